This is an optimization exercise on Yosys and OpenROAD, whose aim is small area, not a production implementation. At most, simulation tests tie the RTL to the original design; equivalence was not proved. Order is by start time. A run may have started before the one above it ended, and the first run may already hold edits. Not every run is shown, and edits may drop behaviour that the tests do not exercise. Only the layout flow was run in runs 10 to 12 and 20; the RTL was not checked for function there. Power is estimated from default activity; no workload was simulated.

[flow/run.sh]
#!/bin/bash
# synth_recipe.tcl (not shown) runs the flow's synth.tcl, then flattens the netlist and writes it again
# the make line also repeats each setting of config.mk as NAME=value (left out here)
make -C /OpenROAD-flow-scripts/flow DESIGN_CONFIG=/design/flow/config.mk WORK_HOME=/design/flow/orfs CLKGATE_MAP_FILE= SYNTH_SCRIPT=/design/flow/synth_recipe.tcl finish
[flow/config.mk]
export PLATFORM = sky130hd
export DESIGN_NAME = frame_ctrl_top
export DESIGN_NICKNAME = frame_ctrl_top
export VERILOG_FILES = /design/flow/design.v
export SDC_FILE = /design/flow/constraint.sdc
export NUM_CORES = 4
export LEC_CHECK = 0
export CAP_MARGIN = 20
export CORE_MARGIN = 2
export CORE_UTILIZATION = 40
export SLEW_MARGIN = 20
[flow/constraint.sdc]
create_clock -name core_clock -period 6.0 [get_ports {clk}]
set_input_delay 1.2000 -clock core_clock [delete_from_list [all_inputs] [get_ports {clk}]]
set_output_delay 1.2000 -clock core_clock [all_outputs]
set_load 0.01 [all_outputs]
[flow/design.v]
package frame_ctrl_pkg;
    typedef logic [32-1:0] addr_t;
    typedef logic [7:0] byte_t;
    typedef logic [8*9-1:0] fm_word_t;
    typedef logic [8-1:0] buf_addr_t;
    typedef logic [7:0] frm_idx_t;
    typedef struct packed {
        logic [7:0] rsvd;
        addr_t saddr;
        logic [7:0] tag;
        logic dm_type;  
        logic [23-1:0] btt;
    } dm_cmd_t;
    typedef struct packed {
        logic en;
        buf_addr_t addr;
        fm_word_t data;
    } fm_wr_t;
    typedef enum logic [2:0] {IDLE, LOAD, CORE, SAVE, FINISH} seq_state_e;
    typedef enum logic [1:0] {STOP, CMD, XFER} eng_state_e;
endpackage
`timescale 1ns/1ps
module frame_ctrl_top (
    input  logic                                              clk,
    input  logic                                              rst_n,
    input  logic                                              start,
    input  frame_ctrl_pkg::frm_idx_t                          frm_index,
    input  frame_ctrl_pkg::addr_t                             dma_addr,
    output logic                                              mm2s_cmd_valid,
    input  logic                                              mm2s_cmd_ready,
    output logic [71:0]                                       mm2s_cmd,
    input  logic                                              s_tvalid,
    output logic                                              s_tready,
    input  frame_ctrl_pkg::byte_t                             s_tdata,
    input  logic                                              s_tlast,
    output logic                                              s2mm_cmd_valid,
    input  logic                                              s2mm_cmd_ready,
    output logic [71:0]                                       s2mm_cmd,
    output logic                                              m_tvalid,
    input  logic                                              m_tready,
    output frame_ctrl_pkg::byte_t                             m_tdata,
    output logic                                              m_tkeep,
    output logic                                              m_tlast,
    output logic                                              core_valid,
    input  logic                                              core_finish,
    output logic [3*(8+8*9+1)-1:0] fm_wr,
    output logic [4*8-1:0]                 fm_rd_addr,
    input  logic [4*8*9-1:0]           fm_dout,
    output logic                                              irq
);
    localparam logic [3:0] S_IDLE  = 4'd0;
    localparam logic [3:0] S_GO    = 4'd1;   
    localparam logic [3:0] S_LCMD  = 4'd2;
    localparam logic [3:0] S_LXFER = 4'd3;
    localparam logic [3:0] S_CV    = 4'd4;   
    localparam logic [3:0] S_CW    = 4'd5;
    localparam logic [3:0] S_SGO   = 4'd6;
    localparam logic [3:0] S_SCMD  = 4'd7;
    localparam logic [3:0] S_SXFER = 4'd8;
    localparam logic [3:0] S_SDONE = 4'd9;
    localparam logic [3:0] S_FIN   = 4'd10;  
    logic [3:0] st, st_nx;
    logic beat, hs;
    logic [1:0] col;
    logic [3:0] slot;
    logic [1:0] word;
    logic [3:0] b;
    logic [4:0] w;
    logic [31:0] da;
    logic [7:0]  fi;
    logic [15:0] ahi;
    logic [7:0] sl [0:2][0:7];
    assign mm2s_cmd_valid = (st == S_LCMD);
    assign s_tready       = (st == S_LXFER);
    assign core_valid     = (st == S_CV);
    assign s2mm_cmd_valid = (st == S_SCMD);
    assign irq            = (st == S_FIN);
    assign m_tvalid       = (b != 4'd0);
    assign beat = s_tvalid & s_tready;
    assign hs   = m_tvalid & m_tready;
    always_comb begin
        st_nx = st;
        case (st)
            S_IDLE:  if (start) st_nx = S_GO;
            S_GO:    st_nx = S_LCMD;
            S_LCMD:  if (mm2s_cmd_ready) st_nx = S_LXFER;
            S_LXFER: if (s_tvalid && s_tlast) st_nx = S_CV;
            S_CV,
            S_CW:    st_nx = core_finish ? S_SGO : S_CW;
            S_SGO:   st_nx = S_SCMD;
            S_SCMD:  if (s2mm_cmd_ready) st_nx = S_SXFER;
            S_SXFER: if (hs && m_tlast) st_nx = S_SDONE;
            S_SDONE: st_nx = S_FIN;
            default: st_nx = S_IDLE;
        endcase
    end
    always_ff @(posedge clk or negedge rst_n) begin
        if (!rst_n) st <= S_IDLE;
        else        st <= st_nx;
    end
    always_ff @(posedge clk) begin
        if (st == S_GO) da <= dma_addr;
    end
    always_ff @(posedge clk) begin
        if (st == S_GO)      fi <= frm_index;
        else if (st == S_CV) fi <= 8'(17);
    end
    assign ahi = da[31:16] + {6'd0, fi, 2'b00} + {7'd0, fi, 1'b0};
    assign mm2s_cmd = {8'h00, ahi, da[15:0], 8'h00, 1'b0, 23'(100)};
    assign s2mm_cmd = {8'h00, ahi, da[15:0], 8'h00, 1'b0, 23'(288)};
    always_ff @(posedge clk or negedge rst_n) begin
        if (!rst_n) begin
            col  <= '0;
            slot <= '0;
            word <= '0;
        end else if (beat) begin
            if (s_tlast) begin
                col  <= '0;
                slot <= '0;
                word <= '0;
            end else if (col == 2'd2) begin
                col <= '0;
                if (slot == 4'd8) begin
                    slot <= '0;
                    word <= word + 1'b1;
                end else begin
                    slot <= slot + 1'b1;
                end
            end else begin
                col <= col + 1'b1;
            end
        end
    end
    for (genvar j = 0; j < 3; j++) begin : g_col
        for (genvar i = 0; i < 8; i++) begin : g_slot
            if (i < 6) begin : g_plain
                always_ff @(posedge clk) begin
                    if (beat && col == 2'(j) && slot == 4'(i)) sl[j][i] <= s_tdata;
                end
            end else begin : g_clr
                always_ff @(posedge clk) begin
                    if (beat && col == 2'(j) && (slot == 4'(i) || slot == 4'd8))
                        sl[j][i] <= (slot == 4'd8) ? 8'h00 : s_tdata;
                end
            end
        end
    end
    logic [7:0] low_byte, p6_0;
    assign low_byte = s_tlast ? 8'h00 : s_tdata;
    assign p6_0     = sl[0][6] | (s_tlast ? s_tdata : 8'h00);
    assign fm_wr[80]     = beat && ((col == 2'd0 && slot == 4'd8) || s_tlast);
    assign fm_wr[79:72]  = {6'd0, word};
    assign fm_wr[71:0]   = {sl[0][0], sl[0][1], sl[0][2], sl[0][3], sl[0][4], sl[0][5],
                            p6_0, sl[0][7], low_byte};
    assign fm_wr[161]    = beat && ((col == 2'd1 && slot == 4'd8) || s_tlast);
    assign fm_wr[160:153] = {6'd0, word};
    assign fm_wr[152:81] = {sl[1][0], sl[1][1], sl[1][2], sl[1][3], sl[1][4], sl[1][5],
                            sl[1][6], sl[1][7], low_byte};
    assign fm_wr[242]    = beat && ((col == 2'd2 && slot == 4'd8) || s_tlast);
    assign fm_wr[241:234] = {6'd0, word};
    assign fm_wr[233:162] = {sl[2][0], sl[2][1], sl[2][2], sl[2][3], sl[2][4], sl[2][5],
                            sl[2][6], sl[2][7], low_byte};
    always_ff @(posedge clk or negedge rst_n) begin
        if (!rst_n) begin
            b <= '0;
            w <= '0;
        end else if (b == 4'd0) begin
            if (st == S_SXFER) b <= 4'd1;
        end else if (m_tready) begin
            if (b == 4'd9) begin
                b <= '0;
                w <= w + 1'b1;
            end else begin
                b <= b + 1'b1;
            end
        end
    end
    assign m_tlast = (b == 4'd9) && (w == 5'd31);
    assign m_tkeep = 1'b1;
    logic [71:0] rd_word;
    assign rd_word = fm_dout[72*w[2:1] +: 72];
    assign m_tdata = rd_word[8*(4'd9 - b) +: 8];
    assign fm_rd_addr = {4{5'd0, w[4:3], w[0]}};
endmodule
==> results.sh, run 1 <==
export IMPL_error="[ERROR PPL-0024] Number of IO pins (780) exceeds maximum number of available positions (668). Increase the die perimeter from 746.08um to 1060.80um."
export IMPL_async_reset_ff_share_pct=8.30
export IMPL_yosys_warnings=2
export IMPL_synth_area_leaders="edfxtp_1 (52%), buf_4 (12%), mux2i_1 (5.3%)"
export IMPL_syn_area_um2=13300
export IMPL_start_util_pct=40.7
export IMPL_dieHeight_um=187
export IMPL_outcome="did not finish"
export IMPL_yosys_top_cells_count="edfxtp_1 (232), buf_4 (207), mux2i_1 (71), nor2_1 (58), mux4_2 (31)"
export IMPL_synth_top_area_cell="edfxtp_1"
export IMPL_synth_edff_count=232
export IMPL_yosysMostFrequentCell="edfxtp_1"
export IMPL_haltStage="I/O pin placement"
export IMPL_die_x_um=187
export IMPL_ys_ff_latch=253
export IMPL_yosysSeqAreaShare_pct=56.2
export IMPL_yosysUniqueCellTypes=65
export IMPL_postSynthAreaPerCell_um2=13.7
export IMPL_synth_ff_type="edfxtp_1"
export IMPL_rows=66
export IMPL_synth_top_area_share_pct=52.3
export IMPL_synth_cells=974
cells by family after synthesis:
group	Yosys count	share of synthesized area [%]
compound gates	134	6.83
flops	253	56.2
simple gates	172	6.77
buf+inv	255	13.7
mux	114	12.3
fa+ha+maj	30	3.27
other cells	2	0.0564
xor+xnor	14	0.920
==> run 2: changes to the inputs <==
--- a/flow/config.mk
+++ b/flow/config.mk
@@ -8,4 +8,4 @@
 export CAP_MARGIN = 20
-export CORE_MARGIN = 2
-export CORE_UTILIZATION = 40
+export CORE_AREA = 2 2 298 238
+export DIE_AREA = 0 0 300 240
 export SLEW_MARGIN = 20
==> results.sh, run 2 <==
export IMPL_grt_max_degree=42
export IMPL_coreArea_um2=69100
export IMPL_synth_cells=974
export IMPL_synth_ff_type="edfxtp_1"
export IMPL_outcome="complete, no violations"
export IMPL_postSynthAreaPerCell_um2=13.7
export IMPL_p_total_w=0.00813
export IMPL_min_period_over_period_pct=85.9
export IMPL_cp_max_fo=19
export IMPL_postLayoutCellArea_um2=20900
export IMPL_num_vias=10040
export IMPL_clk_pin_slew_ns=0.06
export IMPL_largestRegisters="sl: 192 flops, da: 32 flops, fi: 8 flops"
export IMPL_syn2layout_area_growth_pct=56.7
export IMPL_cts_buffer_depth=3
export IMPL_yosysUniqueCellTypes=65
export IMPL_regMostFlops="sl"
export IMPL_final_common_cell="clkdlybuf4s50_1"
export IMPL_worst_slack_ns=0.849
export IMPL_critPathTopFamily="buffers and inverters"
export IMPL_max_stage_delay_ns=0.69
export IMPL_syn_area_um2=13300
export IMPL_grt_pass1_vias=9970
export IMPL_rsz0062_at_grt="false"
export IMPL_cp_end_kind="primary output"
export IMPL_die_area_um2=72000
export IMPL_clock_latency_ns=0.55
export IMPL_p_leak_nw=7.42
export IMPL_cts_inserted_buffers=27
export IMPL_drive_gt1_share_pct=7.59
export IMPL_antenna_found_initial=12
export IMPL_seqCellArea_um2=7500
export IMPL_yosysSeqAreaShare_pct=56.2
export IMPL_ir_drop_v=0.000585
export IMPL_firstDrtPassIters=5
export IMPL_multi_input_area_um2=4460
export IMPL_required_ns=4.80
export IMPL_synth_top_area_cell="edfxtp_1"
export IMPL_worst_path_most_repeated_cell="buf_4"
export IMPL_min_period_ns=5.15
export IMPL_crit_buf_inv=5
export IMPL_cts_max_level=1
export IMPL_mostFrequentLayoutCells="clkdlybuf4s50_1 (659), edfxtp_1 (232), conb_1 (119)"
export IMPL_grt_overflow=0
export IMPL_ys_ff_latch=253
export IMPL_final_max_slew_viol_count=0
export IMPL_cp_arrival_ns=3.95
export IMPL_async_reset_ff_share_pct=8.30
export IMPL_nets=1937
export IMPL_dpl_worst_slack_ns=1.37
export IMPL_fin_setup_tns_ns=0
export IMPL_clock_skew_ns=0.0125
export IMPL_n_fill_cell=6965
export IMPL_cts_sinks=253
export IMPL_grt_first_pass_wirelength_mm=72.1
export IMPL_place_area_um2=19900
export IMPL_wire_per_inst_um=21.2
export IMPL_crit_type="reg -> out"
export IMPL_cp_slowest_cell="a211oi_1"
export IMPL_cts_root_buf="clkbuf_16"
export IMPL_cp_cell_sequence="buf_4 -> inv_1 -> ha_1 -> buf_4 -> nand2b_1 -> a2111oi_4 -> buf_4 -> a22oi_1 -> a211oi_1 -> clkdlybuf4s50_1"
export IMPL_largest_reg_flops=192
export IMPL_synth_top_area_share_pct=52.3
export IMPL_die_x_um=300
export IMPL_postCtsHoldBufs=0
export IMPL_tightest_slew_ns=0.990
export IMPL_yosys_top_cells_count="edfxtp_1 (232), buf_4 (207), mux2i_1 (71), nor2_1 (58), mux4_2 (31)"
export IMPL_drc=0
export IMPL_viasPerCell=4.00
export IMPL_totalWireLength_mm=53.3
export IMPL_cts_resized=0
export IMPL_cts_tree="built"
export IMPL_hold_viol=0
export IMPL_p_per_area_nw_per_um2=389
export IMPL_setup_viol=0
export IMPL_hold_ws_ns=0.580
export IMPL_slew_headroom_pct=33.7
export IMPL_maxCapViolCount=0
export IMPL_dieHeight_um=240
export IMPL_drtAntennaViolNets=0
export IMPL_dp_hpwl_mm=43.4
export IMPL_hp_class="reg -> reg"
export IMPL_start_kind="flip-flop"
export IMPL_globalplace_congestion=0.947
export IMPL_start_util_pct=19.3
export IMPL_fmax_ghz=0.194
export IMPL_cts_setup_buffers=0
export IMPL_io_pin_count=780
export IMPL_portBuffers=660
export IMPL_synth_edff_count=232
export IMPL_first_iter_violations=642
export IMPL_yosysMostFrequentCell="edfxtp_1"
export IMPL_rows=86
export IMPL_synth_area_leaders="edfxtp_1 (52%), buf_4 (12%), mux2i_1 (5.3%)"
export IMPL_grt_util_all_layers_pct=13.8
export IMPL_yosys_warnings=2
==> run 2: cell counts after synthesis <==
No cell type changed its count.
==> run 2: metal layers <==
layer,wire [um],track usage (%),vias to the layer above
met5,173,1.09,-
met4,1130,3.29,12
met3,5800,5.02,73
met2,24200,21.3,548
met1,21900,18.3,4912
li1,-,-,4495
==> run 2: per-stage QoR <==
step / instances / utilization (%)
3_3_place_gp: 2457 / 28.9
2_1_floorplan: 1091 / -
5_1_grt: 2511 / 30.2
4_1_cts: 2506 / 30.2
6_report: 2512 / 30.2
3_5_place_dp: 2457 / 28.9
==> run 2: cell families after synthesis <==
family | count (synthesis) | share of synthesized area, %
multiplexers | 114 | 12.3
adder cells (fa/ha/maj) | 30 | 3.27
flip-flops | 253 | 56.2
other | 2 | 0.0564
XOR/XNOR | 14 | 0.920
AND/OR/NAND/NOR | 172 | 6.77
AO/OA/AOI/OAI | 134 | 6.83
buffers and inverters | 255 | 13.7
==> run 2: path summary, 6_finish.rpt <==
check	from	end	slack, ns	cells past startpoint
max in group asynchronous	rst_n	w[1]	4.97	1
min in group asynchronous	rst_n	word[0]	0.62	1
worst min register to register	slot[1]	slot[1]	0.58	1
worst min-delay path	slot[1]	slot[1]	0.58	1
worst max register to register	col[0]	sl[16][5]	3.00	3
worst max-delay path	b[1]	m_tdata[5]	0.85	10
==> run 2: power by group <==
part | internal (W) | switching [W] | total (W)
logic | 0.00204 | 0.00208 | 0.00411
clock network | 0.00101 | 0.000724 | 0.00173
registers | 0.00210 | 0.000182 | 0.00228
==> run 2: area by class of cell <==
type	count	area share, %
Inverter	14	0.252
Antenna cell	6	0.0719
Clock inverter	14	0.899
Clock buffer	35	3.52
Sequential cell	253	35.9
Tap cell	924	5.54
Multi-Input combinational cell	583	21.4
Timing Repair Buffer	683	32.4
==> run 3: changes to the inputs <==
==> flow/flow/run.sh (new file) <==
#!/bin/bash
# The standard layout, with the port buffers made from the smallest buffer
export BUFFER_PORTS_ARGS="-buffer_cell sky130_fd_sc_hd__buf_1"
bash standard.sh > standard.log 2>&1
==> flow/standard.sh (new file) <==
#!/bin/bash
# synth_recipe.tcl (not shown) runs the flow's synth.tcl, then flattens the netlist and writes it again
# the make line also repeats each setting of config.mk as NAME=value (left out here)
make -C /OpenROAD-flow-scripts/flow DESIGN_CONFIG=/design/flow/config.mk WORK_HOME=/design/flow/orfs CLKGATE_MAP_FILE= SYNTH_SCRIPT=/design/flow/synth_recipe.tcl "${@:-finish}"
removed: flow/run.sh
==> results.sh, run 3 <==
export IMPL_outcome="complete, no violations"
export IMPL_cp_end_kind="primary output"
export IMPL_mostFrequentLayoutCells="buf_1 (660), edfxtp_1 (232), conb_1 (119)"
export IMPL_yosys_warnings=2
export IMPL_min_period_ns=5.34
export IMPL_firstDrtPassIters=5
export IMPL_dieHeight_um=240
export IMPL_n_fill_cell=7410
export IMPL_p_leak_nw=5.57
export IMPL_p_clk_share_pct=22.8
export IMPL_grt_overflow=0
export IMPL_cts_buffer_depth=3
export IMPL_largestRegisters="sl: 192 flops, da: 32 flops, fi: 8 flops"
export IMPL_first_iter_violations=832
export IMPL_grt_pass1_vias=9147
export IMPL_cts_sinks=253
export IMPL_synth_top_area_share_pct=52.3
export IMPL_hold_viol=0
export IMPL_tightest_slew_ns=1.02
export IMPL_drive_gt1_share_pct=7.10
export IMPL_synth_top_area_cell="edfxtp_1"
export IMPL_required_ns=4.80
export IMPL_crit_path_end="m_tdata[5]"
export IMPL_hp_class="reg -> reg"
export IMPL_clock_skew_ns=0.0272
export IMPL_start_kind="flip-flop"
export IMPL_ys_ff_latch=253
export IMPL_clk_pin_slew_ns=0.06
export IMPL_syn2layout_area_growth_pct=24.8
export IMPL_cts_root_buf="clkbuf_16"
export IMPL_ir_drop_v=0.000430
export IMPL_reg2reg_from="col[0]"
export IMPL_clock_latency_ns=0.58
export IMPL_synth_cells=974
export IMPL_yosysMostFrequentCell="edfxtp_1"
export IMPL_grt_first_pass_wirelength_mm=65.7
export IMPL_synth_ff_type="edfxtp_1"
export IMPL_cts_inserted_buffers=27
export IMPL_hold_ws_ns=0.573
export IMPL_yosysSeqAreaShare_pct=56.2
export IMPL_synth_edff_count=232
export IMPL_switching_share_pct=41.5
export IMPL_fmax_ghz=0.187
export IMPL_regMostFlops="sl"
export IMPL_cp_max_fo=19
export IMPL_coreArea_um2=69100
export IMPL_cts_resized=0
export IMPL_maxCapViolCount=0
export IMPL_sequentialPowerShare_pct=33.0
export IMPL_wire_per_inst_um=19.7
export IMPL_grt_util_all_layers_pct=12.6
export IMPL_fin_setup_tns_ns=0
export IMPL_die_x_um=300
export IMPL_final_common_cell="buf_1"
export IMPL_grt_max_degree=48
export IMPL_rows=86
export IMPL_cp_arrival_ns=4.14
export IMPL_final_max_slew_viol_count=0
export IMPL_rr_worst_depth=3
export IMPL_comb_power_share_pct=44.2
export IMPL_drtAntennaViolNets=0
export IMPL_cts_max_level=1
export IMPL_drc=0
export IMPL_p_per_area_nw_per_um2=433
export IMPL_postSynthAreaPerCell_um2=13.7
export IMPL_portBuffers=660
export IMPL_min_period_over_period_pct=89.0
export IMPL_start_util_pct=19.3
export IMPL_cts_setup_buffers=0
export IMPL_slew_headroom_pct=31.6
export IMPL_synth_area_leaders="edfxtp_1 (52%), buf_4 (12%), mux2i_1 (5.3%)"
export IMPL_yosys_top_cells_count="edfxtp_1 (232), buf_4 (207), mux2i_1 (71), nor2_1 (58), mux4_2 (31)"
export IMPL_antenna_found_initial=9
export IMPL_totalWireLength_mm=49.3
export IMPL_p_sw_w=0.00299
export IMPL_die_area_um2=72000
export IMPL_r2r_end="sl[16][6]"
export IMPL_setup_viol=0
export IMPL_dp_hpwl_mm=39.9
export IMPL_nets=1932
export IMPL_viasPerCell=4.06
export IMPL_multi_input_area_um2=4460
export IMPL_seqCellArea_um2=7500
export IMPL_startpoint="b[1]"
export IMPL_regToRegSetupSlack_ns=2.89
export IMPL_io_pin_count=780
export IMPL_postCtsHoldBufs=0
export IMPL_num_vias=10158
export IMPL_p_int_w=0.00422
export IMPL_async_reset_ff_share_pct=8.30
export IMPL_syn_area_um2=13300
export IMPL_globalplace_congestion=0.992
export IMPL_crit_type="reg -> out"
export IMPL_rsz0062_at_grt="false"
export IMPL_yosysUniqueCellTypes=65
export IMPL_largest_reg_flops=192
export IMPL_cts_tree="built"
-- run 3: cell families (layout without fill, tap and decap cells) --
| kind of cell | Yosys count | count (layout) | synth area share (%) |
|---|---|---|---|
| xor+xnor | 14 | 14 | 0.920 |
| other cells | 2 | 120 | 0.0564 |
| mux | 114 | 114 | 12.3 |
| buf+inv | 255 | 742 | 13.7 |
| compound gates | 134 | 134 | 6.83 |
| fa+ha+maj | 30 | 30 | 3.27 |
| flops | 253 | 253 | 56.2 |
| simple gates | 172 | 172 | 6.77 |
-- run 3: stage by stage --
stage                     area (um^2)  total power, W  cells  util (%)  setup WS (ns)
after detailed placement        15800         0.00557   2452      22.8           1.31
final                           16600         0.00720   2503      24.1          0.659
after global placement          15800         0.00557   2452      22.8           1.30
after CTS                       16600         0.00725   2502      24.1          0.674
after global routing            16600         0.00764   2502      24.1          0.407
after floorplan                 13800         0.00484   1091         -           2.16
-- run 3: critical path, stage by stage (launching register included) --
cell       delay [ns]
dfrtp_1          0.78
inv_1            0.15
ha_1             0.60
nand2b_1         0.29
a2111oi_4        0.74
a22oi_1          0.20
a211oi_1         0.60
buf_1            0.21
-- run 3: area by class of cell --
type	instances	share of cell area, %
tap	924	6.95
sequential	253	45.1
clock buffer	33	4.20
antenna	1	0.0150
multi-input combinational	583	26.8
clock inverter	17	0.940
timing repair buffer	678	15.7
inverter	14	0.316
-- run 3: power by group through the flow --
stage	Sequential, W	Combinational [W]	Clock [W]
final	0.00237	0.00318	0.00165
after global routing	0.00241	0.00346	0.00177
after CTS	0.00238	0.00318	0.00170
after detailed placement	0.00241	0.00316	0
after global placement	0.00241	0.00317	0
after floorplan	0.00223	0.00261	0
-- run 3: metal layers --
metal	GRT usage, %	part of all wire, %
met4	2.61	2.0
met5	0	0.18
met1	17.2	42
met2	18.7	44
met3	4.88	12
-- run 3: worst min-delay path by stage --
stage                      start     end  slack, ns  cells past startpoint
final                     col[1]  col[1]       0.57                      1
after global routing      col[1]  col[1]       0.60                      1
after CTS                  rst_n    b[3]       0.57                      2
after detailed placement  col[1]  col[1]       0.56                      1
after global placement    col[1]  col[1]       0.55                      1
after floorplan             w[3]    w[3]       0.52                      1
==> run 4: changes to the inputs <==
==> flow/run.sh (new file) <==
#!/bin/bash
# synth_recipe.tcl (not shown) runs the flow's synth.tcl, then flattens the netlist and writes it again
# the make line also repeats each setting of config.mk as NAME=value (left out here)
make -C /OpenROAD-flow-scripts/flow DESIGN_CONFIG=/design/flow/config.mk WORK_HOME=/design/flow/orfs CLKGATE_MAP_FILE= SYNTH_SCRIPT=/design/flow/synth_recipe.tcl finish
--- a/flow/config.mk
+++ b/flow/config.mk
@@ -9,2 +9,3 @@
 export CORE_AREA = 2 2 298 238
+export CTS_BUF_LIST = sky130_fd_sc_hd__clkbuf_4 sky130_fd_sc_hd__clkbuf_8
 export DIE_AREA = 0 0 300 240
removed: flow/flow/run.sh
removed: flow/standard.sh
==> results.sh, run 4 <==
export IMPL_wire_per_inst_um=21.1
export IMPL_cts_setup_buffers=0
export IMPL_grt_overflow=0
export IMPL_die_area_um2=72000
export IMPL_synth_edff_count=232
export IMPL_startpoint="b[1]"
export IMPL_clock_skew_ns=0.0520
export IMPL_dr_max_layer_used="met5"
export IMPL_yosysSeqAreaShare_pct=56.2
export IMPL_dp_hpwl_mm=43.4
export IMPL_required_ns=4.80
export IMPL_nets=1954
export IMPL_dieHeight_um=240
export IMPL_yosys_warnings=2
export IMPL_hold_viol=0
export IMPL_coreArea_um2=69100
export IMPL_mostFrequentLayoutCells="clkdlybuf4s50_1 (659), edfxtp_1 (232), conb_1 (119)"
export IMPL_route_met2_wl_mm=24.5
export IMPL_totalWireLength_mm=53.6
export IMPL_final_core_util_pct=30.2
export IMPL_fin_setup_tns_ns=0
export IMPL_clk_pin_slew_ns=0.06
export IMPL_clock_latency_ns=0.62
export IMPL_comb_power_share_pct=51.2
export IMPL_synth_top_area_cell="edfxtp_1"
export IMPL_cts_max_level=2
export IMPL_p_clk_share_pct=20.4
export IMPL_syn2layout_area_growth_pct=56.5
export IMPL_maxCapViolCount=0
export IMPL_synth_ff_type="edfxtp_1"
export IMPL_cp_end_kind="primary output"
export IMPL_drive_gt1_share_pct=8.99
export IMPL_yosys_top_cells_count="edfxtp_1 (232), buf_4 (207), mux2i_1 (71), nor2_1 (58), mux4_2 (31)"
export IMPL_start_kind="flip-flop"
export IMPL_viasPerCell=4.02
export IMPL_p_per_area_nw_per_um2=385
export IMPL_r2r_end="sl[16][2]"
export IMPL_regToRegSetupSlack_ns=3.03
export IMPL_slew_headroom_pct=35.6
export IMPL_portBuffers=660
export IMPL_cp_max_fo=19
export IMPL_first_iter_violations=653
export IMPL_cts_resized=0
export IMPL_drtAntennaViolNets=0
export IMPL_grt_pass1_vias=10153
export IMPL_ir_drop_v=0.000596
export IMPL_hp_class="reg -> reg"
export IMPL_reg2reg_from="col[0]"
export IMPL_regMostFlops="sl"
export IMPL_wl_met3_mm=5.86
export IMPL_grt_first_pass_wirelength_mm=72.6
export IMPL_async_reset_ff_share_pct=8.30
export IMPL_postCtsHoldBufs=0
export IMPL_switching_share_pct=37.6
export IMPL_cts_buffer_depth=3
export IMPL_grt_util_all_layers_pct=14.0
export IMPL_final_common_cell="clkdlybuf4s50_1"
export IMPL_firstDrtPassIters=5
export IMPL_p_int_w=0.00501
export IMPL_outcome="complete, no violations"
export IMPL_drt_met1_wl_mm=21.9
export IMPL_num_vias=10214
export IMPL_syn_area_um2=13300
export IMPL_io_pin_count=780
export IMPL_synth_top_area_share_pct=52.3
export IMPL_globalplace_congestion=0.947
export IMPL_rr_worst_depth=3
export IMPL_final_max_slew_viol_count=0
export IMPL_p_sw_w=0.00302
export IMPL_cts_tree="built"
export IMPL_largest_reg_flops=192
export IMPL_cts_sinks=253
export IMPL_cts_inserted_buffers=44
export IMPL_antenna_found_initial=12
export IMPL_p_leak_nw=7.43
export IMPL_setup_viol=0
export IMPL_crit_path_end="m_tdata[5]"
export IMPL_fmax_ghz=0.195
export IMPL_grt_max_degree=42
export IMPL_synth_area_leaders="edfxtp_1 (52%), buf_4 (12%), mux2i_1 (5.3%)"
export IMPL_sequentialPowerShare_pct=28.4
export IMPL_cp_arrival_ns=3.93
export IMPL_cts_root_buf="clkbuf_8"
export IMPL_rsz0062_at_grt="false"
export IMPL_largestRegisters="sl: 192 flops, da: 32 flops, fi: 8 flops"
export IMPL_min_period_over_period_pct=85.5
export IMPL_tightest_slew_ns=0.962
export IMPL_rows=86
export IMPL_min_period_ns=5.13
export IMPL_drc=0
export IMPL_crit_type="reg -> out"
export IMPL_die_x_um=300
export IMPL_yosysUniqueCellTypes=65
export IMPL_ys_ff_latch=253
export IMPL_yosysMostFrequentCell="edfxtp_1"
export IMPL_start_util_pct=19.3
export IMPL_postSynthAreaPerCell_um2=13.7
export IMPL_synth_cells=974
run 4: cell count changes in the layout (fill, tap and decap cells not counted), moves of 3 or more:
| cell | previous run | this run |
|---|---|---|
| buf_1 | 660 | 0 |
| buf_4 | 18 | 23 |
| clkbuf_1 | 6 | 0 |
| clkbuf_16 | 27 | 0 |
| clkbuf_4 | 0 | 7 |
| clkbuf_8 | 0 | 44 |
| clkdlybuf4s50_1 | 0 | 659 |
| clkinv_1 | 2 | 11 |
| clkinv_2 | 5 | 8 |
| diode_2 | 1 | 6 |
run 4: cell families (layout without fill, tap and decap cells):
family / count (synthesis) / count (layout) / synth area share, %
mux: 114 / 114 / 12.3
fa+ha+maj: 30 / 30 / 3.27
compound gates: 134 / 134 / 6.83
simple gates: 172 / 172 / 6.77
other cells: 2 / 125 / 0.0564
buf+inv: 255 / 777 / 13.7
flops: 253 / 253 / 56.2
xor+xnor: 14 / 14 / 0.920
run 4: final cells by class:
type	count	area, um^2
Antenna cell	6	15.0
Clock buffer	51	658
Clock inverter	29	243
Fill cell	6984	48200
Inverter	14	52.6
Multi-Input combinational cell	583	4460
Sequential cell	253	7500
Tap cell	924	1160
Timing Repair Buffer	683	6770
run 4: metal layers:
layer  vias to the layer above  track usage (%)
met5                         -             1.09
met4                        12             4.02
met3                        86             5.36
met2                       560             21.5
met1                      5018             18.2
li1                       4538                -
run 4: per-stage QoR:
stage                     setup WS (ns)  cells  hold WS (ns)  area (um^2)  total power (W)
after floorplan                    2.16   1091         0.519        13800          0.00484
after CTS                         0.803   2537         0.580        20800          0.00812
after detailed placement           1.37   2457         0.565        19900          0.00644
after global placement             1.32   2457         0.551        19900          0.00642
after global routing              0.580   2542         0.585        20900          0.00851
final                             0.868   2543         0.580        20900          0.00802
run 4: power groups by stage:
stage / Clock (W) / Sequential [W] / Combinational, W
2_1_floorplan: 0 / 0.00223 / 0.00261
3_3_place_gp: 0 / 0.00231 / 0.00410
3_5_place_dp: 0 / 0.00232 / 0.00412
4_1_cts: 0.00169 / 0.00229 / 0.00414
5_1_grt: 0.00176 / 0.00231 / 0.00444
6_report: 0.00164 / 0.00228 / 0.00411
run 4: worst min-delay path by stage:
stage / start / end / slack (ns) / depth (start not counted)
2_1_floorplan: w[3] / w[3] / 0.52 / 1
3_3_place_gp: col[1] / col[1] / 0.55 / 1
3_5_place_dp: slot[1] / slot[1] / 0.56 / 1
4_1_cts: slot[1] / slot[1] / 0.58 / 1
5_1_grt: rst_n / word[0] / 0.59 / 1
6_report: slot[1] / slot[1] / 0.58 / 1
run 4: worst max-delay path: stages (launching register included):
cell and delay [ns]:
dfrtp_1 0.32, buf_4 0.23, inv_1 0.09, ha_1 0.29, buf_4 0.20, nand2b_1 0.19
a2111oi_4 0.29, buf_4 0.26, a22oi_1 0.11, a211oi_1 0.66, clkdlybuf4s50_1 0.68
==> run 5: changes to the inputs <==
==> flow/flow/run.sh (new file) <==
#!/bin/bash
export BUFFER_PORTS_ARGS="-buffer_cell sky130_fd_sc_hd__buf_1"
export CTS_ARGS="-sink_clustering_enable -repair_clock_nets -dont_use_dummy_load -buf_list sky130_fd_sc_hd__clkbuf_8 -sink_clustering_size 16 -sink_clustering_max_diameter 50"

bash standard.sh > standard.log 2>&1
==> flow/standard.sh (new file) <==
#!/bin/bash
# synth_recipe.tcl (not shown) runs the flow's synth.tcl, then flattens the netlist and writes it again
# the make line also repeats each setting of config.mk as NAME=value (left out here)
make -C /OpenROAD-flow-scripts/flow DESIGN_CONFIG=/design/flow/config.mk WORK_HOME=/design/flow/orfs CLKGATE_MAP_FILE= SYNTH_SCRIPT=/design/flow/synth_recipe.tcl "${@:-finish}"
--- a/flow/config.mk
+++ b/flow/config.mk
@@ -9,3 +9,2 @@
 export CORE_AREA = 2 2 298 238
-export CTS_BUF_LIST = sky130_fd_sc_hd__clkbuf_4 sky130_fd_sc_hd__clkbuf_8
 export DIE_AREA = 0 0 300 240
removed: flow/run.sh
==> results.sh, run 5 <==
export IMPL_fin_setup_tns_ns=0
export IMPL_first_iter_violations=839
export IMPL_postLayoutCellArea_um2=16100
export IMPL_regMostFlops="sl"
export IMPL_clock_skew_ns=0.0976
export IMPL_cts_buffer_depth=3
export IMPL_clock_latency_ns=0.61
export IMPL_cts_setup_buffers=0
export IMPL_cts_root_buf="clkbuf_8"
export IMPL_postSynthAreaPerCell_um2=13.7
export IMPL_cts_tree="built"
export IMPL_mostFrequentLayoutCells="buf_1 (660), edfxtp_1 (232), conb_1 (119)"
export IMPL_maxCapViolCount=0
export IMPL_synth_top_area_cell="edfxtp_1"
export IMPL_synth_area_leaders="edfxtp_1 (52%), buf_4 (12%), mux2i_1 (5.3%)"
export IMPL_required_ns=4.80
export IMPL_grt_first_pass_wirelength_mm=65.0
export IMPL_final_max_slew_viol_count=0
export IMPL_synth_cells=974
export IMPL_layoutNonFillerInstCount=2479
export IMPL_globalplace_congestion=0.992
export IMPL_fmax_ghz=0.189
export IMPL_drive_gt1_share_pct=6.18
export IMPL_grt_max_degree=48
export IMPL_p_leak_nw=5.34
export IMPL_p_per_area_nw_per_um2=403
export IMPL_ys_ff_latch=253
export IMPL_place_area_um2=15800
export IMPL_hp_start="col[1]"
export IMPL_postCtsHoldBufs=0
export IMPL_hold_ws_ns=0.564
export IMPL_yosysSeqAreaShare_pct=56.2
export IMPL_hold_viol=0
export IMPL_largestRegisters="sl: 192 flops, da: 32 flops, fi: 8 flops"
export IMPL_syn2layout_area_growth_pct=21.1
export IMPL_viasPerCell=4.06
export IMPL_rr_worst_depth=8
export IMPL_dieHeight_um=240
export IMPL_portBuffers=660
export IMPL_wire_per_inst_um=19.7
export IMPL_drc=0
export IMPL_die_area_um2=72000
export IMPL_final_common_cell="buf_1"
export IMPL_totalWireLength_mm=48.9
export IMPL_cp_max_fo=19
export IMPL_yosys_top_cells_count="edfxtp_1 (232), buf_4 (207), mux2i_1 (71), nor2_1 (58), mux4_2 (31)"
export IMPL_num_vias=10060
export IMPL_hp_class="reg -> reg"
export IMPL_rows=86
export IMPL_crit_type="reg -> out"
export IMPL_coreArea_um2=69100
export IMPL_min_period_ns=5.30
export IMPL_grt_overflow=0
export IMPL_drtAntennaViolNets=0
export IMPL_clk_pin_slew_ns=0.05
export IMPL_yosysUniqueCellTypes=65
export IMPL_cts_sinks=253
export IMPL_hold_depth=1
export IMPL_slew_headroom_pct=34.8
export IMPL_outcome="complete, no violations"
export IMPL_cts_resized=0
export IMPL_cp_cell_sequence="inv_1 -> ha_1 -> nand2b_1 -> a2111oi_4 -> a22oi_1 -> a211oi_1 -> buf_1"
export IMPL_cp_end_kind="primary output"
export IMPL_firstDrtPassIters=5
export IMPL_synth_top_area_share_pct=52.3
export IMPL_antenna_found_initial=10
export IMPL_grt_util_all_layers_pct=12.4
export IMPL_dp_hpwl_mm=39.9
export IMPL_ir_drop_v=0.000432
export IMPL_cts_max_level=1
export IMPL_cp_arrival_ns=4.10
export IMPL_tightest_slew_ns=0.975
export IMPL_die_x_um=300
export IMPL_rsz0062_at_grt="false"
export IMPL_grt_pass1_vias=9049
export IMPL_syn_area_um2=13300
export IMPL_io_pin_count=780
export IMPL_start_util_pct=19.3
export IMPL_yosysMostFrequentCell="edfxtp_1"
export IMPL_nets=1931
export IMPL_max_stage_delay_ns=0.76
export IMPL_largest_reg_flops=192
export IMPL_yosys_warnings=2
export IMPL_reg2reg_from="w[1]"
export IMPL_min_period_over_period_pct=88.4
export IMPL_cts_inserted_buffers=26
export IMPL_start_kind="flip-flop"
export IMPL_cp_slowest_cell="dfrtp_1"
export IMPL_async_reset_ff_share_pct=8.30
export IMPL_startpoint="b[1]"
export IMPL_synth_ff_type="edfxtp_1"
export IMPL_place_inst=2452
export IMPL_setup_viol=0
export IMPL_synth_edff_count=232
-- run 5: cell counts after synthesis --
No cell type changed its count.
-- run 5: worst max-delay path: cells and delay by family, from the launching register on --
| family | cells | cell delay, ns |
|---|---|---|
| compound gates | 3 | 1.50 |
| buf+inv | 2 | 0.38 |
| simple gates | 1 | 0.30 |
| flops | 1 | 0.76 |
| fa+ha+maj | 1 | 0.60 |
-- run 5: routing by layer --
metal	GRT usage (%)	up-vias	wire [um]
li1	-	4438	-
met1	17.0	4922	20500
met2	18.5	611	21700
met3	4.79	75	5780
met4	2.39	14	850
met5	0	-	90
-- run 5: area by class of cell --
cell class / count / area (um^2)
Inverter: 14 / 52.6
Sequential cell: 253 / 7500
Antenna cell: 1 / 2.50
Timing Repair Buffer: 678 / 2610
Fill cell: 7454 / 52900
Tap cell: 924 / 1160
Clock buffer: 26 / 358
Multi-Input combinational cell: 583 / 4460
-- run 5: power breakdown --
| part | total [W] | switching, W | internal, W | leakage [nW] |
|---|---|---|---|---|
| Clock | 0.000946 | 0.000564 | 0.000383 | 0.187 |
| Sequential | 0.00237 | 0.000280 | 0.00209 | 2.35 |
| Combinational | 0.00319 | 0.00195 | 0.00123 | 2.80 |
-- run 5: final timing paths --
check	slack [ns]	end
setup reg to reg	2.99	st[1]
max in group asynchronous	5.08	w[1]
min in group asynchronous	0.64	w[4]
hold / removal	0.56	col[1]
setup / recovery	0.70	m_tdata[6]
hold reg to reg	0.56	col[1]
-- run 5: kinds of logic after synthesis --
family | count (synthesis) | synth area share, %
flip-flops | 253 | 56.2
AND/OR/NAND/NOR | 172 | 6.77
AO/OA/AOI/OAI | 134 | 6.83
XOR/XNOR | 14 | 0.920
buffers and inverters | 255 | 13.7
other | 2 | 0.0564
adder cells (fa/ha/maj) | 30 | 3.27
multiplexers | 114 | 12.3
-- run 5: through the flow --
step / utilization [%] / setup WS, ns / total power (W)
floorplan: - / 2.16 / 0.00484
global placement: 22.8 / 1.30 / 0.00557
detailed placement: 22.8 / 1.31 / 0.00557
CTS: 23.4 / 0.681 / 0.00654
global route: 23.4 / 0.408 / 0.00692
finish: 23.4 / 0.698 / 0.00651
==> run 6: changes to the inputs <==
==> flow/flow/run.sh (replaced) <==
#!/bin/bash
export BUFFER_PORTS_ARGS="-buffer_cell sky130_fd_sc_hd__buf_1"
export CTS_ARGS="-sink_clustering_enable -repair_clock_nets -dont_use_dummy_load -buf_list sky130_fd_sc_hd__clkbuf_16 -sink_clustering_size 30 -sink_clustering_max_diameter 80"

bash standard.sh > standard.log 2>&1
==> results.sh, run 6 <==
export IMPL_outcome="complete, no violations"
export IMPL_drc=0
export IMPL_start_util_pct=19.3
export IMPL_dpl_worst_slack_ns=1.31
export IMPL_firstDrtPassIters=5
export IMPL_grt_max_degree=48
export IMPL_start_kind="flip-flop"
export IMPL_p_sw_w=0.00278
export IMPL_worst_slack_ns=0.797
export IMPL_clk_pin_slew_ns=0.09
export IMPL_cts_tree="built"
export IMPL_clock_skew_ns=0.0852
export IMPL_final_max_slew_viol_count=0
export IMPL_synth_area_leaders="edfxtp_1 (52%), buf_4 (12%), mux2i_1 (5.3%)"
export IMPL_clock_latency_ns=0.53
export IMPL_place_inst=2452
export IMPL_synth_ff_type="edfxtp_1"
export IMPL_synth_adder_area_share_pct=3.27
export IMPL_ir_drop_v=0.000435
export IMPL_cts_root_buf="clkbuf_16"
export IMPL_yosys_top_cells_count="edfxtp_1 (232), buf_4 (207), mux2i_1 (71), nor2_1 (58), mux4_2 (31)"
export IMPL_dp_hpwl_mm=39.9
export IMPL_synthXorXnorAreaFrac_pct=0.920
export IMPL_yosys_warnings=2
export IMPL_first_iter_violations=830
export IMPL_cp_arrival_ns=4.00
export IMPL_grt_util_all_layers_pct=12.4
export IMPL_required_ns=4.80
export IMPL_hold_ws_ns=0.574
export IMPL_wire_per_inst_um=19.7
export IMPL_synth_compound_area_share_pct=6.83
export IMPL_synth_mux_area_share_pct=12.3
export IMPL_yosysMostFrequentCell="edfxtp_1"
export IMPL_ys_ff_latch=253
export IMPL_cts_resized=0
export IMPL_p_int_w=0.00377
export IMPL_grt_first_pass_wirelength_mm=64.6
export IMPL_yosysUniqueCellTypes=65
export IMPL_cp_max_fo=19
export IMPL_num_vias=10009
export IMPL_rsz0062_at_grt="false"
export IMPL_postSynthAreaPerCell_um2=13.7
export IMPL_drtAntennaViolNets=0
export IMPL_cts_inserted_buffers=15
export IMPL_synth_top_area_cell="edfxtp_1"
export IMPL_hp_class="reg -> reg"
export IMPL_regMostFlops="sl"
export IMPL_nets=1920
export IMPL_grt_overflow=0
export IMPL_postLayoutCellArea_um2=16200
export IMPL_die_x_um=300
export IMPL_yosysSeqAreaShare_pct=56.2
export IMPL_io_pin_count=780
export IMPL_dieHeight_um=240
export IMPL_antenna_found_initial=10
export IMPL_maxCapViolCount=0
export IMPL_min_period_ns=5.20
export IMPL_largestRegisters="sl: 192 flops, da: 32 flops, fi: 8 flops"
export IMPL_cts_setup_buffers=0
export IMPL_tightest_slew_ns=0.974
export IMPL_crit_type="reg -> out"
export IMPL_comb_power_share_pct=48.6
export IMPL_slew_headroom_pct=34.8
export IMPL_n_fill_cell=7440
export IMPL_layoutNonFillerInstCount=2469
export IMPL_final_common_cell="buf_1"
export IMPL_cts_max_level=1
export IMPL_syn_area_um2=13300
export IMPL_portBuffers=660
export IMPL_cp_end_kind="primary output"
export IMPL_synth_simple_area_share_pct=6.77
export IMPL_place_area_um2=15800
export IMPL_synth_cells=974
export IMPL_die_area_um2=72000
export IMPL_viasPerCell=4.05
export IMPL_switching_share_pct=42.4
export IMPL_postCtsHoldBufs=0
export IMPL_largest_reg_flops=192
export IMPL_p_leak_nw=5.34
export IMPL_fin_setup_tns_ns=0
export IMPL_totalWireLength_mm=48.6
export IMPL_grt_pass1_vias=8982
export IMPL_setup_viol=0
export IMPL_mostFrequentLayoutCells="buf_1 (660), edfxtp_1 (232), conb_1 (119)"
export IMPL_p_per_area_nw_per_um2=406
export IMPL_async_reset_ff_share_pct=8.30
export IMPL_p_clk_share_pct=15.2
export IMPL_fmax_ghz=0.192
export IMPL_hold_viol=0
export IMPL_synth_comb_area_leader="buffers and inverters"
export IMPL_synth_top_area_share_pct=52.3
export IMPL_min_period_over_period_pct=86.7
export IMPL_cts_sinks=253
export IMPL_drive_gt1_share_pct=5.51
export IMPL_coreArea_um2=69100
export IMPL_synth_edff_count=232
export IMPL_syn2layout_area_growth_pct=21.3
export IMPL_sequentialPowerShare_pct=36.2
export IMPL_globalplace_congestion=0.992
export IMPL_cts_buffer_depth=3
export IMPL_rows=86
run 6: changes by cell type in the layout (fill, tap and decap cells not counted), sizes merged:
cell / delta
diode: +1
clkbuf: -11
run 6: final timing paths:
kind                         from    endpoint  slack (ns)  cells past startpoint
max                          b[1]  m_tdata[2]        0.80                      7
min                        col[0]      col[1]        0.57                      1
max reg2reg                col[1]   sl[16][4]        2.97                      3
min reg2reg                col[0]      col[1]        0.57                      1
max in group asynchronous   rst_n        w[1]        4.99                      2
min in group asynchronous   rst_n      col[1]        0.69                      2
run 6: logic make-up (layout without fill, tap and decap cells):
kind of cell,after synthesis,count (layout)
buffers and inverters,255,707
DFF,253,253
adders and majority gates,30,30
muxes,114,114
xor gates and xnor gates,14,14
other,2,121
and+or+nand+nor,172,172
AOI/OAI and AO/OA,134,134
run 6: final cells by class:
cell class	instances	area, um^2	share of cell area [%]
tap	924	1160	7.16
antenna	2	5.00	0.0310
sequential	253	7500	46.4
clock buffer	15	375	2.32
inverter	14	52.6	0.325
multi-input combinational	583	4460	27.6
timing repair buffer	678	2610	16.2
run 6: critical path, cell delays in order, from the launching register on:
cell and delay, ns:
dfrtp_1 0.77, inv_1 0.15, ha_1 0.60, nand2b_1 0.30
a2111oi_4 0.72, a22oi_1 0.20, a211oi_1 0.59, buf_1 0.21
run 6: metal layers:
layer  vias to the layer above  wire length [um]  track usage [%]
met4                        14               891             2.33
li1                       4419                 -                -
met5                         -                90                0
met2                       619             21600             18.5
met1                      4886             20200             17.0
met3                        71              5770             4.62
run 6: power groups by stage:
stage | Clock [W] | Sequential [W] | Combinational (W)
3_3_place_gp | 0 | 0.00241 | 0.00317
2_1_floorplan | 0 | 0.00223 | 0.00261
3_5_place_dp | 0 | 0.00241 | 0.00316
6_report | 0.000997 | 0.00237 | 0.00319
4_1_cts | 0.00104 | 0.00237 | 0.00318
5_1_grt | 0.00109 | 0.00241 | 0.00346
run 6: per-stage QoR:
step	utilization [%]	total power [W]
3_5_place_dp	22.8	0.00557
6_report	23.4	0.00655
4_1_cts	23.4	0.00659
5_1_grt	23.4	0.00696
3_3_place_gp	22.8	0.00557
2_1_floorplan	-	0.00484
==> run 7: changes to the inputs <==
--- a/flow/design.v
+++ b/flow/design.v
@@ -62,8 +62,6 @@
     logic [3:0] st, st_nx;
-    logic beat, hs;
-    logic [1:0] col;
-    logic [3:0] slot;
-    logic [1:0] word;
-    logic [3:0] b;
+    logic lx, sx, beat;
+    logic [8:0] bv;
     logic [4:0] w;
+    logic       bz;
     logic [31:0] da;
@@ -72,4 +70,7 @@
     logic [7:0] sl [0:2][0:7];
+    assign lx = (st == S_LXFER);
+    assign sx = (st == S_SXFER);
+    assign bz = (bv == 9'd0);
     assign mm2s_cmd_valid = (st == S_LCMD);
-    assign s_tready       = (st == S_LXFER);
+    assign s_tready       = lx;
     assign core_valid     = (st == S_CV);
@@ -77,5 +78,4 @@
     assign irq            = (st == S_FIN);
-    assign m_tvalid       = (b != 4'd0);
-    assign beat = s_tvalid & s_tready;
-    assign hs   = m_tvalid & m_tready;
+    assign m_tvalid       = sx && !bz;
+    assign beat = s_tvalid && lx;
     always_comb begin
@@ -91,3 +91,3 @@
             S_SCMD:  if (s2mm_cmd_ready) st_nx = S_SXFER;
-            S_SXFER: if (hs && m_tlast) st_nx = S_SDONE;
+            S_SXFER: if (m_tvalid && m_tready && m_tlast) st_nx = S_SDONE;
             S_SDONE: st_nx = S_FIN;
@@ -112,22 +112,30 @@
         if (!rst_n) begin
-            col  <= '0;
-            slot <= '0;
-            word <= '0;
-        end else if (beat) begin
-            if (s_tlast) begin
-                col  <= '0;
-                slot <= '0;
-                word <= '0;
-            end else if (col == 2'd2) begin
-                col <= '0;
-                if (slot == 4'd8) begin
-                    slot <= '0;
-                    word <= word + 1'b1;
+            bv <= '0;
+            w  <= '0;
+        end else if (lx) begin
+            if (s_tvalid) begin
+                if (s_tlast) begin
+                    bv <= '0;
+                    w  <= '0;
+                end else if (w[2:1] == 2'd2) begin
+                    w[2:1] <= 2'd0;
+                    bv     <= bz ? 9'd1 : (bv[7] ? 9'd0 : {bv[7:0], 1'b0});
+                    if (bv[7]) w[4:3] <= w[4:3] + 1'b1;
                 end else begin
-                    slot <= slot + 1'b1;
+                    w[2:1] <= w[2:1] + 1'b1;
                 end
-            end else begin
-                col <= col + 1'b1;
             end
+        end else if (bz) begin
+            if (sx) bv <= 9'd1;
+        end else if (m_tready) begin
+            bv <= {bv[7:0], 1'b0};
+            if (bv[8]) w <= w + 1'b1;
         end
+    end
+    logic [3:0] lcol;    
+    logic [8:0] lslot;   
+    always_comb begin
+        for (int j = 0; j < 3; j++) lcol[j] = (w[2:1] == 2'(j));
+        lcol[3] = 1'b0;
+        lslot = {bv[7:0], bz};
     end
@@ -137,3 +145,3 @@
                 always_ff @(posedge clk) begin
-                    if (beat && col == 2'(j) && slot == 4'(i)) sl[j][i] <= s_tdata;
+                    if (beat && lcol[j] && lslot[i]) sl[j][i] <= s_tdata;
                 end
@@ -141,4 +149,4 @@
                 always_ff @(posedge clk) begin
-                    if (beat && col == 2'(j) && (slot == 4'(i) || slot == 4'd8))
-                        sl[j][i] <= (slot == 4'd8) ? 8'h00 : s_tdata;
+                    if (beat && lcol[j] && (lslot[i] || lslot[8]))
+                        sl[j][i] <= lslot[8] ? 8'h00 : s_tdata;
                 end
@@ -150,34 +158,24 @@
     assign p6_0     = sl[0][6] | (s_tlast ? s_tdata : 8'h00);
-    assign fm_wr[80]     = beat && ((col == 2'd0 && slot == 4'd8) || s_tlast);
-    assign fm_wr[79:72]  = {6'd0, word};
-    assign fm_wr[71:0]   = {sl[0][0], sl[0][1], sl[0][2], sl[0][3], sl[0][4], sl[0][5],
-                            p6_0, sl[0][7], low_byte};
-    assign fm_wr[161]    = beat && ((col == 2'd1 && slot == 4'd8) || s_tlast);
-    assign fm_wr[160:153] = {6'd0, word};
-    assign fm_wr[152:81] = {sl[1][0], sl[1][1], sl[1][2], sl[1][3], sl[1][4], sl[1][5],
-                            sl[1][6], sl[1][7], low_byte};
-    assign fm_wr[242]    = beat && ((col == 2'd2 && slot == 4'd8) || s_tlast);
-    assign fm_wr[241:234] = {6'd0, word};
+    assign fm_wr[80]      = beat && ((lcol[0] && lslot[8]) || s_tlast);
+    assign fm_wr[79:72]   = {6'd0, w[4:3]};
+    assign fm_wr[71:0]    = {sl[0][0], sl[0][1], sl[0][2], sl[0][3], sl[0][4], sl[0][5],
+                             p6_0, sl[0][7], low_byte};
+    assign fm_wr[161]     = beat && ((lcol[1] && lslot[8]) || s_tlast);
+    assign fm_wr[160:153] = {6'd0, w[4:3]};
+    assign fm_wr[152:81]  = {sl[1][0], sl[1][1], sl[1][2], sl[1][3], sl[1][4], sl[1][5],
+                             sl[1][6], sl[1][7], low_byte};
+    assign fm_wr[242]     = beat && ((lcol[2] && lslot[8]) || s_tlast);
+    assign fm_wr[241:234] = {6'd0, w[4:3]};
     assign fm_wr[233:162] = {sl[2][0], sl[2][1], sl[2][2], sl[2][3], sl[2][4], sl[2][5],
-                            sl[2][6], sl[2][7], low_byte};
-    always_ff @(posedge clk or negedge rst_n) begin
-        if (!rst_n) begin
-            b <= '0;
-            w <= '0;
-        end else if (b == 4'd0) begin
-            if (st == S_SXFER) b <= 4'd1;
-        end else if (m_tready) begin
-            if (b == 4'd9) begin
-                b <= '0;
-                w <= w + 1'b1;
-            end else begin
-                b <= b + 1'b1;
-            end
-        end
+                             sl[2][6], sl[2][7], low_byte};
+    assign m_tlast = bv[8] && (w == 5'd31);
+    assign m_tkeep = 1'b1;
+    logic [3:0] scol;
+    always_comb begin
+        for (int c = 0; c < 4; c++) scol[c] = (w[2:1] == 2'(c));
+        m_tdata = '0;
+        for (int c = 0; c < 4; c++)
+            for (int i = 0; i < 9; i++)
+                m_tdata = m_tdata | ({8{scol[c] & bv[i]}} & fm_dout[72*c + 8*(8-i) +: 8]);
     end
-    assign m_tlast = (b == 4'd9) && (w == 5'd31);
-    assign m_tkeep = 1'b1;
-    logic [71:0] rd_word;
-    assign rd_word = fm_dout[72*w[2:1] +: 72];
-    assign m_tdata = rd_word[8*(4'd9 - b) +: 8];
     assign fm_rd_addr = {4{5'd0, w[4:3], w[0]}};
==> flow/flow/run.sh (replaced) <==
#!/bin/bash
export BUFFER_PORTS_ARGS="-buffer_cell sky130_fd_sc_hd__buf_1"
export CTS_ARGS="-sink_clustering_enable -repair_clock_nets -dont_use_dummy_load -buf_list sky130_fd_sc_hd__clkbuf_8 -sink_clustering_size 16 -sink_clustering_max_diameter 50"
export SKIP_REPAIR_TIE_FANOUT=1
bash standard.sh > standard.log 2>&1
==> results.sh, run 7 <==
export IMPL_synth_cells=1013
export IMPL_cts_buffer_depth=3
export IMPL_start_kind="flip-flop"
export IMPL_cp_end_kind="primary output"
export IMPL_first_iter_violations=946
export IMPL_drive_gt1_share_pct=6.41
export IMPL_wire_per_inst_um=23.0
export IMPL_postCtsHoldBufs=0
export IMPL_dieHeight_um=240
export IMPL_route_met2_wl_mm=25.2
export IMPL_die_area_um2=72000
export IMPL_drc=0
export IMPL_grt_util_all_layers_pct=14.4
export IMPL_p_leak_nw=4.64
export IMPL_synth_top_area_share_pct=54.9
export IMPL_dr_max_layer_used="met5"
export IMPL_comb_power_share_pct=49.6
export IMPL_switching_share_pct=45.9
export IMPL_grt_first_pass_wirelength_mm=73.7
export IMPL_num_vias=10355
export IMPL_final_common_cell="buf_1"
export IMPL_slew_headroom_pct=31.9
export IMPL_yosysUniqueCellTypes=65
export IMPL_ys_ff_latch=250
export IMPL_regToRegSetupSlack_ns=2.70
export IMPL_outcome="complete, no violations"
export IMPL_die_x_um=300
export IMPL_cts_tree="built"
export IMPL_cts_setup_buffers=0
export IMPL_grt_pass1_vias=9952
export IMPL_rows=86
export IMPL_syn_area_um2=12700
export IMPL_r2r_end="sl[16][3]"
export IMPL_synth_ff_type="edfxtp_1"
export IMPL_cts_sinks=250
export IMPL_p_total_w=0.00656
export IMPL_largestRegisters="sl: 192 flops, da: 32 flops, bv: 9 flops"
export IMPL_async_reset_ff_share_pct=7.20
export IMPL_final_core_util_pct=21.9
export IMPL_drt_met1_wl_mm=22.4
export IMPL_reg2reg_from="w[1]"
export IMPL_cts_resized=0
export IMPL_nets=1834
export IMPL_syn2layout_area_growth_pct=19.2
export IMPL_totalWireLength_mm=55.2
export IMPL_cp_max_fo=53
export IMPL_p_sw_w=0.00302
export IMPL_clock_skew_ns=0.0539
export IMPL_p_int_w=0.00355
export IMPL_synth_top_area_cell="edfxtp_1"
export IMPL_rsz0062_at_grt="false"
export IMPL_clk_pin_slew_ns=0.08
export IMPL_min_period_over_period_pct=78.3
export IMPL_multi_input_area_um2=3450
export IMPL_crit_type="reg -> out"
export IMPL_yosys_warnings=2
export IMPL_rr_worst_depth=3
export IMPL_synth_area_leaders="edfxtp_1 (55%), buf_4 (12%), a22oi_1 (3.7%)"
export IMPL_fin_setup_tns_ns=0
export IMPL_start_util_pct=18.4
export IMPL_tightest_slew_ns=1.02
export IMPL_synth_edff_count=232
export IMPL_firstDrtPassIters=8
export IMPL_setup_viol=0
export IMPL_largest_reg_flops=192
export IMPL_final_max_slew_viol_count=0
export IMPL_io_pin_count=780
export IMPL_postSynthAreaPerCell_um2=12.5
export IMPL_cp_arrival_ns=3.50
export IMPL_required_ns=4.80
export IMPL_wl_met3_mm=6.45
export IMPL_coreArea_um2=69100
export IMPL_cts_max_level=1
export IMPL_min_period_ns=4.70
export IMPL_portBuffers=660
export IMPL_regMostFlops="sl"
export IMPL_cts_inserted_buffers=23
export IMPL_hold_viol=0
export IMPL_n_fill_cell=7535
export IMPL_p_per_area_nw_per_um2=434
export IMPL_grt_max_degree=114
export IMPL_yosys_top_cells_count="edfxtp_1 (232), buf_4 (205), a22oi_1 (62), nand2_1 (43), a21oi_1 (41)"
export IMPL_hp_class="in -> async"
export IMPL_maxCapViolCount=0
export IMPL_mostFrequentLayoutCells="buf_1 (659), edfxtp_1 (232), a22oi_1 (62)"
export IMPL_viasPerCell=4.32
export IMPL_grt_overflow=0
export IMPL_cts_root_buf="clkbuf_8"
export IMPL_p_clk_share_pct=13.4
export IMPL_fmax_ghz=0.213
export IMPL_drtAntennaViolNets=0
export IMPL_antenna_found_initial=13
export IMPL_globalplace_congestion=0.928
export IMPL_ir_drop_v=0.000438
export IMPL_sequentialPowerShare_pct=37.0
export IMPL_yosysSeqAreaShare_pct=58.5
export IMPL_dp_hpwl_mm=42.4
export IMPL_yosysMostFrequentCell="edfxtp_1"
export IMPL_seqCellArea_um2=7430
export IMPL_clock_latency_ns=0.59
==> run 7: cell type report <==
cell class                 instances  share of cell area, %
multi-input combinational        492                   22.8
timing repair buffer             692                   18.0
antenna                            6                 0.0993
tap                              924                   7.65
inverter                           9                  0.223
clock buffer                      23                   2.09
sequential                       250                   49.1
==> run 7: logic make-up (layout without fill, tap and decap cells) <==
kind of cell / after synthesis / after routing / synth area share (%)
AO/OA/AOI/OAI: 232 / 232 / 13.3
XOR/XNOR: 12 / 12 / 0.828
adder cells (fa/ha/maj): 21 / 21 / 2.54
buffers and inverters: 271 / 724 / 14.6
flip-flops: 250 / 250 / 58.5
multiplexers: 18 / 18 / 1.78
other: 2 / 8 / 0.0592
AND/OR/NAND/NOR: 207 / 207 / 8.47
==> run 7: worst max-delay path by stage <==
stage,startpoint,endpoint
floorplan,st[1],fi[0]
global placement,fm_dout[266],m_tdata[2]
detailed placement,fm_dout[266],m_tdata[2]
CTS,bv[8],m_tdata[2]
global route,w[1],m_tdata[0]
finish,w[1],m_tdata[2]
==> run 7: power by group through the flow <==
stage          sequential (W)  combinational [W]  clock [W]
6_report              0.00243            0.00325   0.000878
4_1_cts               0.00243            0.00329   0.000921
2_1_floorplan         0.00223            0.00245          0
3_3_place_gp          0.00247            0.00327          0
3_5_place_dp          0.00247            0.00328          0
5_1_grt               0.00246            0.00359   0.000975
==> run 7: stage by stage <==
step | cells | setup slack, ns | hold WS [ns] | cell area [um^2]
after detailed placement | 2367 | 1.37 | 0.553 | 14800
final | 2396 | 1.30 | 0.561 | 15100
after floorplan | 1013 | 2.01 | 0.580 | 12700
after global placement | 2367 | 1.36 | 0.547 | 14800
after global routing | 2392 | 1.24 | 0.547 | 15100
after CTS | 2390 | 1.14 | 0.512 | 15100
==> run 7: critical path, stage by stage (launching register included) <==
cell,delay (ns)
dfrtp_4,0.73
buf_4,0.36
nand3_1,0.26
o21ai_0,0.15
a2111oi_2,0.84
buf_4,0.26
o211ai_1,0.10
buf_1,0.15
==> run 7: layer usage <==
metal	track usage [%]	vias to the layer above
met5	0	-
met2	22.9	663
li1	-	4510
met1	18.5	5100
met3	5.57	76
met4	3.17	6
==> run 8: changes to the inputs <==
==> flow/flow/run.sh (replaced) <==
#!/bin/bash
export BUFFER_PORTS_ARGS="-buffer_cell sky130_fd_sc_hd__buf_1"
export CTS_ARGS="-sink_clustering_enable -repair_clock_nets -dont_use_dummy_load -buf_list sky130_fd_sc_hd__clkbuf_8 -sink_clustering_size 16 -sink_clustering_max_diameter 50"

bash standard.sh > standard.log 2>&1
==> results.sh, run 8 <==
export IMPL_outcome="complete, no violations"
export IMPL_dp_hpwl_mm=43.5
export IMPL_die_x_um=300
export IMPL_grt_util_all_layers_pct=14.6
export IMPL_yosysUniqueCellTypes=65
export IMPL_postCtsHoldBufs=0
export IMPL_synth_cells=1013
export IMPL_synth_top_area_cell="edfxtp_1"
export IMPL_multi_input_area_um2=3880
export IMPL_clk_pin_slew_ns=0.09
export IMPL_cts_buffer_depth=3
export IMPL_worst_path_most_repeated_cell="fa_1"
export IMPL_coreArea_um2=69100
export IMPL_required_ns=4.80
export IMPL_viasPerCell=4.18
export IMPL_fin_setup_tns_ns=0
export IMPL_regMostFlops="sl"
export IMPL_globalplace_congestion=0.943
export IMPL_drive_gt1_share_pct=5.33
export IMPL_start_kind="flip-flop"
export IMPL_rows=86
export IMPL_n_fill_cell=7523
export IMPL_setup_viol=0
export IMPL_cts_setup_buffers=0
export IMPL_p_per_area_nw_per_um2=419
export IMPL_cp_end_kind="primary output"
export IMPL_wire_per_inst_um=22.2
export IMPL_totalWireLength_mm=55.9
export IMPL_grt_max_degree=42
export IMPL_final_max_slew_viol_count=0
export IMPL_switching_share_pct=45.6
export IMPL_clock_latency_ns=0.60
export IMPL_largestRegisters="sl: 192 flops, da: 32 flops, bv: 9 flops"
export IMPL_yosys_warnings=2
export IMPL_syn_area_um2=12700
export IMPL_crit_type="reg -> out"
export IMPL_nets=1944
export IMPL_synth_area_leaders="edfxtp_1 (55%), buf_4 (12%), a22oi_1 (3.7%)"
export IMPL_largest_reg_flops=192
export IMPL_mostFrequentLayoutCells="buf_1 (659), edfxtp_1 (232), conb_1 (119)"
export IMPL_synth_top_area_share_pct=54.9
export IMPL_die_area_um2=72000
export IMPL_start_util_pct=18.4
export IMPL_p_sw_w=0.00297
export IMPL_p_leak_nw=4.99
export IMPL_grt_first_pass_wirelength_mm=74.7
export IMPL_synth_edff_count=232
export IMPL_rsz0062_at_grt="false"
export IMPL_cts_inserted_buffers=23
export IMPL_num_vias=10507
export IMPL_max_stage_delay_ns=0.53
export IMPL_first_iter_violations=924
export IMPL_drtAntennaViolNets=0
export IMPL_p_int_w=0.00353
export IMPL_io_pin_count=780
export IMPL_cts_tree="built"
export IMPL_postSynthAreaPerCell_um2=12.5
export IMPL_syn2layout_area_growth_pct=22.2
export IMPL_yosysMostFrequentCell="edfxtp_1"
export IMPL_cts_resized=0
export IMPL_hp_class="in -> async"
export IMPL_drc=0
export IMPL_slew_headroom_pct=30.7
export IMPL_cp_cell_sequence="fa_1 -> ha_1 -> inv_1 -> fa_1 -> nor2b_1 -> o31ai_2 -> a211o_1 -> nand2_1 -> xor2_1 -> buf_1"
export IMPL_clock_skew_ns=0.0887
export IMPL_ys_ff_latch=250
export IMPL_async_reset_ff_share_pct=7.20
export IMPL_tightest_slew_ns=1.04
export IMPL_place_area_um2=15200
export IMPL_hold_viol=0
export IMPL_firstDrtPassIters=6
export IMPL_ir_drop_v=0.000375
export IMPL_dieHeight_um=240
export IMPL_yosysSeqAreaShare_pct=58.5
export IMPL_final_common_cell="buf_1"
export IMPL_grt_pass1_vias=9926
export IMPL_min_period_ns=4.59
export IMPL_maxCapViolCount=0
export IMPL_cp_slowest_cell="fa_1"
export IMPL_grt_overflow=0
export IMPL_comb_power_share_pct=48.4
export IMPL_cts_root_buf="clkbuf_8"
export IMPL_postLayoutCellArea_um2=15500
export IMPL_min_period_over_period_pct=76.5
export IMPL_cp_max_fo=5
export IMPL_fmax_ghz=0.218
export IMPL_cts_sinks=250
export IMPL_seqCellArea_um2=7430
export IMPL_sequentialPowerShare_pct=37.9
export IMPL_antenna_found_initial=11
export IMPL_yosys_top_cells_count="edfxtp_1 (232), buf_4 (205), a22oi_1 (62), nand2_1 (43), a21oi_1 (41)"
export IMPL_portBuffers=660
export IMPL_cp_arrival_ns=3.39
export IMPL_p_clk_share_pct=13.7
export IMPL_cts_max_level=1
export IMPL_synth_ff_type="edfxtp_1"
-- run 8: cell counts after synthesis --
No cell type changed its count.
-- run 8: area by class of cell --
cell class / instances / share of cell area [%]
Sequential cell: 250 / 47.9
Multi-Input combinational cell: 609 / 25.0
Timing Repair Buffer: 685 / 17.2
Tap cell: 924 / 7.45
Clock buffer: 23 / 2.04
Inverter: 9 / 0.218
Antenna cell: 13 / 0.210
-- run 8: power by group through the flow --
stage / Sequential, W / Combinational [W] / Clock, W
2_1_floorplan: 0.00223 / 0.00245 / 0
3_3_place_gp: 0.00251 / 0.00312 / 0
3_5_place_dp: 0.00251 / 0.00314 / 0
4_1_cts: 0.00247 / 0.00315 / 0.000928
5_1_grt: 0.00250 / 0.00345 / 0.000987
6_report: 0.00246 / 0.00315 / 0.000889
-- run 8: cell families after synthesis --
family,after synthesis,share of synthesized area [%]
and+or+nand+nor,207,8.47
AOI/OAI and AO/OA,232,13.3
adders and majority gates,21,2.54
other,2,0.0592
buffers and inverters,271,14.6
muxes,18,1.78
DFF,250,58.5
xor gates and xnor gates,12,0.828
-- run 8: path summary, 6_finish.rpt --
path	from	slack, ns	endpoint	cells past startpoint
min in group core_clock	bv[0]	0.66	bv[0]	1
hold reg to reg	bv[0]	0.66	bv[0]	1
max in group asynchronous	rst_n	5.16	bv[4]	2
hold / removal	rst_n	0.57	st[3]	2
setup / recovery	fi[0]	1.41	mm2s_cmd[62]	10
setup reg to reg	st[2]	2.49	sl[0][4]	5
-- run 8: critical path, delay by kind of cell (launching register included) --
kind / cells / cell delay, ns
adder cells (fa/ha/maj): 3 / 1.16
AO/OA/AOI/OAI: 2 / 0.42
AND/OR/NAND/NOR: 2 / 0.26
buffers and inverters: 2 / 0.25
XOR/XNOR: 1 / 0.27
flip-flops: 1 / 0.43
-- run 8: per-stage QoR --
stage,power [W],hold slack [ns],util [%],worst slack [ns],cells
finish,0.00650,0.566,22.5,1.41,2513
global placement,0.00563,0.638,21.9,1.88,2477
CTS,0.00655,0.515,22.4,1.37,2500
floorplan,0.00468,0.580,-,2.01,1130
detailed placement,0.00565,0.637,21.9,1.88,2477
global route,0.00694,0.545,22.4,1.25,2505
-- run 8: routing by layer --
layer	up-vias	routed length (um)	track usage, %
li1	4614	-	-
met1	5095	22300	18.4
met2	714	25500	23.0
met3	84	6410	5.58
met4	0	1630	4.06
met5	-	0	0.748
==> run 9: changes to the inputs <==
==> flow/flow/run.sh (replaced) <==
#!/bin/bash
# The standard layout (standard.sh: ORFS synthesis to finish) with three
# layout choices changed:
#  - port buffers use the smallest buffer cell instead of ORFS's default pick
#  - the clock tree uses clkbuf_8 with clusters of at most 16 sinks and no
#    dummy loads
#  - tie cells are not duplicated per load
# standard.sh's own output (every ORFS step) goes to standard.log here; ORFS
# writes each tool's full log under orfs/logs/.
export BUFFER_PORTS_ARGS="-buffer_cell sky130_fd_sc_hd__buf_1"
export CTS_ARGS="-sink_clustering_enable -repair_clock_nets -dont_use_dummy_load -buf_list sky130_fd_sc_hd__clkbuf_8 -sink_clustering_size 16 -sink_clustering_max_diameter 50"
export SKIP_REPAIR_TIE_FANOUT=1
bash standard.sh > standard.log 2>&1
==> results.sh, run 9 <==
export IMPL_outcome="complete, no violations"
export IMPL_synth_area_leaders="edfxtp_1 (55%), buf_4 (12%), a22oi_1 (3.7%)"
export IMPL_cts_inserted_buffers=23
export IMPL_mostFrequentLayoutCells="buf_1 (659), edfxtp_1 (232), a22oi_1 (62)"
export IMPL_crit_path_end="m_tdata[2]"
export IMPL_cts_resized=0
export IMPL_crit_type="reg -> out"
export IMPL_hp_class="in -> async"
export IMPL_ir_drop_v=0.000438
export IMPL_p_leak_nw=4.64
export IMPL_synth_adder_area_share_pct=2.54
export IMPL_met3_usage_pct=5.57
export IMPL_cp_max_fo=53
export IMPL_rows=86
export IMPL_largest_reg_flops=192
export IMPL_p_clk_share_pct=13.4
export IMPL_hold_ws_ns=0.561
export IMPL_synth_edff_count=232
export IMPL_comb_power_share_pct=49.6
export IMPL_largestRegisters="sl: 192 flops, da: 32 flops, bv: 9 flops"
export IMPL_rsz0062_at_grt="false"
export IMPL_hold_viol=0
export IMPL_final_common_cell="buf_1"
export IMPL_start_kind="flip-flop"
export IMPL_synth_mux_area_share_pct=1.78
export IMPL_cts_tree="built"
export IMPL_cts_buffer_depth=3
export IMPL_fin_setup_tns_ns=0
export IMPL_yosysSeqAreaShare_pct=58.5
export IMPL_grt_pass1_vias=9952
export IMPL_setup_viol=0
export IMPL_regMostFlops="sl"
export IMPL_synth_comb_area_leader="buffers and inverters"
export IMPL_regToRegSetupSlack_ns=2.70
export IMPL_postSynthAreaPerCell_um2=12.5
export IMPL_met2_usage_pct=22.9
export IMPL_synthXorXnorAreaFrac_pct=0.828
export IMPL_grt_util_all_layers_pct=14.4
export IMPL_tightest_slew_ns=1.02
export IMPL_synth_top_area_cell="edfxtp_1"
export IMPL_cts_sinks=250
export IMPL_reg2reg_from="w[1]"
export IMPL_cts_setup_buffers=0
export IMPL_startpoint="w[1]"
export IMPL_synth_simple_area_share_pct=8.47
export IMPL_cp_arrival_ns=3.50
export IMPL_p_per_area_nw_per_um2=434
export IMPL_globalplace_congestion=0.928
export IMPL_final_max_slew_viol_count=0
export IMPL_postCtsHoldBufs=0
export IMPL_portBuffers=660
export IMPL_syn_area_um2=12700
export IMPL_start_util_pct=18.4
export IMPL_grt_overflow=0
export IMPL_synth_ff_type="edfxtp_1"
export IMPL_antenna_found_initial=13
export IMPL_io_pin_count=780
export IMPL_totalWireLength_mm=55.2
export IMPL_cts_root_buf="clkbuf_8"
export IMPL_synth_cells=1013
export IMPL_min_period_ns=4.70
export IMPL_grt_max_degree=114
export IMPL_min_period_over_period_pct=78.3
export IMPL_dp_hpwl_mm=42.4
export IMPL_p_int_w=0.00355
export IMPL_fmax_ghz=0.213
export IMPL_cts_max_level=1
export IMPL_yosysMostFrequentCell="edfxtp_1"
export IMPL_yosys_top_cells_count="edfxtp_1 (232), buf_4 (205), a22oi_1 (62), nand2_1 (43), a21oi_1 (41)"
export IMPL_clk_pin_slew_ns=0.08
export IMPL_grt_first_pass_wirelength_mm=73.7
export IMPL_viasPerCell=4.32
export IMPL_synth_compound_area_share_pct=13.3
export IMPL_r2r_end="sl[16][3]"
export IMPL_slew_headroom_pct=31.9
export IMPL_required_ns=4.80
export IMPL_first_iter_violations=946
export IMPL_die_area_um2=72000
export IMPL_cp_end_kind="primary output"
export IMPL_num_vias=10355
export IMPL_drc=0
export IMPL_yosys_warnings=2
export IMPL_clock_skew_ns=0.0539
export IMPL_drtAntennaViolNets=0
export IMPL_switching_share_pct=45.9
export IMPL_rr_worst_depth=3
export IMPL_wire_per_inst_um=23.0
export IMPL_drive_gt1_share_pct=6.41
export IMPL_maxCapViolCount=0
export IMPL_async_reset_ff_share_pct=7.20
export IMPL_yosysUniqueCellTypes=65
export IMPL_busiest_layer="met2"
export IMPL_dieHeight_um=240
export IMPL_ys_ff_latch=250
export IMPL_coreArea_um2=69100
export IMPL_synth_top_area_share_pct=54.9
export IMPL_syn2layout_area_growth_pct=19.2
export IMPL_p_sw_w=0.00302
export IMPL_die_x_um=300
export IMPL_met1_usage_pct=18.5
export IMPL_nets=1834
export IMPL_clock_latency_ns=0.59
export IMPL_sequentialPowerShare_pct=37.0
export IMPL_firstDrtPassIters=8
run 9: area by class of cell:
| cell class | instances | area (um^2) |
|---|---|---|
| diodes | 6 | 15.0 |
| clock buffers | 23 | 317 |
| fillers | 7535 | 54000 |
| inverters | 9 | 33.8 |
| multi-input cells | 492 | 3450 |
| flip-flops and latches | 250 | 7430 |
| well taps | 924 | 1160 |
| repair buffers | 692 | 2720 |
run 9: logic make-up after synthesis:
| logic type | count (synthesis) |
|---|---|
| AO/OA/AOI/OAI | 232 |
| XOR/XNOR | 12 |
| adder cells (fa/ha/maj) | 21 |
| buffers and inverters | 271 |
| flip-flops | 250 |
| multiplexers | 18 |
| other | 2 |
| AND/OR/NAND/NOR | 207 |
run 9: how the worst min path moves through the flow:
stage            end  slack (ns)
2_1_floorplan   w[0]        0.58
3_3_place_gp    w[2]        0.55
3_5_place_dp    w[2]        0.55
4_1_cts        st[3]        0.51
5_1_grt        st[3]        0.55
6_report       st[3]        0.56
run 9: per-layer routing:
metal	part of all wire (%)	wire [um]
met3	12	6450
met2	46	25200
met1	41	22400
met4	2.2	1190
met5	0.076	42
run 9: stage by stage:
step | area [um^2] | setup slack [ns] | util [%] | total power [W] | cells
4_1_cts | 15100 | 1.14 | 21.9 | 0.00665 | 2390
3_3_place_gp | 14800 | 1.36 | 21.4 | 0.00574 | 2367
3_5_place_dp | 14800 | 1.37 | 21.4 | 0.00575 | 2367
2_1_floorplan | 12700 | 2.01 | - | 0.00468 | 1013
5_1_grt | 15100 | 1.24 | 21.9 | 0.00702 | 2392
6_report | 15100 | 1.30 | 21.9 | 0.00656 | 2396
run 9: critical path: stages, from the launching register on:
cell and delay [ns]:
dfrtp_4 0.73, buf_4 0.36, nand3_1 0.26, o21ai_0 0.15, a2111oi_2 0.84, buf_4 0.26, o211ai_1 0.10, buf_1 0.15
run 9: power by group through the flow:
stage                     Sequential, W  Clock, W  Combinational, W
final                           0.00243  0.000878           0.00325
after CTS                       0.00243  0.000921           0.00329
after global routing            0.00246  0.000975           0.00359
after detailed placement        0.00247         0           0.00328
after global placement          0.00247         0           0.00327
after floorplan                 0.00223         0           0.00245
==> run 10: changes to the inputs <==
--- a/flow/design.v
+++ b/flow/design.v
@@ -107,3 +107,16 @@
     end
-    assign ahi = da[31:16] + {6'd0, fi, 2'b00} + {7'd0, fi, 1'b0};
+    logic [15:0] ax, ay, az, cs, cc;
+    logic [16:0] rc;
+    always_comb begin
+        ax = da[31:16];
+        ay = {6'd0, fi, 2'b00};
+        az = {7'd0, fi, 1'b0};
+        cs = ax ^ ay ^ az;
+        cc = {(ax[14:0] & ay[14:0]) | (ax[14:0] & az[14:0]) | (ay[14:0] & az[14:0]), 1'b0};
+        rc[0] = 1'b0;
+        for (int i = 0; i < 16; i++) begin
+            ahi[i]  = cs[i] ^ cc[i] ^ rc[i];
+            rc[i+1] = (cs[i] & cc[i]) | (cs[i] & rc[i]) | (cc[i] & rc[i]);
+        end
+    end
     assign mm2s_cmd = {8'h00, ahi, da[15:0], 8'h00, 1'b0, 23'(100)};
==> results.sh, run 10 <==
export IMPL_largestRegisters="sl: 192 flops, da: 32 flops, bv: 9 flops"
export IMPL_grt_util_all_layers_pct=14.3
export IMPL_portBuffers=660
export IMPL_synth_cells=969
export IMPL_postCtsHoldBufs=0
export IMPL_cts_inserted_buffers=27
export IMPL_cp_max_fo=2
export IMPL_ys_ff_latch=250
export IMPL_tightest_slew_ns=1.16
export IMPL_regMostFlops="sl"
export IMPL_yosysSeqAreaShare_pct=59.8
export IMPL_p_leak_nw=4.58
export IMPL_async_reset_ff_share_pct=7.20
export IMPL_synth_top_area_share_pct=56.1
export IMPL_cp_end_kind="primary output"
export IMPL_start_kind="flip-flop"
export IMPL_cts_root_buf="clkbuf_8"
export IMPL_wire_per_inst_um=23.2
export IMPL_largest_reg_flops=192
export IMPL_cts_sinks=250
export IMPL_coreArea_um2=69100
export IMPL_cp_slowest_cell="fa_1"
export IMPL_worst_path_most_repeated_cell="fa_2"
export IMPL_grt_pass1_vias=9966
export IMPL_postSynthAreaPerCell_um2=12.8
export IMPL_drtAntennaViolNets=0
export IMPL_place_inst=2335
export IMPL_min_period_ns=6.56
export IMPL_mostFrequentLayoutCells="buf_1 (646), edfxtp_1 (232), nand2_1 (67)"
export IMPL_cp_cell_sequence="fa_1 -> ha_2 -> inv_2 -> fa_2 -> inv_2 -> fa_2 -> fa_2 -> fa_2 -> fa_2 -> fa_2 -> fa_2 -> fa_2 -> ha_4 -> ha_4 -> ha_4 -> ha_4 -> xor2_2 -> buf_2"
export IMPL_dieHeight_um=240
export IMPL_ir_drop_v=0.000564
export IMPL_syn2layout_area_growth_pct=21.9
export IMPL_required_ns=4.80
export IMPL_drive_gt1_share_pct=7.92
export IMPL_grt_first_pass_wirelength_mm=73.2
export IMPL_globalplace_congestion=0.896
export IMPL_cp_arrival_ns=5.36
export IMPL_grt_max_degree=114
export IMPL_violations="negative setup slack"
export IMPL_final_common_cell="buf_1"
export IMPL_layoutNonFillerInstCount=2374
export IMPL_synth_ff_type="edfxtp_1"
export IMPL_clock_latency_ns=0.63
export IMPL_grt_overflow=0
export IMPL_drc=0
export IMPL_clock_skew_ns=0.131
export IMPL_slew_headroom_pct=22.7
export IMPL_yosys_warnings=2
export IMPL_first_iter_violations=880
export IMPL_nets=1810
export IMPL_crit_type="reg -> out"
export IMPL_totalWireLength_mm=55.1
export IMPL_die_x_um=300
export IMPL_cts_tree="built"
export IMPL_rsz0062_at_grt="true"
export IMPL_antenna_found_initial=17
export IMPL_cts_buffer_depth=3
export IMPL_yosys_top_cells_count="edfxtp_1 (232), buf_4 (190), nand2_1 (67), a22oi_1 (59), a21oi_1 (36)"
export IMPL_yosysUniqueCellTypes=69
export IMPL_die_area_um2=72000
export IMPL_syn_area_um2=12400
export IMPL_clk_pin_slew_ns=0.09
export IMPL_max_stage_delay_ns=0.47
export IMPL_min_period_over_period_pct=109
export IMPL_synth_edff_count=232
export IMPL_worst_slack_ns=-0.565
export IMPL_hold_viol=0
export IMPL_maxCapViolCount=0
export IMPL_num_vias=10171
export IMPL_yosysMostFrequentCell="edfxtp_1"
export IMPL_viasPerCell=4.28
export IMPL_fmax_ghz=0.152
export IMPL_startpoint="fi[0]"
export IMPL_final_max_slew_viol_count=0
export IMPL_p_per_area_nw_per_um2=403
export IMPL_io_pin_count=780
export IMPL_synth_area_leaders="edfxtp_1 (56%), buf_4 (11%), dfrtp_1 (3.6%)"
export IMPL_final_core_util_pct=21.9
export IMPL_firstDrtPassIters=10
export IMPL_hp_class="in -> async"
export IMPL_reg2reg_from="w[2]"
export IMPL_outcome="finished with violations"
export IMPL_start_util_pct=18.0
export IMPL_rows=86
export IMPL_dp_hpwl_mm=42.3
export IMPL_setup_viol=10
export IMPL_synth_top_area_cell="edfxtp_1"
export IMPL_cts_max_level=1
run 10: where the power goes:
part / internal (W) / switching, W / total [W]
Combinational: 0.00106 / 0.00176 / 0.00282
Sequential: 0.00207 / 0.000259 / 0.00233
Clock: 0.000396 / 0.000558 / 0.000954
Total: 0.00353 / 0.00257 / 0.00610
run 10: metrics by stage:
stage	setup WS, ns	TNS, ns	hold slack [ns]	total power (W)	instance area, um^2
after detailed placement	-0.104	-0.332	0.674	0.00504	14600
final	-0.565	-3.30	0.528	0.00610	15100
after global routing	-0.800	-5.78	0.505	0.00648	15100
after floorplan	0.00980	0	0.561	0.00424	12400
after CTS	-0.651	-4.15	0.666	0.00616	15100
after global placement	-0.0994	-0.304	0.659	0.00502	14600
run 10: path summary, 6_finish.rpt:
kind / end / depth (start not counted) / slack (ns)
max in group asynchronous: bv[1] / 1 / 5.02
min reg2reg: w[1] / 2 / 0.69
max: mm2s_cmd[63] / 18 / -0.56
min: w[0] / 1 / 0.53
max reg2reg: sl[23][6] / 4 / 2.69
min in group core_clock: w[1] / 2 / 0.69
run 10: logic make-up (layout without fill, tap and decap cells):
| kind of cell | after synthesis | in the layout | synth area share [%] |
|---|---|---|---|
| compound gates | 221 | 221 | 13.1 |
| xor+xnor | 1 | 1 | 0.0706 |
| fa+ha+maj | 24 | 24 | 3.33 |
| buf+inv | 258 | 728 | 14.3 |
| flops | 250 | 250 | 59.8 |
| mux | 6 | 6 | 0.706 |
| other cells | 2 | 13 | 0.0605 |
| simple gates | 207 | 207 | 8.68 |
run 10: what timing repair did:
item | 4_1_cts | 5_1_grt
endpoints found under the hold margin | 0 | 0
pin swaps | 1 | 0
resized for setup | 32 | 0
setup buffers | 1 | 0
endpoints found under the setup margin | 12 | 12
cloned | 0 | 0
run 10: worst max-delay path: cells and delay by family, from the launching register on:
family	cells	cell delay, ns
fa+ha+maj	14	3.98
buf+inv	3	0.23
xor+xnor	1	0.14
flops	1	0.41
run 10: routing by layer:
layer / vias up / GRT usage, % / share of wire [%]
li1: 4396 / - / -
met1: 4994 / 18.0 / 41
met2: 668 / 23.5 / 47
met3: 101 / 4.83 / 9.8
met4: 12 / 3.74 / 2.5
met5: - / 0 / 0.14
run 10: final cells by class:
cell class	instances	area [um^2]
Antenna cell	11	27.5
Multi-Input combinational cell	461	3310
Clock buffer	27	372
Sequential cell	250	7430
Tap cell	924	1160
Inverter	10	40.0
Fill cell	7520	54000
Timing Repair Buffer	691	2790
==> run 11: changes to the inputs <==
--- a/flow/design.v
+++ b/flow/design.v
@@ -107,12 +107,13 @@
     end
-    logic [15:0] ax, ay, az, cs, cc;
-    logic [16:0] rc;
-    always_comb begin
-        ax = da[31:16];
-        ay = {6'd0, fi, 2'b00};
-        az = {7'd0, fi, 1'b0};
+    logic [10:0] ax, ay, az, cs, cc;
+    logic [11:0] rc;
+    logic [4:0]  hi_inc;
+    always_comb begin
+        ax = da[26:16];
+        ay = {1'b0, fi, 2'b00};
+        az = {2'd0, fi, 1'b0};
         cs = ax ^ ay ^ az;
-        cc = {(ax[14:0] & ay[14:0]) | (ax[14:0] & az[14:0]) | (ay[14:0] & az[14:0]), 1'b0};
+        cc = {(ax[9:0] & ay[9:0]) | (ax[9:0] & az[9:0]) | (ay[9:0] & az[9:0]), 1'b0};
         rc[0] = 1'b0;
-        for (int i = 0; i < 16; i++) begin
+        for (int i = 0; i < 11; i++) begin
             ahi[i]  = cs[i] ^ cc[i] ^ rc[i];
@@ -120,2 +121,4 @@
         end
+        hi_inc = da[31:27] + 1'b1;
+        ahi[15:11] = rc[11] ? hi_inc : da[31:27];
     end
@@ -186,8 +189,11 @@
     logic [3:0] scol;
+    logic [7:0] cbyte [0:3];
     always_comb begin
         for (int c = 0; c < 4; c++) scol[c] = (w[2:1] == 2'(c));
-        m_tdata = '0;
-        for (int c = 0; c < 4; c++)
+        for (int c = 0; c < 4; c++) begin
+            cbyte[c] = '0;
             for (int i = 0; i < 9; i++)
-                m_tdata = m_tdata | ({8{scol[c] & bv[i]}} & fm_dout[72*c + 8*(8-i) +: 8]);
+                cbyte[c] = cbyte[c] | ({8{bv[i]}} & fm_dout[72*c + 8*(8-i) +: 8]);
+        end
+        m_tdata = cbyte[w[2:1]];
     end
==> results.sh, run 11 <==
export IMPL_outcome="finished with violations"
export IMPL_violations="negative setup slack"
export IMPL_largestRegisters="sl: 192 flops, da: 32 flops, bv: 9 flops"
export IMPL_p_per_area_nw_per_um2=395
export IMPL_drt_met1_wl_mm=22.3
export IMPL_cts_inserted_buffers=23
export IMPL_crit_type="reg -> out"
export IMPL_reg2reg_from="st[2]"
export IMPL_final_max_slew_viol_count=0
export IMPL_grt_first_pass_wirelength_mm=71.7
export IMPL_synth_edff_count=232
export IMPL_yosysUniqueCellTypes=62
export IMPL_cts_buffer_depth=3
export IMPL_rsz0062_at_grt="true"
export IMPL_place_inst=2287
export IMPL_viasPerCell=4.31
export IMPL_rr_worst_depth=5
export IMPL_coreArea_um2=69100
export IMPL_dp_hpwl_mm=42.6
export IMPL_wire_per_inst_um=23.3
export IMPL_cp_max_fo=5
export IMPL_postSynthAreaPerCell_um2=13.2
export IMPL_io_pin_count=780
export IMPL_min_period_ns=6.27
export IMPL_r2r_end="sl[23][1]"
export IMPL_cp_end_kind="primary output"
export IMPL_place_area_um2=14400
export IMPL_synth_ff_type="edfxtp_1"
export IMPL_start_util_pct=17.7
export IMPL_synth_cells=926
export IMPL_clock_latency_ns=0.58
export IMPL_drive_gt1_share_pct=8.50
export IMPL_yosysMostFrequentCell="edfxtp_1"
export IMPL_wl_met3_mm=5.87
export IMPL_async_reset_ff_share_pct=7.20
export IMPL_firstDrtPassIters=8
export IMPL_clock_skew_ns=0.0454
export IMPL_postLayoutCellArea_um2=14900
export IMPL_yosys_top_cells_count="edfxtp_1 (232), buf_4 (204), a22oi_1 (56), a221oi_1 (30), nand2_1 (30)"
export IMPL_layoutNonFillerInstCount=2317
export IMPL_fin_setup_tns_ns=-2.05
export IMPL_cts_tree="built"
export IMPL_worst_slack_ns=-0.271
export IMPL_num_vias=9976
export IMPL_route_met2_wl_mm=25.0
export IMPL_syn_area_um2=12300
export IMPL_die_area_um2=72000
export IMPL_setup_viol=12
export IMPL_regToRegSetupSlack_ns=2.67
export IMPL_nets=1756
export IMPL_clk_pin_slew_ns=0.07
export IMPL_tightest_slew_ns=1.02
export IMPL_min_period_over_period_pct=105
export IMPL_final_common_cell="buf_1"
export IMPL_fmax_ghz=0.159
export IMPL_hold_viol=0
export IMPL_grt_util_all_layers_pct=14.0
export IMPL_slew_headroom_pct=31.7
export IMPL_die_x_um=300
export IMPL_totalWireLength_mm=54.1
export IMPL_drtAntennaViolNets=0
export IMPL_worst_path_most_repeated_cell="fa_2"
export IMPL_grt_max_degree=114
export IMPL_max_stage_delay_ns=0.41
export IMPL_cp_arrival_ns=5.07
export IMPL_portBuffers=660
export IMPL_cts_max_level=1
export IMPL_syn2layout_area_growth_pct=21.1
export IMPL_yosysSeqAreaShare_pct=60.5
export IMPL_rows=86
export IMPL_cts_root_buf="clkbuf_8"
export IMPL_ys_ff_latch=250
export IMPL_globalplace_congestion=0.938
export IMPL_grt_pass1_vias=9630
export IMPL_ir_drop_v=0.000580
export IMPL_antenna_found_initial=8
export IMPL_postCtsHoldBufs=0
export IMPL_n_fill_cell=7504
export IMPL_dieHeight_um=240
export IMPL_hp_class="in -> async"
export IMPL_grt_overflow=0
export IMPL_cp_cell_sequence="buf_4 -> buf_4 -> buf_4 -> ha_2 -> ha_2 -> fa_2 -> fa_2 -> fa_2 -> fa_2 -> fa_2 -> fa_2 -> fa_2 -> fa_2 -> nand4_1 -> xnor2_4 -> buf_6"
export IMPL_largest_reg_flops=192
export IMPL_p_leak_nw=4.51
export IMPL_yosys_warnings=3
export IMPL_mostFrequentLayoutCells="buf_1 (646), edfxtp_1 (232), a22oi_1 (56)"
export IMPL_multi_input_area_um2=3090
export IMPL_start_kind="flip-flop"
export IMPL_first_iter_violations=1023
export IMPL_synth_area_leaders="edfxtp_1 (57%), buf_4 (12%), dfrtp_1 (3.7%)"
export IMPL_maxCapViolCount=0
export IMPL_synth_top_area_cell="edfxtp_1"
export IMPL_required_ns=4.80
export IMPL_seqCellArea_um2=7430
export IMPL_hold_ws_ns=0.586
export IMPL_cts_sinks=250
export IMPL_cp_slowest_cell="fa_2"
export IMPL_regMostFlops="sl"
export IMPL_synth_top_area_share_pct=56.8
export IMPL_dr_max_layer_used="met5"
export IMPL_drc=0
-- run 11: cell types whose count changed after synthesis, moves of 7 or more --
cell and delta:
buf_2 -8, buf_4 +14, nor2_1 -14, nor3_1 +7
a21oi_1 -14, a22o_1 +17, a221oi_1 +12, nand2_1 -37
-- run 11: how the worst max path moves through the flow --
stage / from / end / depth (start not counted)
2_1_floorplan: fi[1] / s2mm_cmd[60] / 14
3_3_place_gp: da[18] / mm2s_cmd[62] / 15
3_5_place_dp: fi[0] / mm2s_cmd[62] / 15
4_1_cts: da[18] / mm2s_cmd[62] / 15
5_1_grt: fi[0] / mm2s_cmd[62] / 15
6_report: fi[0] / mm2s_cmd[62] / 16
-- run 11: metal layers --
layer	GRT usage (%)	up-vias
met5	0	-
met4	2.52	2
met3	5.18	63
met2	22.4	650
met1	18.1	5026
li1	-	4235
-- run 11: final cells by class --
class / instances / area share (%)
Antenna cell: 5 / 0.0842
Clock buffer: 23 / 2.13
Inverter: 11 / 0.286
Multi-Input combinational cell: 410 / 20.8
Sequential cell: 250 / 50.0
Tap cell: 924 / 7.78
Timing Repair Buffer: 694 / 18.9
-- run 11: per-stage QoR --
step	util (%)	worst slack [ns]	total power, W
3_3_place_gp	20.9	-0.199	0.00500
3_5_place_dp	20.9	-0.247	0.00502
6_report	21.5	-0.271	0.00587
5_1_grt	21.5	-0.456	0.00623
2_1_floorplan	-	0.00563	0.00407
4_1_cts	21.5	-0.360	0.00597
-- run 11: what timing repair did --
item | 4_1_cts | 5_1_grt
resized for setup | 19 | 2
cloned | 0 | 0
pin swaps | 11 | 2
endpoints found under the setup margin | 14 | 12
setup buffers | 1 | 1
-- run 11: kinds of logic (layout without fill, tap and decap cells) --
logic type,Yosys count,count (layout),share of synthesized area [%]
muxes,1,1,0.0918
and+or+nand+nor,159,159,7.21
buffers and inverters,266,728,14.9
AOI/OAI and AO/OA,223,223,13.9
adders and majority gates,21,21,3.06
DFF,250,250,60.5
other,2,7,0.0612
xor gates and xnor gates,4,4,0.286
-- run 11: report_power, final --
group / leakage (nW) / total (W) / internal (W) / switching (W)
Clock: 0.165 / 0.000883 / 0.000341 / 0.000542
Sequential: 2.32 / 0.00224 / 0.00205 / 0.000188
Combinational: 2.03 / 0.00275 / 0.000951 / 0.00180
-- run 11: worst max-delay path, delay by kind of cell (launching register included) --
family | cells | cell delay [ns]
DFF | 1 | 0.40
buffers and inverters | 4 | 0.56
and+or+nand+nor | 1 | 0.19
adders and majority gates | 10 | 3.19
xor gates and xnor gates | 1 | 0.19
==> run 12: changes to the inputs <==
--- a/flow/config.mk
+++ b/flow/config.mk
@@ -7,5 +7,5 @@
 export LEC_CHECK = 0
-export CAP_MARGIN = 20
+export CAP_MARGIN = 0
 export CORE_AREA = 2 2 298 238
 export DIE_AREA = 0 0 300 240
-export SLEW_MARGIN = 20
+export SLEW_MARGIN = 0
==> results.sh, run 12 <==
export IMPL_ir_drop_v=0.000580
export IMPL_outcome="finished with violations"
export IMPL_clock_skew_ns=0.0454
export IMPL_ys_ff_latch=250
export IMPL_postLayoutCellArea_um2=14900
export IMPL_dieHeight_um=240
export IMPL_p_sw_w=0.00253
export IMPL_violations="negative setup slack"
export IMPL_hp_class="reg -> reg"
export IMPL_slew_headroom_pct=29.9
export IMPL_synth_area_leaders="edfxtp_1 (57%), buf_4 (12%), dfrtp_1 (3.7%)"
export IMPL_die_x_um=300
export IMPL_p_per_area_nw_per_um2=395
export IMPL_clk_pin_slew_ns=0.07
export IMPL_multi_input_area_um2=3090
export IMPL_cts_inserted_buffers=23
export IMPL_yosysUniqueCellTypes=62
export IMPL_coreArea_um2=69100
export IMPL_syn_area_um2=12300
export IMPL_first_iter_violations=1020
export IMPL_final_common_cell="buf_1"
export IMPL_final_max_slew_viol_count=0
export IMPL_required_ns=4.80
export IMPL_viasPerCell=4.31
export IMPL_die_area_um2=72000
export IMPL_totalWireLength_mm=54.1
export IMPL_reg2reg_from="st[2]"
export IMPL_grt_first_pass_wirelength_mm=71.7
export IMPL_async_reset_ff_share_pct=7.20
export IMPL_cts_root_buf="clkbuf_8"
export IMPL_p_clk_share_pct=15.0
export IMPL_cts_buffer_depth=3
export IMPL_fmax_ghz=0.159
export IMPL_synth_top_area_cell="edfxtp_1"
export IMPL_antenna_found_initial=8
export IMPL_yosysMostFrequentCell="edfxtp_1"
export IMPL_dp_hpwl_mm=42.6
export IMPL_setup_viol=12
export IMPL_yosys_top_cells_count="edfxtp_1 (232), buf_4 (204), a22oi_1 (56), a221oi_1 (30), nand2_1 (30)"
export IMPL_synth_edff_count=232
export IMPL_min_period_ns=6.27
export IMPL_hold_viol=0
export IMPL_cp_arrival_ns=5.07
export IMPL_grt_max_degree=114
export IMPL_comb_power_share_pct=46.8
export IMPL_sequentialPowerShare_pct=38.2
export IMPL_seqCellArea_um2=7430
export IMPL_postSynthAreaPerCell_um2=13.2
export IMPL_postCtsHoldBufs=0
export IMPL_rsz0062_at_grt="true"
export IMPL_cts_sinks=250
export IMPL_synth_cells=926
export IMPL_drc=0
export IMPL_start_util_pct=17.7
export IMPL_io_pin_count=780
export IMPL_n_fill_cell=7505
export IMPL_drive_gt1_share_pct=8.43
export IMPL_mostFrequentLayoutCells="buf_1 (647), edfxtp_1 (232), a22oi_1 (56)"
export IMPL_grt_pass1_vias=9630
export IMPL_hp_start="st[0]"
export IMPL_startpoint="fi[0]"
export IMPL_yosys_warnings=3
export IMPL_cp_end_kind="primary output"
export IMPL_drtAntennaViolNets=0
export IMPL_grt_util_all_layers_pct=14.0
export IMPL_regMostFlops="sl"
export IMPL_syn2layout_area_growth_pct=21.1
export IMPL_largestRegisters="sl: 192 flops, da: 32 flops, bv: 9 flops"
export IMPL_largest_reg_flops=192
export IMPL_worst_slack_ns=-0.271
export IMPL_start_kind="flip-flop"
export IMPL_nets=1756
export IMPL_synth_ff_type="edfxtp_1"
export IMPL_synth_top_area_share_pct=56.8
export IMPL_cts_max_level=1
export IMPL_crit_type="reg -> out"
export IMPL_portBuffers=660
export IMPL_firstDrtPassIters=9
export IMPL_grt_overflow=0
export IMPL_min_period_over_period_pct=105
export IMPL_wire_per_inst_um=23.3
export IMPL_clock_latency_ns=0.58
export IMPL_rows=86
export IMPL_fin_setup_tns_ns=-2.05
export IMPL_maxCapViolCount=0
export IMPL_switching_share_pct=43.0
export IMPL_yosysSeqAreaShare_pct=60.5
export IMPL_globalplace_congestion=0.938
export IMPL_p_leak_nw=4.51
export IMPL_cts_tree="built"
export IMPL_num_vias=9987
export IMPL_place_area_um2=14400
export IMPL_p_int_w=0.00335
export IMPL_cp_max_fo=5
export IMPL_tightest_slew_ns=1.05
==> run 12: cell counts after synthesis <==
Identical to the previous run, type by type.
==> run 12: power by group through the flow <==
stage / registers [W] / logic (W) / clock network, W
floorplan: 0.00217 / 0.00190 / 0
global placement: 0.00228 / 0.00273 / 0
detailed placement: 0.00228 / 0.00274 / 0
CTS: 0.00224 / 0.00282 / 0.000902
global route: 0.00227 / 0.00299 / 0.000967
finish: 0.00224 / 0.00275 / 0.000884
==> run 12: final timing paths <==
kind | endpoint | slack (ns) | depth (start not counted)
max | mm2s_cmd[62] | -0.27 | 16
min | st[0] | 0.73 | 1
max reg2reg | sl[23][1] | 2.67 | 5
min reg2reg | st[0] | 0.73 | 1
max in group asynchronous | bv[3] | 4.46 | 1
min in group asynchronous | st[0] | 0.80 | 1
==> run 12: final cells by class <==
type	count	area share (%)
Tap cell	924	7.78
Multi-Input combinational cell	410	20.8
Inverter	11	0.286
Timing Repair Buffer	694	18.9
Antenna cell	5	0.0842
Clock buffer	23	2.13
Sequential cell	250	50.0
==> run 12: per-stage QoR <==
step / instances / hold WS [ns] / setup WS [ns] / power (W) / utilization (%)
after detailed placement: 2287 / 0.737 / -0.247 / 0.00502 / 20.9
after global routing: 2314 / 0.744 / -0.456 / 0.00623 / 21.5
after global placement: 2287 / 0.717 / -0.199 / 0.00500 / 20.9
after floorplan: 926 / 0.580 / 0.00563 / 0.00407 / -
final: 2317 / 0.732 / -0.271 / 0.00587 / 21.5
after CTS: 2311 / 0.742 / -0.360 / 0.00597 / 21.5
==> run 12: cell families (layout without fill, tap and decap cells) <==
kind of cell,Yosys count,in the layout,synth area share (%)
AOI/OAI and AO/OA,223,223,13.9
buffers and inverters,266,728,14.9
muxes,1,1,0.0918
adders and majority gates,21,21,3.06
other,2,7,0.0612
xor gates and xnor gates,4,4,0.286
DFF,250,250,60.5
and+or+nand+nor,159,159,7.21
==> run 12: worst max-delay path: stages, from the launching register on <==
cell and delay, ns:
edfxtp_1 0.40, buf_4 0.15, buf_4 0.12, buf_4 0.12, ha_2 0.16, ha_2 0.19, fa_2 0.34, fa_2 0.35
fa_2 0.34, fa_2 0.35, fa_2 0.34, fa_2 0.34, fa_2 0.37, fa_2 0.41, nand4_1 0.19, xnor2_4 0.19
buf_6 0.17
==> run 12: timing repair <==
action	in CTS	in global routing
pin swaps	11	2
setup buffers	1	1
resized for setup	19	2
setup endpoints to repair	14	12
==> run 12: layer usage <==
layer  wire [um]  vias to the layer above  track usage [%]
met4         941                        2             2.52
met3        5890                       67             5.18
met2       25000                      666             22.4
li1            -                     4235                -
met5          11                        -                0
met1       22300                     5017             18.1
==> run 13: changes to the inputs <==
--- a/flow/design.v
+++ b/flow/design.v
@@ -107,18 +107,8 @@
     end
-    logic [10:0] ax, ay, az, cs, cc;
-    logic [11:0] rc;
+    logic [11:0] lo_sum;
     logic [4:0]  hi_inc;
     always_comb begin
-        ax = da[26:16];
-        ay = {1'b0, fi, 2'b00};
-        az = {2'd0, fi, 1'b0};
-        cs = ax ^ ay ^ az;
-        cc = {(ax[9:0] & ay[9:0]) | (ax[9:0] & az[9:0]) | (ay[9:0] & az[9:0]), 1'b0};
-        rc[0] = 1'b0;
-        for (int i = 0; i < 11; i++) begin
-            ahi[i]  = cs[i] ^ cc[i] ^ rc[i];
-            rc[i+1] = (cs[i] & cc[i]) | (cs[i] & rc[i]) | (cc[i] & rc[i]);
-        end
+        lo_sum = {1'b0, da[26:16]} + {2'd0, fi, 2'b00} + {3'd0, fi, 1'b0};
         hi_inc = da[31:27] + 1'b1;
-        ahi[15:11] = rc[11] ? hi_inc : da[31:27];
+        ahi = {lo_sum[11] ? hi_inc : da[31:27], lo_sum[10:0]};
     end
--- a/flow/config.mk
+++ b/flow/config.mk
@@ -7,5 +7,5 @@
 export LEC_CHECK = 0
-export CAP_MARGIN = 0
+export CAP_MARGIN = 20
 export CORE_AREA = 2 2 298 238
 export DIE_AREA = 0 0 300 240
-export SLEW_MARGIN = 0
+export SLEW_MARGIN = 20
==> results.sh, run 13 <==
export IMPL_yosys_top_cells_count="edfxtp_1 (232), buf_4 (202), a22oi_1 (45), nor2_1 (38), clkbuf_1 (36)"
export IMPL_reg2reg_from="st[1]"
export IMPL_cts_resized=0
export IMPL_tightest_slew_ns=0.871
export IMPL_fmax_ghz=0.225
export IMPL_portBuffers=660
export IMPL_largestRegisters="sl: 192 flops, da: 32 flops, bv: 9 flops"
export IMPL_clock_latency_ns=0.57
export IMPL_wl_met3_mm=5.93
export IMPL_syn_area_um2=12200
export IMPL_cts_sinks=250
export IMPL_cts_tree="built"
export IMPL_hold_viol=0
export IMPL_grt_util_all_layers_pct=13.4
export IMPL_drc=0
export IMPL_largest_reg_flops=192
export IMPL_required_ns=4.80
export IMPL_rsz0062_at_grt="false"
export IMPL_cts_setup_buffers=0
export IMPL_fin_setup_tns_ns=0
export IMPL_max_stage_delay_ns=0.62
export IMPL_final_max_slew_viol_count=0
export IMPL_slew_headroom_pct=41.9
export IMPL_dieHeight_um=240
export IMPL_n_fill_cell=7592
export IMPL_regToRegSetupSlack_ns=2.38
export IMPL_p_per_area_nw_per_um2=427
export IMPL_syn2layout_area_growth_pct=20.2
export IMPL_outcome="complete, no violations"
export IMPL_multi_input_area_um2=3060
export IMPL_start_kind="flip-flop"
export IMPL_wire_per_inst_um=22.2
export IMPL_min_period_ns=4.45
export IMPL_cp_max_fo=33
export IMPL_cp_arrival_ns=3.25
export IMPL_dr_max_layer_used="met5"
export IMPL_layoutNonFillerInstCount=2330
export IMPL_start_util_pct=17.7
export IMPL_r2r_end="sl[22][0]"
export IMPL_regMostFlops="sl"
export IMPL_crit_buf_inv=2
export IMPL_critPathTopFamily="compound AO/OA/AOI/OAI gates"
export IMPL_p_leak_nw=4.46
export IMPL_first_iter_violations=959
export IMPL_drive_gt1_share_pct=5.00
export IMPL_synth_top_area_share_pct=56.9
export IMPL_globalplace_congestion=0.950
export IMPL_viasPerCell=4.24
export IMPL_setup_viol=0
export IMPL_totalWireLength_mm=51.6
export IMPL_cp_slowest_cell="dfrtp_2"
export IMPL_route_met2_wl_mm=22.5
export IMPL_clk_pin_slew_ns=0.07
export IMPL_synth_cells=944
export IMPL_rr_worst_depth=5
export IMPL_postSynthAreaPerCell_um2=13.0
export IMPL_antenna_found_initial=7
export IMPL_cts_root_buf="clkbuf_8"
export IMPL_seqCellArea_um2=7420
export IMPL_yosysUniqueCellTypes=58
export IMPL_firstDrtPassIters=7
export IMPL_maxCapViolCount=0
export IMPL_grt_overflow=0
export IMPL_final_common_cell="buf_1"
export IMPL_rows=86
export IMPL_synth_ff_type="edfxtp_1"
export IMPL_ys_ff_latch=250
export IMPL_ir_drop_v=0.000432
export IMPL_grt_max_degree=114
export IMPL_nets=1770
export IMPL_postCtsHoldBufs=0
export IMPL_yosysMostFrequentCell="edfxtp_1"
export IMPL_min_period_over_period_pct=74.1
export IMPL_cts_max_level=1
export IMPL_coreArea_um2=69100
export IMPL_yosys_warnings=3
export IMPL_dp_hpwl_mm=41.0
export IMPL_num_vias=9874
export IMPL_grt_first_pass_wirelength_mm=69.5
export IMPL_cts_inserted_buffers=25
export IMPL_grt_pass1_vias=9463
export IMPL_hold_ws_ns=0.589
export IMPL_die_area_um2=72000
export IMPL_synth_edff_count=232
export IMPL_hp_class="in -> async"
export IMPL_yosysSeqAreaShare_pct=60.6
export IMPL_synth_top_area_cell="edfxtp_1"
export IMPL_die_x_um=300
export IMPL_cts_buffer_depth=3
export IMPL_drtAntennaViolNets=0
export IMPL_worst_path_most_repeated_cell="a31oi_1"
export IMPL_place_inst=2300
export IMPL_cp_cell_sequence="buf_4 -> a22o_1 -> a221oi_1 -> nand4_1 -> a31oi_1 -> a31oi_1 -> buf_1"
export IMPL_cp_end_kind="primary output"
export IMPL_synth_area_leaders="edfxtp_1 (57%), buf_4 (12%), dfrtp_1 (3.7%)"
export IMPL_final_core_util_pct=21.3
export IMPL_drt_met1_wl_mm=21.8
export IMPL_clock_skew_ns=0.0674
export IMPL_crit_type="reg -> out"
export IMPL_mostFrequentLayoutCells="buf_1 (659), edfxtp_1 (232), a22oi_1 (45)"
export IMPL_io_pin_count=780
export IMPL_async_reset_ff_share_pct=7.20
[run 13: metal layers]
layer,vias up,global-route usage [%]
li1,4292,-
met1,4873,18.2
met2,637,19.7
met3,70,5.29
met4,2,2.91
met5,-,1.90
[run 13: per-stage QoR]
stage | setup slack [ns] | area [um^2] | total power (W)
2_1_floorplan | 0.551 | 12200 | 0.00454
3_3_place_gp | 0.697 | 14300 | 0.00541
3_5_place_dp | 1.62 | 14400 | 0.00543
4_1_cts | 1.36 | 14700 | 0.00636
5_1_grt | 1.22 | 14700 | 0.00674
6_report | 1.55 | 14700 | 0.00629
[run 13: layout make-up]
class / count / share of cell area [%]
Inverter: 14 / 0.357
Antenna cell: 5 / 0.0850
Clock buffer: 25 / 2.34
Sequential cell: 250 / 50.4
Timing Repair Buffer: 685 / 18.1
Tap cell: 924 / 7.85
Multi-Input combinational cell: 427 / 20.8
[run 13: how the worst max path moves through the flow]
stage | start | end | slack (ns) | cells past startpoint
6_report | bv[7] | m_tdata[6] | 1.55 | 7
3_3_place_gp | fm_dout[254] | m_tdata[6] | 0.70 | 7
2_1_floorplan | st[1] | fi[0] | 0.55 | 3
3_5_place_dp | fm_dout[182] | m_tdata[6] | 1.62 | 7
4_1_cts | bv[7] | m_tdata[6] | 1.36 | 7
5_1_grt | bv[7] | m_tdata[6] | 1.22 | 7
[run 13: power by group]
group	total (W)	switching [W]	internal (W)
sequential	0.00229	0.000190	0.00210
combinational	0.00308	0.00204	0.00105
clock	0.000914	0.000544	0.000369
total	0.00629	0.00277	0.00352
[run 13: cells by family after synthesis]
logic type	count (synthesis)	share of synthesized area, %
XOR/XNOR	11	0.787
AO/OA/AOI/OAI	222	13.6
multiplexers	10	0.879
AND/OR/NAND/NOR	160	6.86
buffers and inverters	267	14.5
other	2	0.0613
adder cells (fa/ha/maj)	22	2.74
flip-flops	250	60.6
==> run 14: changes to the inputs <==
--- a/flow/flow/run.sh
+++ b/flow/flow/run.sh
@@ -1,4 +1,6 @@
 #!/bin/bash
-# The standard layout (standard.sh: ORFS synthesis to finish) with three
+# The standard layout (standard.sh: ORFS synthesis to finish) with these
 # layout choices changed:
+#  - ABC maps the combinational logic for area (flow/abc_area_map.script in
+#    place of ORFS's abc_speed.script; registers are mapped as before)
 #  - port buffers use the smallest buffer cell instead of ORFS's default pick
@@ -7,4 +9,9 @@
 #  - tie cells are not duplicated per load
-# standard.sh's own output (every ORFS step) goes to standard.log here; ORFS
-# writes each tool's full log under orfs/logs/.
+# standard.sh's own output goes to standard.log here; ORFS writes each tool's
+# full log under orfs/logs/.
+set -e
+rm -rf scripts
+cp -r "$FLOW_HOME/scripts" scripts
+cp flow/abc_area_map.script scripts/abc_speed.script
+export SCRIPTS_DIR="$PWD/scripts"
 export BUFFER_PORTS_ARGS="-buffer_cell sky130_fd_sc_hd__buf_1"
==> flow/flow/abc_area_map.script (new file) <==
strash
dch -f
amap
strash
dch -f
amap
topo
dnsize -c
==> results.sh, run 14 <==
export IMPL_outcome="complete, no violations"
export IMPL_async_reset_ff_share_pct=7.20
export IMPL_final_max_slew_viol_count=0
export IMPL_clock_latency_ns=0.61
export IMPL_ys_ff_latch=250
export IMPL_cts_setup_buffers=0
export IMPL_yosysUniqueCellTypes=36
export IMPL_synth_top_area_cell="edfxtp_1"
export IMPL_first_iter_violations=1558
export IMPL_p_per_area_nw_per_um2=408
export IMPL_p_total_w=0.00586
export IMPL_r2r_end="bv[4]"
export IMPL_largestRegisters="sl: 192 flops, da: 32 flops, bv: 9 flops"
export IMPL_final_core_util_pct=20.8
export IMPL_totalWireLength_mm=55.6
export IMPL_hold_viol=0
export IMPL_start_util_pct=16.9
export IMPL_start_kind="flip-flop"
export IMPL_rows=86
export IMPL_coreArea_um2=69100
export IMPL_cp_end_kind="primary output"
export IMPL_cts_sinks=250
export IMPL_slew_headroom_pct=26.7
export IMPL_final_common_cell="buf_1"
export IMPL_yosysMostFrequentCell="edfxtp_1"
export IMPL_cts_resized=0
export IMPL_nets=1735
export IMPL_cp_max_fo=6
export IMPL_n_fill_cell=7626
export IMPL_largest_reg_flops=192
export IMPL_dieHeight_um=240
export IMPL_yosys_top_cells_count="edfxtp_1 (232), buf_4 (202), a222oi_1 (94), nor2_1 (76), clkinv_1 (49)"
export IMPL_viasPerCell=4.27
export IMPL_regMostFlops="sl"
export IMPL_grt_util_all_layers_pct=14.4
export IMPL_cts_max_level=1
export IMPL_drive_gt1_share_pct=4.32
export IMPL_reg2reg_from="bv[4]"
export IMPL_ir_drop_v=0.000196
export IMPL_grt_first_pass_wirelength_mm=72.8
export IMPL_synth_ff_type="edfxtp_1"
export IMPL_postCtsHoldBufs=0
export IMPL_grt_pass1_vias=9361
export IMPL_drtAntennaViolNets=0
export IMPL_cts_inserted_buffers=27
export IMPL_crit_type="reg -> out"
export IMPL_clock_skew_ns=0.0644
export IMPL_regToRegSetupSlack_ns=2.19
export IMPL_min_period_over_period_pct=83.8
export IMPL_cts_root_buf="clkbuf_8"
export IMPL_seqCellArea_um2=7420
export IMPL_antenna_found_initial=18
export IMPL_yosys_warnings=3
export IMPL_die_area_um2=72000
export IMPL_synth_top_area_share_pct=59.8
export IMPL_fmax_ghz=0.199
export IMPL_synth_area_leaders="edfxtp_1 (60%), buf_4 (13%), a222oi_1 (8.1%)"
export IMPL_mostFrequentLayoutCells="buf_1 (660), edfxtp_1 (232), a222oi_1 (94)"
export IMPL_yosysSeqAreaShare_pct=63.7
export IMPL_cts_tree="built"
export IMPL_io_pin_count=780
export IMPL_multi_input_area_um2=2530
export IMPL_cp_arrival_ns=3.83
export IMPL_maxCapViolCount=0
export IMPL_synth_edff_count=232
export IMPL_cts_buffer_depth=3
export IMPL_postSynthAreaPerCell_um2=13.6
export IMPL_firstDrtPassIters=13
export IMPL_fin_setup_tns_ns=0
export IMPL_required_ns=4.80
export IMPL_rsz0062_at_grt="false"
export IMPL_grt_max_degree=114
export IMPL_min_period_ns=5.03
export IMPL_die_x_um=300
export IMPL_grt_overflow=0
export IMPL_globalplace_congestion=1.01
export IMPL_setup_viol=0
export IMPL_syn_area_um2=11600
export IMPL_synth_cells=855
export IMPL_hp_class="in -> async"
export IMPL_clk_pin_slew_ns=0.05
export IMPL_dp_hpwl_mm=43.8
export IMPL_syn2layout_area_growth_pct=23.4
export IMPL_rr_worst_depth=10
export IMPL_portBuffers=660
export IMPL_drc=0
export IMPL_p_leak_nw=4.22
export IMPL_wire_per_inst_um=24.2
export IMPL_num_vias=9823
export IMPL_tightest_slew_ns=1.10
## run 14: cell types whose count changed after synthesis, sizes merged, moves of 15 or more
cell,change
clkinv,+49
a222oi,+79
a31oi,+25
a22o,-33
a221oi,-35
nand4,-19
clkbuf,-36
buf,-15
a22oi,-41
nor2,+38
a21oi,-24
## run 14: worst max path at each step
stage                     startpoint            to  slack (ns)  depth (start not counted)
after global routing           fi[1]  mm2s_cmd[63]        0.63                         15
after floorplan                fi[2]  s2mm_cmd[63]        1.69                         14
after CTS                      fi[2]  s2mm_cmd[63]        0.93                         14
after global placement         fi[2]  s2mm_cmd[63]        1.57                         14
final                          fi[2]  s2mm_cmd[63]        0.97                         14
after detailed placement       fi[2]  mm2s_cmd[63]        1.60                         14
## run 14: area by class of cell
cell class,instances,area share [%]
Timing Repair Buffer,686,18.6
Sequential cell,250,51.7
Antenna cell,10,0.174
Tap cell,924,8.05
Inverter,49,1.28
Multi-Input combinational cell,354,17.6
Clock buffer,27,2.59
## run 14: worst max-delay path: stages (launching register included)
cell and delay [ns]:
edfxtp_1 0.43, fa_1 0.47, ha_1 0.33, clkinv_1 0.08
o21bai_1 0.24, a311o_1 0.23, nand2_1 0.08, nor2_1 0.09
a211oi_1 0.07, o21ai_0 0.50, nand2_1 0.14, nor2_1 0.14
nand2_1 0.08, o21ai_0 0.21, buf_1 0.18
## run 14: per-stage QoR
stage / std cells / hold slack (ns) / setup WS [ns] / cell area (um^2)
final: 2300 / 0.578 / 0.975 / 14400
after global routing: 2294 / 0.539 / 0.625 / 14400
after CTS: 2290 / 0.531 / 0.934 / 14300
after detailed placement: 2263 / 0.633 / 1.60 / 14000
after global placement: 2262 / 0.625 / 1.57 / 14000
after floorplan: 855 / 0.562 / 1.69 / 11600
## run 14: where the power goes
part	total, W	switching, W	internal [W]
Clock	0.000959	0.000563	0.000396
Sequential	0.00231	0.000233	0.00208
Combinational	0.00259	0.00177	0.000823
Total	0.00586	0.00256	0.00330
## run 14: logic make-up after synthesis
family	synth area share, %
other	0.0645
DFF	63.7
buffers and inverters	14.6
adders and majority gates	2.88
and+or+nand+nor	5.34
AOI/OAI and AO/OA	13.4
## run 14: routing by layer
| layer | up-vias | part of all wire, % | track usage, % |
|---|---|---|---|
| li1 | 4193 | - | - |
| met1 | 4832 | 40 | 18.2 |
| met2 | 675 | 43 | 21.4 |
| met3 | 105 | 13 | 7.47 |
| met4 | 18 | 2.7 | 3.83 |
| met5 | - | 0.21 | 0 |
==> run 15: changes to the inputs <==
--- a/flow/config.mk
+++ b/flow/config.mk
@@ -10,2 +10,3 @@
 export DIE_AREA = 0 0 300 240
+export PLACE_DENSITY = 0.45
 export SLEW_MARGIN = 20
==> results.sh, run 15 <==
export IMPL_outcome="complete, no violations"
export IMPL_coreArea_um2=69100
export IMPL_crit_type="reg -> out"
export IMPL_drc=0
export IMPL_min_period_ns=5.10
export IMPL_postSynthAreaPerCell_um2=13.6
export IMPL_yosysSeqAreaShare_pct=63.7
export IMPL_tightest_slew_ns=1.09
export IMPL_cts_root_buf="clkbuf_8"
export IMPL_cts_buffer_depth=3
export IMPL_slew_headroom_pct=27.3
export IMPL_cp_arrival_ns=3.90
export IMPL_rr_worst_depth=11
export IMPL_io_pin_count=780
export IMPL_clock_skew_ns=0.0720
export IMPL_regMostFlops="sl"
export IMPL_cts_max_level=1
export IMPL_start_kind="flip-flop"
export IMPL_totalWireLength_mm=56.0
export IMPL_hp_class="reg -> reg"
export IMPL_setup_viol=0
export IMPL_grt_first_pass_wirelength_mm=75.0
export IMPL_cts_setup_buffers=0
export IMPL_wire_per_inst_um=24.4
export IMPL_yosys_warnings=3
export IMPL_yosysUniqueCellTypes=36
export IMPL_fmax_ghz=0.196
export IMPL_num_vias=9883
export IMPL_regToRegSetupSlack_ns=2.33
export IMPL_postCtsHoldBufs=0
export IMPL_clock_latency_ns=0.58
export IMPL_drtAntennaViolNets=0
export IMPL_dieHeight_um=240
export IMPL_max_stage_delay_ns=0.49
export IMPL_reg2reg_from="bv[6]"
export IMPL_viasPerCell=4.30
export IMPL_rows=86
export IMPL_syn_area_um2=11600
export IMPL_synth_ff_type="edfxtp_1"
export IMPL_final_max_slew_viol_count=0
export IMPL_synth_top_area_cell="edfxtp_1"
export IMPL_start_util_pct=16.9
export IMPL_syn2layout_area_growth_pct=23.2
export IMPL_p_per_area_nw_per_um2=402
export IMPL_crit_cells=14
export IMPL_cts_resized=0
export IMPL_die_x_um=300
export IMPL_fin_setup_tns_ns=0
export IMPL_antenna_found_initial=19
export IMPL_hold_viol=0
export IMPL_nets=1733
export IMPL_rsz0062_at_grt="false"
export IMPL_async_reset_ff_share_pct=7.20
export IMPL_worst_path_most_repeated_cell="nand2_1"
export IMPL_mostFrequentLayoutCells="buf_1 (659), edfxtp_1 (232), a222oi_1 (94)"
export IMPL_final_common_cell="buf_1"
export IMPL_crit_buf_inv=2
export IMPL_yosysMostFrequentCell="edfxtp_1"
export IMPL_required_ns=4.80
export IMPL_largestRegisters="sl: 192 flops, da: 32 flops, bv: 9 flops"
export IMPL_grt_pass1_vias=9867
export IMPL_synth_edff_count=232
export IMPL_synth_area_leaders="edfxtp_1 (60%), buf_4 (13%), a222oi_1 (8.1%)"
export IMPL_synth_cells=855
export IMPL_hold_depth=2
export IMPL_grt_util_all_layers_pct=14.7
export IMPL_portBuffers=660
export IMPL_globalplace_congestion=0.929
export IMPL_cp_slowest_cell="o21ai_0"
export IMPL_grt_max_degree=114
export IMPL_dp_hpwl_mm=44.4
export IMPL_holdPathEnd="bv[6]"
export IMPL_clk_pin_slew_ns=0.08
export IMPL_die_area_um2=72000
export IMPL_final_core_util_pct=20.8
export IMPL_p_leak_nw=4.21
export IMPL_cts_tree="built"
export IMPL_grt_overflow=0
export IMPL_hp_start="bv[6]"
export IMPL_drive_gt1_share_pct=4.03
export IMPL_cts_inserted_buffers=25
export IMPL_maxCapViolCount=0
export IMPL_critPathTopFamily="compound AO/OA/AOI/OAI gates"
export IMPL_cp_end_kind="primary output"
export IMPL_largest_reg_flops=192
export IMPL_r2r_end="bv[4]"
export IMPL_synth_top_area_share_pct=59.8
export IMPL_yosys_top_cells_count="edfxtp_1 (232), buf_4 (202), a222oi_1 (94), nor2_1 (76), clkinv_1 (49)"
export IMPL_ir_drop_v=0.000286
export IMPL_ys_ff_latch=250
export IMPL_cts_sinks=250
export IMPL_min_period_over_period_pct=85.0
export IMPL_cp_max_fo=6
export IMPL_first_iter_violations=1223
export IMPL_firstDrtPassIters=15
export IMPL_cp_cell_sequence="fa_1 -> ha_1 -> clkinv_1 -> o21bai_1 -> a311o_1 -> nand2_1 -> nor2_1 -> a211oi_1 -> o21ai_0 -> nand2_1 -> nor2_1 -> nand2_1 -> o21ai_0 -> buf_1"
## run 15: cell counts after synthesis
No cell type changed its count.
## run 15: how the worst max path moves through the flow
| stage | slack (ns) | to | start |
|---|---|---|---|
| 6_report | 0.90 | mm2s_cmd[63] | fi[2] |
| 2_1_floorplan | 1.69 | s2mm_cmd[63] | fi[2] |
| 3_3_place_gp | 1.53 | mm2s_cmd[63] | fi[2] |
| 4_1_cts | 0.82 | mm2s_cmd[63] | fi[2] |
| 3_5_place_dp | 1.53 | mm2s_cmd[63] | fi[2] |
| 5_1_grt | 0.46 | mm2s_cmd[63] | fi[2] |
## run 15: metal layers
layer,up-vias,GRT usage (%),part of all wire [%],routed length [um]
met1,4954,18.9,41,23000
met4,12,2.65,1.8,1030
met2,665,23.8,46,25700
met3,72,5.33,11,6160
met5,-,0,0.14,76
li1,4180,-,-,-
## run 15: layout make-up
cell class | count | area [um^2]
flip-flops and latches | 250 | 7420
inverters | 49 | 184
clock buffers | 25 | 344
multi-input cells | 354 | 2550
fillers | 7611 | 54700
diodes | 9 | 22.5
well taps | 924 | 1160
repair buffers | 686 | 2670
## run 15: logic make-up after synthesis
| group | after synthesis | synth area share, % |
|---|---|---|
| adders and majority gates | 22 | 2.88 |
| buffers and inverters | 251 | 14.6 |
| and+or+nand+nor | 140 | 5.34 |
| other | 2 | 0.0645 |
| AOI/OAI and AO/OA | 190 | 13.4 |
| DFF | 250 | 63.7 |
## run 15: worst reg2reg max path, stage by stage (launching register included)
cell	delay [ns]
dfrtp_1	0.38
buf_4	0.26
nor2_1	0.50
nand3_1	0.14
nor4_1	0.21
nand3_1	0.31
clkinv_1	0.17
nor2_1	0.09
a2111oi_4	0.71
o21ai_0	0.26
or2_0	0.35
o22ai_1	0.20
## run 15: report_power, final
| group | internal [W] | leakage (nW) | switching, W |
|---|---|---|---|
| registers | 0.00208 | 2.32 | 0.000144 |
| logic | 0.000823 | 1.71 | 0.00179 |
| clock network | 0.000369 | 0.180 | 0.000561 |
| total | 0.00327 | 4.21 | 0.00249 |
## run 15: metrics by stage
stage	instances	power (W)	hold slack, ns	setup WS (ns)	area, um^2
floorplan	855	0.00402	0.562	1.69	11600
global placement	2262	0.00488	0.537	1.53	14000
detailed placement	2263	0.00488	0.543	1.53	14000
CTS	2288	0.00583	0.556	0.816	14300
global route	2288	0.00613	0.553	0.458	14300
finish	2297	0.00576	0.554	0.898	14300
==> run 16: changes to the inputs <==
--- a/flow/flow/run.sh
+++ b/flow/flow/run.sh
@@ -17,3 +17,3 @@
 export BUFFER_PORTS_ARGS="-buffer_cell sky130_fd_sc_hd__buf_1"
-export CTS_ARGS="-sink_clustering_enable -repair_clock_nets -dont_use_dummy_load -buf_list sky130_fd_sc_hd__clkbuf_8 -sink_clustering_size 16 -sink_clustering_max_diameter 50"
+export CTS_ARGS="-sink_clustering_enable -repair_clock_nets -dont_use_dummy_load -buf_list sky130_fd_sc_hd__clkbuf_16 -sink_clustering_size 24 -sink_clustering_max_diameter 60"
 export SKIP_REPAIR_TIE_FANOUT=1
--- a/flow/config.mk
+++ b/flow/config.mk
@@ -10,3 +10,2 @@
 export DIE_AREA = 0 0 300 240
-export PLACE_DENSITY = 0.45
 export SLEW_MARGIN = 20
==> results.sh, run 16 <==
export IMPL_rows=86
export IMPL_clock_latency_ns=0.53
export IMPL_dp_hpwl_mm=43.8
export IMPL_mostFrequentLayoutCells="buf_1 (660), edfxtp_1 (232), a222oi_1 (94)"
export IMPL_cp_max_fo=6
export IMPL_hp_class="in -> async"
export IMPL_ir_drop_v=0.000209
export IMPL_r2r_end="bv[4]"
export IMPL_syn_area_um2=11600
export IMPL_synth_comb_area_leader="buffers and inverters"
export IMPL_min_period_ns=4.97
export IMPL_grt_first_pass_wirelength_mm=72.5
export IMPL_cts_setup_buffers=0
export IMPL_setup_viol=0
export IMPL_wire_per_inst_um=24.1
export IMPL_nets=1729
export IMPL_postSynthAreaPerCell_um2=13.6
export IMPL_cts_buffer_depth=3
export IMPL_synth_adder_area_share_pct=2.88
export IMPL_layoutNonFillerInstCount=2297
export IMPL_final_common_cell="buf_1"
export IMPL_required_ns=4.80
export IMPL_largest_reg_flops=192
export IMPL_synth_simple_area_share_pct=5.34
export IMPL_synth_top_area_cell="edfxtp_1"
export IMPL_viasPerCell=4.27
export IMPL_max_stage_delay_ns=0.51
export IMPL_p_int_w=0.00351
export IMPL_grt_overflow=0
export IMPL_switching_share_pct=42.3
export IMPL_clk_pin_slew_ns=0.06
export IMPL_final_max_slew_viol_count=0
export IMPL_p_leak_nw=4.28
export IMPL_syn2layout_area_growth_pct=24.8
export IMPL_cts_max_level=1
export IMPL_synth_area_leaders="edfxtp_1 (60%), buf_4 (13%), a222oi_1 (8.1%)"
export IMPL_cp_arrival_ns=3.77
export IMPL_rsz0062_at_grt="false"
export IMPL_coreArea_um2=69100
export IMPL_clock_skew_ns=0.0558
export IMPL_yosys_top_cells_count="edfxtp_1 (232), buf_4 (202), a222oi_1 (94), nor2_1 (76), clkinv_1 (49)"
export IMPL_synth_edff_count=232
export IMPL_critPathTopFamily="compound AO/OA/AOI/OAI gates"
export IMPL_tightest_slew_ns=1.12
export IMPL_grt_pass1_vias=9308
export IMPL_fin_setup_tns_ns=0
export IMPL_p_sw_w=0.00258
export IMPL_cts_tree="built"
export IMPL_cp_cell_sequence="fa_1 -> ha_1 -> clkinv_1 -> o21bai_1 -> a311o_1 -> nand2_1 -> nor2_1 -> a211oi_1 -> o21ai_0 -> nand2_1 -> nor2_1 -> nand2_1 -> o21ai_0 -> buf_1"
export IMPL_io_pin_count=780
export IMPL_synth_cells=855
export IMPL_ys_ff_latch=250
export IMPL_cts_resized=0
export IMPL_rr_worst_depth=11
export IMPL_crit_buf_inv=2
export IMPL_yosysSeqAreaShare_pct=63.7
export IMPL_grt_util_all_layers_pct=14.3
export IMPL_regMostFlops="sl"
export IMPL_synth_mux_area_share_pct=0
export IMPL_slew_headroom_pct=25.3
export IMPL_outcome="complete, no violations"
export IMPL_postCtsHoldBufs=0
export IMPL_maxCapViolCount=0
export IMPL_comb_power_share_pct=42.6
export IMPL_place_inst=2263
export IMPL_first_iter_violations=1390
export IMPL_cp_end_kind="primary output"
export IMPL_p_clk_share_pct=19.5
export IMPL_yosys_warnings=3
export IMPL_die_area_um2=72000
export IMPL_reg2reg_from="bv[7]"
export IMPL_drc=0
export IMPL_start_util_pct=16.9
export IMPL_drtAntennaViolNets=0
export IMPL_num_vias=9814
export IMPL_hold_viol=0
export IMPL_die_x_um=300
export IMPL_cts_root_buf="clkbuf_16"
export IMPL_largestRegisters="sl: 192 flops, da: 32 flops, bv: 9 flops"
export IMPL_drive_gt1_share_pct=3.90
export IMPL_fmax_ghz=0.201
export IMPL_synthXorXnorAreaFrac_pct=0
export IMPL_synth_ff_type="edfxtp_1"
export IMPL_portBuffers=660
export IMPL_synth_compound_area_share_pct=13.4
export IMPL_synth_top_area_share_pct=59.8
export IMPL_regToRegSetupSlack_ns=2.20
export IMPL_start_kind="flip-flop"
export IMPL_totalWireLength_mm=55.3
export IMPL_worst_path_most_repeated_cell="nand2_1"
export IMPL_antenna_found_initial=20
export IMPL_dieHeight_um=240
export IMPL_crit_type="reg -> out"
export IMPL_globalplace_congestion=1.01
export IMPL_cp_slowest_cell="o21ai_0"
export IMPL_yosysUniqueCellTypes=36
export IMPL_grt_max_degree=114
export IMPL_p_per_area_nw_per_um2=419
export IMPL_yosysMostFrequentCell="edfxtp_1"
export IMPL_cts_sinks=250
export IMPL_cts_inserted_buffers=21
export IMPL_min_period_over_period_pct=82.9
export IMPL_async_reset_ff_share_pct=7.20
export IMPL_firstDrtPassIters=12
export IMPL_sequentialPowerShare_pct=37.9
[run 16: power by group through the flow]
stage / sequential, W / combinational (W) / clock [W]
detailed placement: 0.00235 / 0.00260 / 0
finish: 0.00231 / 0.00260 / 0.00119
global route: 0.00233 / 0.00285 / 0.00127
floorplan: 0.00230 / 0.00171 / 0
CTS: 0.00231 / 0.00261 / 0.00123
global placement: 0.00234 / 0.00260 / 0
[run 16: cell type report]
class / instances / area, um^2
Antenna cell: 13 / 32.5
Clock buffer: 21 / 526
Fill cell: 7609 / 54600
Inverter: 49 / 184
Sequential cell: 250 / 7420
Timing Repair Buffer: 686 / 2680
Multi-Input combinational cell: 354 / 2530
Tap cell: 924 / 1160
[run 16: worst max-delay path by stage]
stage | end | cells after the start | start | slack [ns]
4_1_cts | s2mm_cmd[63] | 15 | da[19] | 1.01
3_3_place_gp | s2mm_cmd[63] | 14 | fi[2] | 1.57
6_report | s2mm_cmd[63] | 14 | fi[2] | 1.03
2_1_floorplan | s2mm_cmd[63] | 14 | fi[2] | 1.69
3_5_place_dp | mm2s_cmd[63] | 14 | fi[2] | 1.60
5_1_grt | mm2s_cmd[63] | 15 | da[19] | 0.72
[run 16: cell families (layout without fill, tap and decap cells)]
| group | after synthesis | after routing |
|---|---|---|
| other cells | 2 | 15 |
| compound gates | 190 | 190 |
| simple gates | 140 | 140 |
| buf+inv | 251 | 756 |
| fa+ha+maj | 22 | 22 |
| flops | 250 | 250 |
[run 16: routing by layer]
metal	global-route usage, %	wire [um]
met2	21.4	24500
met1	18.4	22500
met5	1.50	126
met4	3.53	1190
met3	6.72	7060
[run 16: metrics by stage]
step	utilization (%)	total power [W]	hold slack (ns)	setup slack, ns	cell area (um^2)
floorplan	-	0.00402	0.562	1.69	11600
global placement	20.2	0.00495	0.625	1.57	14000
detailed placement	20.2	0.00495	0.633	1.60	14000
CTS	21.0	0.00615	0.602	1.01	14500
global route	21.0	0.00646	0.622	0.720	14500
finish	21.0	0.00609	0.621	1.03	14500
==> run 17: changes to the inputs <==
--- a/flow/flow/run.sh
+++ b/flow/flow/run.sh
@@ -17,3 +17,3 @@
 export BUFFER_PORTS_ARGS="-buffer_cell sky130_fd_sc_hd__buf_1"
-export CTS_ARGS="-sink_clustering_enable -repair_clock_nets -dont_use_dummy_load -buf_list sky130_fd_sc_hd__clkbuf_16 -sink_clustering_size 24 -sink_clustering_max_diameter 60"
+export CTS_ARGS="-sink_clustering_enable -repair_clock_nets -dont_use_dummy_load -buf_list {sky130_fd_sc_hd__clkbuf_8 sky130_fd_sc_hd__clkbuf_16} -sink_clustering_size 20 -sink_clustering_max_diameter 50"
 export SKIP_REPAIR_TIE_FANOUT=1
==> results.sh, run 17 <==
export IMPL_hold_viol=0
export IMPL_grt_util_all_layers_pct=14.4
export IMPL_yosysUniqueCellTypes=36
export IMPL_wire_per_inst_um=24.1
export IMPL_drc=0
export IMPL_io_pin_count=780
export IMPL_synth_edff_count=232
export IMPL_cts_max_level=1
export IMPL_met2_usage_pct=21.4
export IMPL_max_stage_delay_ns=0.50
export IMPL_cts_root_buf="clkbuf_16"
export IMPL_totalWireLength_mm=55.4
export IMPL_fmax_ghz=0.200
export IMPL_critPathTopFamily="compound AO/OA/AOI/OAI gates"
export IMPL_n_fill_cell=7595
export IMPL_final_core_util_pct=21.2
export IMPL_crit_type="reg -> out"
export IMPL_ir_drop_v=0.000204
export IMPL_cp_end_kind="primary output"
export IMPL_cp_arrival_ns=3.79
export IMPL_cp_cell_sequence="fa_1 -> ha_1 -> clkinv_1 -> o21bai_1 -> a311o_1 -> nand2_1 -> nor2_1 -> a211oi_1 -> o21ai_0 -> nand2_1 -> nor2_1 -> nand2_1 -> o21ai_0 -> buf_1"
export IMPL_synth_cells=855
export IMPL_tightest_slew_ns=1.08
export IMPL_synth_ff_type="edfxtp_1"
export IMPL_die_area_um2=72000
export IMPL_coreArea_um2=69100
export IMPL_nets=1734
export IMPL_grt_first_pass_wirelength_mm=72.8
export IMPL_syn_area_um2=11600
export IMPL_final_common_cell="buf_1"
export IMPL_dp_hpwl_mm=43.8
export IMPL_clock_latency_ns=0.56
export IMPL_cp_slowest_cell="o21ai_0"
export IMPL_regMostFlops="sl"
export IMPL_globalplace_congestion=1.01
export IMPL_largest_reg_flops=192
export IMPL_drtAntennaViolNets=0
export IMPL_firstDrtPassIters=14
export IMPL_viasPerCell=4.26
export IMPL_layoutNonFillerInstCount=2302
export IMPL_met3_usage_pct=7.08
export IMPL_yosys_warnings=3
export IMPL_cts_sinks=250
export IMPL_rsz0062_at_grt="false"
export IMPL_required_ns=4.80
export IMPL_cts_setup_buffers=0
export IMPL_cts_buffer_depth=3
export IMPL_fin_setup_tns_ns=0
export IMPL_ys_ff_latch=250
export IMPL_met1_usage_pct=18.4
export IMPL_r2r_end="bv[4]"
export IMPL_yosysMostFrequentCell="edfxtp_1"
export IMPL_cts_inserted_buffers=26
export IMPL_p_total_w=0.00628
export IMPL_p_per_area_nw_per_um2=429
export IMPL_crit_buf_inv=2
export IMPL_final_max_slew_viol_count=0
export IMPL_hp_class="in -> async"
export IMPL_cts_resized=0
export IMPL_setup_viol=0
export IMPL_yosysSeqAreaShare_pct=63.7
export IMPL_cts_tree="built"
export IMPL_slew_headroom_pct=27.5
export IMPL_grt_overflow=0
export IMPL_yosys_top_cells_count="edfxtp_1 (232), buf_4 (202), a222oi_1 (94), nor2_1 (76), clkinv_1 (49)"
export IMPL_syn2layout_area_growth_pct=25.9
export IMPL_min_period_over_period_pct=83.1
export IMPL_mostFrequentLayoutCells="buf_1 (660), edfxtp_1 (232), a222oi_1 (94)"
export IMPL_rows=86
export IMPL_regToRegSetupSlack_ns=2.19
export IMPL_drive_gt1_share_pct=4.25
export IMPL_worst_path_most_repeated_cell="nand2_1"
export IMPL_postCtsHoldBufs=0
export IMPL_grt_max_degree=114
export IMPL_multi_input_area_um2=2530
export IMPL_maxCapViolCount=0
export IMPL_grt_pass1_vias=9396
export IMPL_rr_worst_depth=11
export IMPL_async_reset_ff_share_pct=7.20
export IMPL_seqCellArea_um2=7420
export IMPL_dieHeight_um=240
export IMPL_synth_area_leaders="edfxtp_1 (60%), buf_4 (13%), a222oi_1 (8.1%)"
export IMPL_busiest_layer="met2"
export IMPL_postSynthAreaPerCell_um2=13.6
export IMPL_clk_pin_slew_ns=0.04
export IMPL_reg2reg_from="bv[7]"
export IMPL_outcome="complete, no violations"
export IMPL_cp_max_fo=6
export IMPL_synth_top_area_share_pct=59.8
export IMPL_antenna_found_initial=20
export IMPL_p_leak_nw=4.35
export IMPL_min_period_ns=4.99
export IMPL_first_iter_violations=1555
export IMPL_portBuffers=660
export IMPL_start_kind="flip-flop"
export IMPL_die_x_um=300
export IMPL_largestRegisters="sl: 192 flops, da: 32 flops, bv: 9 flops"
export IMPL_num_vias=9808
export IMPL_start_util_pct=16.9
export IMPL_clock_skew_ns=0.0557
export IMPL_place_area_um2=14000
export IMPL_postLayoutCellArea_um2=14700
export IMPL_place_inst=2263
export IMPL_synth_top_area_cell="edfxtp_1"
==> run 17: cell counts after synthesis <==
No cell type changed its count.
==> run 17: kinds of logic after synthesis <==
logic type                 Yosys count  synth area share (%)
DFF                                250                  63.7
and+or+nand+nor                    140                  5.34
adders and majority gates           22                  2.88
AOI/OAI and AO/OA                  190                  13.4
buffers and inverters              251                  14.6
other                                2                0.0645
==> run 17: worst max-delay path by stage <==
stage,startpoint,to,slack (ns),depth (start not counted)
detailed placement,fi[2],mm2s_cmd[63],1.60,14
finish,fi[2],s2mm_cmd[63],1.01,14
CTS,da[19],s2mm_cmd[63],1.0,15
global route,fi[1],mm2s_cmd[63],0.70,15
floorplan,fi[2],s2mm_cmd[63],1.69,14
global placement,fi[2],s2mm_cmd[63],1.57,14
==> run 17: metrics by stage <==
step | setup slack, ns | hold slack (ns)
finish | 1.01 | 0.619
global route | 0.703 | 0.614
CTS | 0.997 | 0.595
detailed placement | 1.60 | 0.633
global placement | 1.57 | 0.625
floorplan | 1.69 | 0.562
==> run 17: metal layers <==
| metal | share of wire, % | up-vias | routed length, um |
|---|---|---|---|
| met5 | 0.49 | - | 273 |
| met4 | 2.4 | 14 | 1310 |
| met3 | 13 | 108 | 7090 |
| met2 | 44 | 648 | 24300 |
| met1 | 41 | 4837 | 22400 |
| li1 | - | 4201 | - |
==> run 17: worst reg2reg max path: cells and delay by family, from the launching register on <==
kind | cells | cell delay (ns)
AND/OR/NAND/NOR | 6 | 1.76
buffers and inverters | 2 | 0.48
flip-flops | 1 | 0.70
AO/OA/AOI/OAI | 3 | 0.76
==> run 17: where the power goes <==
group / internal [W] / switching (W) / leakage (nW)
Clock: 0.000752 / 0.000615 / 0.320
Sequential: 0.00208 / 0.000231 / 2.32
Combinational: 0.000822 / 0.00178 / 1.71
Total: 0.00365 / 0.00263 / 4.35
==> run 17: layout make-up <==
type                       instances  share of cell area [%]
multi-input combinational        354                    17.3
timing repair buffer             686                    18.3
sequential                       250                    50.7
clock buffer                      26                    4.44
inverter                          49                    1.26
antenna                           13                   0.222
tap                              924                    7.89
==> run 18: changes to the inputs <==
--- a/flow/flow/run.sh
+++ b/flow/flow/run.sh
@@ -17,3 +17,3 @@
 export BUFFER_PORTS_ARGS="-buffer_cell sky130_fd_sc_hd__buf_1"
-export CTS_ARGS="-sink_clustering_enable -repair_clock_nets -dont_use_dummy_load -buf_list {sky130_fd_sc_hd__clkbuf_8 sky130_fd_sc_hd__clkbuf_16} -sink_clustering_size 20 -sink_clustering_max_diameter 50"
+export CTS_ARGS="-sink_clustering_enable -repair_clock_nets -dont_use_dummy_load -buf_list sky130_fd_sc_hd__clkbuf_4 -sink_clustering_size 10 -sink_clustering_max_diameter 30"
 export SKIP_REPAIR_TIE_FANOUT=1
==> results.sh, run 18 <==
export IMPL_outcome="complete, no violations"
export IMPL_regToRegSetupSlack_ns=2.22
export IMPL_clock_latency_ns=0.71
export IMPL_critPathTopFamily="compound AO/OA/AOI/OAI gates"
export IMPL_synth_mux_area_share_pct=0
export IMPL_p_leak_nw=4.23
export IMPL_synth_top_area_cell="edfxtp_1"
export IMPL_synth_top_area_share_pct=59.8
export IMPL_fin_setup_tns_ns=0
export IMPL_ys_ff_latch=250
export IMPL_yosys_top_cells_count="edfxtp_1 (232), buf_4 (202), a222oi_1 (94), nor2_1 (76), clkinv_1 (49)"
export IMPL_first_iter_violations=1392
export IMPL_rr_worst_depth=10
export IMPL_cp_slowest_cell="o21ai_0"
export IMPL_die_x_um=300
export IMPL_met3_usage_pct=7.15
export IMPL_mostFrequentLayoutCells="buf_1 (660), edfxtp_1 (232), a222oi_1 (94)"
export IMPL_synth_edff_count=232
export IMPL_n_fill_cell=7647
export IMPL_yosys_warnings=3
export IMPL_rsz0062_at_grt="false"
export IMPL_met1_usage_pct=18.4
export IMPL_synth_compound_area_share_pct=13.4
export IMPL_totalWireLength_mm=55.5
export IMPL_cp_cell_sequence="fa_1 -> ha_1 -> clkinv_1 -> o21bai_1 -> a311o_1 -> nand2_1 -> nor2_1 -> a211oi_1 -> o21ai_0 -> nand2_1 -> nor2_1 -> nand2_1 -> o21ai_0 -> buf_1"
export IMPL_cts_setup_buffers=0
export IMPL_clk_pin_slew_ns=0.06
export IMPL_postSynthAreaPerCell_um2=13.6
export IMPL_final_common_cell="buf_1"
export IMPL_drtAntennaViolNets=0
export IMPL_clock_skew_ns=0.0946
export IMPL_yosysMostFrequentCell="edfxtp_1"
export IMPL_synth_ff_type="edfxtp_1"
export IMPL_die_area_um2=72000
export IMPL_multi_input_area_um2=2530
export IMPL_coreArea_um2=69100
export IMPL_reg2reg_from="bv[4]"
export IMPL_viasPerCell=4.28
export IMPL_busiest_layer="met2"
export IMPL_crit_type="reg -> out"
export IMPL_synth_cells=855
export IMPL_syn_area_um2=11600
export IMPL_antenna_found_initial=20
export IMPL_slew_headroom_pct=26.0
export IMPL_cts_buffer_depth=3
export IMPL_postCtsHoldBufs=0
export IMPL_regMostFlops="sl"
export IMPL_cts_tree="built"
export IMPL_required_ns=4.80
export IMPL_start_util_pct=16.9
export IMPL_grt_first_pass_wirelength_mm=72.8
export IMPL_grt_max_degree=114
export IMPL_async_reset_ff_share_pct=7.20
export IMPL_place_area_um2=14000
export IMPL_cts_sinks=250
export IMPL_cp_arrival_ns=3.94
export IMPL_io_pin_count=780
export IMPL_postLayoutCellArea_um2=14300
export IMPL_cts_max_level=2
export IMPL_cts_resized=0
export IMPL_drive_gt1_share_pct=5.56
export IMPL_synth_area_leaders="edfxtp_1 (60%), buf_4 (13%), a222oi_1 (8.1%)"
export IMPL_cp_max_fo=6
export IMPL_fmax_ghz=0.194
export IMPL_dieHeight_um=240
export IMPL_crit_buf_inv=2
export IMPL_yosysUniqueCellTypes=36
export IMPL_num_vias=9931
export IMPL_cts_inserted_buffers=45
export IMPL_synth_simple_area_share_pct=5.34
export IMPL_final_max_slew_viol_count=0
export IMPL_nets=1753
export IMPL_rows=86
export IMPL_tightest_slew_ns=1.11
export IMPL_cp_end_kind="primary output"
export IMPL_synth_adder_area_share_pct=2.88
export IMPL_portBuffers=660
export IMPL_largest_reg_flops=192
export IMPL_min_period_ns=5.14
export IMPL_cts_root_buf="clkbuf_4"
export IMPL_maxCapViolCount=0
export IMPL_firstDrtPassIters=14
export IMPL_min_period_over_period_pct=85.7
export IMPL_dp_hpwl_mm=43.8
export IMPL_grt_overflow=0
export IMPL_yosysSeqAreaShare_pct=63.7
export IMPL_hold_ws_ns=0.493
export IMPL_layoutNonFillerInstCount=2323
export IMPL_syn2layout_area_growth_pct=23.2
export IMPL_r2r_end="bv[4]"
export IMPL_synth_comb_area_leader="buffers and inverters"
export IMPL_p_per_area_nw_per_um2=405
export IMPL_max_stage_delay_ns=0.51
export IMPL_largestRegisters="sl: 192 flops, da: 32 flops, bv: 9 flops"
export IMPL_met2_usage_pct=21.3
export IMPL_start_kind="flip-flop"
export IMPL_setup_viol=0
export IMPL_place_inst=2263
export IMPL_hold_viol=0
export IMPL_grt_util_all_layers_pct=14.5
export IMPL_grt_pass1_vias=9473
export IMPL_ir_drop_v=0.000199
export IMPL_hp_class="in -> async"
export IMPL_wire_per_inst_um=23.9
export IMPL_globalplace_congestion=1.01
export IMPL_seqCellArea_um2=7420
export IMPL_synthXorXnorAreaFrac_pct=0
export IMPL_worst_path_most_repeated_cell="nand2_1"
export IMPL_drc=0
## run 18: changes by cell type in the layout (fill, tap and decap cells not counted), sizes merged
| cell | change |
|---|---|
| clkbuf | +19 |
| diode | +2 |
## run 18: per-layer routing
layer  vias to the layer above  wire [um]
met5                         -        264
met1                      4825      22500
li1                       4252          -
met3                        85       7250
met4                        10       1280
met2                       759      24200
## run 18: cell type report
class                      instances  share of cell area (%)
tap                              924                    8.06
timing repair buffer             686                    18.7
clock buffer                      45                    2.35
multi-input combinational        354                    17.7
inverter                          49                    1.28
antenna                           15                   0.262
sequential                       250                    51.7
## run 18: cell families (layout without fill, tap and decap cells)
family | Yosys count | count (layout)
compound gates | 190 | 190
fa+ha+maj | 22 | 22
buf+inv | 251 | 780
flops | 250 | 250
other cells | 2 | 17
simple gates | 140 | 140
## run 18: how the worst max path moves through the flow
stage                    to  depth (start not counted)   start  slack [ns]
4_1_cts        s2mm_cmd[63]                         14   fi[2]        0.78
5_1_grt        mm2s_cmd[63]                         15  da[19]        0.53
3_5_place_dp   mm2s_cmd[63]                         14   fi[2]        1.60
6_report       s2mm_cmd[63]                         14   fi[2]        0.86
2_1_floorplan  s2mm_cmd[63]                         14   fi[2]        1.69
3_3_place_gp   s2mm_cmd[63]                         14   fi[2]        1.57
## run 18: per-stage QoR
| step | setup WS, ns | utilization, % | total power (W) |
|---|---|---|---|
| after floorplan | 1.69 | - | 0.00402 |
| after global placement | 1.57 | 20.2 | 0.00495 |
| after detailed placement | 1.60 | 20.2 | 0.00495 |
| after CTS | 0.776 | 20.7 | 0.00587 |
| after global routing | 0.532 | 20.7 | 0.00618 |
| final | 0.858 | 20.8 | 0.00582 |
## run 18: power by group
group / internal [W] / leakage [nW] / switching, W
Clock: 0.000341 / 0.207 / 0.000571
Combinational: 0.000822 / 1.71 / 0.00177
Sequential: 0.00208 / 2.32 / 0.000233
Total: 0.00324 / 4.23 / 0.00258
==> run 19: changes to the inputs <==
--- a/flow/design.v
+++ b/flow/design.v
@@ -103,6 +103,3 @@
     end
-    always_ff @(posedge clk) begin
-        if (st == S_GO)      fi <= frm_index;
-        else if (st == S_CV) fi <= 8'(17);
-    end
+    assign fi = sl[0][0];
     logic [11:0] lo_sum;
@@ -149,3 +146,9 @@
         for (genvar i = 0; i < 8; i++) begin : g_slot
-            if (i < 6) begin : g_plain
+            if (i == 0 && j == 0) begin : g_cfg
+                always_ff @(posedge clk) begin
+                    if (st == S_GO)                     sl[j][i] <= frm_index;
+                    else if (st == S_CV)                sl[j][i] <= 8'(17);
+                    else if (beat && lcol[j] && lslot[i]) sl[j][i] <= s_tdata;
+                end
+            end else if (i < 6) begin : g_plain
                 always_ff @(posedge clk) begin
--- a/flow/flow/run.sh
+++ b/flow/flow/run.sh
@@ -17,3 +17,3 @@
 export BUFFER_PORTS_ARGS="-buffer_cell sky130_fd_sc_hd__buf_1"
-export CTS_ARGS="-sink_clustering_enable -repair_clock_nets -dont_use_dummy_load -buf_list sky130_fd_sc_hd__clkbuf_4 -sink_clustering_size 10 -sink_clustering_max_diameter 30"
+export CTS_ARGS="-sink_clustering_enable -repair_clock_nets -dont_use_dummy_load -buf_list sky130_fd_sc_hd__clkbuf_8 -sink_clustering_size 16 -sink_clustering_max_diameter 50"
 export SKIP_REPAIR_TIE_FANOUT=1
==> results.sh, run 19 <==
export IMPL_start_util_pct=16.5
export IMPL_grt_max_degree=114
export IMPL_grt_util_all_layers_pct=13.2
export IMPL_cts_buffer_depth=3
export IMPL_cp_slowest_cell="o21ai_0"
export IMPL_n_fill_cell=7598
export IMPL_cts_setup_buffers=0
export IMPL_syn2layout_area_growth_pct=23.4
export IMPL_drc=0
export IMPL_totalWireLength_mm=51.3
export IMPL_final_common_cell="buf_1"
export IMPL_yosysSeqAreaShare_pct=62.8
export IMPL_setup_viol=0
export IMPL_async_reset_ff_share_pct=7.44
export IMPL_seqCellArea_um2=7180
export IMPL_synth_top_area_share_pct=58.9
export IMPL_worst_path_most_repeated_cell="nand2_1"
export IMPL_wl_met3_mm=7.42
export IMPL_reg2reg_from="bv[7]"
export IMPL_largest_reg_flops=192
export IMPL_cts_sinks=242
export IMPL_grt_first_pass_wirelength_mm=67.2
export IMPL_place_inst=2266
export IMPL_rsz0062_at_grt="false"
export IMPL_ys_ff_latch=242
export IMPL_postLayoutCellArea_um2=14100
export IMPL_synth_edff_count=224
export IMPL_tightest_slew_ns=1.01
export IMPL_clock_latency_ns=0.60
export IMPL_first_iter_violations=1469
export IMPL_mostFrequentLayoutCells="buf_1 (659), edfxtp_1 (224), a222oi_1 (92)"
export IMPL_synth_area_leaders="edfxtp_1 (59%), buf_4 (13%), a222oi_1 (8.1%)"
export IMPL_viasPerCell=4.22
export IMPL_p_per_area_nw_per_um2=419
export IMPL_slew_headroom_pct=32.7
export IMPL_fmax_ghz=0.191
export IMPL_globalplace_congestion=0.998
export IMPL_num_vias=9687
export IMPL_firstDrtPassIters=14
export IMPL_p_leak_nw=4.14
export IMPL_yosysMostFrequentCell="edfxtp_1"
export IMPL_yosys_top_cells_count="edfxtp_1 (224), buf_4 (202), a222oi_1 (92), nor2_1 (81), clkinv_1 (50)"
export IMPL_yosysUniqueCellTypes=33
export IMPL_p_total_w=0.00591
export IMPL_cts_inserted_buffers=24
export IMPL_required_ns=4.80
export IMPL_largestRegisters="sl: 192 flops, da: 32 flops, bv: 9 flops"
export IMPL_place_area_um2=13700
export IMPL_synth_cells=857
export IMPL_cp_end_kind="primary output"
export IMPL_cts_root_buf="clkbuf_8"
export IMPL_rows=86
export IMPL_antenna_found_initial=4
export IMPL_rr_worst_depth=6
export IMPL_final_max_slew_viol_count=0
export IMPL_outcome="complete, no violations"
export IMPL_io_pin_count=780
export IMPL_synth_ff_type="edfxtp_1"
export IMPL_ir_drop_v=0.000276
export IMPL_hold_ws_ns=0.598
export IMPL_clk_pin_slew_ns=0.10
export IMPL_min_period_ns=5.22
export IMPL_grt_pass1_vias=8716
export IMPL_max_stage_delay_ns=0.56
export IMPL_cp_arrival_ns=4.02
export IMPL_route_met2_wl_mm=20.7
export IMPL_postSynthAreaPerCell_um2=13.3
export IMPL_cp_max_fo=6
export IMPL_wire_per_inst_um=22.4
export IMPL_portBuffers=660
export IMPL_die_area_um2=72000
export IMPL_layoutNonFillerInstCount=2296
export IMPL_drtAntennaViolNets=0
export IMPL_min_period_over_period_pct=87.1
export IMPL_cts_resized=0
export IMPL_dieHeight_um=240
export IMPL_cts_max_level=1
export IMPL_dr_max_layer_used="met5"
export IMPL_clock_skew_ns=0.0567
export IMPL_crit_type="reg -> out"
export IMPL_grt_overflow=0
export IMPL_nets=1735
export IMPL_syn_area_um2=11400
export IMPL_startpoint="sl[0][1]"
export IMPL_die_x_um=300
export IMPL_hold_viol=0
export IMPL_synth_top_area_cell="edfxtp_1"
export IMPL_cts_tree="built"
export IMPL_drt_met1_wl_mm=21.8
export IMPL_drive_gt1_share_pct=4.10
export IMPL_cp_cell_sequence="fa_1 -> ha_1 -> a21oi_1 -> o21bai_1 -> a311o_1 -> nand2_1 -> nor2_1 -> a211oi_1 -> o21ai_0 -> nand2_1 -> nor2_1 -> nand2_1 -> o21ai_0 -> buf_1"
export IMPL_maxCapViolCount=0
export IMPL_regMostFlops="sl"
export IMPL_yosys_warnings=3
export IMPL_hp_class="in -> async"
export IMPL_start_kind="flip-flop"
export IMPL_multi_input_area_um2=2550
export IMPL_postCtsHoldBufs=0
export IMPL_dp_hpwl_mm=41.3
export IMPL_fin_setup_tns_ns=0
export IMPL_coreArea_um2=69100
[run 19: cell types whose count changed in the layout (fill, tap and decap cells not counted), moves of 4 or more]
cell | previous run | this run
clkbuf_4 | 45 | 0
clkbuf_8 | 0 | 24
diode_2 | 15 | 6
edfxtp_1 | 232 | 224
nand2_1 | 23 | 30
nor2b_1 | 9 | 2
a21oi_1 | 11 | 16
o22ai_1 | 8 | 13
nor2_1 | 76 | 80
[run 19: worst paths after layout]
check                               endpoint  slack [ns]
max in group asynchronous               w[3]        5.00
worst max register to register     sl[16][5]        2.58
worst min register to register         st[1]        0.62
min in group core_clock                st[1]        0.62
worst max-delay path            mm2s_cmd[63]        0.78
worst min-delay path                   st[2]        0.60
[run 19: power by group]
part / switching (W) / total (W) / internal (W)
sequential: 0.000203 / 0.00224 / 0.00204
combinational: 0.00191 / 0.00280 / 0.000888
clock: 0.000524 / 0.000878 / 0.000355
total: 0.00264 / 0.00591 / 0.00328
[run 19: critical path: cells and delay by family, from the launching register on]
kind            cells  cell delay, ns
simple gates        5            0.54
compound gates      6            1.39
buf+inv             1            0.19
flops               1            0.48
fa+ha+maj           2            0.82
[run 19: cell type report]
class	count	area share, %
multi-input cells	363	18.1
inverters	50	1.33
flip-flops and latches	242	50.9
diodes	6	0.106
repair buffers	687	19.0
clock buffers	24	2.34
well taps	924	8.20
[run 19: cells by family after synthesis]
logic type / after synthesis / synth area share, %
buffers and inverters: 252 / 14.9
AOI/OAI and AO/OA: 203 / 14.3
DFF: 242 / 62.8
and+or+nand+nor: 136 / 5.02
adders and majority gates: 22 / 2.93
other: 2 / 0.0657
[run 19: per-layer routing]
layer	up-vias	track usage (%)
met5	-	0.884
met4	6	2.98
met3	93	6.89
met2	747	18.0
met1	4654	17.9
li1	4187	-
[run 19: per-stage QoR]
step                      setup WS, ns  utilization [%]
after global placement            1.41             19.9
after global routing             0.492             20.4
after CTS                        0.745             20.4
after floorplan                   1.59                -
after detailed placement          1.40             19.9
final                            0.777             20.4
==> run 20: changes to the inputs <==
--- a/flow/design.v
+++ b/flow/design.v
@@ -104,8 +104,18 @@
     assign fi = sl[0][0];
-    logic [11:0] lo_sum;
+    logic [10:0] ax, ay, az, cs, cc;
+    logic [11:0] rc;
     logic [4:0]  hi_inc;
     always_comb begin
-        lo_sum = {1'b0, da[26:16]} + {2'd0, fi, 2'b00} + {3'd0, fi, 1'b0};
+        ax = da[26:16];
+        ay = {1'b0, fi, 2'b00};
+        az = {2'd0, fi, 1'b0};
+        cs = ax ^ ay ^ az;
+        cc = {(ax[9:0] & ay[9:0]) | (ax[9:0] & az[9:0]) | (ay[9:0] & az[9:0]), 1'b0};
+        rc[0] = 1'b0;
+        for (int i = 0; i < 11; i++) begin
+            ahi[i]  = cs[i] ^ cc[i] ^ rc[i];
+            rc[i+1] = (cs[i] & cc[i]) | (cs[i] & rc[i]) | (cc[i] & rc[i]);
+        end
         hi_inc = da[31:27] + 1'b1;
-        ahi = {lo_sum[11] ? hi_inc : da[31:27], lo_sum[10:0]};
+        ahi[15:11] = rc[11] ? hi_inc : da[31:27];
     end
==> results.sh, run 20 <==
export IMPL_fmax_ghz=0.154
export IMPL_cp_cell_sequence="clkinv_2 -> fa_1 -> clkinv_2 -> ha_4 -> fa_2 -> fa_2 -> fa_2 -> fa_2 -> fa_2 -> fa_2 -> fa_2 -> fa_2 -> buf_6 -> nand4_1 -> nand2_1 -> o21ai_2 -> buf_2"
export IMPL_postLayoutCellArea_um2=14200
export IMPL_portBuffers=660
export IMPL_worst_path_most_repeated_cell="fa_2"
export IMPL_outcome="finished with violations"
export IMPL_start_kind="flip-flop"
export IMPL_rows=86
export IMPL_rr_worst_depth=9
export IMPL_hold_viol=0
export IMPL_drive_gt1_share_pct=7.06
export IMPL_postSynthAreaPerCell_um2=13.8
export IMPL_dieHeight_um=240
export IMPL_synth_top_area_cell="edfxtp_1"
export IMPL_hold_ws_ns=0.614
export IMPL_maxCapViolCount=0
export IMPL_cp_max_fo=4
export IMPL_p_total_w=0.00632
export IMPL_regMostFlops="sl"
export IMPL_start_util_pct=16.4
export IMPL_grt_pass1_vias=9027
export IMPL_coreArea_um2=69100
export IMPL_yosys_top_cells_count="edfxtp_1 (224), buf_4 (202), a222oi_1 (89), nor2_1 (66), clkinv_1 (50)"
export IMPL_first_iter_violations=1495
export IMPL_yosysUniqueCellTypes=32
export IMPL_min_period_over_period_pct=108
export IMPL_mostFrequentLayoutCells="buf_1 (645), edfxtp_1 (224), a222oi_1 (89)"
export IMPL_io_pin_count=780
export IMPL_grt_max_degree=114
export IMPL_globalplace_congestion=0.906
export IMPL_synth_comb_area_leader="buffers and inverters"
export IMPL_clock_latency_ns=0.62
export IMPL_hp_class="in -> async"
export IMPL_cts_root_buf="clkbuf_8"
export IMPL_synth_area_leaders="edfxtp_1 (59%), buf_4 (13%), a222oi_1 (7.9%)"
export IMPL_p_leak_nw=4.22
export IMPL_layoutNonFillerInstCount=2265
export IMPL_nets=1700
export IMPL_synth_cells=820
export IMPL_yosys_warnings=3
export IMPL_place_area_um2=13600
export IMPL_grt_overflow=0
export IMPL_largestRegisters="sl: 192 flops, da: 32 flops, bv: 9 flops"
export IMPL_place_inst=2226
export IMPL_cts_sinks=242
export IMPL_grt_first_pass_wirelength_mm=68.1
export IMPL_worst_slack_ns=-0.507
export IMPL_num_vias=9493
export IMPL_firstDrtPassIters=9
export IMPL_cts_inserted_buffers=27
export IMPL_dp_hpwl_mm=40.1
export IMPL_setup_viol=12
export IMPL_synth_mux_area_share_pct=0
export IMPL_clk_pin_slew_ns=0.08
export IMPL_synthXorXnorAreaFrac_pct=0
export IMPL_yosysSeqAreaShare_pct=63.4
export IMPL_drtAntennaViolNets=0
export IMPL_totalWireLength_mm=51.7
export IMPL_n_fill_cell=7602
export IMPL_cp_slowest_cell="fa_1"
export IMPL_synth_compound_area_share_pct=13.7
export IMPL_tightest_slew_ns=1.08
export IMPL_cp_end_kind="primary output"
export IMPL_ys_ff_latch=242
export IMPL_clock_skew_ns=0.127
export IMPL_die_x_um=300
export IMPL_slew_headroom_pct=28.0
export IMPL_yosysMostFrequentCell="edfxtp_1"
export IMPL_final_max_slew_viol_count=0
export IMPL_required_ns=4.80
export IMPL_cts_tree="built"
export IMPL_synth_adder_area_share_pct=3.32
export IMPL_synth_edff_count=224
export IMPL_antenna_found_initial=13
export IMPL_max_stage_delay_ns=0.56
export IMPL_async_reset_ff_share_pct=7.44
export IMPL_final_common_cell="buf_1"
export IMPL_grt_util_all_layers_pct=13.4
export IMPL_rsz0062_at_grt="true"
export IMPL_cp_arrival_ns=5.31
export IMPL_synth_simple_area_share_pct=4.37
export IMPL_p_per_area_nw_per_um2=446
export IMPL_crit_type="reg -> out"
export IMPL_cts_buffer_depth=3
export IMPL_violations="negative setup slack"
export IMPL_min_period_ns=6.51
export IMPL_synth_ff_type="edfxtp_1"
export IMPL_die_area_um2=72000
export IMPL_ir_drop_v=0.000312
export IMPL_wire_per_inst_um=22.8
export IMPL_drc=0
export IMPL_syn_area_um2=11300
export IMPL_syn2layout_area_growth_pct=25.5
export IMPL_cts_max_level=1
export IMPL_largest_reg_flops=192
export IMPL_viasPerCell=4.19
export IMPL_synth_top_area_share_pct=59.5
-- run 20: changes by cell type after synthesis, moves of 4 or more --
cell,delta
nor2_1,-15
o21ai_0,-9
ha_1,-8
fa_1,+7
a22o_1,+6
a21oi_1,-4
nand2_1,-4
-- run 20: final cells by class --
cell class | count | area [um^2] | area share (%)
Clock buffer | 27 | 372 | 2.62
Multi-Input combinational cell | 326 | 2510 | 17.7
Antenna cell | 9 | 22.5 | 0.159
Tap cell | 924 | 1160 | 8.15
Timing Repair Buffer | 687 | 2750 | 19.4
Sequential cell | 242 | 7180 | 50.6
Inverter | 50 | 193 | 1.36
-- run 20: metal layers --
metal  GRT usage (%)  vias up  wire [um]  share of wire [%]
li1                -     4069          -                  -
met1            17.7     4613      21700                 42
met2            21.0      725      23300                 45
met3            4.54       80       5490                 11
met4            3.52        6       1220                2.4
met5               0        -         27              0.052
-- run 20: timing repair --
action	4_1_cts	5_1_grt
setup buffers	3	0
hold buffers	0	0
gates resized for setup	29	10
pin swaps	10	5
setup endpoints to repair	14	14
-- run 20: stage by stage --
step                util, %  TNS, ns  worst slack, ns
finish                 20.5    -4.76           -0.507
global route           20.5    -7.08           -0.711
CTS                    20.4    -7.15           -0.656
detailed placement     19.8   -0.181          -0.0716
global placement       19.8        0           0.0375
floorplan                 -        0           0.0381
-- run 20: power breakdown --
part	internal, W	switching, W	total [W]
Combinational	0.00112	0.00192	0.00303
Clock	0.000396	0.000526	0.000922
Sequential	0.00206	0.000307	0.00237
-- run 20: logic make-up (layout without fill, tap and decap cells) --
logic type,after synthesis,in the layout
AOI/OAI and AO/OA,187,187
buffers and inverters,252,764
and+or+nand+nor,116,116
other,2,11
DFF,242,242
adders and majority gates,21,21
-- run 20: worst max-delay path, delay by kind of cell (launching register included) --
family | cells | cell delay (ns)
buffers and inverters | 4 | 0.43
adders and majority gates | 10 | 3.57
and+or+nand+nor | 2 | 0.23
AOI/OAI and AO/OA | 1 | 0.08
DFF | 1 | 0.37
-- run 20: worst paths after layout --
path | from | endpoint | slack (ns)
hold reg to reg | st[0] | st[0] | 0.62
setup / recovery | sl[0][0] | mm2s_cmd[62] | -0.51
max in group asynchronous | rst_n | bv[5] | 4.99
hold / removal | rst_n | st[1] | 0.61
min in group core_clock | st[0] | st[0] | 0.62
setup reg to reg | bv[0] | bv[6] | 2.17
==> run 21: changes to the inputs <==
--- a/flow/design.v
+++ b/flow/design.v
@@ -104,18 +104,8 @@
     assign fi = sl[0][0];
-    logic [10:0] ax, ay, az, cs, cc;
-    logic [11:0] rc;
+    logic [11:0] lo_sum;
     logic [4:0]  hi_inc;
     always_comb begin
-        ax = da[26:16];
-        ay = {1'b0, fi, 2'b00};
-        az = {2'd0, fi, 1'b0};
-        cs = ax ^ ay ^ az;
-        cc = {(ax[9:0] & ay[9:0]) | (ax[9:0] & az[9:0]) | (ay[9:0] & az[9:0]), 1'b0};
-        rc[0] = 1'b0;
-        for (int i = 0; i < 11; i++) begin
-            ahi[i]  = cs[i] ^ cc[i] ^ rc[i];
-            rc[i+1] = (cs[i] & cc[i]) | (cs[i] & rc[i]) | (cc[i] & rc[i]);
-        end
+        lo_sum = {1'b0, da[26:16]} + {2'd0, fi, 2'b00} + {3'd0, fi, 1'b0};
         hi_inc = da[31:27] + 1'b1;
-        ahi[15:11] = rc[11] ? hi_inc : da[31:27];
+        ahi = {lo_sum[11] ? hi_inc : da[31:27], lo_sum[10:0]};
     end
--- a/flow/flow/run.sh
+++ b/flow/flow/run.sh
@@ -19,2 +19,3 @@
 export SKIP_REPAIR_TIE_FANOUT=1
+export REMOVE_ABC_BUFFERS=1
 bash standard.sh > standard.log 2>&1
--- a/flow/config.mk
+++ b/flow/config.mk
@@ -10,2 +10,3 @@
 export DIE_AREA = 0 0 300 240
+export GPL_TIMING_DRIVEN = 0
 export SLEW_MARGIN = 20
==> results.sh, run 21 <==
export IMPL_outcome="complete, no violations"
export IMPL_p_per_area_nw_per_um2=414
export IMPL_cp_arrival_ns=3.95
export IMPL_start_util_pct=16.5
export IMPL_cp_end_kind="primary output"
export IMPL_totalWireLength_mm=50.0
export IMPL_clock_skew_ns=0.0773
export IMPL_drtAntennaViolNets=0
export IMPL_synth_top_area_cell="edfxtp_1"
export IMPL_setup_viol=0
export IMPL_min_period_ns=5.15
export IMPL_place_inst=2247
export IMPL_syn2layout_area_growth_pct=23.8
export IMPL_synth_cells=857
export IMPL_rsz0062_at_grt="false"
export IMPL_p_leak_nw=4.11
export IMPL_clock_latency_ns=0.60
export IMPL_slew_headroom_pct=26.4
export IMPL_drive_gt1_share_pct=4.22
export IMPL_ir_drop_v=0.000243
export IMPL_start_kind="flip-flop"
export IMPL_cts_buffer_depth=3
export IMPL_io_pin_count=780
export IMPL_postSynthAreaPerCell_um2=13.3
export IMPL_cts_setup_buffers=0
export IMPL_fmax_ghz=0.194
export IMPL_min_period_over_period_pct=85.8
export IMPL_grt_first_pass_wirelength_mm=66.3
export IMPL_maxCapViolCount=0
export IMPL_syn_area_um2=11400
export IMPL_layoutNonFillerInstCount=2281
export IMPL_rows=86
export IMPL_crit_type="reg -> out"
export IMPL_cts_root_buf="clkbuf_8"
export IMPL_cts_sinks=242
export IMPL_ys_ff_latch=242
export IMPL_cts_inserted_buffers=28
export IMPL_synth_top_area_share_pct=58.9
export IMPL_largestRegisters="sl: 192 flops, da: 32 flops, bv: 9 flops"
export IMPL_grt_overflow=0
export IMPL_final_common_cell="buf_1"
export IMPL_grt_util_all_layers_pct=13.0
export IMPL_cts_max_level=1
export IMPL_coreArea_um2=69100
export IMPL_regToRegSetupSlack_ns=2.30
export IMPL_r2r_end="bv[4]"
export IMPL_cts_resized=0
export IMPL_globalplace_congestion=0.898
export IMPL_portBuffers=660
export IMPL_worst_path_most_repeated_cell="nand2_1"
export IMPL_nets=1720
export IMPL_largest_reg_flops=192
export IMPL_cts_tree="built"
export IMPL_die_area_um2=72000
export IMPL_yosys_top_cells_count="edfxtp_1 (224), buf_4 (202), a222oi_1 (92), nor2_1 (81), clkinv_1 (50)"
export IMPL_hp_class="in -> async"
export IMPL_tightest_slew_ns=1.10
export IMPL_synth_edff_count=224
export IMPL_clk_pin_slew_ns=0.07
export IMPL_antenna_found_initial=10
export IMPL_rr_worst_depth=10
export IMPL_fin_setup_tns_ns=0
export IMPL_synth_ff_type="edfxtp_1"
export IMPL_firstDrtPassIters=9
export IMPL_dp_hpwl_mm=39.2
export IMPL_viasPerCell=4.20
export IMPL_mostFrequentLayoutCells="buf_1 (651), edfxtp_1 (224), a222oi_1 (92)"
export IMPL_wire_per_inst_um=21.9
export IMPL_yosys_warnings=3
export IMPL_required_ns=4.80
export IMPL_num_vias=9571
export IMPL_reg2reg_from="st[2]"
export IMPL_drc=0
export IMPL_yosysMostFrequentCell="edfxtp_1"
export IMPL_final_max_slew_viol_count=0
export IMPL_grt_pass1_vias=9069
export IMPL_cp_slowest_cell="fa_1"
export IMPL_hold_viol=0
export IMPL_regMostFlops="sl"
export IMPL_cp_cell_sequence="fa_1 -> ha_1 -> a21oi_1 -> o21bai_1 -> a311o_1 -> nand2_1 -> nor2_1 -> a211oi_1 -> o21ai_0 -> nand2_1 -> nor2_1 -> nand2_1 -> nand2_1 -> o21ai_0 -> buf_1"
export IMPL_async_reset_ff_share_pct=7.44
export IMPL_grt_max_degree=114
export IMPL_cp_max_fo=6
export IMPL_yosysSeqAreaShare_pct=62.8
export IMPL_die_x_um=300
export IMPL_first_iter_violations=1286
export IMPL_p_total_w=0.00585
export IMPL_yosysUniqueCellTypes=33
export IMPL_postCtsHoldBufs=0
export IMPL_max_stage_delay_ns=0.60
export IMPL_dieHeight_um=240
export IMPL_synth_area_leaders="edfxtp_1 (59%), buf_4 (13%), a222oi_1 (8.1%)"
## run 21: final cells by class
| class | count | area, um^2 |
|---|---|---|
| Clock buffer | 28 | 385 |
| Fill cell | 7524 | 54900 |
| Multi-Input combinational cell | 363 | 2560 |
| Antenna cell | 6 | 15.0 |
| Sequential cell | 242 | 7190 |
| Tap cell | 924 | 1160 |
| Inverter | 50 | 189 |
| Timing Repair Buffer | 668 | 2650 |
## run 21: cell families (layout without fill, tap and decap cells)
family / Yosys count / in the layout / share of synthesized area, %
buf+inv: 252 / 746 / 14.9
flops: 242 / 242 / 62.8
compound gates: 203 / 203 / 14.3
simple gates: 136 / 136 / 5.02
fa+ha+maj: 22 / 22 / 2.93
other cells: 2 / 8 / 0.0657
## run 21: stage by stage
| stage | util [%] | hold slack, ns | cell area (um^2) | setup slack [ns] |
|---|---|---|---|---|
| 2_1_floorplan | - | 0.553 | 9910 | 1.64 |
| 3_3_place_gp | 19.6 | 0.596 | 13500 | 0.907 |
| 3_5_place_dp | 19.9 | 0.611 | 13700 | 1.23 |
| 4_1_cts | 20.4 | 0.558 | 14100 | 0.750 |
| 5_1_grt | 20.5 | 0.567 | 14100 | 0.422 |
| 6_report | 20.5 | 0.583 | 14100 | 0.851 |
## run 21: metal layers
layer	part of all wire [%]	vias to the layer above	global-route usage (%)
met3	9.1	111	3.23
li1	-	4162	-
met5	0.054	-	0
met1	37	4560	14.9
met2	50	734	23.3
met4	3.7	4	4.88
## run 21: report_power, final
| group | switching (W) | internal [W] |
|---|---|---|
| clock | 0.000531 | 0.000409 |
| sequential | 0.000183 | 0.00204 |
| combinational | 0.00181 | 0.000876 |
## run 21: how the worst max path moves through the flow
stage | startpoint | endpoint | slack [ns]
floorplan | sl[0][2] | mm2s_cmd[63] | 1.64
global placement | bv[7] | bv[5] | 0.91
detailed placement | s_tlast | fm_wr[19] | 1.23
CTS | sl[0][1] | mm2s_cmd[63] | 0.75
global route | sl[0][1] | mm2s_cmd[63] | 0.42
finish | sl[0][1] | mm2s_cmd[63] | 0.85
## run 21: critical path: cells and delay by family (launching register included)
family / cells / cell delay (ns)
AO/OA/AOI/OAI: 6 / 1.40
adder cells (fa/ha/maj): 2 / 0.83
AND/OR/NAND/NOR: 6 / 0.48
flip-flops: 1 / 0.48
buffers and inverters: 1 / 0.20
==> run 22: changes to the inputs <==
--- a/flow/flow/run.sh
+++ b/flow/flow/run.sh
@@ -17,5 +17,4 @@
 export BUFFER_PORTS_ARGS="-buffer_cell sky130_fd_sc_hd__buf_1"
-export CTS_ARGS="-sink_clustering_enable -repair_clock_nets -dont_use_dummy_load -buf_list sky130_fd_sc_hd__clkbuf_8 -sink_clustering_size 16 -sink_clustering_max_diameter 50"
+export CTS_ARGS="-sink_clustering_enable -repair_clock_nets -dont_use_dummy_load -buf_list sky130_fd_sc_hd__clkbuf_4 -sink_clustering_size 10 -sink_clustering_max_diameter 30"
 export SKIP_REPAIR_TIE_FANOUT=1
-export REMOVE_ABC_BUFFERS=1
 bash standard.sh > standard.log 2>&1
--- a/flow/config.mk
+++ b/flow/config.mk
@@ -10,3 +10,2 @@
 export DIE_AREA = 0 0 300 240
-export GPL_TIMING_DRIVEN = 0
 export SLEW_MARGIN = 20
==> results.sh, run 22 <==
export IMPL_setup_viol=0
export IMPL_met1_usage_pct=17.7
export IMPL_grt_util_all_layers_pct=13.2
export IMPL_ys_ff_latch=242
export IMPL_clk_pin_slew_ns=0.10
export IMPL_worst_path_most_repeated_cell="nand2_1"
export IMPL_drc=0
export IMPL_synth_cells=857
export IMPL_cp_arrival_ns=4.16
export IMPL_grt_first_pass_wirelength_mm=67.3
export IMPL_critPathTopFamily="compound AO/OA/AOI/OAI gates"
export IMPL_postCtsHoldBufs=0
export IMPL_hold_viol=0
export IMPL_die_area_um2=72000
export IMPL_synth_top_area_share_pct=58.9
export IMPL_syn_area_um2=11400
export IMPL_switching_share_pct=45.0
export IMPL_synth_edff_count=224
export IMPL_yosys_warnings=3
export IMPL_ir_drop_v=0.000275
export IMPL_cts_inserted_buffers=44
export IMPL_grt_overflow=0
export IMPL_firstDrtPassIters=17
export IMPL_coreArea_um2=69100
export IMPL_regToRegSetupSlack_ns=2.40
export IMPL_maxCapViolCount=0
export IMPL_n_fill_cell=7605
export IMPL_largest_reg_flops=192
export IMPL_final_common_cell="buf_1"
export IMPL_tightest_slew_ns=1.07
export IMPL_first_iter_violations=1528
export IMPL_outcome="complete, no violations"
export IMPL_synth_top_area_cell="edfxtp_1"
export IMPL_cts_setup_buffers=0
export IMPL_clock_latency_ns=0.71
export IMPL_postSynthAreaPerCell_um2=13.3
export IMPL_cts_root_buf="clkbuf_4"
export IMPL_cts_resized=0
export IMPL_totalWireLength_mm=51.4
export IMPL_wire_per_inst_um=22.2
export IMPL_slew_headroom_pct=28.2
export IMPL_cts_max_level=2
export IMPL_syn2layout_area_growth_pct=23.5
export IMPL_cts_tree="built"
export IMPL_rows=86
export IMPL_async_reset_ff_share_pct=7.44
export IMPL_rr_worst_depth=6
export IMPL_regMostFlops="sl"
export IMPL_fin_setup_tns_ns=0
export IMPL_final_max_slew_viol_count=0
export IMPL_synth_ff_type="edfxtp_1"
export IMPL_seqCellArea_um2=7180
export IMPL_p_clk_share_pct=14.6
export IMPL_mostFrequentLayoutCells="buf_1 (659), edfxtp_1 (224), a222oi_1 (92)"
export IMPL_num_vias=9849
export IMPL_largestRegisters="sl: 192 flops, da: 32 flops, bv: 9 flops"
export IMPL_die_x_um=300
export IMPL_fmax_ghz=0.187
export IMPL_dieHeight_um=240
export IMPL_drtAntennaViolNets=0
export IMPL_hp_class="in -> async"
export IMPL_min_period_over_period_pct=89.3
export IMPL_dpl_worst_slack_ns=1.40
export IMPL_multi_input_area_um2=2550
export IMPL_busiest_layer="met2"
export IMPL_met3_usage_pct=7.32
export IMPL_yosysUniqueCellTypes=33
export IMPL_sequentialPowerShare_pct=37.8
export IMPL_cp_max_fo=6
export IMPL_met2_usage_pct=18.0
export IMPL_worst_slack_ns=0.643
export IMPL_cts_buffer_depth=3
export IMPL_yosysSeqAreaShare_pct=62.8
export IMPL_clock_skew_ns=0.0904
export IMPL_start_util_pct=16.5
export IMPL_grt_pass1_vias=8914
export IMPL_cts_sinks=242
export IMPL_max_stage_delay_ns=0.56
export IMPL_synth_area_leaders="edfxtp_1 (59%), buf_4 (13%), a222oi_1 (8.1%)"
export IMPL_drive_gt1_share_pct=5.48
export IMPL_required_ns=4.80
export IMPL_rsz0062_at_grt="false"
export IMPL_start_kind="flip-flop"
export IMPL_p_int_w=0.00326
export IMPL_final_core_util_pct=20.4
export IMPL_viasPerCell=4.25
export IMPL_cp_cell_sequence="fa_1 -> ha_1 -> clkinv_1 -> o21bai_1 -> a311o_1 -> nand2_1 -> nor2_1 -> a211oi_1 -> o21ai_0 -> nand2_1 -> nor2_1 -> nand2_1 -> o21ai_0 -> buf_1"
export IMPL_p_sw_w=0.00267
export IMPL_cp_slowest_cell="o21ai_0"
export IMPL_portBuffers=660
export IMPL_grt_max_degree=114
export IMPL_yosys_top_cells_count="edfxtp_1 (224), buf_4 (202), a222oi_1 (92), nor2_1 (81), clkinv_1 (50)"
export IMPL_nets=1755
export IMPL_io_pin_count=780
export IMPL_min_period_ns=5.36
export IMPL_antenna_found_initial=4
export IMPL_yosysMostFrequentCell="edfxtp_1"
export IMPL_p_per_area_nw_per_um2=420
export IMPL_dp_hpwl_mm=41.3
export IMPL_crit_cells=14
export IMPL_cp_end_kind="primary output"
export IMPL_globalplace_congestion=0.998
export IMPL_crit_buf_inv=2
export IMPL_crit_type="reg -> out"
export IMPL_p_leak_nw=4.17
export IMPL_comb_power_share_pct=47.5
==> run 22: cell type report <==
class	count	share of cell area, %
Sequential cell	242	50.9
Timing Repair Buffer	687	19.0
Multi-Input combinational cell	363	18.1
Tap cell	924	8.19
Clock buffer	44	2.34
Inverter	50	1.33
Antenna cell	8	0.142
==> run 22: cells by family after synthesis <==
kind of cell,synth area share [%]
other,0.0657
buffers and inverters,14.9
AO/OA/AOI/OAI,14.3
flip-flops,62.8
adder cells (fa/ha/maj),2.93
AND/OR/NAND/NOR,5.02
==> run 22: power by group through the flow <==
stage          clock, W  sequential, W  combinational (W)
2_1_floorplan         0        0.00228            0.00186
3_3_place_gp          0        0.00227            0.00276
3_5_place_dp          0        0.00227            0.00275
4_1_cts        0.000904        0.00224            0.00276
5_1_grt        0.000969        0.00226            0.00305
6_report       0.000867        0.00224            0.00281
==> run 22: metal layers <==
metal / part of all wire, % / wire, um
met1: 43 / 21900
met2: 41 / 21000
met3: 14 / 7450
met4: 2.0 / 1040
met5: 0.21 / 106
==> run 22: path summary, 6_finish.rpt <==
path	startpoint	to
worst min register to register	st[1]	st[1]
worst max register to register	bv[7]	sl[16][1]
worst max-delay path	sl[0][2]	mm2s_cmd[63]
max in group asynchronous	rst_n	bv[1]
min in group core_clock	st[1]	st[1]
worst min-delay path	rst_n	w[2]
==> run 22: stage by stage <==
| step | cells | instance area [um^2] | total power [W] | hold slack (ns) |
|---|---|---|---|---|
| after floorplan | 857 | 11400 | 0.00414 | 0.553 |
| after global placement | 2266 | 13700 | 0.00503 | 0.603 |
| after detailed placement | 2266 | 13700 | 0.00502 | 0.591 |
| after CTS | 2310 | 14100 | 0.00590 | 0.565 |
| after global routing | 2311 | 14100 | 0.00628 | 0.436 |
| final | 2318 | 14100 | 0.00592 | 0.497 |
==> run 22: worst reg2reg max path, stage by stage (launching register included) <==
cell and delay, ns:
dfrtp_2 0.72, buf_4 0.37, nor2_1 0.22, nand3_1 0.13
nor4_2 0.55, clkinv_1 0.54, nor2_1 0.68
==> run 23: changes to the inputs <==
--- a/flow/design.v
+++ b/flow/design.v
@@ -50,13 +50,13 @@
 );
-    localparam logic [3:0] S_IDLE  = 4'd0;
-    localparam logic [3:0] S_GO    = 4'd1;   
-    localparam logic [3:0] S_LCMD  = 4'd2;
-    localparam logic [3:0] S_LXFER = 4'd3;
-    localparam logic [3:0] S_CV    = 4'd4;   
-    localparam logic [3:0] S_CW    = 4'd5;
-    localparam logic [3:0] S_SGO   = 4'd6;
-    localparam logic [3:0] S_SCMD  = 4'd7;
-    localparam logic [3:0] S_SXFER = 4'd8;
-    localparam logic [3:0] S_SDONE = 4'd9;
-    localparam logic [3:0] S_FIN   = 4'd10;  
+    localparam logic [3:0] S_IDLE  = 4'b0000;
+    localparam logic [3:0] S_GO    = 4'b0001;   
+    localparam logic [3:0] S_LCMD  = 4'b0011;
+    localparam logic [3:0] S_LXFER = 4'b0010;
+    localparam logic [3:0] S_CV    = 4'b0110;   
+    localparam logic [3:0] S_CW    = 4'b0111;
+    localparam logic [3:0] S_SGO   = 4'b0101;
+    localparam logic [3:0] S_SCMD  = 4'b0100;
+    localparam logic [3:0] S_SXFER = 4'b1100;
+    localparam logic [3:0] S_SDONE = 4'b1101;
+    localparam logic [3:0] S_FIN   = 4'b1111;  
     logic [3:0] st, st_nx;
--- a/flow/flow/run.sh
+++ b/flow/flow/run.sh
@@ -17,3 +17,3 @@
 export BUFFER_PORTS_ARGS="-buffer_cell sky130_fd_sc_hd__buf_1"
-export CTS_ARGS="-sink_clustering_enable -repair_clock_nets -dont_use_dummy_load -buf_list sky130_fd_sc_hd__clkbuf_4 -sink_clustering_size 10 -sink_clustering_max_diameter 30"
+export CTS_ARGS="-sink_clustering_enable -repair_clock_nets -dont_use_dummy_load -buf_list sky130_fd_sc_hd__clkbuf_8 -sink_clustering_size 16 -sink_clustering_max_diameter 50"
 export SKIP_REPAIR_TIE_FANOUT=1
==> results.sh, run 23 <==
export IMPL_ys_ff_latch=242
export IMPL_maxCapViolCount=0
export IMPL_setup_viol=0
export IMPL_grt_util_all_layers_pct=11.8
export IMPL_async_reset_ff_share_pct=7.44
export IMPL_tightest_slew_ns=1.10
export IMPL_yosys_warnings=3
export IMPL_wl_met3_mm=5.77
export IMPL_final_common_cell="buf_1"
export IMPL_synth_edff_count=224
export IMPL_outcome="complete, no violations"
export IMPL_die_area_um2=72000
export IMPL_drive_gt1_share_pct=3.90
export IMPL_grt_overflow=0
export IMPL_coreArea_um2=69100
export IMPL_clock_skew_ns=0.0911
export IMPL_min_period_ns=5.17
export IMPL_syn2layout_area_growth_pct=23.3
export IMPL_max_stage_delay_ns=0.52
export IMPL_yosysSeqAreaShare_pct=62.9
export IMPL_cts_max_level=1
export IMPL_antenna_found_initial=11
export IMPL_start_kind="flip-flop"
export IMPL_largest_reg_flops=192
export IMPL_cp_slowest_cell="o21ai_0"
export IMPL_cts_sinks=242
export IMPL_p_clk_share_pct=14.7
export IMPL_grt_pass1_vias=8796
export IMPL_firstDrtPassIters=12
export IMPL_cp_cell_sequence="fa_1 -> ha_1 -> clkinv_1 -> o21bai_1 -> a311o_1 -> nand2_1 -> nor2_1 -> a211oi_1 -> o21ai_0 -> nand2_1 -> nor2_1 -> nand2_1 -> o21ai_0 -> buf_1"
export IMPL_cts_buffer_depth=3
export IMPL_drt_met1_wl_mm=19.5
export IMPL_cp_arrival_ns=3.97
export IMPL_crit_type="reg -> out"
export IMPL_cp_end_kind="primary output"
export IMPL_p_leak_nw=4.12
export IMPL_syn_area_um2=11400
export IMPL_cts_root_buf="clkbuf_8"
export IMPL_dieHeight_um=240
export IMPL_hp_class="in -> async"
export IMPL_crit_buf_inv=2
export IMPL_drtAntennaViolNets=0
export IMPL_postSynthAreaPerCell_um2=13.4
export IMPL_p_per_area_nw_per_um2=418
export IMPL_wire_per_inst_um=20.2
export IMPL_totalWireLength_mm=46.2
export IMPL_slew_headroom_pct=26.7
export IMPL_yosysUniqueCellTypes=36
export IMPL_rows=86
export IMPL_drc=0
export IMPL_mostFrequentLayoutCells="buf_1 (660), edfxtp_1 (224), a222oi_1 (94)"
export IMPL_final_core_util_pct=20.4
export IMPL_cp_max_fo=6
export IMPL_io_pin_count=780
export IMPL_hold_viol=0
export IMPL_rsz0062_at_grt="false"
export IMPL_nets=1728
export IMPL_route_met2_wl_mm=19.4
export IMPL_required_ns=4.80
export IMPL_cts_tree="built"
export IMPL_first_iter_violations=1176
export IMPL_yosys_top_cells_count="edfxtp_1 (224), buf_4 (202), a222oi_1 (94), nor2_1 (77), clkinv_1 (52)"
export IMPL_start_util_pct=16.5
export IMPL_num_vias=9385
export IMPL_p_int_w=0.00330
export IMPL_p_total_w=0.00588
export IMPL_min_period_over_period_pct=86.1
export IMPL_clk_pin_slew_ns=0.10
export IMPL_die_x_um=300
export IMPL_fin_setup_tns_ns=0
export IMPL_synth_ff_type="edfxtp_1"
export IMPL_cts_setup_buffers=0
export IMPL_final_max_slew_viol_count=0
export IMPL_fmax_ghz=0.193
export IMPL_portBuffers=660
export IMPL_synth_cells=853
export IMPL_dr_max_layer_used="met5"
export IMPL_clock_latency_ns=0.61
export IMPL_largestRegisters="sl: 192 flops, da: 32 flops, bv: 9 flops"
export IMPL_worst_path_most_repeated_cell="nand2_1"
export IMPL_ir_drop_v=0.000336
export IMPL_cts_inserted_buffers=23
export IMPL_cts_resized=0
export IMPL_comb_power_share_pct=47.9
export IMPL_yosysMostFrequentCell="edfxtp_1"
export IMPL_regMostFlops="sl"
export IMPL_grt_first_pass_wirelength_mm=62.0
export IMPL_sequentialPowerShare_pct=37.5
export IMPL_synth_top_area_cell="edfxtp_1"
export IMPL_regToRegSetupSlack_ns=2.38
export IMPL_synth_area_leaders="edfxtp_1 (59%), buf_4 (13%), a222oi_1 (8.2%)"
export IMPL_viasPerCell=4.10
export IMPL_postCtsHoldBufs=0
export IMPL_switching_share_pct=44.0
export IMPL_dp_hpwl_mm=37.1
export IMPL_synth_top_area_share_pct=59.0
export IMPL_critPathTopFamily="compound AO/OA/AOI/OAI gates"
export IMPL_grt_max_degree=114
export IMPL_p_sw_w=0.00258
export IMPL_globalplace_congestion=0.909
run 23: kinds of logic (layout without fill, tap and decap cells):
| kind of cell | count (synthesis) | in the layout | synth area share, % |
|---|---|---|---|
| flops | 242 | 242 | 62.9 |
| simple gates | 132 | 132 | 4.95 |
| buf+inv | 254 | 760 | 15.0 |
| other cells | 2 | 9 | 0.0658 |
| fa+ha+maj | 22 | 22 | 2.94 |
| compound gates | 201 | 201 | 14.1 |
run 23: layout make-up:
type / instances / area [um^2]
Antenna cell: 7 / 17.5
Tap cell: 924 / 1160
Clock buffer: 23 / 317
Sequential cell: 242 / 7180
Multi-Input combinational cell: 357 / 2540
Timing Repair Buffer: 685 / 2670
Inverter: 52 / 195
Fill cell: 7617 / 55000
run 23: path summary, 6_finish.rpt:
kind                            startpoint            to  depth (start not counted)
worst max-delay path              sl[0][2]  s2mm_cmd[63]                         14
worst max register to register       bv[0]         bv[2]                         10
max in group asynchronous            rst_n         bv[7]                          2
worst min-delay path                 rst_n          w[4]                          2
worst min register to register       st[2]         st[2]                          2
min in group core_clock              st[2]         st[2]                          2
run 23: power by group through the flow:
stage | Combinational [W] | Sequential (W) | Clock (W)
after global routing | 0.00313 | 0.00223 | 0.000952
after CTS | 0.00283 | 0.00221 | 0.000894
after detailed placement | 0.00282 | 0.00224 | 0
final | 0.00282 | 0.00220 | 0.000862
after floorplan | 0.00197 | 0.00229 | 0
after global placement | 0.00281 | 0.00224 | 0
run 23: through the flow:
step	worst slack [ns]	hold WS [ns]	cells	cell area [um^2]
after detailed placement	1.46	0.599	2259	13700
after global placement	1.53	0.589	2259	13700
after global routing	0.405	0.609	2285	14100
final	0.831	0.588	2290	14100
after CTS	0.768	0.563	2282	14000
after floorplan	1.55	0.562	853	11400
run 23: layer usage:
layer | track usage [%] | vias up
li1 | - | 4178
met1 | 15.9 | 4461
met2 | 17.3 | 659
met3 | 4.40 | 83
met4 | 3.97 | 4
met5 | 0 | -
run 23: worst register-to-register path, stage by stage, from the launching register on:
cell and delay [ns]:
dfrtp_1 0.64, nor3_1 0.33, nand3_1 0.11, nor4_1 0.69, clkinv_1 0.52, nor3_1 0.36, a2111oi_2 0.06, buf_4 0.19
o21ai_0 0.11, or2_0 0.35, o22ai_1 0.13
==> run 24: changes to the inputs <==
--- a/flow/flow/run.sh
+++ b/flow/flow/run.sh
@@ -17,3 +17,3 @@
 export BUFFER_PORTS_ARGS="-buffer_cell sky130_fd_sc_hd__buf_1"
-export CTS_ARGS="-sink_clustering_enable -repair_clock_nets -dont_use_dummy_load -buf_list sky130_fd_sc_hd__clkbuf_8 -sink_clustering_size 16 -sink_clustering_max_diameter 50"
+export CTS_ARGS="-sink_clustering_enable -repair_clock_nets -dont_use_dummy_load -buf_list sky130_fd_sc_hd__clkbuf_8 -sink_clustering_size 20 -sink_clustering_max_diameter 40"
 export SKIP_REPAIR_TIE_FANOUT=1
==> results.sh, run 24 <==
export IMPL_outcome="complete, no violations"
export IMPL_coreArea_um2=69100
export IMPL_die_area_um2=72000
export IMPL_required_ns=4.80
export IMPL_place_area_um2=13700
export IMPL_rsz0062_at_grt="false"
export IMPL_grt_first_pass_wirelength_mm=62.2
export IMPL_yosysSeqAreaShare_pct=62.9
export IMPL_mostFrequentLayoutCells="buf_1 (660), edfxtp_1 (224), a222oi_1 (94)"
export IMPL_cts_buffer_depth=3
export IMPL_clock_latency_ns=0.64
export IMPL_postLayoutCellArea_um2=14100
export IMPL_firstDrtPassIters=10
export IMPL_postCtsHoldBufs=0
export IMPL_dieHeight_um=240
export IMPL_drive_gt1_share_pct=4.25
export IMPL_final_core_util_pct=20.5
export IMPL_largest_reg_flops=192
export IMPL_synth_cells=853
export IMPL_place_inst=2259
export IMPL_synth_edff_count=224
export IMPL_first_iter_violations=1243
export IMPL_totalWireLength_mm=46.4
export IMPL_globalplace_congestion=0.909
export IMPL_drtAntennaViolNets=0
export IMPL_wire_per_inst_um=20.2
export IMPL_grt_util_all_layers_pct=11.8
export IMPL_yosys_warnings=3
export IMPL_yosys_top_cells_count="edfxtp_1 (224), buf_4 (202), a222oi_1 (94), nor2_1 (77), clkinv_1 (52)"
export IMPL_clk_pin_slew_ns=0.09
export IMPL_p_per_area_nw_per_um2=422
export IMPL_synth_top_area_share_pct=59.0
export IMPL_crit_type="reg -> out"
export IMPL_cts_max_level=1
export IMPL_syn_area_um2=11400
export IMPL_grt_overflow=0
export IMPL_cts_setup_buffers=0
export IMPL_layoutNonFillerInstCount=2296
export IMPL_synth_area_leaders="edfxtp_1 (59%), buf_4 (13%), a222oi_1 (8.2%)"
export IMPL_synth_ff_type="edfxtp_1"
export IMPL_ys_ff_latch=242
export IMPL_slew_headroom_pct=25.0
export IMPL_final_common_cell="buf_1"
export IMPL_clock_skew_ns=0.103
export IMPL_yosysUniqueCellTypes=36
export IMPL_maxCapViolCount=0
export IMPL_p_leak_nw=4.16
export IMPL_ir_drop_v=0.000335
export IMPL_antenna_found_initial=11
export IMPL_yosysMostFrequentCell="edfxtp_1"
export IMPL_postSynthAreaPerCell_um2=13.4
export IMPL_io_pin_count=780
export IMPL_start_util_pct=16.5
export IMPL_viasPerCell=4.10
export IMPL_tightest_slew_ns=1.12
export IMPL_setup_viol=0
export IMPL_cts_resized=0
export IMPL_cts_sinks=242
export IMPL_grt_pass1_vias=8843
export IMPL_nets=1733
export IMPL_cts_inserted_buffers=28
export IMPL_cts_root_buf="clkbuf_8"
export IMPL_min_period_over_period_pct=86.4
export IMPL_synth_top_area_cell="edfxtp_1"
export IMPL_cts_tree="built"
export IMPL_async_reset_ff_share_pct=7.44
export IMPL_hold_ws_ns=0.583
export IMPL_grt_max_degree=114
export IMPL_final_max_slew_viol_count=0
export IMPL_fmax_ghz=0.193
export IMPL_regMostFlops="sl"
export IMPL_largestRegisters="sl: 192 flops, da: 32 flops, bv: 9 flops"
export IMPL_cp_arrival_ns=3.98
export IMPL_cp_end_kind="primary output"
export IMPL_start_kind="flip-flop"
export IMPL_drc=0
export IMPL_hp_class="in -> async"
export IMPL_rows=86
export IMPL_hold_viol=0
export IMPL_syn2layout_area_growth_pct=23.9
export IMPL_die_x_um=300
export IMPL_min_period_ns=5.18
export IMPL_fin_setup_tns_ns=0
export IMPL_portBuffers=660
export IMPL_cp_max_fo=6
export IMPL_num_vias=9413
export IMPL_dp_hpwl_mm=37.1
==> run 24: cell count changes in the layout (fill, tap and decap cells not counted), sizes merged <==
cell | previous run | this run
clkbuf | 23 | 28
diode | 7 | 8
==> run 24: critical path: stages (launching register included) <==
cell      delay (ns)
edfxtp_1        0.46
fa_1            0.50
ha_1            0.33
clkinv_1        0.09
o21bai_1        0.24
a311o_1         0.22
nand2_1         0.07
nor2_1          0.09
a211oi_1        0.07
o21ai_0         0.52
nand2_1         0.14
nor2_1          0.15
nand2_1         0.08
o21ai_0         0.21
buf_1           0.18
==> run 24: power breakdown <==
| part | internal, W | total [W] | switching [W] | leakage (nW) |
|---|---|---|---|---|
| combinational | 0.000917 | 0.00283 | 0.00191 | 1.71 |
| sequential | 0.00204 | 0.00220 | 0.000164 | 2.25 |
| clock | 0.000409 | 0.000941 | 0.000532 | 0.201 |
==> run 24: cell families (layout without fill, tap and decap cells) <==
kind of cell / count (synthesis) / count (layout) / share of synthesized area (%)
AND/OR/NAND/NOR: 132 / 132 / 4.95
flip-flops: 242 / 242 / 62.9
other: 2 / 10 / 0.0658
buffers and inverters: 254 / 765 / 15.0
adder cells (fa/ha/maj): 22 / 22 / 2.94
AO/OA/AOI/OAI: 201 / 201 / 14.1
==> run 24: worst paths after layout <==
path	cells after the start	slack, ns	end	start
max	14	0.82	s2mm_cmd[63]	sl[0][2]
min	2	0.58	w[4]	rst_n
max reg2reg	10	2.34	bv[2]	bv[0]
min reg2reg	2	0.62	st[2]	st[2]
max in group asynchronous	2	5.14	bv[7]	rst_n
min in group core_clock	2	0.62	st[2]	st[2]
==> run 24: area by class of cell <==
type,count,area [um^2]
multi-input combinational,357,2540
fill,7617,54900
tap,924,1160
timing repair buffer,685,2670
inverter,52,195
antenna,8,20.0
sequential,242,7180
clock buffer,28,385
==> run 24: per-layer routing <==
metal	part of all wire (%)	vias up	track usage [%]
met5	0.028	-	0
met4	3.2	2	4.05
met3	12	72	4.42
met2	42	667	17.4
met1	42	4482	15.9
li1	-	4190	-
==> run 24: per-stage QoR <==
stage | setup WS, ns | power [W]
finish | 0.817 | 0.00597
global route | 0.392 | 0.00639
CTS | 0.760 | 0.00602
detailed placement | 1.46 | 0.00506
global placement | 1.53 | 0.00505
floorplan | 1.55 | 0.00425
==> run 25: changes to the inputs <==
--- a/flow/flow/run.sh
+++ b/flow/flow/run.sh
@@ -17,3 +17,3 @@
 export BUFFER_PORTS_ARGS="-buffer_cell sky130_fd_sc_hd__buf_1"
-export CTS_ARGS="-sink_clustering_enable -repair_clock_nets -dont_use_dummy_load -buf_list sky130_fd_sc_hd__clkbuf_8 -sink_clustering_size 20 -sink_clustering_max_diameter 40"
+export CTS_ARGS="-sink_clustering_enable -repair_clock_nets -dont_use_dummy_load -buf_list sky130_fd_sc_hd__clkbuf_8 -sink_clustering_size 16 -sink_clustering_max_diameter 50"
 export SKIP_REPAIR_TIE_FANOUT=1
--- a/flow/config.mk
+++ b/flow/config.mk
@@ -8,4 +8,4 @@
 export CAP_MARGIN = 20
-export CORE_AREA = 2 2 298 238
-export DIE_AREA = 0 0 300 240
+export CORE_AREA = 2 2 278 278
+export DIE_AREA = 0 0 280 280
 export SLEW_MARGIN = 20
==> results.sh, run 25 <==
export IMPL_startpoint="sl[0][3]"
export IMPL_clock_skew_ns=0.0612
export IMPL_busiest_layer="met2"
export IMPL_clock_latency_ns=0.58
export IMPL_hp_class="in -> async"
export IMPL_drive_gt1_share_pct=4.55
export IMPL_synth_adder_area_share_pct=2.94
export IMPL_async_reset_ff_share_pct=7.44
export IMPL_cp_arrival_ns=4.06
export IMPL_synth_area_leaders="edfxtp_1 (59%), buf_4 (13%), a222oi_1 (8.2%)"
export IMPL_final_core_util_pct=18.7
export IMPL_fin_setup_tns_ns=0
export IMPL_synth_cells=853
export IMPL_rsz0062_at_grt="false"
export IMPL_postSynthAreaPerCell_um2=13.4
export IMPL_ys_ff_latch=242
export IMPL_firstDrtPassIters=9
export IMPL_synth_simple_area_share_pct=4.95
export IMPL_totalWireLength_mm=56.6
export IMPL_die_x_um=280
export IMPL_tightest_slew_ns=0.993
export IMPL_final_common_cell="buf_1"
export IMPL_cts_setup_buffers=0
export IMPL_dpl_worst_slack_ns=1.31
export IMPL_yosysSeqAreaShare_pct=62.9
export IMPL_met3_usage_pct=2.70
export IMPL_first_iter_violations=1146
export IMPL_crit_type="reg -> out"
export IMPL_synthXorXnorAreaFrac_pct=0
export IMPL_cts_max_level=1
export IMPL_regMostFlops="sl"
export IMPL_coreArea_um2=75700
export IMPL_dp_hpwl_mm=45.6
export IMPL_p_per_area_nw_per_um2=431
export IMPL_rows=101
export IMPL_cts_tree="built"
export IMPL_cts_root_buf="clkbuf_8"
export IMPL_syn_area_um2=11400
export IMPL_drc=0
export IMPL_ir_drop_v=0.000200
export IMPL_io_pin_count=780
export IMPL_cts_sinks=242
export IMPL_met2_usage_pct=24.9
export IMPL_met1_usage_pct=14.8
export IMPL_synth_compound_area_share_pct=14.1
export IMPL_yosysUniqueCellTypes=36
export IMPL_largestRegisters="sl: 192 flops, da: 32 flops, bv: 9 flops"
export IMPL_portBuffers=660
export IMPL_synth_top_area_cell="edfxtp_1"
export IMPL_cp_end_kind="primary output"
export IMPL_fmax_ghz=0.190
export IMPL_yosysMostFrequentCell="edfxtp_1"
export IMPL_grt_max_degree=114
export IMPL_slew_headroom_pct=33.2
export IMPL_die_area_um2=78400
export IMPL_postCtsHoldBufs=0
export IMPL_reg2reg_from="bv[7]"
export IMPL_grt_overflow=0
export IMPL_outcome="complete, no violations"
export IMPL_wire_per_inst_um=24.1
export IMPL_yosys_warnings=3
export IMPL_cp_max_fo=6
export IMPL_dieHeight_um=280
export IMPL_synth_mux_area_share_pct=0
export IMPL_largest_reg_flops=192
export IMPL_min_period_over_period_pct=87.7
export IMPL_required_ns=4.80
export IMPL_min_period_ns=5.26
export IMPL_p_leak_nw=4.13
export IMPL_start_util_pct=15.1
export IMPL_yosys_top_cells_count="edfxtp_1 (224), buf_4 (202), a222oi_1 (94), nor2_1 (77), clkinv_1 (52)"
export IMPL_final_max_slew_viol_count=0
export IMPL_mostFrequentLayoutCells="buf_1 (660), edfxtp_1 (224), a222oi_1 (94)"
export IMPL_cts_inserted_buffers=23
export IMPL_place_inst=2318
export IMPL_synth_top_area_share_pct=59.0
export IMPL_cts_resized=0
export IMPL_num_vias=9753
export IMPL_antenna_found_initial=23
export IMPL_setup_viol=0
export IMPL_maxCapViolCount=0
export IMPL_globalplace_congestion=0.975
export IMPL_cts_buffer_depth=3
export IMPL_synth_ff_type="edfxtp_1"
export IMPL_drtAntennaViolNets=0
export IMPL_synth_comb_area_leader="buffers and inverters"
export IMPL_start_kind="flip-flop"
export IMPL_synth_edff_count=224
export IMPL_hold_ws_ns=0.571
export IMPL_grt_first_pass_wirelength_mm=73.7
export IMPL_worst_slack_ns=0.736
export IMPL_clk_pin_slew_ns=0.10
export IMPL_viasPerCell=4.15
export IMPL_grt_pass1_vias=9542
export IMPL_grt_util_all_layers_pct=13.5
export IMPL_syn2layout_area_growth_pct=24.2
export IMPL_nets=1732
export IMPL_layoutNonFillerInstCount=2351
export IMPL_hold_viol=0
-- run 25: cell types whose count changed in the layout (fill, tap and decap cells not counted), sizes merged --
| cell | delta |
|---|---|
| buf | +4 |
| diode | +2 |
| clkbuf | -5 |
-- run 25: per-layer routing --
layer  vias to the layer above  wire [um]
met2                       739      28600
li1                       4190          -
met1                      4685      20600
met4                         4       2800
met3                       135       4620
met5                         -         30
-- run 25: area by class of cell --
class	count	area [um^2]
Fill cell	8409	61500
Sequential cell	242	7190
Timing Repair Buffer	689	2700
Multi-Input combinational cell	357	2530
Tap cell	978	1220
Clock buffer	23	317
Inverter	52	195
Antenna cell	10	25.0
-- run 25: final timing paths --
| kind | to | slack (ns) | depth (start not counted) |
|---|---|---|---|
| max | mm2s_cmd[63] | 0.74 | 14 |
| min | bv[0] | 0.57 | 2 |
| max reg2reg | bv[3] | 1.83 | 10 |
| min reg2reg | st[2] | 0.62 | 2 |
| max in group asynchronous | bv[7] | 5.12 | 2 |
| min in group core_clock | st[2] | 0.62 | 2 |
-- run 25: through the flow --
stage	instance area (um^2)	power (W)
2_1_floorplan	11400	0.00425
3_3_place_gp	13800	0.00534
3_5_place_dp	13800	0.00535
4_1_cts	14100	0.00622
5_1_grt	14200	0.00654
6_report	14200	0.00610
-- run 25: power breakdown --
group	total (W)	internal, W	switching, W	leakage [nW]
Sequential	0.00227	0.00204	0.000229	2.24
Combinational	0.00297	0.000923	0.00205	1.72
Clock	0.000860	0.000340	0.000519	0.165
-- run 25: kinds of logic after synthesis --
family / after synthesis
DFF: 242
AOI/OAI and AO/OA: 201
other: 2
adders and majority gates: 22
buffers and inverters: 254
and+or+nand+nor: 132
-- run 25: worst max-delay path, cell delays in order, from the launching register on --
cell	delay (ns)
edfxtp_1	0.48
fa_1	0.49
ha_1	0.33
clkinv_1	0.09
o21bai_1	0.27
a311o_1	0.24
nand2_1	0.08
nor2_1	0.10
a211oi_1	0.07
o21ai_0	0.50
nand2_1	0.14
nor2_1	0.14
nand2_1	0.08
o21ai_0	0.21
buf_1	0.28
==> run 26: changes to the inputs <==
--- a/flow/config.mk
+++ b/flow/config.mk
@@ -8,4 +8,5 @@
 export CAP_MARGIN = 20
-export CORE_AREA = 2 2 278 278
-export DIE_AREA = 0 0 280 280
+export CORE_AREA = 2 2 298 238
+export DIE_AREA = 0 0 300 240
+export PLACE_DENSITY = 0.75
 export SLEW_MARGIN = 20
==> results.sh, run 26 <==
export IMPL_outcome="complete, no violations"
export IMPL_synth_area_leaders="edfxtp_1 (59%), buf_4 (13%), a222oi_1 (8.2%)"
export IMPL_hp_class="in -> async"
export IMPL_yosysSeqAreaShare_pct=62.9
export IMPL_grt_util_all_layers_pct=12.4
export IMPL_n_fill_cell=7527
export IMPL_drc=0
export IMPL_crit_buf_inv=2
export IMPL_drtAntennaViolNets=0
export IMPL_fmax_ghz=0.193
export IMPL_nets=1724
export IMPL_multi_input_area_um2=2530
export IMPL_yosys_warnings=3
export IMPL_dp_hpwl_mm=39.2
export IMPL_critPathTopFamily="compound AO/OA/AOI/OAI gates"
export IMPL_grt_first_pass_wirelength_mm=63.7
export IMPL_wire_per_inst_um=21.0
export IMPL_rows=86
export IMPL_seqCellArea_um2=7180
export IMPL_crit_type="reg -> out"
export IMPL_mostFrequentLayoutCells="buf_1 (659), edfxtp_1 (224), a222oi_1 (94)"
export IMPL_cp_cell_sequence="fa_1 -> ha_1 -> clkinv_1 -> o21bai_1 -> a311o_1 -> nand2_1 -> nor2_1 -> a211oi_1 -> o21ai_0 -> nand2_1 -> nor2_1 -> nand2_1 -> o21ai_0 -> buf_1"
export IMPL_final_max_slew_viol_count=0
export IMPL_coreArea_um2=69100
export IMPL_synth_top_area_share_pct=59.0
export IMPL_final_core_util_pct=20.3
export IMPL_cts_max_level=1
export IMPL_max_stage_delay_ns=0.55
export IMPL_synth_top_area_cell="edfxtp_1"
export IMPL_cp_max_fo=6
export IMPL_hold_ws_ns=0.609
export IMPL_tightest_slew_ns=1.15
export IMPL_min_period_ns=5.19
export IMPL_synth_cells=853
export IMPL_syn2layout_area_growth_pct=23.1
export IMPL_totalWireLength_mm=48.1
export IMPL_p_per_area_nw_per_um2=421
export IMPL_die_area_um2=72000
export IMPL_clk_pin_slew_ns=0.10
export IMPL_grt_overflow=0
export IMPL_io_pin_count=780
export IMPL_cp_arrival_ns=3.99
export IMPL_synth_edff_count=224
export IMPL_cts_root_buf="clkbuf_8"
export IMPL_postCtsHoldBufs=0
export IMPL_start_util_pct=16.5
export IMPL_cts_setup_buffers=0
export IMPL_slew_headroom_pct=22.8
export IMPL_async_reset_ff_share_pct=7.44
export IMPL_min_period_over_period_pct=86.5
export IMPL_firstDrtPassIters=17
export IMPL_antenna_found_initial=13
export IMPL_postSynthAreaPerCell_um2=13.4
export IMPL_ys_ff_latch=242
export IMPL_maxCapViolCount=0
export IMPL_clock_skew_ns=0.0677
export IMPL_start_kind="flip-flop"
export IMPL_portBuffers=660
export IMPL_hold_viol=0
export IMPL_die_x_um=300
export IMPL_cts_sinks=242
export IMPL_cp_end_kind="primary output"
export IMPL_grt_pass1_vias=9150
export IMPL_fin_setup_tns_ns=0
export IMPL_globalplace_congestion=0.959
export IMPL_dieHeight_um=240
export IMPL_drive_gt1_share_pct=3.84
export IMPL_viasPerCell=4.21
export IMPL_ir_drop_v=0.000391
export IMPL_clock_latency_ns=0.57
export IMPL_cts_resized=0
export IMPL_cts_inserted_buffers=22
export IMPL_regMostFlops="sl"
export IMPL_num_vias=9634
export IMPL_p_total_w=0.00592
export IMPL_yosysUniqueCellTypes=36
export IMPL_cp_slowest_cell="o21ai_0"
export IMPL_cts_tree="built"
export IMPL_grt_max_degree=114
export IMPL_setup_viol=0
export IMPL_first_iter_violations=1481
export IMPL_yosysMostFrequentCell="edfxtp_1"
export IMPL_largest_reg_flops=192
export IMPL_largestRegisters="sl: 192 flops, da: 32 flops, bv: 9 flops"
export IMPL_worst_path_most_repeated_cell="nand2_1"
export IMPL_p_leak_nw=4.10
export IMPL_synth_ff_type="edfxtp_1"
export IMPL_syn_area_um2=11400
export IMPL_cts_buffer_depth=3
export IMPL_yosys_top_cells_count="edfxtp_1 (224), buf_4 (202), a222oi_1 (94), nor2_1 (77), clkinv_1 (52)"
export IMPL_final_common_cell="buf_1"
export IMPL_required_ns=4.80
export IMPL_rsz0062_at_grt="false"
==> run 26: changes by cell type in the layout (fill, tap and decap cells not counted) <==
cell,change
dfrtp_2,-3
diode_2,+1
buf_1,-1
clkbuf_2,+1
buf_4,-9
buf_12,+1
buf_2,+1
clkbuf_8,-1
dfrtp_1,+3
==> run 26: path summary, 6_finish.rpt <==
kind	from	endpoint	slack [ns]	depth (start not counted)
hold reg to reg	st[2]	st[2]	0.62	2
setup reg to reg	bv[6]	bv[4]	2.24	8
hold / removal	rst_n	w[4]	0.61	1
max in group asynchronous	rst_n	w[1]	4.99	1
min in group core_clock	st[2]	st[2]	0.62	2
setup / recovery	sl[0][2]	s2mm_cmd[63]	0.81	14
==> run 26: per-layer routing <==
layer  GRT usage [%]  vias up  wire length (um)
met5               0        -                76
met4            3.29       10              1080
met3            5.07       90              6140
met2            18.5      740             20800
met1            16.4     4618             20000
li1                -     4176                 -
==> run 26: power by group <==
part | internal (W) | total [W] | switching, W
Clock | 0.000326 | 0.000826 | 0.000500
Sequential | 0.00204 | 0.00228 | 0.000242
Combinational | 0.000904 | 0.00281 | 0.00191
Total | 0.00327 | 0.00592 | 0.00265
==> run 26: final cells by class <==
type                            count  area share, %
Antenna cell                       11          0.196
Clock buffer                       22           2.15
Inverter                           52           1.39
Multi-Input combinational cell    357           18.0
Sequential cell                   242           51.1
Tap cell                          924           8.23
Timing Repair Buffer              682           18.9
==> run 26: cell families after synthesis <==
kind of cell / count (synthesis) / share of synthesized area [%]
simple gates: 132 / 4.95
flops: 242 / 62.9
buf+inv: 254 / 15.0
compound gates: 201 / 14.1
fa+ha+maj: 22 / 2.94
other cells: 2 / 0.0658
==> run 26: per-stage QoR <==
stage | cells | instance area [um^2] | worst slack, ns
finish | 2290 | 14100 | 0.808
floorplan | 853 | 11400 | 1.55
global placement | 2256 | 13700 | 1.43
global route | 2282 | 14000 | 0.380
CTS | 2279 | 14000 | 0.749
detailed placement | 2257 | 13700 | 1.39
==> run 27: changes to the inputs <==
--- a/flow/flow/run.sh
+++ b/flow/flow/run.sh
@@ -17,3 +17,3 @@
 export BUFFER_PORTS_ARGS="-buffer_cell sky130_fd_sc_hd__buf_1"
-export CTS_ARGS="-sink_clustering_enable -repair_clock_nets -dont_use_dummy_load -buf_list sky130_fd_sc_hd__clkbuf_8 -sink_clustering_size 16 -sink_clustering_max_diameter 50"
+export CTS_ARGS="-sink_clustering_enable -repair_clock_nets -dont_use_dummy_load -buf_list sky130_fd_sc_hd__clkbuf_8 -sink_clustering_size 16 -sink_clustering_max_diameter 120"
 export SKIP_REPAIR_TIE_FANOUT=1
--- a/flow/config.mk
+++ b/flow/config.mk
@@ -10,3 +10,2 @@
 export DIE_AREA = 0 0 300 240
-export PLACE_DENSITY = 0.75
 export SLEW_MARGIN = 20
==> results.sh, run 27 <==
export IMPL_outcome="complete, no violations"
export IMPL_yosysMostFrequentCell="edfxtp_1"
export IMPL_tightest_slew_ns=1.05
export IMPL_min_period_over_period_pct=85.7
export IMPL_cp_max_fo=6
export IMPL_synth_edff_count=224
export IMPL_fmax_ghz=0.194
export IMPL_cts_sinks=242
export IMPL_io_pin_count=780
export IMPL_cts_max_level=1
export IMPL_maxCapViolCount=0
export IMPL_cts_resized=0
export IMPL_cts_setup_buffers=0
export IMPL_cts_buffer_depth=3
export IMPL_clock_skew_ns=0.0364
export IMPL_postCtsHoldBufs=0
export IMPL_min_period_ns=5.14
export IMPL_p_sw_w=0.00259
export IMPL_die_area_um2=72000
export IMPL_ir_drop_v=0.000334
export IMPL_firstDrtPassIters=13
export IMPL_regToRegSetupSlack_ns=2.39
export IMPL_p_int_w=0.00324
export IMPL_yosysUniqueCellTypes=36
export IMPL_hp_class="in -> async"
export IMPL_syn_area_um2=11400
export IMPL_async_reset_ff_share_pct=7.44
export IMPL_multi_input_area_um2=2540
export IMPL_p_clk_share_pct=13.8
export IMPL_first_iter_violations=1346
export IMPL_p_per_area_nw_per_um2=416
export IMPL_slew_headroom_pct=29.8
export IMPL_final_core_util_pct=20.3
export IMPL_rr_worst_depth=10
export IMPL_drive_gt1_share_pct=3.62
export IMPL_num_vias=9360
export IMPL_crit_type="reg -> out"
export IMPL_wire_per_inst_um=20.3
export IMPL_dp_hpwl_mm=37.1
export IMPL_globalplace_congestion=0.909
export IMPL_largestRegisters="sl: 192 flops, da: 32 flops, bv: 9 flops"
export IMPL_clk_pin_slew_ns=0.11
export IMPL_drtAntennaViolNets=0
export IMPL_worst_slack_ns=0.856
export IMPL_dieHeight_um=240
export IMPL_syn2layout_area_growth_pct=22.9
export IMPL_synth_cells=853
export IMPL_portBuffers=660
export IMPL_cts_root_buf="clkbuf_8"
export IMPL_largest_reg_flops=192
export IMPL_cts_tree="built"
export IMPL_yosys_top_cells_count="edfxtp_1 (224), buf_4 (202), a222oi_1 (94), nor2_1 (77), clkinv_1 (52)"
export IMPL_grt_max_degree=114
export IMPL_grt_overflow=0
export IMPL_grt_util_all_layers_pct=11.9
export IMPL_cp_arrival_ns=3.94
export IMPL_final_max_slew_viol_count=0
export IMPL_regMostFlops="sl"
export IMPL_die_x_um=300
export IMPL_dpl_worst_slack_ns=1.46
export IMPL_postSynthAreaPerCell_um2=13.4
export IMPL_coreArea_um2=69100
export IMPL_drc=0
export IMPL_rsz0062_at_grt="false"
export IMPL_start_util_pct=16.5
export IMPL_synth_top_area_cell="edfxtp_1"
export IMPL_synth_area_leaders="edfxtp_1 (59%), buf_4 (13%), a222oi_1 (8.2%)"
export IMPL_ys_ff_latch=242
export IMPL_switching_share_pct=44.4
export IMPL_required_ns=4.80
export IMPL_hold_viol=0
export IMPL_yosys_warnings=3
export IMPL_sequentialPowerShare_pct=37.8
export IMPL_final_common_cell="buf_1"
export IMPL_cp_end_kind="primary output"
export IMPL_seqCellArea_um2=7180
export IMPL_mostFrequentLayoutCells="buf_1 (660), edfxtp_1 (224), a222oi_1 (94)"
export IMPL_synth_ff_type="edfxtp_1"
export IMPL_clock_latency_ns=0.56
export IMPL_nets=1724
export IMPL_yosysSeqAreaShare_pct=62.9
export IMPL_comb_power_share_pct=48.4
export IMPL_grt_first_pass_wirelength_mm=62.2
export IMPL_totalWireLength_mm=46.4
export IMPL_n_fill_cell=7625
export IMPL_rows=86
export IMPL_grt_pass1_vias=8760
export IMPL_start_kind="flip-flop"
export IMPL_cts_inserted_buffers=19
export IMPL_viasPerCell=4.09
export IMPL_p_total_w=0.00583
export IMPL_antenna_found_initial=12
export IMPL_synth_top_area_share_pct=59.0
export IMPL_setup_viol=0
export IMPL_fin_setup_tns_ns=0
export IMPL_p_leak_nw=4.10
==> run 27: cell counts after synthesis <==
Identical to the previous run, type by type.
==> run 27: area by class of cell <==
type	count	share of cell area, %
multi-input combinational	357	18.1
antenna	9	0.161
timing repair buffer	685	19.0
clock buffer	19	1.87
tap	924	8.25
inverter	52	1.39
sequential	242	51.2
==> run 27: through the flow <==
step                hold WS, ns  area [um^2]  std cells
CTS                       0.536        14000       2278
global route              0.584        14000       2281
finish                    0.589        14000       2288
detailed placement        0.599        13700       2259
global placement          0.589        13700       2259
floorplan                 0.562        11400        853
==> run 27: power by group through the flow <==
stage               Sequential, W  Combinational (W)  Clock, W
detailed placement        0.00224            0.00282         0
global placement          0.00224            0.00281         0
global route              0.00222            0.00313  0.000899
finish                    0.00220            0.00282  0.000806
CTS                       0.00221            0.00283  0.000845
floorplan                 0.00229            0.00197         0
==> run 27: worst max-delay path, stage by stage (launching register included) <==
cell and delay (ns):
edfxtp_1 0.48, fa_1 0.50, ha_1 0.33, clkinv_1 0.09, o21bai_1 0.24, a311o_1 0.22
nand2_1 0.07, nor2_1 0.09, a211oi_1 0.07, o21ai_0 0.52, nand2_1 0.14, nor2_1 0.16
nand2_1 0.08, o21ai_0 0.20, buf_1 0.18
==> run 27: final timing paths <==
path | endpoint | from
worst min register to register | st[2] | st[2]
worst max register to register | bv[4] | bv[0]
worst max-delay path | s2mm_cmd[63] | sl[0][2]
worst min-delay path | w[3] | rst_n
min in group core_clock | st[2] | st[2]
max in group asynchronous | bv[7] | rst_n
==> run 27: cell families (layout without fill, tap and decap cells) <==
group                      count (synthesis)  count (layout)  share of synthesized area [%]
AOI/OAI and AO/OA                        201             201                           14.1
adders and majority gates                 22              22                           2.94
buffers and inverters                    254             756                           15.0
DFF                                      242             242                           62.9
other                                      2              11                         0.0658
and+or+nand+nor                          132             132                           4.95
==> run 27: layer usage <==
metal  up-vias  global-route usage, %  share of wire (%)
met5         -                      0              0.088
met4         6                   3.85                3.3
met3        81                   4.47                 12
met2       667                   17.4                 42
met1      4434                   16.0                 42
li1       4172                      -                  -
==> run 28: changes to the inputs <==
--- a/flow/flow/run.sh
+++ b/flow/flow/run.sh
@@ -6,3 +6,3 @@
 #  - port buffers use the smallest buffer cell instead of ORFS's default pick
-#  - the clock tree uses clkbuf_8 with clusters of at most 16 sinks and no
+#  - the clock tree uses clkbuf_8 with clusters of at most 16 sinks (up to 120 um across) and no
 #    dummy loads
==> results.sh, run 28 <==
export IMPL_outcome="complete, no violations"
export IMPL_grt_util_all_layers_pct=11.9
export IMPL_yosysSeqAreaShare_pct=62.9
export IMPL_die_area_um2=72000
export IMPL_worst_path_most_repeated_cell="nand2_1"
export IMPL_cts_resized=0
export IMPL_coreArea_um2=69100
export IMPL_start_util_pct=16.5
export IMPL_grt_max_degree=114
export IMPL_mostFrequentLayoutCells="buf_1 (660), edfxtp_1 (224), a222oi_1 (94)"
export IMPL_largestRegisters="sl: 192 flops, da: 32 flops, bv: 9 flops"
export IMPL_clock_skew_ns=0.0364
export IMPL_hold_viol=0
export IMPL_regMostFlops="sl"
export IMPL_antenna_found_initial=12
export IMPL_multi_input_area_um2=2540
export IMPL_crit_type="reg -> out"
export IMPL_final_max_slew_viol_count=0
export IMPL_slew_headroom_pct=29.8
export IMPL_clock_latency_ns=0.56
export IMPL_fmax_ghz=0.194
export IMPL_cts_root_buf="clkbuf_8"
export IMPL_p_per_area_nw_per_um2=416
export IMPL_ir_drop_v=0.000334
export IMPL_rows=86
export IMPL_cts_setup_buffers=0
export IMPL_final_common_cell="buf_1"
export IMPL_n_fill_cell=7625
export IMPL_drtAntennaViolNets=0
export IMPL_cts_sinks=242
export IMPL_p_leak_nw=4.10
export IMPL_synth_top_area_share_pct=59.0
export IMPL_io_pin_count=780
export IMPL_min_period_over_period_pct=85.7
export IMPL_portBuffers=660
export IMPL_synth_ff_type="edfxtp_1"
export IMPL_seqCellArea_um2=7180
export IMPL_synth_edff_count=224
export IMPL_nets=1724
export IMPL_max_stage_delay_ns=0.52
export IMPL_first_iter_violations=1346
export IMPL_place_inst=2259
export IMPL_cp_arrival_ns=3.94
export IMPL_synth_area_leaders="edfxtp_1 (59%), buf_4 (13%), a222oi_1 (8.2%)"
export IMPL_min_period_ns=5.14
export IMPL_layoutNonFillerInstCount=2288
export IMPL_tightest_slew_ns=1.05
export IMPL_largest_reg_flops=192
export IMPL_syn2layout_area_growth_pct=22.9
export IMPL_hp_class="in -> async"
export IMPL_cts_inserted_buffers=19
export IMPL_rsz0062_at_grt="false"
export IMPL_wire_per_inst_um=20.3
export IMPL_yosysMostFrequentCell="edfxtp_1"
export IMPL_setup_viol=0
export IMPL_die_x_um=300
export IMPL_clk_pin_slew_ns=0.11
export IMPL_firstDrtPassIters=13
export IMPL_yosys_warnings=3
export IMPL_postCtsHoldBufs=0
export IMPL_grt_overflow=0
export IMPL_cp_max_fo=6
export IMPL_drive_gt1_share_pct=3.62
export IMPL_postSynthAreaPerCell_um2=13.4
export IMPL_totalWireLength_mm=46.4
export IMPL_globalplace_congestion=0.909
export IMPL_yosys_top_cells_count="edfxtp_1 (224), buf_4 (202), a222oi_1 (94), nor2_1 (77), clkinv_1 (52)"
export IMPL_required_ns=4.80
export IMPL_viasPerCell=4.09
export IMPL_cp_end_kind="primary output"
export IMPL_cp_slowest_cell="o21ai_0"
export IMPL_drc=0
export IMPL_dp_hpwl_mm=37.1
export IMPL_synth_top_area_cell="edfxtp_1"
export IMPL_start_kind="flip-flop"
export IMPL_dieHeight_um=240
export IMPL_cp_cell_sequence="fa_1 -> ha_1 -> clkinv_1 -> o21bai_1 -> a311o_1 -> nand2_1 -> nor2_1 -> a211oi_1 -> o21ai_0 -> nand2_1 -> nor2_1 -> nand2_1 -> o21ai_0 -> buf_1"
export IMPL_ys_ff_latch=242
export IMPL_fin_setup_tns_ns=0
export IMPL_grt_first_pass_wirelength_mm=62.2
export IMPL_grt_pass1_vias=8760
export IMPL_cts_max_level=1
export IMPL_synth_cells=853
export IMPL_syn_area_um2=11400
export IMPL_num_vias=9360
export IMPL_maxCapViolCount=0
export IMPL_cts_buffer_depth=3
export IMPL_async_reset_ff_share_pct=7.44
export IMPL_cts_tree="built"
export IMPL_yosysUniqueCellTypes=36
[run 28: cell counts in the layout (fill, tap and decap cells not counted)]
Identical to the previous run, type by type.
[run 28: logic make-up (layout without fill, tap and decap cells)]
logic type | count (synthesis) | after routing | share of synthesized area (%)
AOI/OAI and AO/OA | 201 | 201 | 14.1
adders and majority gates | 22 | 22 | 2.94
buffers and inverters | 254 | 756 | 15.0
DFF | 242 | 242 | 62.9
other | 2 | 11 | 0.0658
and+or+nand+nor | 132 | 132 | 4.95
[run 28: worst paths after layout]
| path | startpoint | end | slack, ns | cells past startpoint |
|---|---|---|---|---|
| max | sl[0][2] | s2mm_cmd[63] | 0.86 | 14 |
| min | rst_n | w[3] | 0.59 | 2 |
| max reg2reg | bv[0] | bv[4] | 2.39 | 10 |
| min reg2reg | st[2] | st[2] | 0.61 | 2 |
| max in group asynchronous | rst_n | bv[7] | 5.17 | 2 |
| min in group core_clock | st[2] | st[2] | 0.61 | 2 |
[run 28: area by class of cell]
class,count,area share [%]
multi-input combinational,357,18.1
sequential,242,51.2
clock buffer,19,1.87
timing repair buffer,685,19.0
inverter,52,1.39
tap,924,8.25
antenna,9,0.161
[run 28: critical path: cells and delay by family, from the launching register on]
| kind | cells | cell delay, ns |
|---|---|---|
| and+or+nand+nor | 5 | 0.54 |
| adders and majority gates | 2 | 0.83 |
| AOI/OAI and AO/OA | 5 | 1.25 |
| DFF | 1 | 0.48 |
| buffers and inverters | 2 | 0.27 |
[run 28: through the flow]
step | total power (W) | util (%) | setup WS [ns] | area [um^2] | hold slack [ns]
final | 0.00583 | 20.3 | 0.856 | 14000 | 0.589
after global routing | 0.00625 | 20.3 | 0.419 | 14000 | 0.584
after CTS | 0.00588 | 20.2 | 0.797 | 14000 | 0.536
after detailed placement | 0.00506 | 19.9 | 1.46 | 13700 | 0.599
after global placement | 0.00505 | 19.9 | 1.53 | 13700 | 0.589
after floorplan | 0.00425 | - | 1.55 | 11400 | 0.562
[run 28: report_power, final]
group | switching [W] | leakage, nW | internal [W]
clock | 0.000520 | 0.137 | 0.000285
sequential | 0.000164 | 2.25 | 0.00204
combinational | 0.00190 | 1.71 | 0.000917
[run 28: per-layer routing]
metal  GRT usage [%]  vias up  share of wire (%)
met2            17.4      667                 42
met1            16.0     4434                 42
met5               0        -              0.088
li1                -     4172                  -
met4            3.85        6                3.3
met3            4.47       81                 12
==> run 29: changes to the inputs <==
--- a/flow/flow/run.sh
+++ b/flow/flow/run.sh
@@ -6,3 +6,3 @@
 #  - port buffers use the smallest buffer cell instead of ORFS's default pick
-#  - the clock tree uses clkbuf_8 with clusters of at most 16 sinks (up to 120 um across) and no
+#  - the clock tree uses clkbuf_8 with clusters of at most 16 sinks and no
 #    dummy loads
@@ -17,3 +17,3 @@
 export BUFFER_PORTS_ARGS="-buffer_cell sky130_fd_sc_hd__buf_1"
-export CTS_ARGS="-sink_clustering_enable -repair_clock_nets -dont_use_dummy_load -buf_list sky130_fd_sc_hd__clkbuf_8 -sink_clustering_size 16 -sink_clustering_max_diameter 120"
+export CTS_ARGS="-sink_clustering_enable -repair_clock_nets -dont_use_dummy_load -buf_list sky130_fd_sc_hd__clkbuf_8 -sink_clustering_size 18 -sink_clustering_max_diameter 150"
 export SKIP_REPAIR_TIE_FANOUT=1
==> results.sh, run 29 <==
export IMPL_grt_pass1_vias=8696
export IMPL_comb_power_share_pct=48.9
export IMPL_dr_max_layer_used="met5"
export IMPL_clock_skew_ns=0.0355
export IMPL_grt_util_all_layers_pct=11.8
export IMPL_start_util_pct=16.5
export IMPL_firstDrtPassIters=9
export IMPL_clock_latency_ns=0.54
export IMPL_worst_slack_ns=0.873
export IMPL_grt_first_pass_wirelength_mm=61.9
export IMPL_tightest_slew_ns=1.06
export IMPL_route_met2_wl_mm=19.4
export IMPL_yosys_warnings=3
export IMPL_switching_share_pct=44.4
export IMPL_postSynthAreaPerCell_um2=13.4
export IMPL_drt_met1_wl_mm=19.6
export IMPL_largest_reg_flops=192
export IMPL_totalWireLength_mm=46.2
export IMPL_slew_headroom_pct=29.2
export IMPL_dp_hpwl_mm=37.1
export IMPL_synth_edff_count=224
export IMPL_first_iter_violations=1237
export IMPL_syn_area_um2=11400
export IMPL_ir_drop_v=0.000334
export IMPL_p_leak_nw=4.08
export IMPL_hp_class="in -> async"
export IMPL_viasPerCell=4.12
export IMPL_final_common_cell="buf_1"
export IMPL_regMostFlops="sl"
export IMPL_syn2layout_area_growth_pct=22.6
export IMPL_cp_arrival_ns=3.93
export IMPL_fmax_ghz=0.195
export IMPL_antenna_found_initial=11
export IMPL_sequentialPowerShare_pct=38.1
export IMPL_dpl_worst_slack_ns=1.46
export IMPL_yosysSeqAreaShare_pct=62.9
export IMPL_die_x_um=300
export IMPL_yosys_top_cells_count="edfxtp_1 (224), buf_4 (202), a222oi_1 (94), nor2_1 (77), clkinv_1 (52)"
export IMPL_grt_overflow=0
export IMPL_max_stage_delay_ns=0.52
export IMPL_p_sw_w=0.00256
export IMPL_start_kind="flip-flop"
export IMPL_rows=86
export IMPL_synth_top_area_cell="edfxtp_1"
export IMPL_min_period_ns=5.13
export IMPL_wire_per_inst_um=20.2
export IMPL_hold_viol=0
export IMPL_synth_area_leaders="edfxtp_1 (59%), buf_4 (13%), a222oi_1 (8.2%)"
export IMPL_yosysMostFrequentCell="edfxtp_1"
export IMPL_drtAntennaViolNets=0
export IMPL_largestRegisters="sl: 192 flops, da: 32 flops, bv: 9 flops"
export IMPL_die_area_um2=72000
export IMPL_coreArea_um2=69100
export IMPL_crit_type="reg -> out"
export IMPL_portBuffers=660
export IMPL_rsz0062_at_grt="false"
export IMPL_outcome="complete, no violations"
export IMPL_p_int_w=0.00321
export IMPL_fin_setup_tns_ns=0
export IMPL_cts_resized=0
export IMPL_cp_max_fo=6
export IMPL_async_reset_ff_share_pct=7.44
export IMPL_setup_viol=0
export IMPL_globalplace_congestion=0.909
export IMPL_cts_sinks=242
export IMPL_p_per_area_nw_per_um2=413
export IMPL_synth_cells=853
export IMPL_nets=1722
export IMPL_dieHeight_um=240
export IMPL_cts_root_buf="clkbuf_8"
export IMPL_yosysUniqueCellTypes=36
export IMPL_cp_cell_sequence="fa_1 -> ha_1 -> clkinv_1 -> o21bai_1 -> a311o_1 -> nand2_1 -> nor2_1 -> a211oi_1 -> o21ai_0 -> nand2_1 -> nor2_1 -> nand2_1 -> o21ai_0 -> buf_1"
export IMPL_required_ns=4.80
export IMPL_wl_met3_mm=5.68
export IMPL_cts_tree="built"
export IMPL_cts_setup_buffers=0
export IMPL_cts_buffer_depth=3
export IMPL_ys_ff_latch=242
export IMPL_cp_slowest_cell="o21ai_0"
export IMPL_postCtsHoldBufs=0
export IMPL_num_vias=9418
export IMPL_cts_inserted_buffers=17
export IMPL_synth_ff_type="edfxtp_1"
export IMPL_min_period_over_period_pct=85.5
export IMPL_maxCapViolCount=0
export IMPL_synth_top_area_share_pct=59.0
export IMPL_final_max_slew_viol_count=0
export IMPL_io_pin_count=780
export IMPL_drc=0
export IMPL_mostFrequentLayoutCells="buf_1 (660), edfxtp_1 (224), a222oi_1 (94)"
export IMPL_drive_gt1_share_pct=3.47
export IMPL_cp_end_kind="primary output"
export IMPL_worst_path_most_repeated_cell="nand2_1"
export IMPL_p_clk_share_pct=13.0
export IMPL_clk_pin_slew_ns=0.12
export IMPL_cts_max_level=1
export IMPL_grt_max_degree=114
==> run 29: cell counts after synthesis <==
Identical to the previous run, type by type.
==> run 29: path summary, 6_finish.rpt <==
check                         start      endpoint  slack, ns  depth (start not counted)
max reg2reg                   bv[0]         bv[4]       2.32                         10
min reg2reg                   st[2]         st[2]       0.62                          2
min in group core_clock       st[2]         st[2]       0.62                          2
max                        sl[0][2]  s2mm_cmd[63]       0.87                         14
max in group asynchronous     rst_n         bv[7]       5.16                          2
min                           rst_n          w[3]       0.60                          2
==> run 29: stage by stage <==
step	util [%]	area (um^2)	std cells	power, W	hold slack, ns
finish	20.2	14000	2284	0.00577	0.596
global route	20.2	14000	2279	0.00620	0.585
CTS	20.2	14000	2276	0.00583	0.546
detailed placement	19.9	13700	2259	0.00506	0.599
global placement	19.9	13700	2259	0.00505	0.589
floorplan	-	11400	853	0.00425	0.562
==> run 29: power groups by stage <==
stage	Clock, W	Combinational (W)	Sequential [W]
6_report	0.000752	0.00282	0.00220
5_1_grt	0.000848	0.00313	0.00222
4_1_cts	0.000792	0.00283	0.00221
3_5_place_dp	0	0.00282	0.00224
3_3_place_gp	0	0.00281	0.00224
2_1_floorplan	0	0.00197	0.00229
==> run 29: per-layer routing <==
layer	global-route usage, %	vias up
met1	16.0	4488
met2	17.4	679
li1	-	4163
met4	3.62	4
met5	0	-
met3	4.41	84
==> run 29: layout make-up <==
class	count	area, um^2
Sequential cell	242	7180
Fill cell	7619	55100
Tap cell	924	1160
Timing Repair Buffer	685	2670
Multi-Input combinational cell	357	2540
Clock buffer	17	234
Inverter	52	195
Antenna cell	7	17.5
==> run 29: worst max-delay path, delay by kind of cell (launching register included) <==
kind	cells	cell delay, ns
buf+inv	2	0.27
fa+ha+maj	2	0.83
simple gates	5	0.53
compound gates	5	1.25
flops	1	0.48
==> run 29: kinds of logic (layout without fill, tap and decap cells) <==
family,after synthesis,count (layout),share of synthesized area [%]
other,2,9,0.0658
flip-flops,242,242,62.9
adder cells (fa/ha/maj),22,22,2.94
AO/OA/AOI/OAI,201,201,14.1
buffers and inverters,254,754,15.0
AND/OR/NAND/NOR,132,132,4.95

static timing again, ports no longer ideal:
The flow's constraints put no driver on any port. The routed layouts listed below were extracted and timed again, unchanged, in two steps. Step 1: set_driving_cell puts a clkbuf_16 on clk and a buf_2 on each other input, an assumption about the parent block. Step 2 adds t to the input delays and takes it off the output delays; t is the mean of the earliest and latest rising clock arrival at the registers after step 1. Input paths then give back, and output paths get back, about the clock's delay inside the block. Slacks: no drivers / after step 1 / after step 2; pairs: no drivers / after step 1.
| run | shift t [ns] | slack for setup (ns) | worst setup path after step 2 | slew at the worst register clock pin (ns) |
|---|---|---|---|---|
| run 2 | 0.593 | 0.849 / 0.804 / 1.203 | input to output | 0.07 / 0.07 |
| run 3 | 0.613 | 0.659 / 0.613 / 1.227 | register to output | 0.09 / 0.09 |
| run 4 | 0.629 | 0.868 / 0.826 / 1.253 | input to output | 0.07 / 0.07 |
| run 5 | 0.608 | 0.698 / 0.656 / 1.264 | register to output | 0.10 / 0.10 |
| run 6 | 0.536 | 0.797 / 0.753 / 1.289 | register to output | 0.11 / 0.11 |
| run 7 | 0.612 | 1.300 / 1.248 / 1.440 | input to output | 0.10 / 0.10 |
| run 8 | 0.615 | 1.411 / 1.358 / 1.726 | input to output | 0.10 / 0.10 |
| run 9 | 0.612 | 1.300 / 1.248 / 1.440 | input to output | 0.10 / 0.10 |
| run 10 | 0.625 | -0.565 / -0.622 / 0.003 | register to output | 0.10 / 0.10 |
| run 11 | 0.609 | -0.271 / -0.324 / 0.285 | register to output | 0.10 / 0.10 |
| run 12 | 0.609 | -0.271 / -0.323 / 0.286 | register to output | 0.10 / 0.10 |
| run 13 | 0.594 | 1.553 / 1.502 / 1.717 | input to output | 0.10 / 0.10 |
| run 14 | 0.629 | 0.975 / 0.920 / 1.526 | input to output | 0.10 / 0.10 |
| run 15 | 0.612 | 0.898 / 0.845 / 1.457 | register to output | 0.11 / 0.11 |
| run 16 | 0.564 | 1.027 / 0.968 / 1.522 | input to output | 0.09 / 0.09 |
| run 17 | 0.591 | 1.012 / 0.951 / 1.536 | input to output | 0.08 / 0.08 |
| run 18 | 0.718 | 0.858 / 0.802 / 1.519 | register to output | 0.11 / 0.11 |
| run 19 | 0.600 | 0.777 / 0.721 / 1.307 | input to output | 0.10 / 0.10 |
| run 20 | 0.621 | -0.507 / -0.565 / 0.056 | register to output | 0.10 / 0.10 |
| run 21 | 0.617 | 0.851 / 0.797 / 1.295 | input to output | 0.10 / 0.10 |
| run 22 | 0.716 | 0.643 / 0.592 / 1.287 | input to output | 0.11 / 0.11 |
| run 23 | 0.588 | 0.831 / 0.793 / 1.381 | register to output | 0.10 / 0.10 |
| run 24 | 0.614 | 0.817 / 0.779 / 1.392 | register to output | 0.11 / 0.11 |
| run 25 | 0.600 | 0.736 / 0.684 / 1.284 | register to output | 0.10 / 0.10 |
| run 26 | 0.588 | 0.808 / 0.755 / 1.343 | register to output | 0.10 / 0.10 |
| run 27 | 0.581 | 0.856 / 0.815 / 1.396 | register to output | 0.11 / 0.11 |
| run 28 | 0.581 | 0.856 / 0.815 / 1.396 | register to output | 0.11 / 0.11 |
| run 29 | 0.568 | 0.873 / 0.835 / 1.402 | register to output | 0.12 / 0.12 |
